This design comes from an exercise in tuning for small area and a short achievable clock period on the open sky130 flow, not from production work. RTL that was checked went through simulation tests only; none was proved equivalent to the original. Runs are listed by start time; runs that overlapped did not see each other's results, and the first one shown may already differ from the original design. Not every run is shown, and edits may drop behaviour that the tests do not exercise. The RTL of runs 2 to 6 was laid out without a check of its function. No activity file was given, so power comes from the tool's default toggle rates. The clock port is modelled as an ideal driver; clocking choices that lean on that would not hold on a real chip.

<file path="flow/constraint.sdc">
create_clock -name core_clock -period 5.0 [get_ports {clk}]
set_input_delay 1.0000 -clock core_clock [delete_from_list [all_inputs] [get_ports {clk}]]
set_output_delay 1.0000 -clock core_clock [all_outputs]
set_load 0.01 [all_outputs]
</file>
<file path="flow/design.v">
package sobel_pkg;
  localparam int DATA_W_DEF = 8;
  localparam int GRAD_W     = DATA_W_DEF + 3;
  localparam int MAX_PIX    = (1 << DATA_W_DEF) - 1;
  localparam int K_EDGE   = 1;
  localparam int K_CENTRE = 2;
endpackage
module sobel_line_buffer #(
  parameter int DEPTH  = 128,
  parameter int DATA_W = 8
) (
  input  logic                         clk,
  input  logic                         en,
  input  logic [DATA_W-1:0]            din,
  output logic [DEPTH-1:0][DATA_W-1:0] taps
);
  logic [DEPTH-1:0][DATA_W-1:0] sr_q;
  assign taps = sr_q;
  always_ff @(posedge clk) begin
    if (en) sr_q <= {sr_q[DEPTH-2:0], din};
  end
endmodule
import sobel_pkg::*;
module sobel_3x3 #(
  parameter int IMG_WIDTH  = 128,
  parameter int IMG_HEIGHT = 128,
  parameter int DATA_W     = DATA_W_DEF
) (
  input  logic              clk,
  input  logic              rst_n,
  input  logic              valid_in,
  input  logic [DATA_W-1:0] pixel_in,
  output logic              valid_out,
  output logic [DATA_W-1:0] pixel_out,
  output logic              eof_out
);
  localparam int CW   = $clog2(IMG_WIDTH);
  localparam int RW   = $clog2(IMG_HEIGHT);
  localparam int SW   = DATA_W + 2;              
  localparam int GW   = DATA_W + (GRAD_W - DATA_W_DEF);
  logic              v0_q;
  logic [DATA_W-1:0] p0_q;
  logic [CW-1:0]     col_q;
  logic [RW-1:0]     row_q;
  logic              last_col, last_row, win_ok;
  logic [IMG_WIDTH-1:0][DATA_W-1:0]   lb1;
  logic [IMG_WIDTH+1:0][DATA_W-1:0]   lb2;
  logic [2:0][DATA_W-1:0] w_t, w_m, w_b;
  logic              v1_q, eof1_q;
  logic [SW-1:0]     sxp_q, sxn_q, syp_q, syn_q;
  logic              v2_q, eof2_q;
  logic signed [GW-1:0] gx_q, gy_q;
  logic              vout_q, eof_q;
  logic [DATA_W-1:0] pix_q;
  logic [GW-1:0]     gx_abs, gy_abs;
  logic [GW:0]       mag;
  sobel_line_buffer #(.DEPTH(IMG_WIDTH), .DATA_W(DATA_W)) u_lb1 (
    .clk  (clk),
    .en   (v0_q),
    .din  (p0_q),
    .taps (lb1)
  );
  sobel_line_buffer #(.DEPTH(IMG_WIDTH + 2), .DATA_W(DATA_W)) u_lb2 (
    .clk  (clk),
    .en   (v0_q),
    .din  (lb1[IMG_WIDTH-1]),
    .taps (lb2)
  );
  assign w_b = {p0_q, lb1[0], lb1[1]};
  assign w_m = {lb1[IMG_WIDTH-1], lb2[0], lb2[1]};
  assign w_t = {lb2[IMG_WIDTH-1], lb2[IMG_WIDTH], lb2[IMG_WIDTH+1]};
  assign last_col = (col_q == CW'(IMG_WIDTH - 1));
  assign last_row = (row_q == RW'(IMG_HEIGHT - 1));
  assign win_ok   = v0_q && (row_q >= RW'(2)) && (col_q >= CW'(2));
  assign gx_abs = gx_q[GW-1] ? GW'(-gx_q) : GW'(gx_q);
  assign gy_abs = gy_q[GW-1] ? GW'(-gy_q) : GW'(gy_q);
  assign mag    = {1'b0, gx_abs} + {1'b0, gy_abs};
  always_ff @(posedge clk) begin
    p0_q  <= pixel_in;
    sxp_q <= SW'(w_t[2]) + {1'b0, w_m[2], 1'b0} + SW'(w_b[2]);
    sxn_q <= SW'(w_t[0]) + {1'b0, w_m[0], 1'b0} + SW'(w_b[0]);
    syp_q <= SW'(w_b[0]) + {1'b0, w_b[1], 1'b0} + SW'(w_b[2]);
    syn_q <= SW'(w_t[0]) + {1'b0, w_t[1], 1'b0} + SW'(w_t[2]);
    gx_q  <= GW'(sxp_q) - GW'(sxn_q);
    gy_q  <= GW'(syp_q) - GW'(syn_q);
    pix_q <= (|mag[GW:DATA_W]) ? {DATA_W{1'b1}} : mag[DATA_W-1:0];
  end
  always_ff @(posedge clk) begin
    if (!rst_n) begin
      v0_q   <= 1'b0;
      col_q  <= '0;
      row_q  <= '0;
      v1_q   <= 1'b0;
      eof1_q <= 1'b0;
      v2_q   <= 1'b0;
      eof2_q <= 1'b0;
      vout_q <= 1'b0;
      eof_q  <= 1'b0;
    end else begin
      v0_q <= valid_in;
      if (v0_q) begin
        if (last_col) begin
          col_q <= '0;
          row_q <= last_row ? '0 : row_q + RW'(1);
        end else begin
          col_q <= col_q + CW'(1);
        end
      end
      v1_q   <= win_ok;
      eof1_q <= win_ok && last_row && last_col;
      v2_q   <= v1_q;
      eof2_q <= eof1_q;
      vout_q <= v2_q;
      eof_q  <= eof2_q;
    end
  end
  assign valid_out = vout_q;
  assign pixel_out = pix_q;
  assign eof_out   = eof_q;
endmodule
</file>
<file path="flow/run.sh">
#!/bin/bash
# synth_recipe.tcl (not shown) runs the flow's synth.tcl, then flattens the netlist and writes it again
# the make line also repeats each setting of config.mk as NAME=value (left out here)
make -C /OpenROAD-flow-scripts/flow DESIGN_CONFIG=/design/flow/config.mk WORK_HOME=/design/flow/orfs CLKGATE_MAP_FILE= SYNTH_SCRIPT=/design/flow/synth_recipe.tcl finish
</file>
<file path="flow/config.mk">
export PLATFORM = sky130hd
export DESIGN_NAME = sobel_3x3
export DESIGN_NICKNAME = sobel_3x3
export VERILOG_FILES = /design/flow/design.v
export SDC_FILE = /design/flow/constraint.sdc
export NUM_CORES = 4
export LEC_CHECK = 0
export CAP_MARGIN = 20
export CORE_MARGIN = 2
export CORE_UTILIZATION = 40
export SLEW_MARGIN = 20
</file>
==> key figures, run 1 <==
Status
  • Run status: complete, no violations

STA
  • Final hold violation count: 0
  • Setup WS post-layout: just under 2 ns
  • Worst Tran Pin Value: roughly 1.1 ns
  • Final setup viols: 0
  • Setup TNS: 0 ns
  • Fin crit share: approximately three fifths
  • Hold slack final: 0.374 ns
  • RSZ-0062 raised after global routing: no
  • Fmax: 328 MHz
  • Max_slew headroom: between 20% and 30%
  • Slew Limit Fails: 0
  • Clock skew: 0.0471 ns
  • Final min period: roughly 3 ns

Routing
  • WL per Instance: 15.7 um
  • Initial drt markers: ~2400
  • Final wirelength: between 80000 and 90000 um
  • Vias post-DR: around 24000
  • Residual DRC: 0
  • ANT nets after route: 0
  • First-pass DRT Iterations: 5
  • Via density: about 4.5

Setup path
  • Startpoint type of the worst setup path: flop
  • Kind of critical path: flop to flop
  • Top Family by Delay on Critical Path: simple AND/OR/NAND/NOR gates
  • WP data required: 5.69 ns
  • Reg2Reg Setup Slack: slightly below 2 ns
  • Slowest stage delay, CP: 0.57 ns
  • Worst Path Buf+Inv: 1
  • Worst-path cell chain: or4_1, or3_1, nand2_1, xnor2_1, ha_1, a21o_1, o21ai_1, o211ai_1, a22oi_1, inv_1, o2111ai_1
  • Critical Path AT: between 3 and 4 ns
  • Max FO, Critical Path: 7
  • CP max stage cell: or4_1
  • Worst setup EP type: flop

Layout
  • Area of the multi-input gates: about 3800 sq um
  • Register area: roughly 64000 sq um
  • Ratio of cells with drive above 1 in the final layout: roughly a tenth
  • Nets: between 3000 and 4000
  • Area delta synth->final: 14.6%
  • Fin area: 77900 sq um
  • Fin util: a little under half
  • Fill count: ~14000

Global routing
  • GRT overflow: 0
  • GR Util All Layers: approximately a tenth
  • Global-route wire length before repair: 131000 um
  • Vias in the first global route: around 23000
  • Largest net degree at the start of global routing: slightly below 200
  • Initial antenna violation count: 0

Floorplan
  • DIE WIDTH: about 420 um
  • IO Pins: 21
  • Starting Density: about 40%
  • Die area: 173000 sq um
  • Total core area: 169000 sq um
  • Die Span Y: roughly 420 um
  • Site row count: roughly 150

Pwr
  • Leakage: 25.5 nW
  • PwrDens: ~500 nW/um^2
  • Peak supply drop: 382 uV

Placed design
  • Pre-CTS WS: around 2 ns
  • Detailed placer's ending HPWL: about 40000 um
  • Placed standard-cell area: approximately 70000 sq um
  • Buffers on Ports: 20
  • Routability cong.: around 0.73

CTS
  • Maximum root-to-sink buffer count: 3
  • Clock latency (worst-skew pair): around 0.81 ns
  • Post-CTS Hold Buffers: 0
  • H-tree depth: 4
  • Clock Pin Slew Worst Setup and Hold Paths: around 0.060 ns
  • Root Buffer: clkbuf_16
  • # Post-CTS Setup Buffers: 0
  • Post-cts resize count: 0
  • Cts bufs inserted: just over 200
  • CTS sink count: 2163
  • TritonCTS clock tree: built

Synth
  • Synthesis warning total: 3
  • Synthesized Nets: 2800
  • Mapped Area: 68000 sq um
  • Post-synth ARST share: 0%
  • Synth cell types: 54
  • Post-synth top area share: 91.1%
  • Synth area leader: edfxtp_1
  • Synth Area per Inst: between 20 and 30 sq um
  • Number of flops mapped to enable cells by yosys: between 2000 and 2500
  • Synth area leaders: edfxtp_1, dfxtp_1, ha_1, fa_1, xnor2_1
  • Post-Synthesis Cells: approximately 2700
  • Sequential share of the synthesized area: 94.0%
  • Synth Flop Type: edfxtp_1
  • #FFs+latches synth: approximately 2200

Flow run
  • Max_cap viols: 0

Min path
  • Hold Crit Class: flop to flop
[layout by cell type (no fill, tap or decap), drive strengths merged, types with 3 or more instances in the layout]
cell type	instances
ha	73
clkbuf	267
nor2b	14
xnor2	54
nand2b	7
o41ai	8
nor2	43
fa	35
edfxtp	2064
and2	10
nand3	14
a21oi	26
nor4	5
inv	70
xor2	11
bufinv	14
nand4	8
nor4b	3
clkdlybuf4s50	20
clkinvlp	8
o31ai	4
buf	33
clkinv	79
o21ai	37
nand2	32
o211ai	3
nor3	14
o21a	6
and3	4
or3	10
dfxtp	99
a21o	12
[logic make-up after synthesis]
family,after synthesis,synth area share (%)
adder cells (fa/ha/maj),108,2.37
XOR/XNOR,65,0.837
flip-flops,2163,94.0
AO/OA/AOI/OAI,110,1.05
multiplexers,3,0.0460
buffers and inverters,63,0.348
AND/OR/NAND/NOR,169,1.31
[registers in the layout (all words and copies together), names as in the netlist]
name / count
sxp_q: 10
eof2_q: 1
sxn_q: 10
row_q: 7
gy_q: 11
syn_q: 10
syp_q: 10
gx_q: 11
col_q: 7
p0_q: 8
eof_q: 1
u_lb1.sr_q: 1024
vout_q: 1
eof1_q: 1
pix_q: 8
v2_q: 1
u_lb2.sr_q: 1040
v1_q: 1
v0_q: 1
[synth_stat cells (all sizes together) (11+ instances only)]
master	instances
a21o	12
a21oi	26
dfxtp	99
edfxtp	2064
fa	35
ha	73
inv	60
nand2	32
nand3	14
nor2	43
nor2b	14
nor3	14
o21ai	37
xnor2	54
xor2	11
[layout make-up]
class                           count  share of cell area [%]
Antenna cell                        1                 0.00321
Clock buffer                      267                    6.92
Clock inverter                    111                    1.38
Inverter                           60                   0.289
Multi-Input combinational cell    455                    4.90
Sequential cell                  2163                    82.1
Tap cell                         2218                    3.56
Timing Repair Buffer               53                   0.864
[path summary, 6_finish.rpt]
| path | start | to | cells after the start |
|---|---|---|---|
| min reg2reg | u_lb2.sr_q[71] | u_lb2.sr_q[79] | 0 |
| max | gx_q[5] | pix_q[4] | 11 |
| max reg2reg | gx_q[5] | pix_q[4] | 11 |
| min | u_lb2.sr_q[71] | u_lb2.sr_q[79] | 0 |
[where the power goes]
group | switching, mW | internal [mW]
clock network | 6.40 | 8.36
logic | 1.77 | 1.15
registers | 0.339 | 20.7
total | 8.51 | 30.3
[metal layers]
layer / vias up / share of wire, % / track usage (%)
met5: - / 0 / 0
met1: 12200 / 54 / 15.8
met3: 182 / 4.4 / 2.53
li1: 11100 / - / -
met2: 380 / 39 / 11.7
met4: 0 / 2.6 / 3.75
[metrics by stage]
step / power (mW) / cells
final: 38.8 / 5328
after detailed placement: 24.4 / 4949
after global placement: 24.3 / 4949
after CTS: 39.4 / 5327
after floorplan: 24.0 / 2681
after global routing: 40.5 / 5327
==> run 2: changes to the inputs <==
--- a/flow/design.v
+++ b/flow/design.v
@@ -37,7 +37,6 @@
   localparam int CW   = $clog2(IMG_WIDTH);
   localparam int RW   = $clog2(IMG_HEIGHT);
   localparam int SW   = DATA_W + 2;              
-  localparam int GW   = DATA_W + (GRAD_W - DATA_W_DEF);
   logic              v0_q;
   logic [DATA_W-1:0] p0_q;
   logic [CW-1:0]     col_q;
@@ -49,11 +48,11 @@
   logic              v1_q, eof1_q;
   logic [SW-1:0]     sxp_q, sxn_q, syp_q, syn_q;
   logic              v2_q, eof2_q;
-  logic signed [GW-1:0] gx_q, gy_q;
+  logic [SW-1:0]     ax_q, ay_q;
   logic              vout_q, eof_q;
   logic [DATA_W-1:0] pix_q;
-  logic [GW-1:0]     gx_abs, gy_abs;
-  logic [GW:0]       mag;
+  logic [SW:0]       dxp, dxn, dyp, dyn;
+  logic [SW:0]       mag;
   sobel_line_buffer #(.DEPTH(IMG_WIDTH), .DATA_W(DATA_W)) u_lb1 (
     .clk  (clk),
     .en   (v0_q),
@@ -72,18 +71,20 @@
   assign last_col = (col_q == CW'(IMG_WIDTH - 1));
   assign last_row = (row_q == RW'(IMG_HEIGHT - 1));
   assign win_ok   = v0_q && (row_q >= RW'(2)) && (col_q >= CW'(2));
-  assign gx_abs = gx_q[GW-1] ? GW'(-gx_q) : GW'(gx_q);
-  assign gy_abs = gy_q[GW-1] ? GW'(-gy_q) : GW'(gy_q);
-  assign mag    = {1'b0, gx_abs} + {1'b0, gy_abs};
+  assign dxp = {1'b0, sxp_q} - {1'b0, sxn_q};
+  assign dxn = {1'b0, sxn_q} - {1'b0, sxp_q};
+  assign dyp = {1'b0, syp_q} - {1'b0, syn_q};
+  assign dyn = {1'b0, syn_q} - {1'b0, syp_q};
+  assign mag = {1'b0, ax_q} + {1'b0, ay_q};
   always_ff @(posedge clk) begin
     p0_q  <= pixel_in;
     sxp_q <= SW'(w_t[2]) + {1'b0, w_m[2], 1'b0} + SW'(w_b[2]);
     sxn_q <= SW'(w_t[0]) + {1'b0, w_m[0], 1'b0} + SW'(w_b[0]);
     syp_q <= SW'(w_b[0]) + {1'b0, w_b[1], 1'b0} + SW'(w_b[2]);
     syn_q <= SW'(w_t[0]) + {1'b0, w_t[1], 1'b0} + SW'(w_t[2]);
-    gx_q  <= GW'(sxp_q) - GW'(sxn_q);
-    gy_q  <= GW'(syp_q) - GW'(syn_q);
-    pix_q <= (|mag[GW:DATA_W]) ? {DATA_W{1'b1}} : mag[DATA_W-1:0];
+    ax_q  <= dxp[SW] ? dxn[SW-1:0] : dxp[SW-1:0];
+    ay_q  <= dyp[SW] ? dyn[SW-1:0] : dyp[SW-1:0];
+    pix_q <= (|mag[SW:DATA_W]) ? {DATA_W{1'b1}} : mag[DATA_W-1:0];
   end
   always_ff @(posedge clk) begin
     if (!rst_n) begin
--- a/flow/config.mk
+++ b/flow/config.mk
@@ -5,7 +5,9 @@
 export SDC_FILE = /design/flow/constraint.sdc
 export NUM_CORES = 4
 export LEC_CHECK = 0
+export ABC_CLOCK_PERIOD_IN_PS = 2000
 export CAP_MARGIN = 20
 export CORE_MARGIN = 2
-export CORE_UTILIZATION = 40
+export CORE_UTILIZATION = 65
+export SETUP_SLACK_MARGIN = 2.7
 export SLEW_MARGIN = 20
==> run 2 against run 1 <==
Compared with the run above: sequential share of layout area up 0.21 points; highest routed layer unchanged; non-clock buffer count up 42; synthesized area up 0.56%; routed wire length up 3.0%; die area down 38%; critical path type unchanged; synthesized cell count up 1.5%.
==> key figures, run 2 <==
Layout
  • Largest register FFs: 1040 (unchanged)
  • Reg with most FFs: u_lb2.sr_q
  • Biggest regs: u_lb2.sr_q x1040, u_lb1.sr_q x1024
  • Area of the multi-input gates: 4430 sq um (+16%)
  • Area delta synth->final: 13.6%
  • Commonest non-fill, non-tap cells in the layout: edfxtp_1, clkbuf_16, dfxtp_1
  • Fill count: 5648 (-58%)
  • Fin area: 77700 sq um (-0.30%)
  • Register area: 63900 sq um (about the same)
  • Commonest non-fill, non-tap cell in the layout: edfxtp_1
  • Ratio of cells with drive above 1 in the final layout: 13.5% (+3.0 points)
  • Nets: 3144 (+2.9%)

CTS
  • Clock Pin Slew Worst Setup and Hold Paths: 0.06 ns (about the same)
  • Maximum root-to-sink buffer count: 3 (unchanged)
  • H-tree depth: 4 (unchanged)
  • TritonCTS clock tree: built
  • Clock latency (worst-skew pair): 0.77 ns (-0.04 ns)
  • Cts bufs inserted: 196 (-3.4%)
  • CTS sink count: 2161 (-0.092%)
  • Post-CTS Hold Buffers: 0 (unchanged)
  • Root Buffer: clkbuf_16

Synth
  • Count leader, synth: edfxtp_1
  • Post-Synthesis Cells: 2722 (+1.5%)
  • Synth Flop Type: edfxtp_1
  • #FFs+latches synth: 2161 (-0.092%)
  • Synthesized Nets: 2858 (+2.1%)
  • Post-synth ARST share: 0% (unchanged)
  • Synthesis warning total: 3 (unchanged)
  • Synth area leaders: edfxtp_1, dfxtp_1, ha_1, fa_1, xnor2_1
  • Sequential share of the synthesized area: 93.5% (-0.58 points)
  • Post-synth top area share: 90.6% (-0.51 points)
  • Mapped Area: 68400 sq um (+0.56%)
  • Synth cell types: 53 (-1.9%)
  • Synth area leader: edfxtp_1
  • Synth cell count leaders: edfxtp_1, dfxtp_1, ha_1
  • Number of flops mapped to enable cells by yosys: 2064 (unchanged)
  • Synth Area per Inst: 25.1 sq um (-0.95%)

Routing
  • WL per Instance: 18.9 um (+21%)
  • ANT nets after route: 0 (unchanged)
  • First-pass DRT Iterations: 5 (unchanged)
  • Via density: 5.35 (+20%)
  • Initial drt markers: 2233 (-6.6%)
  • Vias post-DR: 24300 (+2.1%)
  • Residual DRC: 0 (unchanged)
  • Final wirelength: 86100 um (+3.0%)

Floorplan
  • Total core area: 104000 sq um (-39%)
  • Die area: 108000 sq um (-38%)
  • Site row count: 118 (-22%)
  • IO Pins: 21 (unchanged)
  • DIE WIDTH: 328 um (-21%)
  • Starting Density: 65.8% (+26 points)
  • Die Span Y: 328 um (-21%)

STA
  • Final hold violation count: 0 (unchanged)
  • Final setup viols: 0 (unchanged)
  • Slew Limit Fails: 0 (unchanged)
  • Final min period: 2.43 ns (-0.622 ns)
  • RSZ-0062 raised after global routing: yes
  • Fmax: 412 MHz (+26%)
  • Fin crit share: 48.6% (-12 points)
  • Max_slew headroom: 46.3% (+17 points)
  • Clock skew: 0.0334 ns (-0.0137 ns)
  • Worst Tran Pin Value: 0.806 ns (-0.249 ns)
  • Setup TNS: 0 ns (unchanged)

Setup path
  • Worst setup EP type: flop
  • WP data required: 5.63 ns (-0.06 ns)
  • Critical Path AT: 3.06 ns (-0.68 ns)
  • Kind of critical path: flop to flop
  • Startpoint type of the worst setup path: flop
  • R2R cell count: 8 (-3)
  • Max FO, Critical Path: 2 (-5)

Pwr
  • Total power: 38.4 mW (-0.84%)
  • Leakage: 26.0 nW (+2.1%)
  • Clock power share: 38.3% (+0.2 points)
  • Net Switching: 7.95 mW (-6.6%)
  • Sequential Power Share: 54.8% (+0.4 points)
  • Pint: 30.5 mW (+0.77%)
  • Switching Fraction: 20.7% (-1.3 points)
  • PwrDens: 495 nW/um^2 (-0.54%)
  • Peak supply drop: 476 uV (+25%)
  • Gate power share: 6.9% (-0.6 points)

Global routing
  • Global-route wire length before repair: 137000 um (+4.0%)
  • Largest net degree at the start of global routing: 158 (-19%)
  • GR Util All Layers: 16.4% (+6.9 points)
  • Vias in the first global route: 24300 (+5.3%)
  • GRT overflow: 0 (unchanged)
  • Initial antenna violation count: 1 (+1)

Placed design
  • Buffers on Ports: 20 (unchanged)
  • Routability cong.: 0.797 (+9.3%)
  • Placed standard-cell area: 70800 sq um (-0.96%)
  • Detailed placer's ending HPWL: 40400 um (+0.11%)

Status
  • Run status: complete, no violations

Min path
  • Hold Crit Class: flop to flop
  • Hold path depth: 0 (unchanged)

Flow run
  • Max_cap viols: 0 (unchanged)
## run 2: path summary, 6_finish.rpt
check,start,end,slack (ns)
setup / recovery,u_lb2.sr_q[1025],syn_q[8],2.57
hold / removal,u_lb2.sr_q[438],u_lb2.sr_q[446],0.40
setup reg to reg,u_lb2.sr_q[1025],syn_q[8],2.57
hold reg to reg,u_lb2.sr_q[438],u_lb2.sr_q[446],0.40
## run 2: cell type report
cell class                      instances  area share, %
Antenna cell                            1        0.00322
Clock buffer                          259           6.92
Clock inverter                        101           1.36
Inverter                               65          0.317
Multi-Input combinational cell        489           5.70
Sequential cell                      2161           82.3
Tap cell                             1380           2.22
Timing Repair Buffer                   95           1.19
## run 2: power by group through the flow
stage          clock [mW]  sequential [mW]  combinational (mW)
5_1_grt              15.9             21.1                2.96
3_3_place_gp            0             21.4                2.30
6_report             14.7             21.1                2.66
3_5_place_dp            0             21.4                2.39
4_1_cts              15.2             21.1                2.52
2_1_floorplan           0             21.9                1.63
## run 2: cell families after synthesis
logic type | share of synthesized area [%]
AOI/OAI and AO/OA | 1.36
and+or+nand+nor | 1.13
xor gates and xnor gates | 0.666
DFF | 93.5
buffers and inverters | 0.397
adders and majority gates | 2.69
muxes | 0.295
## run 2: stage by stage
step | util [%] | setup WS, ns | hold slack, ns | std cells
floorplan | - | -10.24 | 0.400 | 2722
global placement | 68.1 | 2.37 | 0.401 | 4156
detailed placement | 68.1 | 2.32 | 0.405 | 4156
CTS | 74.5 | 2.53 | 0.408 | 4533
global route | 74.7 | 2.46 | 0.418 | 4550
finish | 74.7 | 2.57 | 0.403 | 4551
## run 2: per-layer routing
metal	GRT usage, %	wire, um	vias up
met5	0	0	-
met4	5.72	1890	0
met3	3.40	3540	170
met2	22.2	37100	416
met1	27.2	43600	12500
li1	-	-	11300
## run 2: what timing repair did
action	in CTS	in global routing
pin swaps	33	34
endpoints found under the hold margin	0	0
endpoints found under the setup margin	388	42
gates resized for setup	78	44
setup buffers	17	17
## run 2: critical path: stages, from the launching register on
cell	delay, ns
edfxtp_1	0.43
fa_1	0.59
ha_1	0.24
a21o_1	0.19
a21oi_2	0.15
nor2b_1	0.07
o21a_1	0.18
o41a_1	0.32
xor2_1	0.15
==> run 3: changes to the inputs <==
--- a/flow/config.mk
+++ b/flow/config.mk
@@ -9,5 +9,7 @@
 export CAP_MARGIN = 20
 export CORE_MARGIN = 2
 export CORE_UTILIZATION = 65
+export CTS_BUF_LIST = sky130_fd_sc_hd__clkbuf_8 sky130_fd_sc_hd__clkbuf_4
+export CTS_CLUSTER_SIZE = 30
 export SETUP_SLACK_MARGIN = 2.7
 export SLEW_MARGIN = 20
==> run 3 against run 2 <==
Compared with the run above: still clean on timing, DRC and antenna; worst setup slack worse by 0.029 ns; synthesized area unchanged; clock power down 8%.
==> key figures, run 3 <==
CTS
  • Root Buffer: clkbuf_8
  • TritonCTS clock tree: built
  • Clock latency (worst-skew pair): 0.92 ns (+0.15 ns)
  • Post-CTS Hold Buffers: 0 (unchanged)
  • Maximum root-to-sink buffer count: 4 (+1)
  • Clock Pin Slew Worst Setup and Hold Paths: 0.06 ns (about the same)
  • CTS sink count: 2161 (unchanged)
  • Cts bufs inserted: 331 (+69%)
  • H-tree depth: 5 (+1)

Synth
  • Synth cell count leaders: edfxtp_1, dfxtp_1, ha_1
  • Synthesis warning total: 3 (unchanged)
  • Synth Flop Type: edfxtp_1
  • Synth cell types: 53 (unchanged)
  • Post-synth ARST share: 0% (unchanged)
  • Count leader, synth: edfxtp_1
  • Mapped Area: 68400 sq um (unchanged)
  • Synth Area per Inst: 25.1 sq um (unchanged)
  • #FFs+latches synth: 2161 (unchanged)
  • Number of flops mapped to enable cells by yosys: 2064 (unchanged)
  • Post-synth top area share: 90.6% (unchanged)
  • Synthesized Nets: 2858 (unchanged)
  • Post-Synthesis Cells: 2722 (unchanged)
  • Synth area leaders: edfxtp_1, dfxtp_1, ha_1, fa_1, xnor2_1
  • Sequential share of the synthesized area: 93.5% (unchanged)
  • Synth area leader: edfxtp_1

Pwr
  • Peak supply drop: 320 uV (-33%)
  • Leakage: 26.2 nW (+0.67%)
  • PwrDens: 481 nW/um^2 (-2.8%)

Setup path
  • Max FO, Critical Path: 3 (+1)
  • Slowest stage delay, CP: 0.50 ns (-0.09 ns)
  • Kind of critical path: flop to flop
  • Worst setup EP type: flop
  • WP data required: 5.77 ns (+0.14 ns)
  • Startpoint type of the worst setup path: flop
  • CP max stage cell: fa_1
  • Worst-path cell chain: fa_1, ha_1, a21o_1, a21oi_4, nor2b_1, o21a_1, o41ai_2, xnor2_1
  • Critical Path AT: 3.23 ns (+0.17 ns)

Layout
  • Register area: 63900 sq um (about the same)
  • Commonest non-fill, non-tap cells in the layout: edfxtp_1, clkbuf_8, clkbuf_4
  • Nets: 3279 (+4.3%)
  • Area of the multi-input gates: 4420 sq um (-0.23%)
  • Ratio of cells with drive above 1 in the final layout: 19.4% (+5.9 points)
  • Area delta synth->final: 13.3%
  • Largest register FFs: 1040 (unchanged)
  • Commonest non-fill, non-tap cell in the layout: edfxtp_1
  • Fill count: 5663 (+0.27%)
  • Biggest regs: u_lb2.sr_q x1040, u_lb1.sr_q x1024
  • Reg with most FFs: u_lb2.sr_q
  • Fin util: 74.5% (-0.20 points)

Routing
  • WL per Instance: 18.0 um (-4.9%)
  • ANT nets after route: 0 (unchanged)
  • Final wirelength: 85800 um (-0.36%)
  • First-pass DRT Iterations: 4 (-1)
  • Via density: 5.25 (-1.9%)
  • Vias post-DR: 25000 (+2.8%)
  • Initial drt markers: 2246 (+0.58%)
  • Residual DRC: 0 (unchanged)

STA
  • Fin crit share: 49.2% (+0.57 points)
  • Final setup viols: 0 (unchanged)
  • Slew Limit Fails: 0 (unchanged)
  • Worst Tran Pin Value: 0.803 ns (-0.00310 ns)
  • Fmax: 407 MHz (-1.2%)
  • Max_slew headroom: 46.5% (+0.21 points)
  • RSZ-0062 raised after global routing: yes
  • Final hold violation count: 0 (unchanged)
  • Final min period: 2.46 ns (+0.0285 ns)
  • Setup TNS: 0 ns (unchanged)
  • Clock skew: 0.0562 ns (+0.0228 ns)

Floorplan
  • DIE WIDTH: 328 um (unchanged)
  • Die area: 108000 sq um (unchanged)
  • Site row count: 118 (unchanged)
  • Starting Density: 65.8% (unchanged)
  • Total core area: 104000 sq um (unchanged)
  • Die Span Y: 328 um (unchanged)
  • IO Pins: 21 (unchanged)

Global routing
  • Global-route wire length before repair: 137000 um (about the same)
  • GRT overflow: 0 (unchanged)
  • Vias in the first global route: 25200 (+3.8%)
  • GR Util All Layers: 16.3% (-0.082 points)
  • Initial antenna violation count: 1 (unchanged)
  • Largest net degree at the start of global routing: 158 (unchanged)

Placed design
  • Buffers on Ports: 20 (unchanged)
  • Routability cong.: 0.797 (unchanged)
  • Detailed placer's ending HPWL: 40400 um (unchanged)

Status
  • Run status: complete, no violations

Flow run
  • Max_cap viols: 0 (unchanged)

Min path
  • Hold Crit Class: flop to flop
run 3: worst paths after layout:
kind | start | to | slack (ns) | cells after the start
max | u_lb2.sr_q[1018] | sxp_q[8] | 2.54 | 8
min | u_lb2.sr_q[704] | u_lb2.sr_q[712] | 0.39 | 0
max reg2reg | u_lb2.sr_q[1018] | sxp_q[8] | 2.54 | 8
min reg2reg | u_lb2.sr_q[704] | u_lb2.sr_q[712] | 0.39 | 0
run 3: final cells by class:
type                       instances  area share, %
sequential                      2161           82.5
clock buffer                     450           7.08
multi-input combinational        489           5.70
tap                             1380           2.23
timing repair buffer              95           1.22
clock inverter                   126          0.920
inverter                          65          0.318
antenna                            2        0.00646
run 3: repair_timing:
action                     4_1_cts  5_1_grt
cloned                           0        0
pin swaps                       24       36
setup endpoints to repair      497       53
gates resized for setup         85       44
setup buffers                   19       15
run 3: per-stage QoR:
| step | setup slack [ns] | hold slack [ns] | instances | area, sq um | total power [mW] |
|---|---|---|---|---|---|
| finish | 2.54 | 0.388 | 4768 | 77500 | 37.3 |
| global route | 2.43 | 0.391 | 4767 | 77500 | 39.0 |
| CTS | 2.52 | 0.387 | 4751 | 77200 | 37.7 |
| detailed placement | 2.32 | 0.405 | 4156 | 70800 | 23.8 |
| global placement | 2.37 | 0.401 | 4156 | 70800 | 23.7 |
| floorplan | -10.24 | 0.400 | 2722 | 68400 | 23.6 |
run 3: cells by family after synthesis:
logic type	Yosys count	share of synthesized area [%]
XOR/XNOR	52	0.666
multiplexers	20	0.295
buffers and inverters	72	0.397
flip-flops	2161	93.5
AND/OR/NAND/NOR	154	1.13
adder cells (fa/ha/maj)	125	2.69
AO/OA/AOI/OAI	138	1.36
run 3: critical path: cells and delay by family (launching register included):
kind	cells	cell delay (ns)
adder cells (fa/ha/maj)	2	0.81
XOR/XNOR	1	0.13
AND/OR/NAND/NOR	1	0.07
AO/OA/AOI/OAI	4	0.88
flip-flops	1	0.46
run 3: routing by layer:
layer / global-route usage [%] / wire (um) / vias to the layer above
li1: - / - / 11600
met1: 27.1 / 44000 / 12700
met2: 20.8 / 35900 / 501
met3: 3.85 / 3460 / 209
met4: 7.58 / 2470 / 0
met5: 0 / 0 / -
run 3: power breakdown:
group,total [mW],switching [mW],internal (mW),leakage (nW)
combinational,2.66,1.53,1.14,2.74
clock,13.5,6.17,7.36,3.30
sequential,21.1,0.335,20.7,20.2
total,37.3,8.04,29.2,26.2
==> run 4: changes to the inputs <==
==> flow/config.mk (replaced) <==
export PLATFORM = sky130hd
export DESIGN_NAME = sobel_3x3
export DESIGN_NICKNAME = sobel_3x3
export VERILOG_FILES = /design/flow/design.v
export SDC_FILE = /design/flow/constraint.sdc
export NUM_CORES = 4
export LEC_CHECK = 0
export ABC_CLOCK_PERIOD_IN_PS = 1500
export CAP_MARGIN = 20
export CORE_MARGIN = 2
export CORE_UTILIZATION = 70
export CTS_BUF_LIST = sky130_fd_sc_hd__clkbuf_16
export CTS_CLUSTER_DIAMETER = 100
export CTS_CLUSTER_SIZE = 25
export SETUP_SLACK_MARGIN = 3.0
export SLEW_MARGIN = 20
==> run 4 against run 3 <==
Compared with the run above: still clean; worst setup slack better by 0.012 ns; final cell count down 11%; via count down 5.6%; synthesized cell count unchanged; critical endpoint is now syp_q[7].
==> key figures, run 4 <==
Synth
  • Synth cell types: 53 (unchanged)
  • Synth area leader: edfxtp_1
  • Synthesis warning total: 3 (unchanged)
  • Post-Synthesis Cells: 2722 (unchanged)
  • Sequential share of the synthesized area: 93.5% (unchanged)
  • Synth Flop Type: edfxtp_1
  • Post-synth top area share: 90.6% (unchanged)
  • Mapped Area: 68400 sq um (unchanged)
  • Synth Area per Inst: 25.1 sq um (unchanged)
  • Synth area leaders: edfxtp_1, dfxtp_1, ha_1, fa_1, xnor2_1
  • Synth cell count leaders: edfxtp_1, dfxtp_1, ha_1
  • #FFs+latches synth: 2161 (unchanged)
  • Number of flops mapped to enable cells by yosys: 2064 (unchanged)
  • Post-synth ARST share: 0% (unchanged)
  • Count leader, synth: edfxtp_1
  • Synthesized Nets: 2858 (unchanged)

Global routing
  • Largest net degree at the start of global routing: 170 (+7.6%)
  • GR Util All Layers: 17.3% (+0.98 points)
  • Vias in the first global route: 23100 (-8.6%)
  • Initial antenna violation count: 1 (unchanged)
  • Global-route wire length before repair: 132000 um (-3.4%)
  • GRT overflow: 0 (unchanged)

Floorplan
  • Starting Density: 70.7% (+4.9 points)
  • DIE WIDTH: 317 um (-3.6%)
  • Total core area: 96700 sq um (-7.0%)
  • Site row count: 114 (-3.4%)
  • IO Pins: 21 (unchanged)
  • Die Span Y: 317 um (-3.6%)
  • Die area: 100000 sq um (-7.1%)

Setup path
  • R2R cell count: 11 (+3)
  • WP data required: 5.59 ns (-0.18 ns)
  • Worst setup EP type: flop
  • Reg2Reg Setup Slack: 2.55 ns (about the same)
  • Kind of critical path: flop to flop
  • Max FO, Critical Path: 2 (-1)
  • Worst r2r src: u_lb1.sr_q[9]
  • Startpoint type of the worst setup path: flop
  • Critical Path AT: 3.04 ns (-0.19 ns)
  • R2r endpoint: syp_q[7]

Placed design
  • Detailed placer's ending HPWL: 41800 um (+3.5%)
  • Placed standard-cell area: 70600 sq um (-0.27%)
  • Routability cong.: 0.826 (+3.7%)
  • Placed insts: 4041 (-2.8%)
  • Buffers on Ports: 20 (unchanged)

Layout
  • Reg with most FFs: u_lb2.sr_q
  • Non-Filler Instances: 4245 (-11%)
  • N_diodes: 0 (-2)
  • Register area: 64000 sq um (about the same)
  • Biggest regs: u_lb2.sr_q x1040, u_lb1.sr_q x1024
  • Fin util: 77.0% (+2.4 points)
  • Fill count: 4926 (-13%)
  • Fin area: 74400 sq um (-3.9%)
  • Area delta synth->final: 8.84%
  • Ratio of cells with drive above 1 in the final layout: 11.2% (-8.2 points)
  • Largest register FFs: 1040 (unchanged)
  • Commonest non-fill, non-tap cells in the layout: edfxtp_1, inv_1, clkbuf_16
  • Area of the multi-input gates: 4780 sq um (+8.1%)
  • Nets: 3053 (-6.9%)
  • Commonest non-fill, non-tap cell in the layout: edfxtp_1

Pwr
  • Net Switching: 7.05 mW (-12%)
  • PwrDens: 440 nW/um^2 (-8.5%)
  • Pint: 25.7 mW (-12%)
  • Leakage: 24.5 nW (-6.4%)
  • Switching Fraction: 21.5% (-0.049 points)
  • Gate power share: 9.7% (+2.5 points)
  • Clock power share: 26.1% (-10 points)
  • Total power: 32.8 mW (-12%)
  • Peak supply drop: 333 uV (+4.2%)
  • Sequential Power Share: 64.2% (+7.7 points)

STA
  • Fin crit share: 48.9% (-0.24 points)
  • Final hold violation count: 0 (unchanged)
  • Setup TNS: 0 ns (unchanged)
  • Final setup viols: 0 (unchanged)
  • Final min period: 2.45 ns (-0.0121 ns)
  • Fmax: 409 MHz (+0.49%)
  • Slew Limit Fails: 0 (unchanged)
  • Max_slew headroom: 42.0% (-4.5 points)
  • RSZ-0062 raised after global routing: yes
  • Clock skew: 0.0259 ns (-0.0303 ns)
  • Worst Tran Pin Value: 0.870 ns (+0.0675 ns)

Routing
  • First-pass DRT Iterations: 5 (+1)
  • WL per Instance: 20.3 um (+13%)
  • Initial drt markers: 1919 (-15%)
  • Vias post-DR: 23600 (-5.6%)
  • Via density: 5.57 (+6.0%)
  • Residual DRC: 0 (unchanged)
  • Final wirelength: 86100 um (+0.36%)
  • ANT nets after route: 0 (unchanged)

CTS
  • Maximum root-to-sink buffer count: 3 (-1)
  • Clock latency (worst-skew pair): 0.70 ns (-0.22 ns)
  • TritonCTS clock tree: built
  • Root Buffer: clkbuf_16
  • CTS sink count: 2161 (unchanged)
  • H-tree depth: 3 (-2)
  • Post-CTS Hold Buffers: 0 (unchanged)
  • Clock Pin Slew Worst Setup and Hold Paths: 0.10 ns (+0.04 ns)
  • Cts bufs inserted: 96 (-71%)

Min path
  • Hold Crit Class: flop to flop
  • Hold path start: u_lb1.sr_q[303]
  • Hold path depth: 0 (unchanged)
  • Hold Path End: u_lb1.sr_q[311]

Status
  • Run status: complete, no violations

Flow run
  • Max_cap viols: 0 (unchanged)
-- run 4: routing by layer --
metal	share of wire [%]	global-route usage (%)	wire, um
met4	2.6	4.82	2240
met5	0	0	0
met2	46	25.7	39500
met3	2.9	2.51	2480
met1	49	27.9	41900
-- run 4: final cells by class --
class / count / share of cell area (%)
well taps: 1276 / 2.14
clock inverters: 51 / 0.348
inverters: 65 / 0.331
repair buffers: 104 / 1.51
clock buffers: 99 / 3.33
multi-input cells: 489 / 6.42
flip-flops and latches: 2161 / 85.9
-- run 4: worst max-delay path by stage --
stage	slack (ns)	startpoint	cells past startpoint	endpoint
floorplan	-10.24	v0_q	6	row_q[6]
global placement	2.39	p0_q[1]	10	sxp_q[9]
detailed placement	2.31	u_lb2.sr_q[1018]	8	sxp_q[8]
CTS	2.53	u_lb2.sr_q[1018]	8	syn_q[8]
global route	2.41	u_lb1.sr_q[9]	11	syp_q[7]
finish	2.55	u_lb1.sr_q[9]	11	syp_q[7]
-- run 4: worst max-delay path, cell delays in order (launching register included) --
cell and delay (ns):
edfxtp_1 0.43, buf_6 0.14, fa_1 0.48, ha_2 0.20, inv_2 0.04, fa_2 0.34, inv_1 0.06, a21o_1 0.17
a21oi_4 0.08, o21bai_1 0.19, a21oi_2 0.10, xnor2_1 0.13
-- run 4: kinds of logic (layout without fill, tap and decap cells) --
family	after synthesis	in the layout	share of synthesized area, %
adders and majority gates	125	125	2.69
buffers and inverters	72	319	0.397
xor gates and xnor gates	52	52	0.666
muxes	20	20	0.295
and+or+nand+nor	154	154	1.13
AOI/OAI and AO/OA	138	138	1.36
DFF	2161	2161	93.5
-- run 4: what timing repair did --
| item | CTS | global route |
|---|---|---|
| gates resized for setup | 153 | 70 |
| setup buffers | 35 | 19 |
| hold endpoints to repair | 0 | 0 |
| pin swaps | 55 | 42 |
| setup endpoints to repair | 1810 | 70 |
-- run 4: stage by stage --
step                worst slack (ns)  hold WS (ns)
floorplan                     -10.24         0.400
CTS                             2.53         0.404
global placement                2.39         0.400
global route                    2.41         0.411
detailed placement              2.31         0.405
finish                          2.55         0.408
-- run 4: power groups by stage --
| stage | Sequential, mW | Clock (mW) | Combinational, mW |
|---|---|---|---|
| 6_report | 21.0 | 8.54 | 3.19 |
| 5_1_grt | 21.1 | 9.43 | 3.46 |
| 4_1_cts | 21.0 | 8.88 | 2.83 |
| 3_5_place_dp | 21.4 | 0 | 2.44 |
| 3_3_place_gp | 21.4 | 0 | 2.31 |
| 2_1_floorplan | 21.9 | 0 | 1.63 |
==> run 5: changes to the inputs <==
==> flow/design.v (replaced) <==
package sobel_pkg;
  localparam int DATA_W_DEF = 8;
  localparam int GRAD_W     = DATA_W_DEF + 3;
  localparam int MAX_PIX    = (1 << DATA_W_DEF) - 1;
  localparam int K_EDGE   = 1;
  localparam int K_CENTRE = 2;
endpackage
module sobel_line_buffer #(
  parameter int DEPTH  = 128,
  parameter int DATA_W = 8
) (
  input  logic                         clk,
  input  logic                         en,
  input  logic [DATA_W-1:0]            din,
  output logic [DEPTH-1:0][DATA_W-1:0] taps
);
  logic [DEPTH-1:0][DATA_W-1:0] sr_q;
  assign taps = sr_q;
  always_ff @(posedge clk) begin
    if (en) sr_q <= {sr_q[DEPTH-2:0], din};
  end
endmodule
import sobel_pkg::*;
module sobel_3x3 #(
  parameter int IMG_WIDTH  = 128,
  parameter int IMG_HEIGHT = 128,
  parameter int DATA_W     = DATA_W_DEF
) (
  input  logic              clk,
  input  logic              rst_n,
  input  logic              valid_in,
  input  logic [DATA_W-1:0] pixel_in,
  output logic              valid_out,
  output logic [DATA_W-1:0] pixel_out,
  output logic              eof_out
);
  localparam int CW    = $clog2(IMG_WIDTH);
  localparam int RW    = $clog2(IMG_HEIGHT);
  localparam int NST   = 5;                   
  localparam int HW    = DATA_W - 1;          
  logic              v0_q;
  logic [DATA_W-1:0] p0_q;
  logic [CW-1:0]     col_q;
  logic [RW-1:0]     row_q;
  logic              last_col, last_row, win_ok;
  logic [IMG_WIDTH-1:0][DATA_W-1:0]   lb1;
  logic [IMG_WIDTH+1:0][DATA_W-1:0]   lb2;
  logic [2:0][DATA_W-1:0] w_t, w_m, w_b;
  logic [NST:1]      v_q, eof_q;
  logic signed [DATA_W:0]   u1_q, v1_q, w1_q, x1_q;    
  logic signed [DATA_W+1:0] ya2_q, yb2_q;              
  logic signed [DATA_W:0]   u2_q;
  logic signed [DATA_W+2:0] a3_q, b3_q;                
  logic              sat4_q;                           
  logic [HW-1:0]     ma4_q, mb4_q;
  logic [DATA_W-1:0] pix_q;                            
  logic              sat_a, sat_b;
  logic [HW-1:0]     ma, mb, mx;
  sobel_line_buffer #(.DEPTH(IMG_WIDTH), .DATA_W(DATA_W)) u_lb1 (
    .clk  (clk),
    .en   (v0_q),
    .din  (p0_q),
    .taps (lb1)
  );
  sobel_line_buffer #(.DEPTH(IMG_WIDTH + 2), .DATA_W(DATA_W)) u_lb2 (
    .clk  (clk),
    .en   (v0_q),
    .din  (lb1[IMG_WIDTH-1]),
    .taps (lb2)
  );
  assign w_b = {p0_q, lb1[0], lb1[1]};
  assign w_m = {lb1[IMG_WIDTH-1], lb2[0], lb2[1]};
  assign w_t = {lb2[IMG_WIDTH-1], lb2[IMG_WIDTH], lb2[IMG_WIDTH+1]};
  assign last_col = (col_q == CW'(IMG_WIDTH - 1));
  assign last_row = (row_q == RW'(IMG_HEIGHT - 1));
  assign win_ok   = v0_q && (row_q >= RW'(2)) && (col_q >= CW'(2));
  assign sat_a = ~((a3_q[DATA_W+2:HW] == '0) ||
                   ((a3_q[DATA_W+2:HW] == '1) && (a3_q[HW-1:0] != '0)));
  assign sat_b = ~((b3_q[DATA_W+2:HW] == '0) ||
                   ((b3_q[DATA_W+2:HW] == '1) && (b3_q[HW-1:0] != '0)));
  assign ma = a3_q[DATA_W+2] ? HW'(-a3_q[HW-1:0]) : a3_q[HW-1:0];
  assign mb = b3_q[DATA_W+2] ? HW'(-b3_q[HW-1:0]) : b3_q[HW-1:0];
  assign mx = (ma4_q > mb4_q) ? ma4_q : mb4_q;
  always_ff @(posedge clk) begin
    p0_q   <= pixel_in;
    u1_q   <= $signed({1'b0, w_m[2]}) - $signed({1'b0, w_m[0]});
    v1_q   <= $signed({1'b0, w_b[2]}) - $signed({1'b0, w_t[0]});
    w1_q   <= $signed({1'b0, w_b[1]}) - $signed({1'b0, w_t[1]});
    x1_q   <= $signed({1'b0, w_t[2]}) - $signed({1'b0, w_b[0]});
    ya2_q  <= (DATA_W+2)'(v1_q) + (DATA_W+2)'(w1_q);
    yb2_q  <= (DATA_W+2)'(x1_q) - (DATA_W+2)'(w1_q);
    u2_q   <= u1_q;
    a3_q   <= (DATA_W+3)'(ya2_q) + (DATA_W+3)'(u2_q);
    b3_q   <= (DATA_W+3)'(yb2_q) + (DATA_W+3)'(u2_q);
    sat4_q <= sat_a | sat_b;
    ma4_q  <= ma;
    mb4_q  <= mb;
    pix_q  <= sat4_q ? {DATA_W{1'b1}} : {mx, 1'b0};
  end
  always_ff @(posedge clk) begin
    if (!rst_n) begin
      v0_q  <= 1'b0;
      col_q <= '0;
      row_q <= '0;
      v_q   <= '0;
      eof_q <= '0;
    end else begin
      v0_q <= valid_in;
      if (v0_q) begin
        if (last_col) begin
          col_q <= '0;
          row_q <= last_row ? '0 : row_q + RW'(1);
        end else begin
          col_q <= col_q + CW'(1);
        end
      end
      v_q   <= {v_q[NST-1:1], win_ok};
      eof_q <= {eof_q[NST-1:1], win_ok && last_row && last_col};
    end
  end
  assign valid_out = v_q[NST];
  assign pixel_out = pix_q;
  assign eof_out   = eof_q[NST];
endmodule
==> run 5 against run 4 <==
Compared with the run above: still clean; design area fell by 0.36%; register-to-register slack improved by 0.50 ns; hold slack got worse by 0.10 ns; final cell count rose by 1.7%; routed wire length fell by 3.9%; total power fell by 2.2%; clock skew rose by 0.012 ns; sequential cell count rose by 46; synthesized cell count rose by 3.2%; core utilization fell by 1.3 points; non-clock buffer count fell by 41; critical path depth fell by 10; highest routed layer unchanged.
==> key figures, run 5 <==
Status
  • Run status: complete, no violations

CTS
  • CTS sink count: 2207 (+2.1%)
  • Cts bufs inserted: 98 (+2.1%)
  • Post-CTS Hold Buffers: 0 (unchanged)
  • TritonCTS clock tree: built
  • Clock Pin Slew Worst Setup and Hold Paths: 0.10 ns (about the same)
  • Maximum root-to-sink buffer count: 3 (unchanged)
  • Clock latency (worst-skew pair): 0.71 ns (about the same)
  • H-tree depth: 3 (unchanged)
  • Root Buffer: clkbuf_16

Synth
  • Synthesized Nets: 2912 (+1.9%)
  • Synth cell count leaders: edfxtp_1, dfxtp_1, inv_1
  • Adder-cell area share of the yosys netlist: 1.74% (-0.96 points)
  • Post-synth ARST share: 0% (unchanged)
  • Post-synth top area share: 89.8% (-0.79 points)
  • Compound-Gate Fraction of Synth Area: 1.25% (-0.11 points)
  • Largest family of logic cells by synthesized area: adder cells
  • XOR/XNOR Fraction of Synth Area: 0.749% (+0.083 points)
  • #FFs+latches synth: 2207 (+2.1%)
  • Synthesis warning total: 3 (unchanged)
  • Count leader, synth: edfxtp_1
  • Synth area leaders: edfxtp_1, dfxtp_1, ha_1, xnor2_1, inv_1
  • Mapped Area: 69000 sq um (+0.88%)
  • Synth Flop Type: edfxtp_1
  • Multiplexer share of the synthesized area: 0.116% (-0.18 points)
  • Synth cell types: 56 (+5.7%)
  • Sequential share of the synthesized area: 94.0% (+0.52 points)
  • Number of flops mapped to enable cells by yosys: 2064 (unchanged)
  • Synth Area per Inst: 24.6 sq um (-2.3%)
  • Synth area leader: edfxtp_1
  • Area share of and/or/nand/nor cells after synthesis: 1.58% (+0.44 points)
  • Post-Synthesis Cells: 2810 (+3.2%)

Layout
  • Fin util: 75.7% (-1.3 points)
  • Commonest non-fill, non-tap cell in the layout: edfxtp_1
  • Biggest regs: u_lb2.sr_q x1040, u_lb1.sr_q x1024
  • Ratio of cells with drive above 1 in the final layout: 7.07% (-4.2 points)
  • N_diodes: 0 (unchanged)
  • Nets: 3067 (+0.46%)
  • Area delta synth->final: 7.50%
  • Commonest non-fill, non-tap cells in the layout: edfxtp_1, inv_1, dfxtp_1
  • Largest register FFs: 1040 (unchanged)
  • Reg with most FFs: u_lb2.sr_q

Setup path
  • Kind of critical path: flop to output pin
  • Slowest stage delay, CP: 0.37 ns (-0.11 ns)
  • Critical Path AT: 1.19 ns (-1.85 ns)
  • Top Family by Delay on Critical Path: flip-flops
  • Worst-path cell chain: buf_6
  • CP max stage cell: dfxtp_4
  • WP data required: 4.00 ns (-1.59 ns)
  • Worst setup EP type: output pin
  • Startpoint type of the worst setup path: flop
  • Max FO, Critical Path: 1 (-1)
  • Worst Path Buf+Inv: 1 (-2)

STA
  • Fin crit share: 43.8% (-5.1 points)
  • Slew Limit Fails: 0 (unchanged)
  • Final setup viols: 0 (unchanged)
  • Fmax: 457 MHz (+12%)
  • Worst Tran Pin Value: 1.05 ns (+0.182 ns)
  • Setup TNS: 0 ns (unchanged)
  • Final min period: 2.19 ns (-0.256 ns)
  • Final hold violation count: 0 (unchanged)
  • Clock skew: 0.0377 ns (+0.0118 ns)
  • Max_slew headroom: 29.9% (-12 points)
  • RSZ-0062 raised after global routing: yes

Global routing
  • GRT overflow: 0 (unchanged)
  • Initial antenna violation count: 3 (+2)
  • GR Util All Layers: 16.5% (-0.84 points)
  • Global-route wire length before repair: 129000 um (-2.3%)
  • Largest net degree at the start of global routing: 203 (+19%)
  • Vias in the first global route: 23200 (+0.40%)

Placed design
  • Buffers on Ports: 20 (unchanged)
  • Detailed placer's ending HPWL: 41800 um (-0.17%)
  • Routability cong.: 0.774 (-6.3%)

Pwr
  • Peak supply drop: 410 uV (+23%)
  • PwrDens: 432 nW/um^2 (-1.9%)
  • Leakage: 24.6 nW (+0.28%)

Floorplan
  • Die Span Y: 318 um (+0.43%)
  • Site row count: 115 (+0.88%)
  • Starting Density: 70.4% (-0.31 points)
  • Total core area: 98000 sq um (+1.3%)
  • IO Pins: 21 (unchanged)
  • Die area: 101000 sq um (+0.87%)
  • DIE WIDTH: 318 um (+0.43%)

Min path
  • Hold Crit Class: flop to flop

Routing
  • ANT nets after route: 0 (unchanged)
  • Top routing layer used: met4
  • First-pass DRT Iterations: 5 (unchanged)
  • Initial drt markers: 2375 (+24%)
  • Final wirelength: 82800 um (-3.9%)
  • Via density: 5.51 (-1.0%)
  • Met3 WL: 3100 um (+25%)
  • Residual DRC: 0 (unchanged)
  • Met2 wire len: 36100 um (-8.5%)
  • Vias post-DR: 23800 (+0.64%)
  • WL per Instance: 19.2 um (-5.5%)
  • Met1 Wirelength: 41900 um (about the same)

Flow run
  • Max_cap viols: 0 (unchanged)
## run 5: layout make-up
cell class,instances,area (sq um)
fillers,5113,23800
inverters,100,375
multi-input cells,495,3820
well taps,1287,1610
clock buffers,100,2500
flip-flops and latches,2207,64900
clock inverters,64,297
repair buffers,63,702
## run 5: kinds of logic after synthesis
kind of cell	count (synthesis)
mux	8
simple gates	217
fa+ha+maj	91
flops	2207
compound gates	120
xor+xnor	59
buf+inv	108
## run 5: metal layers
| layer | vias up | GRT usage [%] |
|---|---|---|
| met5 | - | 0 |
| met4 | 0 | 4.12 |
| met3 | 100 | 2.67 |
| met2 | 372 | 23.2 |
| met1 | 12100 | 27.9 |
| li1 | 11200 | - |
## run 5: what timing repair did
item / CTS / global route
setup buffers: 11 / 3
pin swaps: 3 / 9
resized for setup: 63 / 23
setup endpoints to repair: 1785 / 20
## run 5: per-stage QoR
stage | instances | worst slack [ns] | instance area (sq um) | hold WS [ns] | power [mW]
after floorplan | 2810 | -11.34 | 69000 | 0.310 | 23.6
after global placement | 4138 | 2.50 | 71100 | 0.320 | 23.7
after detailed placement | 4138 | 2.42 | 71100 | 0.318 | 23.8
after CTS | 4313 | 2.74 | 74100 | 0.309 | 32.4
after global routing | 4316 | 2.73 | 74200 | 0.314 | 33.3
final | 4316 | 2.81 | 74200 | 0.308 | 32.0
## run 5: path summary, 6_finish.rpt
check / slack (ns) / cells after the start / from / endpoint
worst min-delay path: 0.31 / 0 / u1_q[7] / u2_q[7]
worst min register to register: 0.31 / 0 / u1_q[7] / u2_q[7]
worst max-delay path: 2.81 / 1 / pix_q[1] / pixel_out[1]
worst max register to register: 3.05 / 7 / u_lb1.sr_q[8] / x1_q[8]
## run 5: where the power goes
group / total [mW] / switching [mW] / internal (mW)
clock: 8.65 / 4.98 / 3.67
combinational: 1.84 / 1.11 / 0.737
sequential: 21.6 / 0.397 / 21.2
total: 32.0 / 6.49 / 25.6
==> run 6: changes to the inputs <==
--- a/flow/config.mk
+++ b/flow/config.mk
@@ -8,9 +8,9 @@
 export ABC_CLOCK_PERIOD_IN_PS = 1500
 export CAP_MARGIN = 20
 export CORE_MARGIN = 2
-export CORE_UTILIZATION = 70
+export CORE_UTILIZATION = 75
 export CTS_BUF_LIST = sky130_fd_sc_hd__clkbuf_16
 export CTS_CLUSTER_DIAMETER = 100
 export CTS_CLUSTER_SIZE = 25
-export SETUP_SLACK_MARGIN = 3.0
+export SETUP_SLACK_MARGIN = 3.3
 export SLEW_MARGIN = 20
==> run 6 against run 5 <==
Compared with the run above: first-iteration DRC count is 37% higher; largest power group unchanged; die area down 6.6%; non-clock buffer count rose by 65; combinational power rose by 55%; core utilization grew 7.1 points; synthesized area unchanged; sequential cell count is the same; final cell count down 1.1%; clock skew fell by 0.0059 ns; largest cell class unchanged.
==> key figures, run 6 <==
Synth
  • Sequential share of the synthesized area: 94.0% (unchanged)
  • Synth cell types: 56 (unchanged)
  • Post-Synthesis Cells: 2810 (unchanged)
  • Synth area leader: edfxtp_1
  • Post-synth top area share: 89.8% (unchanged)
  • Synth Area per Inst: 24.6 sq um (unchanged)
  • Mapped Area: 69000 sq um (unchanged)
  • Synthesis warning total: 3 (unchanged)
  • Synth Flop Type: edfxtp_1
  • Count leader, synth: edfxtp_1
  • #FFs+latches synth: 2207 (unchanged)
  • Number of flops mapped to enable cells by yosys: 2064 (unchanged)
  • Synthesized Nets: 2912 (unchanged)
  • Synth area leaders: edfxtp_1, dfxtp_1, ha_1, xnor2_1, inv_1
  • Post-synth ARST share: 0% (unchanged)
  • Synth cell count leaders: edfxtp_1, dfxtp_1, inv_1

Routing
  • Residual DRC: 0 (unchanged)
  • ANT nets after route: 0 (unchanged)
  • Initial drt markers: 3258 (+37%)
  • WL per Instance: 26.9 um (+40%)
  • First-pass DRT Iterations: 7 (+2)
  • Via density: 6.01 (+9.0%)
  • Vias post-DR: 25600 (+7.8%)
  • Final wirelength: 115000 um (+39%)

Placed design
  • Routability cong.: 0.794 (+2.6%)
  • Placed standard-cell area: 71000 sq um (-0.17%)
  • Detailed placer's ending HPWL: 44200 um (+5.9%)
  • Buffers on Ports: 20 (unchanged)

Min path
  • Hold path depth: 0 (unchanged)
  • Hold Crit Class: flop to flop
  • Hold path start: u1_q[5]

STA
  • Setup TNS: 0 ns (unchanged)
  • Slew Limit Fails: 0 (unchanged)
  • Clock skew: 0.0318 ns (-0.00591 ns)
  • Final min period: 2.22 ns (+0.0339 ns)
  • Hold slack final: 0.343 ns (+0.0354 ns)
  • Fmax: 450 MHz (-1.5%)
  • RSZ-0062 raised after global routing: yes
  • Fin crit share: 44.5% (+0.68 points)
  • Final hold violation count: 0 (unchanged)
  • Final setup viols: 0 (unchanged)
  • Max_slew headroom: 50.0% (+20 points)
  • Worst Tran Pin Value: 0.750 ns (-0.302 ns)

Setup path
  • WP data required: 4.00 ns (about the same)
  • R2r endpoint: x1_q[6]
  • Worst-path cell chain: buf_6
  • R2R cell count: 9 (+2)
  • CP max stage cell: dfxtp_4
  • Levels on crit path: 1 (unchanged)
  • Worst Path Buf+Inv: 1 (unchanged)
  • Reg2Reg Setup Slack: 3.03 ns (-0.02 ns)
  • Max FO, Critical Path: 1 (unchanged)
  • Top Family by Delay on Critical Path: flip-flops
  • Slowest stage delay, CP: 0.40 ns (+0.03 ns)
  • Worst Setup SP: pix_q[3]
  • Worst setup EP type: output pin
  • Worst r2r src: u_lb2.sr_q[1016]
  • Kind of critical path: flop to output pin
  • Startpoint type of the worst setup path: flop
  • Worst setup endpoint: pixel_out[3]
  • Critical Path AT: 1.22 ns (+0.03 ns)

Layout
  • Fill count: 3825 (-25%)
  • Nets: 3132 (+2.1%)
  • Area delta synth->final: 9.64%
  • Reg with most FFs: u_lb2.sr_q
  • Commonest non-fill, non-tap cell in the layout: edfxtp_1
  • Largest register FFs: 1040 (unchanged)
  • Ratio of cells with drive above 1 in the final layout: 13.1% (+6.0 points)
  • Commonest non-fill, non-tap cells in the layout: edfxtp_1, inv_1, dfxtp_1
  • Biggest regs: u_lb2.sr_q x1040, u_lb1.sr_q x1024
  • Fin area: 75700 sq um (+2.0%)

Global routing
  • Met1 Track Usage GR: 34.6% (+6.7 points)
  • GR Util All Layers: 23.6% (+7.1 points)
  • GRT overflow: 0 (unchanged)
  • Most Used Layer, Global Route: met2
  • Initial antenna violation count: 3 (unchanged)
  • Largest net degree at the start of global routing: 146 (-28%)
  • Met2 Usage GRT: 39.0% (+16 points)
  • Global-route wire length before repair: 162000 um (+25%)
  • Met3 usage: 3.14% (+0.46 points)
  • Vias in the first global route: 25500 (+9.9%)

CTS
  • Maximum root-to-sink buffer count: 3 (unchanged)
  • TritonCTS clock tree: built
  • CTS sink count: 2207 (unchanged)
  • Cts bufs inserted: 98 (unchanged)
  • Clock latency (worst-skew pair): 0.73 ns (+0.02 ns)
  • H-tree depth: 3 (unchanged)
  • Root Buffer: clkbuf_16
  • Clock Pin Slew Worst Setup and Hold Paths: 0.10 ns (about the same)

Floorplan
  • Die area: 94400 sq um (-6.6%)
  • Total core area: 91400 sq um (-6.7%)
  • DIE WIDTH: 307 um (-3.3%)
  • Starting Density: 75.5% (+5.1 points)
  • Site row count: 111 (-3.5%)
  • Die Span Y: 307 um (-3.3%)
  • IO Pins: 21 (unchanged)

Pwr
  • Peak supply drop: 465 uV (+14%)
  • Leakage: 25.1 nW (+2.0%)
  • PwrDens: 446 nW/um^2 (+3.2%)

Status
  • Run status: complete, no violations

Flow run
  • Max_cap viols: 0 (unchanged)
## run 6: cell counts after synthesis
Identical to the previous run, type by type.
## run 6: cell type report
cell class	instances	area [sq um]	area share, %
flip-flops and latches	2207	64900	85.8
inverters	100	378	0.499
well taps	1186	1480	1.96
clock inverters	52	258	0.341
clock buffers	101	2530	3.34
repair buffers	128	1570	2.08
multi-input cells	495	4520	5.97
diodes	1	2.50	0.00331
## run 6: kinds of logic after synthesis
kind of cell	count (synthesis)	synth area share [%]
muxes	8	0.116
adders and majority gates	91	1.74
DFF	2207	94.0
buffers and inverters	108	0.593
and+or+nand+nor	217	1.58
AOI/OAI and AO/OA	120	1.25
xor gates and xnor gates	59	0.749
## run 6: worst min path at each step
stage                     slack, ns      end
after detailed placement       0.31  u2_q[2]
after CTS                      0.34  u2_q[3]
after floorplan                0.31  u2_q[0]
after global routing           0.36  u2_q[5]
final                          0.34  u2_q[5]
after global placement         0.32  u2_q[7]
## run 6: repair_timing
| item | CTS | global route |
|---|---|---|
| resized for setup | 187 | 103 |
| setup buffers | 46 | 22 |
| pin swaps | 51 | 58 |
| gates cloned | 8 | 4 |
| setup endpoints to repair | 2029 | 459 |
| hold buffers | 0 | 0 |
## run 6: per-layer routing
| metal | share of wire, % | vias up |
|---|---|---|
| met5 | 0 | - |
| li1 | - | 11300 |
| met2 | 51 | 895 |
| met1 | 41 | 13200 |
| met4 | 2.6 | 0 |
| met3 | 4.9 | 191 |
## run 6: through the flow
stage | setup WS, ns | util [%] | cells | power, mW
CTS | 2.74 | 82.0 | 4243 | 33.2
detailed placement | 2.58 | 77.7 | 4036 | 23.8
floorplan | -11.34 | - | 2810 | 23.6
global placement | 2.65 | 77.7 | 4036 | 23.7
global route | 2.73 | 82.8 | 4269 | 34.7
finish | 2.78 | 82.8 | 4270 | 33.7
## run 6: report_power, final
part	leakage (nW)	switching, mW	internal, mW	total (mW)
clock	1.53	5.47	3.70	9.17
combinational	3.00	1.54	1.31	2.85
sequential	20.6	0.545	21.2	21.7
==> run 7: changes to the inputs <==
--- a/flow/design.v
+++ b/flow/design.v
@@ -47,10 +47,10 @@
   logic [IMG_WIDTH+1:0][DATA_W-1:0]   lb2;
   logic [2:0][DATA_W-1:0] w_t, w_m, w_b;
   logic [NST:1]      v_q, eof_q;
-  logic signed [DATA_W:0]   u1_q, v1_q, w1_q, x1_q;    
-  logic signed [DATA_W+1:0] ya2_q, yb2_q;              
-  logic signed [DATA_W:0]   u2_q;
-  logic signed [DATA_W+2:0] a3_q, b3_q;                
+  logic [DATA_W:0]   u1_q, v1_q, w1_q, x1_q;          
+  logic [DATA_W+1:0] ya2_q, yb2_q;                    
+  logic [DATA_W:0]   u2_q;
+  logic [DATA_W+2:0] a3_q, b3_q;                      
   logic              sat4_q;                           
   logic [HW-1:0]     ma4_q, mb4_q;
   logic [DATA_W-1:0] pix_q;                            
@@ -83,15 +83,15 @@
   assign mx = (ma4_q > mb4_q) ? ma4_q : mb4_q;
   always_ff @(posedge clk) begin
     p0_q   <= pixel_in;
-    u1_q   <= $signed({1'b0, w_m[2]}) - $signed({1'b0, w_m[0]});
-    v1_q   <= $signed({1'b0, w_b[2]}) - $signed({1'b0, w_t[0]});
-    w1_q   <= $signed({1'b0, w_b[1]}) - $signed({1'b0, w_t[1]});
-    x1_q   <= $signed({1'b0, w_t[2]}) - $signed({1'b0, w_b[0]});
-    ya2_q  <= (DATA_W+2)'(v1_q) + (DATA_W+2)'(w1_q);
-    yb2_q  <= (DATA_W+2)'(x1_q) - (DATA_W+2)'(w1_q);
+    u1_q   <= {1'b0, w_m[2]} - {1'b0, w_m[0]};
+    v1_q   <= {1'b0, w_b[2]} - {1'b0, w_t[0]};
+    w1_q   <= {1'b0, w_b[1]} - {1'b0, w_t[1]};
+    x1_q   <= {1'b0, w_t[2]} - {1'b0, w_b[0]};
+    ya2_q  <= {v1_q[DATA_W], v1_q} + {w1_q[DATA_W], w1_q};
+    yb2_q  <= {x1_q[DATA_W], x1_q} - {w1_q[DATA_W], w1_q};
     u2_q   <= u1_q;
-    a3_q   <= (DATA_W+3)'(ya2_q) + (DATA_W+3)'(u2_q);
-    b3_q   <= (DATA_W+3)'(yb2_q) + (DATA_W+3)'(u2_q);
+    a3_q   <= {ya2_q[DATA_W+1], ya2_q} + {{2{u2_q[DATA_W]}}, u2_q};
+    b3_q   <= {yb2_q[DATA_W+1], yb2_q} + {{2{u2_q[DATA_W]}}, u2_q};
     sat4_q <= sat_a | sat_b;
     ma4_q  <= ma;
     mb4_q  <= mb;
--- a/flow/config.mk
+++ b/flow/config.mk
@@ -8,9 +8,9 @@
 export ABC_CLOCK_PERIOD_IN_PS = 1500
 export CAP_MARGIN = 20
 export CORE_MARGIN = 2
-export CORE_UTILIZATION = 75
+export CORE_UTILIZATION = 70
 export CTS_BUF_LIST = sky130_fd_sc_hd__clkbuf_16
 export CTS_CLUSTER_DIAMETER = 100
 export CTS_CLUSTER_SIZE = 25
-export SETUP_SLACK_MARGIN = 3.3
+export SETUP_SLACK_MARGIN = 3.0
 export SLEW_MARGIN = 20
==> run 7 against run 6 <==
Compared with the run above: global-route usage decreased by 7.1 points; hold slack worse by 0.035 ns; core utilization decreased by 7.1 points; sequential cell count did not move; synthesized area is the same; final cell count is 1.1% higher; critical path depth is the same; first-iteration DRC count down 27%; die area up 7.1%; non-clock buffer count fell by 65; synthesized cell count is the same; sequential power hardly changed; critical endpoint is now pixel_out[1].
==> key figures, run 7 <==
Layout
  • Commonest non-fill, non-tap cells in the layout: edfxtp_1, inv_1, dfxtp_1
  • Largest register FFs: 1040 (unchanged)
  • Non-Filler Instances: 4316 (+1.1%)
  • Biggest regs: u_lb2.sr_q x1040, u_lb1.sr_q x1024
  • Reg with most FFs: u_lb2.sr_q
  • Nets: 3067 (-2.1%)
  • Ratio of cells with drive above 1 in the final layout: 7.07% (-6.0 points)
  • N_diodes: 0 (-1)
  • Commonest non-fill, non-tap cell in the layout: edfxtp_1
  • Area delta synth->final: 7.50%
  • Fill count: 5113 (+34%)

Min path
  • Hold Crit Class: flop to flop

Synth
  • Synth area leader: edfxtp_1
  • Number of flops mapped to enable cells by yosys: 2064 (unchanged)
  • Synth area leaders: edfxtp_1, dfxtp_1, ha_1, xnor2_1, inv_1
  • Synth cell types: 56 (unchanged)
  • Post-synth top area share: 89.8% (unchanged)
  • Synth cell count leaders: edfxtp_1, dfxtp_1, inv_1
  • Mapped Area: 69000 sq um (unchanged)
  • Count leader, synth: edfxtp_1
  • Synthesis warning total: 3 (unchanged)
  • Post-Synthesis Cells: 2810 (unchanged)
  • Sequential share of the synthesized area: 94.0% (unchanged)
  • Post-synth ARST share: 0% (unchanged)
  • Synthesized Nets: 2912 (unchanged)
  • Synth Flop Type: edfxtp_1
  • #FFs+latches synth: 2207 (unchanged)
  • Synth Area per Inst: 24.6 sq um (unchanged)

Floorplan
  • Die area: 101000 sq um (+7.1%)
  • IO Pins: 21 (unchanged)
  • Total core area: 98000 sq um (+7.2%)
  • Site row count: 115 (+3.6%)
  • Starting Density: 70.4% (-5.1 points)
  • DIE WIDTH: 318 um (+3.5%)
  • Die Span Y: 318 um (+3.5%)

Routing
  • Initial drt markers: 2375 (-27%)
  • WL per Instance: 19.2 um (-29%)
  • Via density: 5.51 (-8.3%)
  • ANT nets after route: 0 (unchanged)
  • First-pass DRT Iterations: 5 (-2)
  • Residual DRC: 0 (unchanged)
  • Final wirelength: 82800 um (-28%)
  • Vias post-DR: 23800 (-7.3%)

Global routing
  • Global-route wire length before repair: 129000 um (-20%)
  • GR Util All Layers: 16.5% (-7.1 points)
  • Vias in the first global route: 23200 (-9.0%)
  • GRT overflow: 0 (unchanged)
  • Largest net degree at the start of global routing: 203 (+39%)
  • Initial antenna violation count: 3 (unchanged)

Pwr
  • PwrDens: 432 nW/um^2 (-3.1%)
  • Peak supply drop: 410 uV (-12%)
  • Leakage: 24.6 nW (-2.0%)

STA
  • Setup TNS: 0 ns (unchanged)
  • Final hold violation count: 0 (unchanged)
  • Fin crit share: 43.8% (-0.68 points)
  • Worst Tran Pin Value: 1.05 ns (+0.302 ns)
  • Fmax: 457 MHz (+1.5%)
  • RSZ-0062 raised after global routing: yes
  • Final setup viols: 0 (unchanged)
  • Clock skew: 0.0377 ns (+0.00591 ns)
  • Slew Limit Fails: 0 (unchanged)
  • Max_slew headroom: 29.9% (-20 points)
  • Final min period: 2.19 ns (-0.0339 ns)

Setup path
  • CP max stage cell: dfxtp_4
  • Startpoint type of the worst setup path: flop
  • Worst setup EP type: output pin
  • Max FO, Critical Path: 1 (unchanged)
  • Worst Path Buf+Inv: 1 (unchanged)
  • Slowest stage delay, CP: 0.37 ns (-0.03 ns)
  • WP data required: 4.00 ns (about the same)
  • Critical Path AT: 1.19 ns (-0.03 ns)
  • Top Family by Delay on Critical Path: flip-flops
  • Worst-path cell chain: buf_6
  • Kind of critical path: flop to output pin

CTS
  • Maximum root-to-sink buffer count: 3 (unchanged)
  • Clock latency (worst-skew pair): 0.71 ns (-0.02 ns)
  • TritonCTS clock tree: built
  • Post-CTS Hold Buffers: 0 (unchanged)
  • Root Buffer: clkbuf_16
  • Cts bufs inserted: 98 (unchanged)
  • H-tree depth: 3 (unchanged)
  • CTS sink count: 2207 (unchanged)
  • Clock Pin Slew Worst Setup and Hold Paths: 0.10 ns (about the same)

Placed design
  • Routability cong.: 0.774 (-2.5%)
  • Detailed placer's ending HPWL: 41800 um (-5.6%)
  • Buffers on Ports: 20 (unchanged)
  • Placed insts: 4138 (+2.5%)

Flow run
  • Max_cap viols: 0 (unchanged)

Status
  • Run status: complete, no violations
run 7: final cells by class:
| cell class | count | area (sq um) | share of cell area [%] |
|---|---|---|---|
| well taps | 1287 | 1610 | 2.17 |
| clock buffers | 100 | 2500 | 3.37 |
| repair buffers | 63 | 702 | 0.946 |
| multi-input cells | 495 | 3820 | 5.16 |
| inverters | 100 | 375 | 0.506 |
| clock inverters | 64 | 297 | 0.400 |
| flip-flops and latches | 2207 | 64900 | 87.4 |
run 7: routing by layer:
layer	share of wire [%]	GRT usage, %	up-vias
met5	0	0	-
met4	1.9	4.12	0
met3	3.7	2.67	100
met2	44	23.2	372
met1	51	27.9	12100
li1	-	-	11200
run 7: timing repair:
item                       4_1_cts  5_1_grt
setup endpoints to repair     1785       20
pin swaps                        3        9
setup buffers                   11        3
resized for setup               63       23
gates cloned                     0        0
run 7: cells by family after synthesis:
| kind of cell | count (synthesis) | share of synthesized area, % |
|---|---|---|
| compound gates | 120 | 1.25 |
| fa+ha+maj | 91 | 1.74 |
| simple gates | 217 | 1.58 |
| flops | 2207 | 94.0 |
| mux | 8 | 0.116 |
| xor+xnor | 59 | 0.749 |
| buf+inv | 108 | 0.593 |
run 7: worst paths after layout:
kind	from	endpoint	slack, ns	cells after the start
worst max-delay path	pix_q[1]	pixel_out[1]	2.81	1
worst min-delay path	u1_q[7]	u2_q[7]	0.31	0
worst max register to register	u_lb1.sr_q[8]	x1_q[8]	3.05	7
worst min register to register	u1_q[7]	u2_q[7]	0.31	0
run 7: through the flow:
step	cell area (sq um)	worst slack [ns]	power, mW	hold slack [ns]	utilization, %
2_1_floorplan	69000	-11.34	23.6	0.310	-
3_3_place_gp	71100	2.50	23.7	0.320	72.6
3_5_place_dp	71100	2.42	23.8	0.318	72.6
4_1_cts	74100	2.74	32.4	0.309	75.6
5_1_grt	74200	2.73	33.3	0.314	75.7
6_report	74200	2.81	32.0	0.308	75.7
run 7: power breakdown:
group / switching, mW / total, mW / leakage [nW] / internal (mW)
logic: 1.11 / 1.84 / 2.47 / 0.737
registers: 0.397 / 21.6 / 20.6 / 21.2
clock network: 4.98 / 8.65 / 1.58 / 3.67
total: 6.49 / 32.0 / 24.6 / 25.6
==> run 8: changes to the inputs <==
--- a/flow/design.v
+++ b/flow/design.v
@@ -38,8 +38,7 @@
   localparam int RW    = $clog2(IMG_HEIGHT);
   localparam int NST   = 5;                   
   localparam int HW    = DATA_W - 1;          
-  logic              v0_q;
-  logic [DATA_W-1:0] p0_q;
+  logic              acc;
   logic [CW-1:0]     col_q;
   logic [RW-1:0]     row_q;
   logic              last_col, last_row, win_ok;
@@ -58,22 +57,23 @@
   logic [HW-1:0]     ma, mb, mx;
   sobel_line_buffer #(.DEPTH(IMG_WIDTH), .DATA_W(DATA_W)) u_lb1 (
     .clk  (clk),
-    .en   (v0_q),
-    .din  (p0_q),
+    .en   (valid_in),
+    .din  (pixel_in),
     .taps (lb1)
   );
   sobel_line_buffer #(.DEPTH(IMG_WIDTH + 2), .DATA_W(DATA_W)) u_lb2 (
     .clk  (clk),
-    .en   (v0_q),
+    .en   (valid_in),
     .din  (lb1[IMG_WIDTH-1]),
     .taps (lb2)
   );
-  assign w_b = {p0_q, lb1[0], lb1[1]};
+  assign w_b = {pixel_in, lb1[0], lb1[1]};
   assign w_m = {lb1[IMG_WIDTH-1], lb2[0], lb2[1]};
   assign w_t = {lb2[IMG_WIDTH-1], lb2[IMG_WIDTH], lb2[IMG_WIDTH+1]};
   assign last_col = (col_q == CW'(IMG_WIDTH - 1));
   assign last_row = (row_q == RW'(IMG_HEIGHT - 1));
-  assign win_ok   = v0_q && (row_q >= RW'(2)) && (col_q >= CW'(2));
+  assign acc      = rst_n && valid_in;
+  assign win_ok   = acc && (row_q >= RW'(2)) && (col_q >= CW'(2));
   assign sat_a = ~((a3_q[DATA_W+2:HW] == '0) ||
                    ((a3_q[DATA_W+2:HW] == '1) && (a3_q[HW-1:0] != '0)));
   assign sat_b = ~((b3_q[DATA_W+2:HW] == '0) ||
@@ -82,7 +82,6 @@
   assign mb = b3_q[DATA_W+2] ? HW'(-b3_q[HW-1:0]) : b3_q[HW-1:0];
   assign mx = (ma4_q > mb4_q) ? ma4_q : mb4_q;
   always_ff @(posedge clk) begin
-    p0_q   <= pixel_in;
     u1_q   <= {1'b0, w_m[2]} - {1'b0, w_m[0]};
     v1_q   <= {1'b0, w_b[2]} - {1'b0, w_t[0]};
     w1_q   <= {1'b0, w_b[1]} - {1'b0, w_t[1]};
@@ -99,14 +98,12 @@
   end
   always_ff @(posedge clk) begin
     if (!rst_n) begin
-      v0_q  <= 1'b0;
       col_q <= '0;
       row_q <= '0;
       v_q   <= '0;
       eof_q <= '0;
     end else begin
-      v0_q <= valid_in;
-      if (v0_q) begin
+      if (valid_in) begin
         if (last_col) begin
           col_q <= '0;
           row_q <= last_row ? '0 : row_q + RW'(1);
--- a/flow/config.mk
+++ b/flow/config.mk
@@ -8,9 +8,9 @@
 export ABC_CLOCK_PERIOD_IN_PS = 1500
 export CAP_MARGIN = 20
 export CORE_MARGIN = 2
-export CORE_UTILIZATION = 70
+export CORE_UTILIZATION = 75
 export CTS_BUF_LIST = sky130_fd_sc_hd__clkbuf_16
 export CTS_CLUSTER_DIAMETER = 100
-export CTS_CLUSTER_SIZE = 25
-export SETUP_SLACK_MARGIN = 3.0
+export CTS_CLUSTER_SIZE = 30
+export SETUP_SLACK_MARGIN = 2.9
 export SLEW_MARGIN = 20
==> run 8 against run 7 <==
Compared with the run above: still clean; maximum frequency fell by 1.4%; sequential power rose by 2%; clock skew fell by 0.010 ns; global-route usage rose by 3.0 points; core utilization rose by 4.8 points; first-iteration DRC count rose by 7.3%; critical path depth did not move; final cell count fell by 3.4%; routed wire length rose by 9.5%; clock-buffer cell count fell by 15; sequential cell count fell by 9; sequential share of layout area rose by 0.65 points; critical endpoint is now pixel_out[6].
==> key figures, run 8 <==
Status
  • Run status: complete, no violations

Synth
  • Synthesized Nets: 2898 (-0.48%)
  • Count leader, synth: edfxtp_1
  • Synthesis warning total: 3 (unchanged)
  • Synth Area per Inst: 24.6 sq um (+0.20%)
  • Post-Synthesis Cells: 2796 (-0.50%)
  • Sequential share of the synthesized area: 94.0% (about the same)
  • Synth area leaders: edfxtp_1, dfxtp_1, ha_1, xnor2_1, inv_1
  • Synth area leader: edfxtp_1
  • Synth cell types: 58 (+3.6%)
  • Synth cell count leaders: edfxtp_1, dfxtp_1, inv_1
  • Mapped Area: 68800 sq um (-0.30%)
  • Synth Flop Type: edfxtp_1
  • Post-synth top area share: 90.1% (+0.27 points)
  • #FFs+latches synth: 2198 (-0.41%)
  • Number of flops mapped to enable cells by yosys: 2064 (unchanged)
  • Post-synth ARST share: 0% (unchanged)

Setup path
  • Critical Path AT: 1.22 ns (+0.03 ns)
  • Slowest stage delay, CP: 0.42 ns (+0.05 ns)
  • Startpoint type of the worst setup path: flop
  • Top Family by Delay on Critical Path: flip-flops
  • Kind of critical path: flop to output pin
  • WP data required: 4.00 ns (about the same)
  • Worst-path cell chain: buf_6
  • Worst Path Buf+Inv: 1 (unchanged)
  • Worst setup EP type: output pin
  • R2R cell count: 7 (unchanged)
  • Max FO, Critical Path: 1 (unchanged)
  • Levels on crit path: 1 (unchanged)
  • CP max stage cell: dfxtp_4

STA
  • Max_slew headroom: 48.0% (+18 points)
  • Worst Tran Pin Value: 0.780 ns (-0.272 ns)
  • Setup TNS: 0 ns (unchanged)
  • Setup WS post-layout: 2.78 ns (-0.0314 ns)
  • RSZ-0062 raised after global routing: yes
  • Slew Limit Fails: 0 (unchanged)
  • Final hold violation count: 0 (unchanged)
  • Fin crit share: 44.4% (+0.63 points)
  • Clock skew: 0.0276 ns (-0.0101 ns)
  • Final min period: 2.22 ns (+0.0314 ns)
  • Final setup viols: 0 (unchanged)
  • Fmax: 450 MHz (-1.4%)

Global routing
  • GR Util All Layers: 19.5% (+3.0 points)
  • Largest net degree at the start of global routing: 148 (-27%)
  • Global-route wire length before repair: 137000 um (+5.8%)
  • GRT overflow: 0 (unchanged)
  • Initial antenna violation count: 1 (-2)
  • Vias in the first global route: 23200 (+0.091%)

Routing
  • Residual DRC: 0 (unchanged)
  • Via density: 5.71 (+3.7%)
  • Initial drt markers: 2548 (+7.3%)
  • ANT nets after route: 0 (unchanged)
  • First-pass DRT Iterations: 5 (unchanged)
  • Final wirelength: 90600 um (+9.5%)
  • WL per Instance: 21.7 um (+13%)
  • Vias post-DR: 23800 (+0.18%)

CTS
  • CTS sink count: 2198 (-0.41%)
  • Maximum root-to-sink buffer count: 3 (unchanged)
  • H-tree depth: 3 (unchanged)
  • Root Buffer: clkbuf_16
  • Cts bufs inserted: 83 (-15%)
  • Post-CTS Hold Buffers: 0 (unchanged)
  • Clock latency (worst-skew pair): 0.69 ns (-0.02 ns)
  • TritonCTS clock tree: built
  • Clock Pin Slew Worst Setup and Hold Paths: 0.11 ns (about the same)

Min path
  • Hold Crit Class: flop to flop
  • Hold path depth: 0 (unchanged)

Floorplan
  • Total core area: 91200 sq um (-6.9%)
  • Die Span Y: 307 um (-3.5%)
  • IO Pins: 21 (unchanged)
  • Starting Density: 75.4% (+5.0 points)
  • Site row count: 111 (-3.5%)
  • DIE WIDTH: 307 um (-3.5%)
  • Die area: 94200 sq um (-6.9%)

Placed design
  • Pre-CTS WS: 1.88 ns (-0.537 ns)
  • Routability cong.: 0.791 (+2.2%)
  • Detailed placer's ending HPWL: 42300 um (+1.4%)
  • Buffers on Ports: 20 (unchanged)
  • Placed insts: 4028 (-2.7%)

Layout
  • Nets: 3033 (-1.1%)
  • Biggest regs: u_lb2.sr_q x1040, u_lb1.sr_q x1024
  • Non-Filler Instances: 4170 (-3.4%)
  • Area delta synth->final: 6.73%
  • Commonest non-fill, non-tap cells in the layout: edfxtp_1, inv_1, dfxtp_1
  • Largest register FFs: 1040 (unchanged)
  • Fin util: 80.5% (+4.8 points)
  • Reg with most FFs: u_lb2.sr_q
  • Ratio of cells with drive above 1 in the final layout: 6.17% (-0.90 points)
  • Commonest non-fill, non-tap cell in the layout: edfxtp_1

Pwr
  • PwrDens: 439 nW/um^2 (+1.7%)
  • Pint: 25.5 mW (-0.11%)
  • Sequential Power Share: 68.4% (+1.1 points)
  • Switching Fraction: 20.9% (+0.62 points)
  • Net Switching: 6.73 mW (+3.7%)
  • Peak supply drop: 369 uV (-10%)
  • Clock power share: 25.1% (-1.9 points)
  • Leakage: 25.1 nW (+2.0%)
  • Gate power share: 6.5% (+0.7 points)

Flow run
  • Max_cap viols: 0 (unchanged)
## run 8: cell count changes in the layout (fill, tap and decap cells not counted), sizes merged, moves of 2 or more
cell,change
clkdlybuf4s50,-4
nand3,-2
dfxtp,-9
nor2b,-2
inv,-14
and2,-2
clkbuf,-14
dlygate4sd2,+2
buf,-6
## run 8: kinds of logic after synthesis
group / Yosys count / share of synthesized area (%)
AO/OA/AOI/OAI: 121 / 1.27
flip-flops: 2198 / 94.0
adder cells (fa/ha/maj): 91 / 1.74
AND/OR/NAND/NOR: 214 / 1.56
XOR/XNOR: 58 / 0.738
buffers and inverters: 106 / 0.584
multiplexers: 8 / 0.116
## run 8: through the flow
stage / instance area, sq um / hold slack, ns / total power [mW]
after floorplan: 68800 / 0.310 / 23.6
after global placement: 70900 / 0.320 / 24.4
after detailed placement: 70900 / 0.314 / 24.5
after CTS: 73400 / 0.343 / 32.6
after global routing: 73400 / 0.347 / 33.4
final: 73400 / 0.338 / 32.3
## run 8: area by class of cell
class	instances	area (sq um)
Sequential cell	2198	64700
Fill cell	4210	17800
Multi-Input combinational cell	492	3800
Clock buffer	85	2130
Tap cell	1186	1480
Timing Repair Buffer	57	686
Inverter	99	384
Clock inverter	52	262
Antenna cell	1	2.50
## run 8: worst paths after layout
kind                 startpoint      endpoint  slack (ns)
hold reg to reg         u1_q[8]       u2_q[8]        0.34
setup / recovery       pix_q[6]  pixel_out[6]        2.78
hold / removal          u1_q[8]       u2_q[8]        0.34
setup reg to reg  u_lb1.sr_q[8]       x1_q[8]        2.97
## run 8: what timing repair did
| action | in CTS | in global routing |
|---|---|---|
| setup buffers | 2 | 1 |
| pin swaps | 1 | 3 |
| gates cloned | 1 | 0 |
| gates resized for setup | 70 | 9 |
| setup endpoints to repair | 46 | 17 |
## run 8: metal layers
layer	part of all wire, %	vias to the layer above	track usage, %
li1	-	11100	-
met1	47	12200	31.0
met2	48	404	29.9
met3	3.5	107	2.80
met4	1.9	0	4.40
met5	0	-	0
## run 8: power by group through the flow
stage	Clock, mW	Sequential (mW)	Combinational, mW
6_report	8.10	22.1	2.10
4_1_cts	8.41	22.1	2.09
5_1_grt	8.90	22.2	2.34
2_1_floorplan	0	22.2	1.41
3_3_place_gp	0	22.4	1.97
3_5_place_dp	0	22.4	2.08
==> run 9: changes to the inputs <==
--- a/flow/config.mk
+++ b/flow/config.mk
@@ -8,9 +8,9 @@
 export ABC_CLOCK_PERIOD_IN_PS = 1500
 export CAP_MARGIN = 20
 export CORE_MARGIN = 2
-export CORE_UTILIZATION = 75
+export CORE_UTILIZATION = 80
 export CTS_BUF_LIST = sky130_fd_sc_hd__clkbuf_16
 export CTS_CLUSTER_DIAMETER = 100
 export CTS_CLUSTER_SIZE = 30
-export SETUP_SLACK_MARGIN = 2.9
+export SETUP_SLACK_MARGIN = 3.0
 export SLEW_MARGIN = 20
==> run 9 against run 8 <==
Compared with the run above: the run now fails in detailed placement; synthesized cell count stayed put; synthesized area stayed put.
==> key figures, run 9 <==
Synth
  • Post-synth ARST share: 0% (unchanged)
  • Synth Flop Type: edfxtp_1
  • Mapped Area: 68800 sq um (unchanged)
  • #FFs+latches synth: 2198 (unchanged)
  • Synth cell types: 58 (unchanged)
  • Post-Synthesis Cells: 2796 (unchanged)
  • Synthesized Nets: 2898 (unchanged)
  • Sequential share of the synthesized area: 94.0% (unchanged)
  • Synth cell count leaders: edfxtp_1, dfxtp_1, inv_1
  • Post-synth top area share: 90.1% (unchanged)
  • Synth area leaders: edfxtp_1, dfxtp_1, ha_1, xnor2_1, inv_1
  • Synth area leader: edfxtp_1
  • Synth Area per Inst: 24.6 sq um (unchanged)
  • Count leader, synth: edfxtp_1
  • Synthesis warning total: 3 (unchanged)
  • Number of flops mapped to enable cells by yosys: 2064 (unchanged)

Placed design
  • Detailed placer's ending HPWL: 58500 um (+38%)
  • Buffers on Ports: 20 (unchanged)
  • Routability cong.: 0.818 (+3.4%)

Floorplan
  • IO Pins: 21 (unchanged)
  • Site row count: 107 (-3.6%)
  • DIE WIDTH: 297 um (-3.1%)
  • Starting Density: 80.8% (+5.4 points)
  • Die Span Y: 297 um (-3.1%)

Status
  • Error message: [ERROR DPL-0033] detailed placement checks failed during check placement.
  • Fail Step: detailed placement
  • Run status: stopped before the end
==> run 9: worst min path at each step <==
stage / startpoint / end / cells after the start / slack (ns)
2_1_floorplan: u1_q[0] / u2_q[0] / 0 / 0.31
3_3_place_gp: u1_q[1] / u2_q[1] / 0 / 0.32
==> run 9: cell families after synthesis <==
logic type	count (synthesis)	synth area share, %
DFF	2198	94.0
muxes	8	0.116
xor gates and xnor gates	58	0.738
adders and majority gates	91	1.74
and+or+nand+nor	214	1.56
buffers and inverters	106	0.584
AOI/OAI and AO/OA	121	1.27
==> run 9: power by group through the flow <==
stage | Combinational [mW] | Sequential (mW) | Clock (mW)
floorplan | 1.41 | 22.2 | 0
global placement | 1.98 | 22.4 | 0
==> run 9: metrics by stage <==
| stage | cells | power (mW) |
|---|---|---|
| after floorplan | 2796 | 23.6 |
| after global placement | 3997 | 24.4 |
==> run 10: changes to the inputs <==
--- a/flow/config.mk
+++ b/flow/config.mk
@@ -8,9 +8,9 @@
 export ABC_CLOCK_PERIOD_IN_PS = 1500
 export CAP_MARGIN = 20
 export CORE_MARGIN = 2
-export CORE_UTILIZATION = 80
+export CORE_UTILIZATION = 70
 export CTS_BUF_LIST = sky130_fd_sc_hd__clkbuf_16
 export CTS_CLUSTER_DIAMETER = 100
-export CTS_CLUSTER_SIZE = 30
+export CTS_CLUSTER_SIZE = 25
 export SETUP_SLACK_MARGIN = 3.0
 export SLEW_MARGIN = 20
==> run 10 against run 9 <==
Compared with the run above: now clean on timing, DRC and antenna; synthesized area did not move; synthesized cell count unchanged.
==> key figures, run 10 <==
Status
  • Run status: complete, no violations

Floorplan
  • Total core area: about 97000 sq um
  • Die Span Y: 318 um (+6.8%)
  • Site row count: 114 (+6.5%)
  • IO Pins: 21 (unchanged)
  • Starting Density: 70.9% (-9.9 points)
  • Die area: about 100000 sq um
  • DIE WIDTH: 318 um (+6.8%)

STA
  • Final hold violation count: 0
  • Fin crit share: a little over two fifths
  • Setup TNS: 0 ns
  • Max_slew headroom: 42.9%
  • Final min period: 2.13 ns
  • RSZ-0062 raised after global routing: yes
  • Fmax: about 470 MHz
  • Final setup viols: 0
  • Clock skew: around 0.014 ns
  • Worst Tran Pin Value: approximately 0.86 ns
  • Setup WS post-layout: between 2 and 3 ns
  • Slew Limit Fails: 0

Flow run
  • Max_cap viols: 0

Routing
  • Final wirelength: 82700 um
  • WL per Instance: 19.3 um
  • First-pass DRT Iterations: 5
  • Via density: 5.50
  • ANT nets after route: 0
  • Vias post-DR: approximately 24000
  • Residual DRC: 0
  • Initial drt markers: roughly 2000

Setup path
  • Max FO, Critical Path: 1
  • Worst setup EP type: output pin
  • Startpoint type of the worst setup path: flop
  • WP data required: 4.00 ns
  • CP max stage cell: dfxtp_2
  • Worst Path Buf+Inv: 1
  • Critical Path AT: about 1.1 ns
  • Slowest stage delay, CP: 0.34 ns
  • Kind of critical path: flop to output pin
  • Top Family by Delay on Critical Path: flip-flops
  • Worst-path cell chain: buf_6

Global routing
  • Initial antenna violation count: 0
  • Global-route wire length before repair: 130000 um
  • Vias in the first global route: between 20000 and 25000
  • GR Util All Layers: 16.5%
  • Largest net degree at the start of global routing: between 150 and 200
  • GRT overflow: 0

Layout
  • Area delta synth->final: 7.44%
  • Non-Filler Instances: 4275
  • Nets: 3049
  • Ratio of cells with drive above 1 in the final layout: 7.10%
  • Biggest regs: u_lb2.sr_q x1040, u_lb1.sr_q x1024
  • Largest register FFs: roughly 1000
  • Fill count: between 5000 and 6000
  • Register area: between 60000 and 70000 sq um
  • Commonest non-fill, non-tap cells in the layout: edfxtp_1, inv_1, dfxtp_1
  • Fin util: between 70% and 80%
  • Area of the multi-input gates: between 3000 and 4000 sq um
  • Commonest non-fill, non-tap cell in the layout: edfxtp_1
  • Reg with most FFs: u_lb2.sr_q

Synth
  • Synth Flop Type: edfxtp_1
  • Synth area leader: edfxtp_1
  • Synth area leaders: edfxtp_1, dfxtp_1, ha_1, xnor2_1, inv_1
  • Post-Synthesis Cells: 2796 (unchanged)
  • Post-synth top area share: 90.1% (unchanged)
  • Post-synth ARST share: 0% (unchanged)
  • Synth cell count leaders: edfxtp_1, dfxtp_1, inv_1
  • Sequential share of the synthesized area: 94.0% (unchanged)
  • Synth Area per Inst: 24.6 sq um (unchanged)
  • Synthesis warning total: 3 (unchanged)
  • Number of flops mapped to enable cells by yosys: 2064 (unchanged)
  • Count leader, synth: edfxtp_1
  • #FFs+latches synth: 2198 (unchanged)
  • Synth cell types: 58 (unchanged)
  • Mapped Area: 68800 sq um (unchanged)
  • Synthesized Nets: 2898 (unchanged)

CTS
  • Post-CTS Hold Buffers: 0
  • Maximum root-to-sink buffer count: 3
  • TritonCTS clock tree: built
  • Cts bufs inserted: 97
  • Clock latency (worst-skew pair): 0.68 ns
  • Clock Pin Slew Worst Setup and Hold Paths: around 0.090 ns
  • CTS sink count: approximately 2200
  • Root Buffer: clkbuf_16
  • H-tree depth: 3

Pwr
  • PwrDens: between 400 and 500 nW/um^2
  • Leakage: roughly 25 nW
  • Total power: 32.6 mW
  • Peak supply drop: about 300 uV

Placed design
  • Pre-CTS WS: 1.76 ns
  • Detailed placer's ending HPWL: 40800 um (-30%)
  • Placed insts: roughly 4100
  • Routability cong.: 0.798 (-2.4%)
  • Buffers on Ports: 20 (unchanged)

Min path
  • Hold Crit Class: flop to flop
run 10: cell counts after synthesis:
Identical to the previous run, type by type.
run 10: area by class of cell:
class / count / area share, %
antenna: 1 / 0.00339
tap: 1276 / 2.16
clock inverter: 51 / 0.288
clock buffer: 99 / 3.35
inverter: 99 / 0.520
multi-input combinational: 492 / 5.22
timing repair buffer: 59 / 0.951
sequential: 2198 / 87.5
run 10: what timing repair did:
item / 4_1_cts / 5_1_grt
resized for setup: 75 / 23
pin swaps: 2 / 7
setup buffers: 2 / 5
cloned: 1 / 0
endpoints found under the hold margin: 0 / 0
setup endpoints to repair: 937 / 22
run 10: logic make-up after synthesis:
family,after synthesis,synth area share (%)
flip-flops,2198,94.0
AND/OR/NAND/NOR,214,1.56
AO/OA/AOI/OAI,121,1.27
buffers and inverters,106,0.584
adder cells (fa/ha/maj),91,1.74
XOR/XNOR,58,0.738
multiplexers,8,0.116
run 10: power by group:
part           internal (mW)  total [mW]  switching, mW
clock                   3.60        8.48           4.88
combinational          0.882        2.13           1.25
sequential              21.5        22.0          0.515
run 10: worst paths after layout:
kind / slack [ns] / to / startpoint / cells past startpoint
setup / recovery: 2.87 / pixel_out[5] / pix_q[5] / 1
hold reg to reg: 0.33 / u2_q[1] / u1_q[1] / 0
hold / removal: 0.33 / u2_q[1] / u1_q[1] / 0
setup reg to reg: 2.99 / x1_q[8] / u_lb1.sr_q[8] / 7
run 10: routing by layer:
layer | share of wire (%) | GRT usage, % | wire length, um | vias to the layer above
met3 | 2.9 | 2.53 | 2400 | 119
li1 | - | - | - | 11200
met2 | 44 | 23.5 | 36500 | 280
met4 | 2.0 | 4.03 | 1650 | 0
met1 | 51 | 27.9 | 42200 | 12000
met5 | 0 | 0 | 0 | -
run 10: through the flow:
| step | hold WS [ns] | cell area (sq um) |
|---|---|---|
| 2_1_floorplan | 0.310 | 68900 |
| 3_3_place_gp | 0.317 | 71000 |
| 3_5_place_dp | 0.313 | 71000 |
| 4_1_cts | 0.337 | 73800 |
| 5_1_grt | 0.346 | 73900 |
| 6_report | 0.330 | 73900 |
==> run 11: changes to the inputs <==
==> flow/flow/run.sh (new file) <==
#!/bin/bash
# Own layout flow: the standard flow (standard.sh) unchanged except for the
# clock tree synthesis arguments: larger sink clusters on clkbuf_16 leaves,
# full use of the leaf buffer's max capacitance, and no dummy loads.
# make's output goes to standard_finish.log; each ORFS step logs under orfs/logs.
set -euo pipefail
export CTS_ARGS="-sink_clustering_enable -repair_clock_nets -buf_list sky130_fd_sc_hd__clkbuf_16 -sink_clustering_size 30 -sink_clustering_max_diameter 80 -sink_buffer_max_cap_derate 1.0 -dont_use_dummy_load"
bash standard.sh finish > standard_finish.log 2>&1
==> flow/standard.sh (new file) <==
#!/bin/bash
# synth_recipe.tcl (not shown) runs the flow's synth.tcl, then flattens the netlist and writes it again
# the make line also repeats each setting of config.mk as NAME=value (left out here)
make -C /OpenROAD-flow-scripts/flow DESIGN_CONFIG=/design/flow/config.mk WORK_HOME=/design/flow/orfs CLKGATE_MAP_FILE= SYNTH_SCRIPT=/design/flow/synth_recipe.tcl "${@:-finish}"
removed: flow/run.sh
==> run 11 against run 10 <==
Compared with the run above: still clean on timing, DRC and antenna; global-route usage decreased by 0.19 points; die area unchanged; critical path depth unchanged; synthesized cell count unchanged; clock skew increased by 0.039 ns; worst setup slack improved by 0.010 ns; sequential cell count unchanged; first-iteration DRC count increased by 6.6%; synthesized area unchanged; clock power decreased by 9.4%; final cell count decreased by 1.5%; largest power group unchanged.
==> key figures, run 11 <==
Layout
  • N_diodes: 0 (-1)
  • Nets: 3039 (-0.33%)
  • Fill count: 5155 (+0.88%)
  • Biggest regs: u_lb2.sr_q x1040, u_lb1.sr_q x1024
  • Commonest non-fill, non-tap cells in the layout: edfxtp_1, dfxtp_1, inv_1
  • Reg with most FFs: u_lb2.sr_q
  • Area delta synth->final: 6.71%
  • Non-Filler Instances: 4211 (-1.5%)
  • Commonest non-fill, non-tap cell in the layout: edfxtp_1
  • Largest register FFs: 1040 (unchanged)
  • Fin util: 75.7% (-0.52 points)
  • Ratio of cells with drive above 1 in the final layout: 6.81% (-0.29 points)
  • Fin area: 73400 sq um (-0.68%)

Setup path
  • Kind of critical path: flop to output pin
  • Slowest stage delay, CP: 0.36 ns (+0.02 ns)
  • Levels on crit path: 1 (unchanged)
  • R2R cell count: 7 (unchanged)
  • Top Family by Delay on Critical Path: flip-flops
  • Reg2Reg Setup Slack: 3.05 ns (+0.06 ns)
  • CP max stage cell: dfxtp_2
  • Max FO, Critical Path: 1 (unchanged)
  • Worst-path cell chain: buf_6
  • Startpoint type of the worst setup path: flop
  • Worst Path Buf+Inv: 1 (unchanged)
  • WP data required: 4.00 ns (about the same)
  • Worst setup EP type: output pin
  • Critical Path AT: 1.12 ns (about the same)

Synth
  • Post-synth ARST share: 0% (unchanged)
  • Synth cell types: 58 (unchanged)
  • Sequential share of the synthesized area: 94.0% (unchanged)
  • Synth area leaders: edfxtp_1, dfxtp_1, ha_1, xnor2_1, inv_1
  • Count leader, synth: edfxtp_1
  • Synth cell count leaders: edfxtp_1, dfxtp_1, inv_1
  • Synthesis warning total: 3 (unchanged)
  • Post-Synthesis Cells: 2796 (unchanged)
  • Synth Flop Type: edfxtp_1
  • Number of flops mapped to enable cells by yosys: 2064 (unchanged)
  • Synth area leader: edfxtp_1
  • Post-synth top area share: 90.1% (unchanged)
  • Synth Area per Inst: 24.6 sq um (unchanged)
  • Synthesized Nets: 2898 (unchanged)
  • Mapped Area: 68800 sq um (unchanged)
  • #FFs+latches synth: 2198 (unchanged)

Status
  • Run status: complete, no violations

Global routing
  • Most Used Layer, Global Route: met1
  • GR Util All Layers: 16.3% (-0.19 points)
  • GRT overflow: 0 (unchanged)
  • Met1 Track Usage GR: 27.7% (-0.22 points)
  • Met3 usage: 2.35% (-0.17 points)
  • Initial antenna violation count: 1 (+1)
  • Global-route wire length before repair: 128000 um (-1.1%)
  • Met2 Usage GRT: 23.0% (-0.48 points)
  • Largest net degree at the start of global routing: 175 (unchanged)
  • Vias in the first global route: 22700 (-1.5%)

Floorplan
  • Starting Density: 70.9% (unchanged)
  • DIE WIDTH: 318 um (unchanged)
  • Die area: 101000 sq um (unchanged)
  • Die Span Y: 318 um (unchanged)
  • IO Pins: 21 (unchanged)
  • Site row count: 114 (unchanged)
  • Total core area: 97000 sq um (unchanged)

Flow run
  • Max_cap viols: 0 (unchanged)

Routing
  • Initial drt markers: 2104 (+6.6%)
  • First-pass DRT Iterations: 5 (unchanged)
  • WL per Instance: 19.5 um (+0.61%)
  • ANT nets after route: 0 (unchanged)
  • Vias post-DR: 23400 (-0.46%)
  • Final wirelength: 81900 um (-0.89%)
  • Via density: 5.56 (+1.1%)
  • Residual DRC: 0 (unchanged)

STA
  • Max_slew headroom: 43.1% (+0.19 points)
  • Final setup viols: 0 (unchanged)
  • Setup TNS: 0 ns (unchanged)
  • Final hold violation count: 0 (unchanged)
  • Final min period: 2.12 ns (-0.0101 ns)
  • Slew Limit Fails: 0 (unchanged)
  • Worst Tran Pin Value: 0.854 ns (-0.00288 ns)
  • Clock skew: 0.0529 ns (+0.0390 ns)
  • Fmax: 472 MHz (+0.48%)
  • Setup WS post-layout: 2.88 ns (+0.0101 ns)
  • Hold slack final: 0.337 ns (+0.00709 ns)
  • RSZ-0062 raised after global routing: yes
  • Fin crit share: 42.3% (-0.20 points)

Placed design
  • Buffers on Ports: 20 (unchanged)
  • Placed standard-cell area: 71000 sq um (unchanged)
  • Routability cong.: 0.798 (unchanged)
  • Pre-CTS WS: 1.76 ns (unchanged)
  • Detailed placer's ending HPWL: 40800 um (unchanged)
  • Placed insts: 4116 (unchanged)

CTS
  • Post-CTS Hold Buffers: 0 (unchanged)
  • Clock Pin Slew Worst Setup and Hold Paths: 0.11 ns (+0.02 ns)
  • CTS sink count: 2198 (unchanged)
  • TritonCTS clock tree: built
  • Root Buffer: clkbuf_16
  • Maximum root-to-sink buffer count: 3 (unchanged)
  • Clock latency (worst-skew pair): 0.67 ns (about the same)
  • Cts bufs inserted: 84 (-13%)
  • H-tree depth: 3 (unchanged)

Pwr
  • PwrDens: 434 nW/um^2 (-1.8%)
  • Total power: 31.8 mW (-2.4%)
  • Leakage: 24.9 nW (-1.7%)
  • Peak supply drop: 322 uV (+6.6%)

Min path
  • Hold Crit Class: flop to flop
  • Hold path depth: 0 (unchanged)
==> run 11: cell counts after synthesis <==
Identical to the previous run, type by type.
==> run 11: layer usage <==
layer  share of wire [%]  vias to the layer above
met5                   0                        -
met4                 1.9                        0
met3                 3.3                      106
met1                  51                    12000
met2                  43                      304
li1                    -                    11100
==> run 11: final cells by class <==
| class | instances | area (sq um) | area share, % |
|---|---|---|---|
| well taps | 1276 | 1600 | 2.17 |
| repair buffers | 62 | 781 | 1.06 |
| clock buffers | 84 | 2100 | 2.86 |
| flip-flops and latches | 2198 | 64700 | 88.1 |
| inverters | 99 | 384 | 0.523 |
| multi-input cells | 492 | 3870 | 5.27 |
==> run 11: timing repair <==
| action | in CTS | in global routing |
|---|---|---|
| pin swaps | 2 | 8 |
| setup buffers | 3 | 5 |
| resized for setup | 75 | 29 |
| endpoints found under the setup margin | 999 | 131 |
| cloned | 1 | 2 |
==> run 11: final timing paths <==
kind | startpoint | to
setup / recovery | pix_q[5] | pixel_out[5]
hold / removal | u1_q[1] | u2_q[1]
setup reg to reg | u_lb1.sr_q[8] | x1_q[8]
hold reg to reg | u1_q[1] | u2_q[1]
==> run 11: power breakdown <==
group,leakage [nW],switching [mW],internal [mW]
clock network,1.04,4.65,3.03
logic,2.50,1.25,0.889
registers,21.3,0.512,21.5
==> run 11: cells by family (layout without fill, tap and decap cells) <==
family	after synthesis	count (layout)	synth area share, %
and+or+nand+nor	214	214	1.56
adders and majority gates	91	91	1.74
buffers and inverters	106	245	0.584
xor gates and xnor gates	58	58	0.738
DFF	2198	2198	94.0
AOI/OAI and AO/OA	121	121	1.27
muxes	8	8	0.116
==> run 12: changes to the inputs <==
--- a/flow/config.mk
+++ b/flow/config.mk
@@ -8,7 +8,7 @@
 export ABC_CLOCK_PERIOD_IN_PS = 1500
 export CAP_MARGIN = 20
 export CORE_MARGIN = 2
-export CORE_UTILIZATION = 70
+export CORE_UTILIZATION = 74
 export CTS_BUF_LIST = sky130_fd_sc_hd__clkbuf_16
 export CTS_CLUSTER_DIAMETER = 100
 export CTS_CLUSTER_SIZE = 25
==> run 12 against run 11 <==
Compared with the run above: maximum frequency is 3.8% lower; routed wire length is 11% higher; critical path depth stayed put; sequential power hardly changed; final cell count is 0.33% lower; non-clock buffer count is 18 higher; register-to-register slack worse by 0.06 ns; sequential share of layout area hardly changed; via count is 1.9% higher.
==> key figures, run 12 <==
Min path
  • Hold Crit Class: flop to flop
  • Hold Path End: u2_q[4]
  • Hold path start: u1_q[4]
  • Hold path depth: 0 (unchanged)

Placed design
  • Placed insts: 4099 (-0.41%)
  • Buffers on Ports: 20 (unchanged)
  • Placed standard-cell area: 71100 sq um (+0.16%)
  • Routability cong.: 0.783 (-1.9%)
  • Detailed placer's ending HPWL: 44100 um (+8.1%)
  • Pre-CTS WS: 1.90 ns (+0.136 ns)

Synth
  • Synthesis warning total: 3 (unchanged)
  • Number of flops mapped to enable cells by yosys: 2064 (unchanged)
  • Post-Synthesis Cells: 2796 (unchanged)
  • Synthesized Nets: 2898 (unchanged)
  • Synth Flop Type: edfxtp_1
  • Synth cell count leaders: edfxtp_1, dfxtp_1, inv_1
  • Mapped Area: 68800 sq um (unchanged)
  • Synth cell types: 58 (unchanged)
  • #FFs+latches synth: 2198 (unchanged)
  • Synth area leader: edfxtp_1
  • Synth area leaders: edfxtp_1, dfxtp_1, ha_1, xnor2_1, inv_1
  • Post-synth ARST share: 0% (unchanged)
  • Synth Area per Inst: 24.6 sq um (unchanged)
  • Count leader, synth: edfxtp_1
  • Sequential share of the synthesized area: 94.0% (unchanged)
  • Post-synth top area share: 90.1% (unchanged)

STA
  • Worst Tran Pin Value: 0.733 ns (-0.121 ns)
  • Fin crit share: 44.0% (+1.7 points)
  • Clock skew: 0.0460 ns (-0.00683 ns)
  • Slew Limit Fails: 0 (unchanged)
  • Final hold violation count: 0 (unchanged)
  • Final min period: 2.20 ns (+0.0833 ns)
  • Setup WS post-layout: 2.80 ns (-0.0833 ns)
  • Setup TNS: 0 ns (unchanged)
  • Final setup viols: 0 (unchanged)
  • RSZ-0062 raised after global routing: yes
  • Max_slew headroom: 51.1% (+8.1 points)
  • Fmax: 454 MHz (-3.8%)

Routing
  • First-pass DRT Iterations: 7 (+2)
  • WL per Instance: 21.7 um (+11%)
  • Residual DRC: 0 (unchanged)
  • Via density: 5.69 (+2.3%)
  • Vias post-DR: 23900 (+1.9%)
  • Final wirelength: 90900 um (+11%)
  • ANT nets after route: 0 (unchanged)
  • Initial drt markers: 2278 (+8.3%)

Global routing
  • Vias in the first global route: 23500 (+3.7%)
  • GR Util All Layers: 19.4% (+3.0 points)
  • Largest net degree at the start of global routing: 142 (-19%)
  • Global-route wire length before repair: 138000 um (+7.2%)
  • GRT overflow: 0 (unchanged)
  • Initial antenna violation count: 2 (+1)

Layout
  • Largest register FFs: 1040 (unchanged)
  • Reg with most FFs: u_lb2.sr_q
  • Commonest non-fill, non-tap cell in the layout: edfxtp_1
  • Non-Filler Instances: 4197 (-0.33%)
  • Fill count: 4417 (-14%)
  • Area delta synth->final: 6.78% (about the same)
  • Ratio of cells with drive above 1 in the final layout: 7.28% (+0.47 points)
  • Commonest non-fill, non-tap cells in the layout: edfxtp_1, dfxtp_1, inv_1
  • Nets: 3056 (+0.56%)
  • Biggest regs: u_lb2.sr_q x1040, u_lb1.sr_q x1024
  • Fin area: 73500 sq um (about the same)

Setup path
  • Reg2Reg Setup Slack: 2.99 ns (-0.06 ns)
  • Max FO, Critical Path: 1 (unchanged)
  • CP max stage cell: dfxtp_4
  • Critical Path AT: 1.20 ns (+0.08 ns)
  • R2r endpoint: x1_q[8]
  • Kind of critical path: flop to output pin
  • Worst Path Buf+Inv: 1 (unchanged)
  • Slowest stage delay, CP: 0.41 ns (+0.05 ns)
  • Worst setup EP type: output pin
  • Startpoint type of the worst setup path: flop
  • Worst r2r src: u_lb1.sr_q[9]
  • Worst-path cell chain: buf_6
  • Top Family by Delay on Critical Path: flip-flops
  • R2R cell count: 7 (unchanged)
  • WP data required: 4.00 ns (about the same)

CTS
  • Cts bufs inserted: 83 (-1.2%)
  • Maximum root-to-sink buffer count: 3 (unchanged)
  • Post-CTS Hold Buffers: 0 (unchanged)
  • CTS sink count: 2198 (unchanged)
  • Clock latency (worst-skew pair): 0.67 ns (about the same)
  • Root Buffer: clkbuf_16
  • TritonCTS clock tree: built
  • Clock Pin Slew Worst Setup and Hold Paths: 0.11 ns (about the same)
  • H-tree depth: 3 (unchanged)

Floorplan
  • DIE WIDTH: 309 um (-2.7%)
  • Starting Density: 74.8% (+3.9 points)
  • Total core area: 91900 sq um (-5.2%)
  • Site row count: 111 (-2.6%)
  • IO Pins: 21 (unchanged)
  • Die area: 95400 sq um (-5.3%)
  • Die Span Y: 309 um (-2.7%)

Pwr
  • Leakage: 24.9 nW (+0.32%)
  • PwrDens: 436 nW/um^2 (+0.45%)
  • Total power: 32.0 mW (+0.52%)
  • Peak supply drop: 340 uV (+5.6%)

Flow run
  • Max_cap viols: 0 (unchanged)

Status
  • Run status: complete, no violations
run 12: cell type report:
class / count / area (sq um) / share of cell area, %
flip-flops and latches: 2198 / 64700 / 88.1
multi-input cells: 492 / 3860 / 5.26
clock buffers: 83 / 2080 / 2.83
well taps: 1243 / 1560 / 2.12
repair buffers: 80 / 890 / 1.21
inverters: 99 / 384 / 0.523
diodes: 2 / 5.00 / 0.00681
run 12: layer usage:
| metal | wire length, um | vias to the layer above | share of wire [%] | global-route usage, % |
|---|---|---|---|---|
| met1 | 42200 | 12300 | 46 | 30.3 |
| li1 | - | 11100 | - | - |
| met5 | 0 | - | 0 | 0 |
| met2 | 43300 | 407 | 48 | 30.1 |
| met4 | 1960 | 0 | 2.2 | 5.07 |
| met3 | 3330 | 111 | 3.7 | 2.73 |
run 12: logic make-up (layout without fill, tap and decap cells):
logic type / after synthesis / after routing / share of synthesized area [%]
AOI/OAI and AO/OA: 121 / 121 / 1.27
buffers and inverters: 106 / 262 / 0.584
DFF: 2198 / 2198 / 94.0
muxes: 8 / 8 / 0.116
and+or+nand+nor: 214 / 214 / 1.56
adders and majority gates: 91 / 91 / 1.74
other: 0 / 2 / 0
xor gates and xnor gates: 58 / 58 / 0.738
run 12: how the worst max path moves through the flow:
stage	to	slack (ns)	from	depth (start not counted)
final	pixel_out[4]	2.80	pix_q[4]	1
after detailed placement	v1_q[8]	1.90	pixel_in[0]	9
after global routing	pixel_out[4]	2.74	pix_q[4]	1
after floorplan	v1_q[8]	2.72	pixel_in[0]	8
after global placement	v1_q[8]	1.88	pixel_in[0]	9
after CTS	pixel_out[3]	2.75	pix_q[3]	1
run 12: through the flow:
step	hold WS, ns	utilization, %
global route	0.332	79.9
detailed placement	0.312	77.4
global placement	0.319	77.4
CTS	0.324	79.7
finish	0.319	79.9
floorplan	0.310	-
run 12: report_power, final:
part	internal, mW	switching (mW)
Combinational	0.911	1.29
Clock	3.00	4.75
Sequential	21.5	0.543
run 12: timing repair:
item,4_1_cts,5_1_grt
cloned,1,0
setup buffers,3,9
setup endpoints to repair,628,43
pin swaps,5,10
resized for setup,73,26
==> run 13: changes to the inputs <==
==> flow/flow/run.sh (replaced) <==
#!/bin/bash
# Own layout flow: the standard flow (standard.sh) unchanged except for the
# clock tree synthesis arguments: larger sink clusters on clkbuf_16 leaves,
# full use of the leaf buffer's max capacitance, and no dummy loads.
# make's output goes to standard_finish.log; each ORFS step logs under orfs/logs.
set -euo pipefail
export CTS_ARGS="-sink_clustering_enable -repair_clock_nets -buf_list sky130_fd_sc_hd__buf_12 -sink_clustering_size 25 -sink_clustering_max_diameter 80 -sink_buffer_max_cap_derate 1.0 -dont_use_dummy_load"
bash standard.sh finish > standard_finish.log 2>&1
--- a/flow/config.mk
+++ b/flow/config.mk
@@ -8,7 +8,7 @@
 export ABC_CLOCK_PERIOD_IN_PS = 1500
 export CAP_MARGIN = 20
 export CORE_MARGIN = 2
-export CORE_UTILIZATION = 74
+export CORE_UTILIZATION = 70
 export CTS_BUF_LIST = sky130_fd_sc_hd__clkbuf_16
 export CTS_CLUSTER_DIAMETER = 100
 export CTS_CLUSTER_SIZE = 25
==> run 13 against run 12 <==
Compared with the run above: die area increased by 5.6%; critical path type unchanged; synthesized area unchanged; global-route usage decreased by 3.1 points; synthesized cell count unchanged; register-to-register slack about the same; sequential power about the same; critical endpoint is now pixel_out[5]; sequential cell count unchanged; clock power increased by 2%; critical path depth unchanged; total power increased by 0.14%; still clean.
==> key figures, run 13 <==
Status
  • Run status: complete, no violations

Synth
  • Count leader, synth: edfxtp_1
  • Synthesis warning total: 3 (unchanged)
  • Post-Synthesis Cells: 2796 (unchanged)
  • #FFs+latches synth: 2198 (unchanged)
  • Sequential share of the synthesized area: 94.0% (unchanged)
  • Adder-cell area share of the yosys netlist: 1.74% (unchanged)
  • Multiplexer share of the synthesized area: 0.116% (unchanged)
  • Mapped Area: 68800 sq um (unchanged)
  • Synth cell count leaders: edfxtp_1, dfxtp_1, inv_1
  • Largest family of logic cells by synthesized area: adder cells
  • Synth Flop Type: edfxtp_1
  • Synth Area per Inst: 24.6 sq um (unchanged)
  • Post-synth ARST share: 0% (unchanged)
  • Synth area leaders: edfxtp_1, dfxtp_1, ha_1, xnor2_1, inv_1
  • Compound-Gate Fraction of Synth Area: 1.27% (unchanged)
  • Synthesized Nets: 2898 (unchanged)
  • Synth cell types: 58 (unchanged)
  • XOR/XNOR Fraction of Synth Area: 0.738% (unchanged)
  • Number of flops mapped to enable cells by yosys: 2064 (unchanged)
  • Synth area leader: edfxtp_1
  • Post-synth top area share: 90.1% (unchanged)
  • Area share of and/or/nand/nor cells after synthesis: 1.56% (unchanged)

Setup path
  • Worst-path cell chain: buf_6
  • Worst setup EP type: output pin
  • WP data required: 4.00 ns (about the same)
  • Slowest stage delay, CP: 0.36 ns (-0.05 ns)
  • Critical Path AT: 1.09 ns (-0.11 ns)
  • Top Family by Delay on Critical Path: flip-flops
  • Kind of critical path: flop to output pin
  • Startpoint type of the worst setup path: flop
  • Max FO, Critical Path: 1 (unchanged)
  • Worst Path Buf+Inv: 1 (unchanged)
  • CP max stage cell: dfxtp_2

CTS
  • Clock latency (worst-skew pair): 0.63 ns (-0.04 ns)
  • Maximum root-to-sink buffer count: 3 (unchanged)
  • Post-CTS Hold Buffers: 0 (unchanged)
  • CTS sink count: 2198 (unchanged)
  • H-tree depth: 3 (unchanged)
  • Root Buffer: buf_12
  • TritonCTS clock tree: built
  • Cts bufs inserted: 98 (+18%)
  • Clock Pin Slew Worst Setup and Hold Paths: 0.09 ns (-0.02 ns)

Routing
  • ANT nets after route: 0 (unchanged)
  • Initial drt markers: 2141 (-6.0%)
  • WL per Instance: 19.1 um (-12%)
  • First-pass DRT Iterations: 5 (-2)
  • Residual DRC: 0 (unchanged)
  • Final wirelength: 80900 um (-11%)
  • Via density: 5.56 (-2.3%)
  • Vias post-DR: 23500 (-1.6%)

STA
  • Setup TNS: 0 ns (unchanged)
  • Final setup viols: 0 (unchanged)
  • Clock skew: 0.0452 ns (-0.000853 ns)
  • Slew Limit Fails: 0 (unchanged)
  • Final min period: 2.09 ns (-0.115 ns)
  • Fin crit share: 41.7% (-2.3 points)
  • Worst Tran Pin Value: 0.824 ns (+0.0906 ns)
  • Fmax: 480 MHz (+5.5%)
  • Setup WS post-layout: 2.91 ns (+0.115 ns)
  • Final hold violation count: 0 (unchanged)
  • Max_slew headroom: 45.1% (-6.0 points)
  • RSZ-0062 raised after global routing: yes

Floorplan
  • Die Span Y: 318 um (+2.8%)
  • Starting Density: 70.9% (-3.9 points)
  • Die area: 101000 sq um (+5.6%)
  • DIE WIDTH: 318 um (+2.8%)
  • IO Pins: 21 (unchanged)
  • Site row count: 114 (+2.7%)
  • Total core area: 97000 sq um (+5.5%)

Layout
  • Nets: 3056 (unchanged)
  • Reg with most FFs: u_lb2.sr_q
  • N_diodes: 0 (-2)
  • Biggest regs: u_lb2.sr_q x1040, u_lb1.sr_q x1024
  • Commonest non-fill, non-tap cell in the layout: edfxtp_1
  • Ratio of cells with drive above 1 in the final layout: 7.62% (+0.34 points)
  • Largest register FFs: 1040 (unchanged)
  • Non-Filler Instances: 4228 (+0.74%)
  • Commonest non-fill, non-tap cells in the layout: edfxtp_1, dfxtp_1, buf_12
  • Area delta synth->final: 6.58%
  • Fin area: 73300 sq um (-0.19%)

Placed design
  • Placed insts: 4116 (+0.41%)
  • Buffers on Ports: 20 (unchanged)
  • Pre-CTS WS: 1.76 ns (-0.136 ns)
  • Detailed placer's ending HPWL: 40800 um (-7.5%)
  • Placed standard-cell area: 71000 sq um (-0.16%)
  • Routability cong.: 0.798 (+1.9%)

Min path
  • Hold Crit Class: flop to flop

Global routing
  • Vias in the first global route: 22800 (-3.1%)
  • Initial antenna violation count: 0 (-2)
  • GR Util All Layers: 16.2% (-3.1 points)
  • GRT overflow: 0 (unchanged)
  • Global-route wire length before repair: 128000 um (-7.0%)
  • Largest net degree at the start of global routing: 175 (+23%)

Pwr
  • PwrDens: 437 nW/um^2 (+0.33%)
  • Peak supply drop: 336 uV (-1.1%)
  • Leakage: 24.8 nW (-0.69%)

Flow run
  • Max_cap viols: 0 (unchanged)
## run 13: cell counts after synthesis
No cell type changed its count.
## run 13: final cells by class
cell class | instances | area [sq um]
Sequential cell | 2198 | 64700
Fill cell | 5165 | 23700
Inverter | 99 | 384
Timing Repair Buffer | 65 | 806
Tap cell | 1276 | 1600
Clock buffer | 98 | 1960
Multi-Input combinational cell | 492 | 3890
## run 13: through the flow
| stage | power (mW) | utilization (%) | hold slack (ns) |
|---|---|---|---|
| after floorplan | 23.6 | - | 0.310 |
| after global placement | 24.4 | 73.2 | 0.317 |
| after detailed placement | 24.5 | 73.2 | 0.313 |
| after CTS | 32.4 | 75.3 | 0.336 |
| after global routing | 33.4 | 75.6 | 0.346 |
| final | 32.1 | 75.6 | 0.336 |
## run 13: worst paths after layout
kind | from | endpoint | slack, ns | cells after the start
setup reg to reg | u_lb1.sr_q[8] | x1_q[8] | 3.00 | 7
hold reg to reg | u1_q[0] | u2_q[0] | 0.34 | 0
hold / removal | u1_q[0] | u2_q[0] | 0.34 | 0
setup / recovery | pix_q[5] | pixel_out[5] | 2.91 | 1
## run 13: layer usage
metal	vias to the layer above	GRT usage, %	wire, um
li1	11100	-	-
met1	11900	27.9	41900
met2	298	22.4	34800
met3	129	2.53	2390
met4	0	4.20	1800
met5	-	0	0
## run 13: kinds of logic after synthesis
kind of cell             after synthesis
AO/OA/AOI/OAI                        121
XOR/XNOR                              58
adder cells (fa/ha/maj)               91
buffers and inverters                106
flip-flops                          2198
multiplexers                           8
AND/OR/NAND/NOR                      214
## run 13: power by group
| part | switching [mW] | total (mW) | internal (mW) |
|---|---|---|---|
| combinational | 1.25 | 2.14 | 0.895 |
| clock | 4.82 | 7.87 | 3.05 |
| sequential | 0.509 | 22.0 | 21.5 |
| total | 6.58 | 32.1 | 25.5 |
## run 13: what timing repair did
action | CTS | global route
endpoints found under the setup margin | 1065 | 209
cloned | 1 | 2
setup buffers | 3 | 8
resized for setup | 74 | 40
pin swaps | 2 | 15
==> run 14: changes to the inputs <==
==> flow/flow/run.sh (replaced) <==
#!/bin/bash
# Own layout flow: the standard flow (standard.sh) unchanged except for the
# clock tree synthesis arguments: larger sink clusters on clkbuf_16 leaves,
# full use of the leaf buffer's max capacitance, and no dummy loads.
# make's output goes to standard_finish.log; each ORFS step logs under orfs/logs.
set -euo pipefail
export CTS_ARGS="-sink_clustering_enable -repair_clock_nets -buf_list sky130_fd_sc_hd__buf_12 -sink_clustering_size 30 -sink_clustering_max_diameter 80 -sink_buffer_max_cap_derate 1.0 -dont_use_dummy_load"
bash standard.sh finish > standard_finish.log 2>&1
==> run 14 against run 13 <==
Compared with the run above: core utilization is 0.29 points lower; sequential power barely moved; total power shrank 1.8%; sequential cell count did not move; final cell count down 0.35%; hold slack gained 0.0021 ns; non-clock buffer count is 1 lower; sequential share of layout area grew 0.34 points; first-iteration DRC count shrank 5.6%; synthesized cell count stayed put; critical path depth unchanged; worst setup slack gained 0.022 ns; critical endpoint unchanged; largest cell class unchanged.
==> key figures, run 14 <==
Floorplan
  • IO Pins: 21 (unchanged)
  • Total core area: 97000 sq um (unchanged)
  • Die Span Y: 318 um (unchanged)
  • Starting Density: 70.9% (unchanged)
  • DIE WIDTH: 318 um (unchanged)
  • Die area: 101000 sq um (unchanged)
  • Site row count: 114 (unchanged)

Flow run
  • Max_cap viols: 0 (unchanged)

Synth
  • Synth Flop Type: edfxtp_1
  • Synth area leaders: edfxtp_1, dfxtp_1, ha_1, xnor2_1, inv_1
  • Number of flops mapped to enable cells by yosys: 2064 (unchanged)
  • Synth cell types: 58 (unchanged)
  • Count leader, synth: edfxtp_1
  • Synth cell count leaders: edfxtp_1, dfxtp_1, inv_1
  • Synth Area per Inst: 24.6 sq um (unchanged)
  • Synthesis warning total: 3 (unchanged)
  • Synth area leader: edfxtp_1
  • Mapped Area: 68800 sq um (unchanged)
  • Post-synth top area share: 90.1% (unchanged)
  • #FFs+latches synth: 2198 (unchanged)
  • Post-synth ARST share: 0% (unchanged)
  • Synthesized Nets: 2898 (unchanged)
  • Post-Synthesis Cells: 2796 (unchanged)
  • Sequential share of the synthesized area: 94.0% (unchanged)

CTS
  • H-tree depth: 3 (unchanged)
  • Post-CTS Hold Buffers: 0 (unchanged)
  • Cts bufs inserted: 84 (-14%)
  • Clock latency (worst-skew pair): 0.62 ns (about the same)
  • TritonCTS clock tree: built
  • Clock Pin Slew Worst Setup and Hold Paths: 0.11 ns (+0.02 ns)
  • CTS sink count: 2198 (unchanged)
  • Root Buffer: buf_12
  • Maximum root-to-sink buffer count: 3 (unchanged)

Global routing
  • GR Util All Layers: 16.1% (-0.17 points)
  • GRT overflow: 0 (unchanged)
  • Met1 Track Usage GR: 27.6% (-0.28 points)
  • Global-route wire length before repair: 127000 um (-1.1%)
  • Met3 usage: 2.42% (-0.10 points)
  • Largest net degree at the start of global routing: 175 (unchanged)
  • Most Used Layer, Global Route: met1
  • Met2 Usage GRT: 22.2% (-0.23 points)
  • Initial antenna violation count: 1 (+1)
  • Vias in the first global route: 22500 (-1.1%)

Layout
  • Biggest regs: u_lb2.sr_q x1040, u_lb1.sr_q x1024
  • Largest register FFs: 1040 (unchanged)
  • Fill count: 5196 (+0.60%)
  • Area of the multi-input gates: 3870 sq um (-0.51%)
  • Ratio of cells with drive above 1 in the final layout: 6.95% (-0.68 points)
  • Register area: 64700 sq um (about the same)
  • Commonest non-fill, non-tap cell in the layout: edfxtp_1
  • Nets: 3041 (-0.49%)
  • Area delta synth->final: 6.17%
  • Commonest non-fill, non-tap cells in the layout: edfxtp_1, dfxtp_1, inv_1
  • Non-Filler Instances: 4213 (-0.35%)
  • Fin area: 73000 sq um (-0.39%)
  • N_diodes: 0 (unchanged)
  • Reg with most FFs: u_lb2.sr_q

Pwr
  • Peak supply drop: 347 uV (+3.2%)
  • Leakage: 24.6 nW (-0.46%)
  • PwrDens: 431 nW/um^2 (-1.4%)

Routing
  • First-pass DRT Iterations: 5 (unchanged)
  • ANT nets after route: 0 (unchanged)
  • Residual DRC: 0 (unchanged)
  • Final wirelength: 81000 um (+0.19%)
  • Initial drt markers: 2022 (-5.6%)
  • WL per Instance: 19.2 um (+0.54%)
  • Via density: 5.54 (-0.35%)
  • Vias post-DR: 23300 (-0.70%)

Setup path
  • R2r endpoint: x1_q[8]
  • Slowest stage delay, CP: 0.36 ns (about the same)
  • Worst Path Buf+Inv: 1 (unchanged)
  • Startpoint type of the worst setup path: flop
  • Worst-path cell chain: buf_6
  • Worst r2r src: u_lb1.sr_q[8]
  • WP data required: 4.00 ns (about the same)
  • Worst setup EP type: output pin
  • Top Family by Delay on Critical Path: flip-flops
  • Critical Path AT: 1.06 ns (-0.03 ns)
  • Max FO, Critical Path: 1 (unchanged)
  • R2R cell count: 7 (unchanged)
  • CP max stage cell: dfxtp_2
  • Kind of critical path: flop to output pin
  • Reg2Reg Setup Slack: 3.01 ns (about the same)

Placed design
  • Placed insts: 4116 (unchanged)
  • Routability cong.: 0.798 (unchanged)
  • Detailed placer's ending HPWL: 40800 um (unchanged)
  • Pre-CTS WS: 1.76 ns (unchanged)
  • Buffers on Ports: 20 (unchanged)
  • Placed standard-cell area: 71000 sq um (unchanged)

Min path
  • Hold Path End: u2_q[1]
  • Hold Crit Class: flop to flop
  • Hold path depth: 0 (unchanged)
  • Hold path start: u1_q[1]

STA
  • Fmax: 485 MHz (+1.1%)
  • RSZ-0062 raised after global routing: yes
  • Hold slack final: 0.338 ns (+0.00215 ns)
  • Clock skew: 0.0584 ns (+0.0132 ns)
  • Final setup viols: 0 (unchanged)
  • Final min period: 2.06 ns (-0.0221 ns)
  • Slew Limit Fails: 0 (unchanged)
  • Setup WS post-layout: 2.94 ns (+0.0221 ns)
  • Final hold violation count: 0 (unchanged)
  • Setup TNS: 0 ns (unchanged)
  • Max_slew headroom: 43.5% (-1.5 points)
  • Fin crit share: 41.3% (-0.44 points)
  • Worst Tran Pin Value: 0.847 ns (+0.0231 ns)

Status
  • Run status: complete, no violations
## run 14: cell count changes in the layout (fill, tap and decap cells not counted), sizes merged
| cell | change |
|---|---|
| dlymetal6s2s | +2 |
| clkbuf | +1 |
| buf | -16 |
| clkdlybuf4s50 | -2 |
## run 14: cells by family (layout without fill, tap and decap cells)
group / count (synthesis) / count (layout) / share of synthesized area [%]
XOR/XNOR: 58 / 58 / 0.738
multiplexers: 8 / 8 / 0.116
buffers and inverters: 106 / 247 / 0.584
AO/OA/AOI/OAI: 121 / 121 / 1.27
adder cells (fa/ha/maj): 91 / 91 / 1.74
flip-flops: 2198 / 2198 / 94.0
AND/OR/NAND/NOR: 214 / 214 / 1.56
## run 14: worst max-delay path by stage
stage                start           end  slack, ns  cells after the start
2_1_floorplan  pixel_in[0]       v1_q[8]       2.72                      8
3_3_place_gp   pixel_in[0]       v1_q[8]       1.83                      9
3_5_place_dp   pixel_in[0]       v1_q[8]       1.76                      9
4_1_cts           pix_q[3]  pixel_out[3]       2.82                      1
5_1_grt             v_q[5]     valid_out       2.86                      1
6_report          pix_q[5]  pixel_out[5]       2.94                      1
## run 14: final cells by class
class | count | area share (%)
timing repair buffer | 64 | 1.13
inverter | 99 | 0.526
sequential | 2198 | 88.6
multi-input combinational | 492 | 5.31
tap | 1276 | 2.19
clock buffer | 84 | 2.30
## run 14: repair_timing
item,in CTS,in global routing
resized for setup,76,34
endpoints found under the setup margin,1038,395
gates cloned,1,3
setup buffers,3,6
pin swaps,2,8
## run 14: layer usage
metal	up-vias	routed length, um
li1	11100	-
met1	11900	42300
met2	268	34800
met3	102	2570
met4	0	1430
met5	-	0
## run 14: through the flow
| stage | utilization [%] | total power [mW] |
|---|---|---|
| 2_1_floorplan | - | 23.6 |
| 3_3_place_gp | 73.2 | 24.4 |
| 3_5_place_dp | 73.2 | 24.5 |
| 4_1_cts | 75.1 | 31.8 |
| 5_1_grt | 75.3 | 32.8 |
| 6_report | 75.3 | 31.5 |
## run 14: power by group
part | leakage [nW] | switching, mW | internal, mW
Combinational | 2.54 | 1.25 | 0.892
Clock | 0.789 | 4.69 | 2.63
Sequential | 21.3 | 0.506 | 21.5
Total | 24.6 | 6.45 | 25.0
==> run 15: changes to the inputs <==
--- a/flow/config.mk
+++ b/flow/config.mk
@@ -12,5 +12,5 @@
 export CTS_BUF_LIST = sky130_fd_sc_hd__clkbuf_16
 export CTS_CLUSTER_DIAMETER = 100
 export CTS_CLUSTER_SIZE = 25
-export SETUP_SLACK_MARGIN = 3.0
+export SETUP_SLACK_MARGIN = 3.1
 export SLEW_MARGIN = 20
==> run 15 against run 14 <==
Compared with the run above: critical endpoint is now pixel_out[1]; total power up 0.49%; worst setup slack got worse by 0.025 ns; sequential share of layout area shrank 0.27 points; synthesized area stayed put; clock power hardly changed; design area up 0.32%; maximum frequency decreased by 1.2%; sequential cell count unchanged; clock skew shrank 0.014 ns; register-to-register slack better by 0.07 ns; final cell count is 0.24% higher; via count increased by 0.97%.
==> key figures, run 15 <==
Routing
  • Via density: 5.58 (+0.73%)
  • Vias post-DR: 23600 (+0.97%)
  • Residual DRC: 0 (unchanged)
  • ANT nets after route: 0 (unchanged)
  • Final wirelength: 81700 um (+0.81%)
  • WL per Instance: 19.3 um (+0.58%)
  • Initial drt markers: 2409 (+19%)
  • First-pass DRT Iterations: 7 (+2)

Layout
  • Reg with most FFs: u_lb2.sr_q
  • Commonest non-fill, non-tap cells in the layout: edfxtp_1, dfxtp_1, buf_12
  • Ratio of cells with drive above 1 in the final layout: 8.35% (+1.4 points)
  • Fill count: 5177 (-0.37%)
  • Fin area: 73300 sq um (+0.32%)
  • Commonest non-fill, non-tap cell in the layout: edfxtp_1
  • Biggest regs: u_lb2.sr_q x1040, u_lb1.sr_q x1024
  • Largest register FFs: 1040 (unchanged)
  • N_diodes: 0 (unchanged)
  • Nets: 3051 (+0.33%)
  • Area delta synth->final: 6.51%

Synth
  • Post-Synthesis Cells: 2796 (unchanged)
  • Post-synth top area share: 90.1% (unchanged)
  • Mapped Area: 68800 sq um (unchanged)
  • Number of flops mapped to enable cells by yosys: 2064 (unchanged)
  • Area share of and/or/nand/nor cells after synthesis: 1.56% (unchanged)
  • Count leader, synth: edfxtp_1
  • Synthesis warning total: 3 (unchanged)
  • XOR/XNOR Fraction of Synth Area: 0.738% (unchanged)
  • Synthesized Nets: 2898 (unchanged)
  • Synth Flop Type: edfxtp_1
  • Synth area leader: edfxtp_1
  • #FFs+latches synth: 2198 (unchanged)
  • Synth Area per Inst: 24.6 sq um (unchanged)
  • Compound-Gate Fraction of Synth Area: 1.27% (unchanged)
  • Largest family of logic cells by synthesized area: adder cells
  • Adder-cell area share of the yosys netlist: 1.74% (unchanged)
  • Sequential share of the synthesized area: 94.0% (unchanged)
  • Multiplexer share of the synthesized area: 0.116% (unchanged)
  • Synth area leaders: edfxtp_1, dfxtp_1, ha_1, xnor2_1, inv_1
  • Post-synth ARST share: 0% (unchanged)
  • Synth cell count leaders: edfxtp_1, dfxtp_1, inv_1
  • Synth cell types: 58 (unchanged)

STA
  • Fmax: 479 MHz (-1.2%)
  • Fin crit share: 41.8% (+0.50 points)
  • Setup TNS: 0 ns (unchanged)
  • Clock skew: 0.0444 ns (-0.0140 ns)
  • Final min period: 2.09 ns (+0.0252 ns)
  • Final hold violation count: 0 (unchanged)
  • RSZ-0062 raised after global routing: yes
  • Max_slew headroom: 42.4% (-1.2 points)
  • Worst Tran Pin Value: 0.864 ns (+0.0175 ns)
  • Final setup viols: 0 (unchanged)
  • Slew Limit Fails: 0 (unchanged)

Setup path
  • CP max stage cell: dfxtp_4
  • Critical Path AT: 1.09 ns (+0.03 ns)
  • Worst setup EP type: output pin
  • Worst Setup SP: pix_q[1]
  • Worst-path cell chain: buf_6
  • Kind of critical path: flop to output pin
  • Slowest stage delay, CP: 0.37 ns (about the same)
  • Max FO, Critical Path: 1 (unchanged)
  • Worst Path Buf+Inv: 1 (unchanged)
  • Worst r2r src: u_lb1.sr_q[8]
  • Startpoint type of the worst setup path: flop
  • Top Family by Delay on Critical Path: flip-flops
  • WP data required: 4.00 ns (about the same)

Min path
  • Hold path start: u1_q[7]
  • Hold Crit Class: flop to flop

Floorplan
  • Starting Density: 70.9% (unchanged)
  • DIE WIDTH: 318 um (unchanged)
  • IO Pins: 21 (unchanged)
  • Die area: 101000 sq um (unchanged)
  • Die Span Y: 318 um (unchanged)
  • Total core area: 97000 sq um (unchanged)
  • Site row count: 114 (unchanged)

Global routing
  • Met1 Track Usage GR: 27.4% (-0.22 points)
  • Largest net degree at the start of global routing: 180 (+2.9%)
  • Met2 Usage GRT: 22.4% (+0.23 points)
  • Met3 usage: 2.57% (+0.15 points)
  • Most Used Layer, Global Route: met1
  • GR Util All Layers: 16.1% (about the same)
  • GRT overflow: 0 (unchanged)
  • Global-route wire length before repair: 125000 um (-1.1%)
  • Initial antenna violation count: 0 (-1)
  • Vias in the first global route: 22400 (-0.54%)

Placed design
  • Routability cong.: 0.802 (+0.53%)
  • Buffers on Ports: 20 (unchanged)
  • Detailed placer's ending HPWL: 41800 um (+2.5%)
  • Placed standard-cell area: 71100 sq um (about the same)

Status
  • Run status: complete, no violations

CTS
  • H-tree depth: 3 (unchanged)
  • Maximum root-to-sink buffer count: 3 (unchanged)
  • CTS sink count: 2198 (unchanged)
  • Cts bufs inserted: 83 (-1.2%)
  • TritonCTS clock tree: built
  • Clock Pin Slew Worst Setup and Hold Paths: 0.10 ns (about the same)
  • Clock latency (worst-skew pair): 0.61 ns (about the same)
  • Root Buffer: buf_12
  • Post-CTS Hold Buffers: 0 (unchanged)

Pwr
  • Peak supply drop: 427 uV (+23%)
  • PwrDens: 432 nW/um^2 (+0.17%)
  • Leakage: 24.7 nW (+0.20%)

Flow run
  • Max_cap viols: 0 (unchanged)
-- run 15: final cells by class --
class                           count  area, sq um  area share [%]
Timing Repair Buffer               75          893            1.22
Clock buffer                       83         1660            2.27
Sequential cell                  2198        64700            88.3
Inverter                           99          384           0.524
Multi-Input combinational cell    492         4050            5.53
Tap cell                         1276         1600            2.18
-- run 15: timing repair --
action | CTS | global route
setup buffers | 6 | 17
gates cloned | 2 | 0
setup endpoints to repair | 1405 | 33
pin swaps | 6 | 31
resized for setup | 78 | 60
-- run 15: cell families (layout without fill, tap and decap cells) --
group,Yosys count,count (layout)
XOR/XNOR,58,58
multiplexers,8,8
adder cells (fa/ha/maj),91,91
buffers and inverters,106,257
AND/OR/NAND/NOR,214,214
AO/OA/AOI/OAI,121,121
flip-flops,2198,2198
-- run 15: where the power goes --
group	internal, mW	switching [mW]	total (mW)
logic	0.993	1.32	2.31
registers	21.5	0.520	22.0
clock network	2.60	4.69	7.29
total	25.1	6.53	31.6
-- run 15: path summary, 6_finish.rpt --
kind         cells past startpoint           end  slack, ns
max                              1  pixel_out[1]       2.91
min                              0       u2_q[7]       0.30
max reg2reg                      7       x1_q[8]       3.08
min reg2reg                      0       u2_q[7]       0.30
-- run 15: layer usage --
layer | share of wire (%) | routed length (um)
met5 | 0 | 0
met4 | 2.0 | 1660
met3 | 3.1 | 2530
met2 | 44 | 35600
met1 | 51 | 41900
-- run 15: metrics by stage --
stage / setup WS (ns) / cells / hold WS (ns) / util [%] / total power [mW]
CTS: 2.84 / 4206 / 0.304 / 75.2 / 31.8
global route: 2.84 / 4223 / 0.310 / 75.5 / 32.9
global placement: 1.89 / 4115 / 0.318 / 73.3 / 24.4
finish: 2.91 / 4223 / 0.298 / 75.5 / 31.6
detailed placement: 1.90 / 4115 / 0.312 / 73.3 / 24.5
floorplan: 2.72 / 2796 / 0.310 / - / 23.6
==> run 16: changes to the inputs <==
==> flow/flow/run.sh (replaced) <==
#!/bin/bash
# Own layout flow: the standard flow (standard.sh) unchanged except for the
# clock tree synthesis arguments: larger sink clusters on clkbuf_16 leaves,
# full use of the leaf buffer's max capacitance, and no dummy loads.
# make's output goes to standard_finish.log; each ORFS step logs under orfs/logs.
set -euo pipefail
export CTS_ARGS="-sink_clustering_enable -repair_clock_nets -buf_list sky130_fd_sc_hd__buf_12 -root_buf sky130_fd_sc_hd__buf_16 -sink_clustering_size 30 -sink_clustering_max_diameter 80 -sink_buffer_max_cap_derate 1.0 -dont_use_dummy_load"
bash standard.sh finish > standard_finish.log 2>&1
--- a/flow/config.mk
+++ b/flow/config.mk
@@ -12,5 +12,5 @@
 export CTS_BUF_LIST = sky130_fd_sc_hd__clkbuf_16
 export CTS_CLUSTER_DIAMETER = 100
 export CTS_CLUSTER_SIZE = 25
-export SETUP_SLACK_MARGIN = 3.1
+export SETUP_SLACK_MARGIN = 3.0
 export SLEW_MARGIN = 20
==> run 16 against run 15 <==
Compared with the run above: hold slack gained 0.039 ns; largest cell class unchanged; critical endpoint is now pixel_out[5]; sequential power is essentially flat; sequential share of layout area grew 0.19 points.
==> key figures, run 16 <==
Status
  • Run status: complete, no violations

Setup path
  • CP max stage cell: dfxtp_2
  • Kind of critical path: flop to output pin
  • Critical Path AT: 1.08 ns (about the same)
  • Worst Setup SP: pix_q[5]
  • Worst Path Buf+Inv: 1 (unchanged)
  • Top Family by Delay on Critical Path: flip-flops
  • Worst setup EP type: output pin
  • Startpoint type of the worst setup path: flop
  • Max FO, Critical Path: 1 (unchanged)
  • WP data required: 4.00 ns (about the same)
  • Worst-path cell chain: buf_6
  • Worst r2r src: u_lb1.sr_q[8]
  • Slowest stage delay, CP: 0.36 ns (about the same)

Global routing
  • GRT overflow: 0 (unchanged)
  • Global-route wire length before repair: 127000 um (+1.1%)
  • Vias in the first global route: 22500 (+0.59%)
  • Met1 Track Usage GR: 27.6% (+0.25 points)
  • Met2 Usage GRT: 22.1% (-0.27 points)
  • Most Used Layer, Global Route: met1
  • GR Util All Layers: 16.1% (about the same)
  • Met3 usage: 2.43% (-0.14 points)
  • Initial antenna violation count: 1 (+1)
  • Largest net degree at the start of global routing: 175 (-2.8%)

Routing
  • Via density: 5.54 (-0.65%)
  • Initial drt markers: 2101 (-13%)
  • WL per Instance: 19.3 um (-0.40%)
  • ANT nets after route: 0 (unchanged)
  • Residual DRC: 0 (unchanged)
  • Vias post-DR: 23300 (-0.88%)
  • Final wirelength: 81200 um (-0.64%)
  • First-pass DRT Iterations: 4 (-3)

Synth
  • Synthesized Nets: 2898 (unchanged)
  • Synth Flop Type: edfxtp_1
  • Synth cell types: 58 (unchanged)
  • Synth cell count leaders: edfxtp_1, dfxtp_1, inv_1
  • Number of flops mapped to enable cells by yosys: 2064 (unchanged)
  • Post-synth top area share: 90.1% (unchanged)
  • Mapped Area: 68800 sq um (unchanged)
  • #FFs+latches synth: 2198 (unchanged)
  • Synth area leaders: edfxtp_1, dfxtp_1, ha_1, xnor2_1, inv_1
  • Post-synth ARST share: 0% (unchanged)
  • Synth Area per Inst: 24.6 sq um (unchanged)
  • Count leader, synth: edfxtp_1
  • Synthesis warning total: 3 (unchanged)
  • Sequential share of the synthesized area: 94.0% (unchanged)
  • Post-Synthesis Cells: 2796 (unchanged)
  • Synth area leader: edfxtp_1

Pwr
  • Sequential Power Share: 69.6% (about the same)
  • Gate power share: 6.8% (-0.5 points)
  • Switching Fraction: 20.5% (-0.14 points)
  • Clock power share: 23.6% (+0.6 points)
  • Net Switching: 6.48 mW (-0.70%)
  • Peak supply drop: 347 uV (-19%)
  • Pint: 25.1 mW (+0.13%)
  • Leakage: 24.7 nW (about the same)
  • Total power: 31.6 mW (about the same)
  • PwrDens: 433 nW/um^2 (+0.20%)

STA
  • Hold slack final: 0.338 ns (+0.0394 ns)
  • Fmax: 480 MHz (+0.26%)
  • Slew Limit Fails: 0 (unchanged)
  • Worst Tran Pin Value: 0.855 ns (-0.00888 ns)
  • RSZ-0062 raised after global routing: yes
  • Clock skew: 0.0525 ns (+0.00816 ns)
  • Setup WS post-layout: 2.92 ns (+0.00552 ns)
  • Final setup viols: 0 (unchanged)
  • Setup TNS: 0 ns (unchanged)
  • Final hold violation count: 0 (unchanged)
  • Max_slew headroom: 43.0% (+0.59 points)
  • Final min period: 2.08 ns (-0.00552 ns)
  • Fin crit share: 41.7% (-0.11 points)

Layout
  • Fin util: 75.4% (-0.18 points)
  • Commonest non-fill, non-tap cells in the layout: edfxtp_1, dfxtp_1, inv_1
  • N_diodes: 0 (unchanged)
  • Area of the multi-input gates: 3870 sq um (-4.3%)
  • Nets: 3041 (-0.33%)
  • Reg with most FFs: u_lb2.sr_q
  • Area delta synth->final: 6.26%
  • Largest register FFs: 1040 (unchanged)
  • Commonest non-fill, non-tap cell in the layout: edfxtp_1
  • Fill count: 5178 (+0.019%)
  • Register area: 64700 sq um (about the same)
  • Ratio of cells with drive above 1 in the final layout: 6.95% (-1.4 points)
  • Non-Filler Instances: 4213 (-0.24%)
  • Fin area: 73100 sq um (-0.23%)
  • Biggest regs: u_lb2.sr_q x1040, u_lb1.sr_q x1024

Min path
  • Hold path start: u1_q[1]
  • Hold Crit Class: flop to flop

CTS
  • Maximum root-to-sink buffer count: 3 (unchanged)
  • CTS sink count: 2198 (unchanged)
  • TritonCTS clock tree: built
  • Clock Pin Slew Worst Setup and Hold Paths: 0.11 ns (about the same)
  • Post-CTS Hold Buffers: 0 (unchanged)
  • Cts bufs inserted: 84 (+1.2%)
  • Root Buffer: buf_16
  • H-tree depth: 3 (unchanged)
  • Clock latency (worst-skew pair): 0.64 ns (+0.03 ns)

Placed design
  • Pre-CTS WS: 1.76 ns (-0.142 ns)
  • Routability cong.: 0.798 (-0.52%)
  • Detailed placer's ending HPWL: 40800 um (-2.4%)
  • Placed insts: 4116 (+0.024%)
  • Buffers on Ports: 20 (unchanged)
  • Placed standard-cell area: 71000 sq um (about the same)

Floorplan
  • Die Span Y: 318 um (unchanged)
  • Total core area: 97000 sq um (unchanged)
  • Starting Density: 70.9% (unchanged)
  • Die area: 101000 sq um (unchanged)
  • Site row count: 114 (unchanged)
  • IO Pins: 21 (unchanged)
  • DIE WIDTH: 318 um (unchanged)

Flow run
  • Max_cap viols: 0 (unchanged)
-- run 16: layout make-up --
type / instances / area share (%)
flip-flops and latches: 2198 / 88.5
multi-input cells: 492 / 5.30
clock buffers: 84 / 2.39
well taps: 1276 / 2.18
repair buffers: 64 / 1.12
inverters: 99 / 0.525
-- run 16: power by group through the flow --
stage / sequential [mW] / clock, mW / combinational (mW)
floorplan: 22.2 / 0 / 1.41
global placement: 22.4 / 0 / 1.97
detailed placement: 22.4 / 0 / 2.06
CTS: 22.1 / 7.84 / 2.07
global route: 22.2 / 8.38 / 2.41
finish: 22.0 / 7.46 / 2.14
-- run 16: timing repair --
item,4_1_cts,5_1_grt
setup endpoints to repair,1038,284
gates resized for setup,75,35
pin swaps,2,8
cloned,1,3
setup buffers,3,6
-- run 16: path summary, 6_finish.rpt --
path,endpoint,cells past startpoint,slack (ns)
hold / removal,u2_q[1],0,0.34
setup / recovery,pixel_out[5],1,2.92
setup reg to reg,x1_q[8],7,3.02
hold reg to reg,u2_q[1],0,0.34
-- run 16: routing by layer --
layer	share of wire (%)	wire [um]
met2	43	34800
met3	3.1	2510
met5	0	0
met4	1.9	1510
met1	52	42400
-- run 16: logic make-up (layout without fill, tap and decap cells) --
family	after synthesis	count (layout)	synth area share (%)
adders and majority gates	91	91	1.74
muxes	8	8	0.116
DFF	2198	2198	94.0
and+or+nand+nor	214	214	1.56
AOI/OAI and AO/OA	121	121	1.27
xor gates and xnor gates	58	58	0.738
buffers and inverters	106	247	0.584
==> run 17: changes to the inputs <==
==> flow/flow/run.sh (replaced) <==
#!/bin/bash
# Own layout flow: the standard flow (standard.sh) unchanged except for the
# clock tree synthesis arguments: larger sink clusters on clkbuf_16 leaves,
# full use of the leaf buffer's max capacitance, and no dummy loads.
# make's output goes to standard_finish.log; each ORFS step logs under orfs/logs.
set -euo pipefail
export CTS_ARGS="-sink_clustering_enable -repair_clock_nets -buf_list sky130_fd_sc_hd__buf_12 -sink_clustering_size 30 -sink_clustering_max_diameter 100 -sink_buffer_max_cap_derate 1.0 -dont_use_dummy_load"
bash standard.sh finish > standard_finish.log 2>&1
==> run 17 against run 16 <==
Compared with the run above: still clean on timing, DRC and antenna; synthesized cell count did not move; sequential share of layout area rose by 0.12 points; clock-buffer cell count fell by 1; non-clock buffer count rose by 2; clock skew barely moved; register-to-register slack barely moved; synthesized area did not move; die area did not move; largest cell class unchanged; largest power group unchanged; highest routed layer unchanged.
==> key figures, run 17 <==
Status
  • Run status: complete, no violations

Setup path
  • Top Family by Delay on Critical Path: flip-flops
  • WP data required: 4.00 ns (about the same)
  • Worst Path Buf+Inv: 1 (unchanged)
  • Worst setup EP type: output pin
  • Worst-path cell chain: buf_6
  • CP max stage cell: dfxtp_2
  • Kind of critical path: flop to output pin
  • Critical Path AT: 1.06 ns (-0.02 ns)
  • Max FO, Critical Path: 1 (unchanged)
  • Startpoint type of the worst setup path: flop
  • Slowest stage delay, CP: 0.33 ns (-0.03 ns)

Floorplan
  • Starting Density: 70.9% (unchanged)
  • Site row count: 114 (unchanged)
  • Die area: 101000 sq um (unchanged)
  • DIE WIDTH: 318 um (unchanged)
  • Total core area: 97000 sq um (unchanged)
  • IO Pins: 21 (unchanged)
  • Die Span Y: 318 um (unchanged)

Global routing
  • Initial antenna violation count: 1 (unchanged)
  • GRT overflow: 0 (unchanged)
  • Global-route wire length before repair: 126000 um (-0.13%)
  • GR Util All Layers: 16.0% (-0.026 points)
  • Largest net degree at the start of global routing: 175 (unchanged)
  • Vias in the first global route: 22600 (+0.27%)

CTS
  • Post-CTS Hold Buffers: 0 (unchanged)
  • Cts bufs inserted: 83 (-1.2%)
  • Root Buffer: buf_12
  • H-tree depth: 3 (unchanged)
  • Clock latency (worst-skew pair): 0.62 ns (-0.02 ns)
  • TritonCTS clock tree: built
  • Maximum root-to-sink buffer count: 3 (unchanged)
  • CTS sink count: 2198 (unchanged)
  • Clock Pin Slew Worst Setup and Hold Paths: 0.11 ns (about the same)

Layout
  • Reg with most FFs: u_lb2.sr_q
  • Largest register FFs: 1040 (unchanged)
  • Area delta synth->final: 6.12%
  • N_diodes: 0 (unchanged)
  • Fill count: 5199 (+0.41%)
  • Nets: 3042 (+0.033%)
  • Biggest regs: u_lb2.sr_q x1040, u_lb1.sr_q x1024
  • Ratio of cells with drive above 1 in the final layout: 7.01% (+0.066 points)
  • Commonest non-fill, non-tap cells in the layout: edfxtp_1, dfxtp_1, inv_1
  • Commonest non-fill, non-tap cell in the layout: edfxtp_1

Placed design
  • Buffers on Ports: 20 (unchanged)
  • Routability cong.: 0.798 (unchanged)
  • Detailed placer's ending HPWL: 40800 um (unchanged)

STA
  • Fin crit share: 41.2% (-0.45 points)
  • Max_slew headroom: 46.2% (+3.3 points)
  • Hold slack final: 0.338 ns (+0.000300 ns)
  • Clock skew: 0.0530 ns (+0.000415 ns)
  • RSZ-0062 raised after global routing: yes
  • Setup TNS: 0 ns (unchanged)
  • Final min period: 2.06 ns (-0.0223 ns)
  • Final setup viols: 0 (unchanged)
  • Fmax: 485 MHz (+1.1%)
  • Slew Limit Fails: 0 (unchanged)
  • Final hold violation count: 0 (unchanged)
  • Worst Tran Pin Value: 0.806 ns (-0.0492 ns)

Flow run
  • Max_cap viols: 0 (unchanged)

Synth
  • Post-synth top area share: 90.1% (unchanged)
  • Synth cell types: 58 (unchanged)
  • Synth Flop Type: edfxtp_1
  • #FFs+latches synth: 2198 (unchanged)
  • Synth area leaders: edfxtp_1, dfxtp_1, ha_1, xnor2_1, inv_1
  • Sequential share of the synthesized area: 94.0% (unchanged)
  • Synth cell count leaders: edfxtp_1, dfxtp_1, inv_1
  • Post-synth ARST share: 0% (unchanged)
  • Synth Area per Inst: 24.6 sq um (unchanged)
  • Synthesized Nets: 2898 (unchanged)
  • Post-Synthesis Cells: 2796 (unchanged)
  • Mapped Area: 68800 sq um (unchanged)
  • Number of flops mapped to enable cells by yosys: 2064 (unchanged)
  • Synthesis warning total: 3 (unchanged)
  • Count leader, synth: edfxtp_1
  • Synth area leader: edfxtp_1

Routing
  • Residual DRC: 0 (unchanged)
  • Via density: 5.54 (about the same)
  • First-pass DRT Iterations: 5 (+1)
  • WL per Instance: 19.1 um (-0.72%)
  • Initial drt markers: 2167 (+3.1%)
  • Final wirelength: 80600 um (-0.70%)
  • ANT nets after route: 0 (unchanged)
  • Vias post-DR: 23300 (-0.043%)

Pwr
  • Peak supply drop: 333 uV (-3.9%)
  • Leakage: 24.6 nW (-0.18%)
  • Clock power share: 23.1% (-0.5 points)
  • Net Switching: 6.43 mW (-0.88%)
  • Pint: 25.0 mW (-0.58%)
  • PwrDens: 430 nW/um^2 (-0.51%)
  • Sequential Power Share: 70.1% (+0.5 points)
  • Gate power share: 6.8% (about the same)
  • Switching Fraction: 20.4% (-0.049 points)
  • Total power: 31.4 mW (-0.64%)

Min path
  • Hold Crit Class: flop to flop
run 17: power groups by stage:
stage          Combinational, mW  Clock (mW)  Sequential (mW)
2_1_floorplan               1.41           0             22.2
3_3_place_gp                1.97           0             22.4
3_5_place_dp                2.06           0             22.4
4_1_cts                     2.08        7.65             22.1
5_1_grt                     2.40        8.18             22.2
6_report                    2.14        7.27             22.0
run 17: path summary, 6_finish.rpt:
check	start	end	slack [ns]	cells after the start
worst max-delay path	v_q[5]	valid_out	2.94	1
worst min register to register	u1_q[1]	u2_q[1]	0.34	0
worst min-delay path	u1_q[1]	u2_q[1]	0.34	0
worst max register to register	u_lb1.sr_q[8]	x1_q[8]	3.01	7
run 17: stage by stage:
step | area (sq um) | std cells | utilization [%] | worst slack [ns]
finish | 73000 | 4214 | 75.3 | 2.94
global route | 73000 | 4214 | 75.3 | 2.86
CTS | 72800 | 4203 | 75.0 | 2.86
detailed placement | 71000 | 4116 | 73.2 | 1.76
global placement | 71000 | 4116 | 73.2 | 1.83
floorplan | 68900 | 2796 | - | 2.72
run 17: what timing repair did:
item,4_1_cts,5_1_grt
setup endpoints to repair,1100,393
setup buffers,3,9
gates cloned,1,2
pin swaps,2,15
resized for setup,78,30
run 17: cell families (layout without fill, tap and decap cells):
group | count (synthesis) | count (layout) | synth area share (%)
multiplexers | 8 | 8 | 0.116
XOR/XNOR | 58 | 58 | 0.738
flip-flops | 2198 | 2198 | 94.0
AO/OA/AOI/OAI | 121 | 121 | 1.27
buffers and inverters | 106 | 248 | 0.584
AND/OR/NAND/NOR | 214 | 214 | 1.56
adder cells (fa/ha/maj) | 91 | 91 | 1.74
run 17: per-layer routing:
metal	global-route usage [%]	vias up	part of all wire, %
met1	27.6	11900	52
met5	0	-	0
met2	22.2	271	43
met4	4.28	0	1.8
li1	-	11100	-
met3	2.35	102	3.1
run 17: layout make-up:
cell class | count | area, sq um | share of cell area (%)
tap | 1276 | 1600 | 2.19
inverter | 99 | 384 | 0.526
clock buffer | 83 | 1660 | 2.28
sequential | 2198 | 64700 | 88.6
multi-input combinational | 492 | 3880 | 5.31
timing repair buffer | 66 | 808 | 1.11
==> run 18: changes to the inputs <==
==> flow/flow/run.sh (replaced) <==
#!/bin/bash
# Own layout flow: the standard flow (standard.sh) unchanged except for the
# clock tree synthesis arguments: buf_12 clock buffers (faster and smaller than
# clkbuf_16 here), sink clusters of up to 30 flip-flops within 100 um, full use
# of the leaf buffer's max capacitance, and no dummy loads.
# make's output goes to standard_finish.log; each ORFS step logs under orfs/logs.
set -euo pipefail
export CTS_ARGS="-sink_clustering_enable -repair_clock_nets -buf_list sky130_fd_sc_hd__buf_12 -sink_clustering_size 30 -sink_clustering_max_diameter 100 -sink_buffer_max_cap_derate 1.0 -dont_use_dummy_load"
bash standard.sh finish > standard_finish.log 2>&1
--- a/flow/config.mk
+++ b/flow/config.mk
@@ -9,8 +9,5 @@
 export CAP_MARGIN = 20
 export CORE_MARGIN = 2
 export CORE_UTILIZATION = 70
-export CTS_BUF_LIST = sky130_fd_sc_hd__clkbuf_16
-export CTS_CLUSTER_DIAMETER = 100
-export CTS_CLUSTER_SIZE = 25
 export SETUP_SLACK_MARGIN = 3.0
 export SLEW_MARGIN = 20
==> run 18 against run 17 <==
Compared with the run above: synthesized cell count did not move; critical endpoint unchanged; still clean on timing, DRC and antenna; core utilization stayed put; critical path depth did not move; final cell count unchanged; via count stayed put; critical path type unchanged; highest routed layer unchanged; sequential cell count is the same; total power did not move; combinational power barely moved; first-iteration DRC count stayed put; register-to-register slack is essentially flat; hold slack unchanged.
==> key figures, run 18 <==
CTS
  • Clock Pin Slew Worst Setup and Hold Paths: 0.11 ns (about the same)
  • Maximum root-to-sink buffer count: 3 (unchanged)
  • TritonCTS clock tree: built
  • Cts bufs inserted: 83 (unchanged)
  • CTS sink count: 2198 (unchanged)
  • Post-CTS Hold Buffers: 0 (unchanged)
  • Clock latency (worst-skew pair): 0.62 ns (about the same)
  • Root Buffer: buf_12
  • H-tree depth: 3 (unchanged)

Setup path
  • Top Family by Delay on Critical Path: flip-flops
  • Slowest stage delay, CP: 0.33 ns (about the same)
  • Max FO, Critical Path: 1 (unchanged)
  • CP max stage cell: dfxtp_2
  • Worst r2r src: u_lb1.sr_q[8]
  • Kind of critical path: flop to output pin
  • Worst Path Buf+Inv: 1 (unchanged)
  • Startpoint type of the worst setup path: flop
  • Critical Path AT: 1.06 ns (about the same)
  • Worst-path cell chain: buf_6
  • R2R cell count: 7 (unchanged)
  • Reg2Reg Setup Slack: 3.01 ns (about the same)
  • R2r endpoint: x1_q[8]
  • Worst setup EP type: output pin
  • WP data required: 4.00 ns (about the same)

Routing
  • Final wirelength: 80600 um (unchanged)
  • First-pass DRT Iterations: 5 (unchanged)
  • Residual DRC: 0 (unchanged)
  • Via density: 5.54 (unchanged)
  • ANT nets after route: 0 (unchanged)
  • WL per Instance: 19.1 um (unchanged)
  • Initial drt markers: 2167 (unchanged)
  • Vias post-DR: 23300 (unchanged)

STA
  • Hold slack final: 0.338 ns (unchanged)
  • Setup WS post-layout: 2.94 ns (unchanged)
  • Final min period: 2.06 ns (unchanged)
  • Fin crit share: 41.2% (unchanged)
  • Setup TNS: 0 ns (unchanged)
  • Final hold violation count: 0 (unchanged)
  • Final setup viols: 0 (unchanged)
  • Max_slew headroom: 46.2% (unchanged)
  • Fmax: 485 MHz (unchanged)
  • Worst Tran Pin Value: 0.806 ns (unchanged)
  • RSZ-0062 raised after global routing: yes
  • Slew Limit Fails: 0 (unchanged)
  • Clock skew: 0.0530 ns (unchanged)

Min path
  • Hold path depth: 0 (unchanged)
  • Hold path start: u1_q[1]
  • Hold Path End: u2_q[1]
  • Hold Crit Class: flop to flop

Floorplan
  • Total core area: 97000 sq um (unchanged)
  • Die area: 101000 sq um (unchanged)
  • DIE WIDTH: 318 um (unchanged)
  • Starting Density: 70.9% (unchanged)
  • IO Pins: 21 (unchanged)
  • Site row count: 114 (unchanged)
  • Die Span Y: 318 um (unchanged)

Layout
  • Biggest regs: u_lb2.sr_q x1040, u_lb1.sr_q x1024
  • Register area: 64700 sq um (unchanged)
  • Fill count: 5199 (unchanged)
  • Largest register FFs: 1040 (unchanged)
  • Non-Filler Instances: 4214 (unchanged)
  • Area delta synth->final: 6.12% (unchanged)
  • Area of the multi-input gates: 3880 sq um (unchanged)
  • Nets: 3042 (unchanged)
  • N_diodes: 0 (unchanged)
  • Reg with most FFs: u_lb2.sr_q
  • Ratio of cells with drive above 1 in the final layout: 7.01% (unchanged)
  • Commonest non-fill, non-tap cells in the layout: edfxtp_1, dfxtp_1, inv_1
  • Commonest non-fill, non-tap cell in the layout: edfxtp_1

Global routing
  • Largest net degree at the start of global routing: 175 (unchanged)
  • GR Util All Layers: 16.0% (unchanged)
  • Global-route wire length before repair: 126000 um (unchanged)
  • Initial antenna violation count: 1 (unchanged)
  • GRT overflow: 0 (unchanged)
  • Vias in the first global route: 22600 (unchanged)

Synth
  • Synth Flop Type: edfxtp_1
  • Post-synth ARST share: 0% (unchanged)
  • Synth area leaders: edfxtp_1, dfxtp_1, ha_1, xnor2_1, inv_1
  • #FFs+latches synth: 2198 (unchanged)
  • Sequential share of the synthesized area: 94.0% (unchanged)
  • Number of flops mapped to enable cells by yosys: 2064 (unchanged)
  • Synthesis warning total: 3 (unchanged)
  • Post-synth top area share: 90.1% (unchanged)
  • Synth area leader: edfxtp_1
  • Synth cell count leaders: edfxtp_1, dfxtp_1, inv_1
  • Synthesized Nets: 2898 (unchanged)
  • Post-Synthesis Cells: 2796 (unchanged)
  • Synth Area per Inst: 24.6 sq um (unchanged)
  • Synth cell types: 58 (unchanged)
  • Count leader, synth: edfxtp_1
  • Mapped Area: 68800 sq um (unchanged)

Pwr
  • Leakage: 24.6 nW (unchanged)
  • Peak supply drop: 333 uV (unchanged)
  • PwrDens: 430 nW/um^2 (unchanged)

Placed design
  • Routability cong.: 0.798 (unchanged)
  • Pre-CTS WS: 1.76 ns (unchanged)
  • Detailed placer's ending HPWL: 40800 um (unchanged)
  • Buffers on Ports: 20 (unchanged)
  • Placed insts: 4116 (unchanged)

Flow run
  • Max_cap viols: 0 (unchanged)

Status
  • Run status: complete, no violations
==> run 18: cell counts after synthesis <==
No cell type changed its count.
==> run 18: cell families (layout without fill, tap and decap cells) <==
| kind of cell | after synthesis | count (layout) | synth area share [%] |
|---|---|---|---|
| flip-flops | 2198 | 2198 | 94.0 |
| AND/OR/NAND/NOR | 214 | 214 | 1.56 |
| AO/OA/AOI/OAI | 121 | 121 | 1.27 |
| buffers and inverters | 106 | 248 | 0.584 |
| adder cells (fa/ha/maj) | 91 | 91 | 1.74 |
| XOR/XNOR | 58 | 58 | 0.738 |
| multiplexers | 8 | 8 | 0.116 |
==> run 18: metal layers <==
metal | GRT usage (%) | up-vias | wire length [um]
met5 | 0 | - | 0
li1 | - | 11100 | -
met1 | 27.6 | 11900 | 41900
met4 | 4.28 | 0 | 1440
met2 | 22.2 | 271 | 34700
met3 | 2.35 | 102 | 2510
==> run 18: timing repair <==
item                                    in CTS  in global routing
endpoints found under the setup margin    1100                393
cloned                                       1                  2
gates resized for setup                     78                 30
pin swaps                                    2                 15
setup buffers                                3                  9
==> run 18: final cells by class <==
type / instances / share of cell area (%)
flip-flops and latches: 2198 / 88.6
inverters: 99 / 0.526
repair buffers: 66 / 1.11
well taps: 1276 / 2.19
multi-input cells: 492 / 5.31
clock buffers: 83 / 2.28
==> run 18: worst max-delay path by stage <==
stage	to	slack [ns]	from	cells after the start
3_3_place_gp	v1_q[8]	1.83	pixel_in[0]	9
2_1_floorplan	v1_q[8]	2.72	pixel_in[0]	8
3_5_place_dp	v1_q[8]	1.76	pixel_in[0]	9
5_1_grt	valid_out	2.86	v_q[5]	1
4_1_cts	valid_out	2.86	v_q[5]	1
6_report	valid_out	2.94	v_q[5]	1
==> run 18: per-stage QoR <==
stage          power [mW]  area, sq um  utilization, %
2_1_floorplan        23.6        68900               -
3_3_place_gp         24.4        71000            73.2
3_5_place_dp         24.5        71000            73.2
4_1_cts              31.8        72800            75.0
5_1_grt              32.7        73000            75.3
6_report             31.4        73000            75.3
==> run 18: worst reg2reg max path, stage by stage, from the launching register on <==
cell      delay (ns)
edfxtp_1        0.45
ha_4            0.21
fa_2            0.35
nor2b_1         0.13
o21a_1          0.14
o21a_1          0.19
o21ai_1         0.10
a211o_1         0.28
==> run 18: power by group <==
group / switching (mW) / internal [mW] / total, mW
Clock: 4.67 / 2.60 / 7.27
Combinational: 1.25 / 0.889 / 2.14
Sequential: 0.505 / 21.5 / 22.0

-- port drivers added, routing unchanged --
The flow's constraints put no driver on any port. The routed layouts listed below were extracted and timed again, unchanged, in two steps.
Step 1, drivers: a clkbuf_16 drives clk and a buf_2 each remaining input, both assumed.
Step 2 also shifts input and output timing later by t, the mid clock arrival at the registers, as if the neighbouring blocks saw the same clock.
Three values: ideal, step 1, step 2; two values: the first two.
| run | shift t [ns] | slack for setup (ns) | worst hold slack (ns) | worst register clock-pin slew, ns |
|---|---|---|---|---|
| run 1 | 0.857 | 1.949 / 1.949 / 1.949 | 0.374 / 0.374 / 0.374 | 0.07 / 0.07 |
| run 2 | 0.824 | 2.571 / 2.571 / 2.571 | 0.403 / 0.403 / 0.403 | 0.07 / 0.07 |
| run 3 | 0.966 | 2.542 / 2.542 / 2.542 | 0.388 / 0.388 / 0.388 | 0.07 / 0.07 |
| run 4 | 0.757 | 2.554 / 2.554 / 2.554 | 0.408 / 0.408 / 0.408 | 0.11 / 0.11 |
| run 5 | 0.752 | 2.811 / 2.745 / 2.694 | 0.308 / 0.308 / 0.308 | 0.10 / 0.10 |
| run 6 | 0.780 | 2.777 / 2.708 / 2.671 | 0.343 / 0.343 / 0.343 | 0.11 / 0.11 |
| run 7 | 0.752 | 2.811 / 2.745 / 2.694 | 0.308 / 0.308 / 0.308 | 0.10 / 0.10 |
| run 8 | 0.748 | 2.779 / 2.715 / 2.160 | 0.338 / 0.338 / 0.338 | 0.12 / 0.12 |
| run 10 | 0.736 | 2.873 / 2.806 / 2.176 | 0.330 / 0.330 / 0.330 | 0.10 / 0.10 |
| run 11 | 0.712 | 2.883 / 2.816 / 2.208 | 0.337 / 0.337 / 0.337 | 0.11 / 0.11 |
| run 12 | 0.728 | 2.799 / 2.734 / 2.209 | 0.319 / 0.319 / 0.319 | 0.12 / 0.12 |
| run 13 | 0.682 | 2.915 / 2.843 / 2.195 | 0.336 / 0.336 / 0.336 | 0.10 / 0.10 |
| run 14 | 0.659 | 2.937 / 2.868 / 2.292 | 0.338 / 0.338 / 0.338 | 0.11 / 0.11 |
| run 15 | 0.665 | 2.912 / 2.846 / 2.273 | 0.298 / 0.298 / 0.298 | 0.12 / 0.12 |
| run 16 | 0.676 | 2.917 / 2.845 / 2.300 | 0.338 / 0.338 / 0.338 | 0.11 / 0.11 |
| run 17 | 0.662 | 2.939 / 2.870 / 2.251 | 0.338 / 0.338 / 0.338 | 0.11 / 0.11 |
| run 18 | 0.662 | 2.939 / 2.870 / 2.251 | 0.338 / 0.338 / 0.338 | 0.11 / 0.11 |
After both steps every run listed still meets setup and hold. For run 13, which loses most, drivers alone change the setup slack by -0.072 ns; drivers and shift together by -0.720 ns.
